This design comes from an exercise in tuning for small area, a short achievable clock period and few clock cycles per item on the open sky130 flow, not from production work. Where RTL was checked, it was by simulation tests only, not by an equivalence proof against the original. The runs stand in the order in which they began. Some may have run side by side, so a run need not build on the results above it, and the first need not be the original design. Some runs may be left out. An edit can pass the tests and still lose a function that they never use. The RTL of runs 4 to 11 and 22 was laid out without a check of its function. No activity file was given, so power comes from the tool's default toggle rates.

--- flow/design.v ---
`timescale 1ns / 1ps
package lkv_pkg;
   localparam int DEPTH_DEFAULT    = 16;
   localparam int KEY_BITS_DEFAULT = 32;
   localparam int QUEUE_DEPTH      = 2;
   localparam int REQ_TYPE_W    = 2;
   localparam int KEY_W         = 32;
   localparam int VALUE_W       = 32;
   localparam int STATUS_W      = 2;
   localparam int ENTRY_COUNT_W = 5;
   localparam logic [REQ_TYPE_W-1:0] REQ_LOOKUP = 2'd0;
   localparam logic [REQ_TYPE_W-1:0] REQ_INSERT = 2'd1;
   localparam logic [REQ_TYPE_W-1:0] REQ_REMOVE = 2'd2;
   localparam logic [STATUS_W-1:0] STATUS_OK   = 2'd0;
   localparam logic [STATUS_W-1:0] STATUS_MISS = 2'd1;
   localparam logic [STATUS_W-1:0] STATUS_FULL = 2'd2;
   typedef struct packed {
      logic is_insert;
      logic is_remove;
   } op_type;
   localparam int OP_W = 2;
   typedef enum logic [4:0] {
      ST_IDLE       = 5'b00001,
      ST_SEARCH     = 5'b00010,
      ST_FETCH_LAST = 5'b00100,
      ST_DONE       = 5'b01000,
      ST_SPARE      = 5'b10000
   } back_state_type;
endpackage
`timescale 1ns / 1ps
module linear_key_value_table_core #(
   parameter int DEPTH    = lkv_pkg::DEPTH_DEFAULT,
   parameter int KEY_BITS = lkv_pkg::KEY_BITS_DEFAULT
) (
   input  logic                              clock,
   input  logic                              reset,
   input  logic                              req_valid,
   output logic                              req_ready,
   input  logic [lkv_pkg::REQ_TYPE_W-1:0]    req_type,
   input  logic [lkv_pkg::KEY_W-1:0]         req_key,
   input  logic [lkv_pkg::VALUE_W-1:0]       req_value,
   output logic                              rsp_valid,
   input  logic                              rsp_ready,
   output logic [lkv_pkg::STATUS_W-1:0]      rsp_status,
   output logic [lkv_pkg::VALUE_W-1:0]       rsp_value_out,
   output logic [lkv_pkg::ENTRY_COUNT_W-1:0] rsp_entry_count,
   output logic                              rsp_is_empty
);
   localparam int VW = lkv_pkg::VALUE_W;
   localparam int CW = lkv_pkg::ENTRY_COUNT_W;
   logic                r_v, r_ins, r_rem;
   logic [KEY_BITS-1:0] r_key;
   logic [VW-1:0]       r_val;
   logic                rdy_ff;
   logic [DEPTH-1:0]    tv;
   logic [KEY_BITS-1:0] tk [DEPTH];
   logic [VW-1:0]       tval [DEPTH];
   logic [CW-1:0]       cnt;
   logic                o_v, o_empty;
   logic [1:0]          o_st;
   logic [VW-1:0]       o_val;
   logic [CW-1:0]       o_cnt;
   logic                s_v;
   logic [1:0]          s_st;
   logic [VW-1:0]       s_val;
   logic                issue, hit, full, ins_ok, rem_ok, o_free, s_v_in, r_v_in;
   logic [DEPTH-1:0]    m, f, sel;
   logic [1:0]          n_st;
   logic [VW-1:0]       n_val;
   logic [CW-1:0]       cnt_in;
   logic                empty_in;
   assign issue = r_v && !s_v;
   assign full  = cnt[CW-1];
   always_comb begin
      logic seen;
      seen = 1'b0;
      for (int i = 0; i < DEPTH; i++) begin
         f[i] = !tv[i] && !seen;
         seen = seen || !tv[i];
      end
   end
   for (genvar i = 0; i < DEPTH; i++) begin : g_cmp
      assign m[i]   = tv[i] && (tk[i] == r_key);
      assign sel[i] = m[i] && !r_ins;
   end
   assign hit    = |m;
   assign ins_ok = issue && r_ins && !hit && !full;
   assign rem_ok = issue && r_rem && hit;
   always_comb begin
      n_val = '0;
      for (int i = 0; i < DEPTH; i++) n_val = n_val | ({VW{sel[i]}} & tval[i]);
   end
   always_comb begin
      if (r_ins) n_st = hit ? lkv_pkg::STATUS_MISS : (full ? lkv_pkg::STATUS_FULL : lkv_pkg::STATUS_OK);
      else       n_st = hit ? lkv_pkg::STATUS_OK : lkv_pkg::STATUS_MISS;
   end
   always_comb begin
      cnt_in = cnt;
      if (ins_ok) cnt_in = cnt + 1'b1;
      else if (rem_ok) cnt_in = cnt - 1'b1;
   end
   assign empty_in = (cnt == '0) ? !ins_ok : ((cnt == CW'(1)) && rem_ok);
   for (genvar i = 0; i < DEPTH; i++) begin : g_slot
      always_ff @(posedge clock) begin
         if (r_v && r_ins && f[i]) begin
            tk[i]   <= r_key;
            tval[i] <= r_val;
         end
      end
      always_ff @(posedge clock) begin
         if (reset) tv[i] <= 1'b0;
         else if (tv[i]) tv[i] <= !(rem_ok && m[i]);
         else            tv[i] <= ins_ok && f[i];
      end
   end
   assign o_free = !o_v || rsp_ready;
   assign s_v_in = s_v ? !o_free : (issue && !o_free);
   assign r_v_in = rdy_ff ? req_valid : r_v;
   always_ff @(posedge clock) begin
      if (reset) begin
         cnt    <= '0;
         r_v    <= 1'b0;
         s_v    <= 1'b0;
         o_v    <= 1'b0;
         rdy_ff <= 1'b1;
      end else begin
         cnt    <= cnt_in;
         r_v    <= r_v_in;
         s_v    <= s_v_in;
         o_v    <= o_free ? (s_v || issue) : 1'b1;
         rdy_ff <= !r_v_in || !s_v_in;
      end
   end
   always_ff @(posedge clock) begin
      if (rdy_ff) begin
         r_ins <= (req_type == lkv_pkg::REQ_INSERT);
         r_rem <= (req_type == lkv_pkg::REQ_REMOVE);
         r_key <= req_key;
         r_val <= req_value;
      end
      if (!s_v) begin
         s_st  <= n_st;
         s_val <= n_val;
      end
      if (o_free) begin
         if (s_v) begin
            o_st    <= s_st;
            o_val   <= s_val;
            o_cnt   <= cnt;
            o_empty <= (cnt == '0);
         end else begin
            o_st    <= n_st;
            o_val   <= n_val;
            o_cnt   <= cnt_in;
            o_empty <= empty_in;
         end
      end
   end
   assign req_ready       = rdy_ff;
   assign rsp_valid       = o_v;
   assign rsp_status      = o_st;
   assign rsp_value_out   = o_val;
   assign rsp_entry_count = o_cnt;
   assign rsp_is_empty    = o_empty;
endmodule
--- flow/config.mk ---
export PLATFORM = sky130hd
export DESIGN_NAME = linear_key_value_table_core
export DESIGN_NICKNAME = linear_key_value_table_core
export VERILOG_FILES = /design/flow/design.v
export SDC_FILE = /design/flow/constraint.sdc
export NUM_CORES = 4
export LEC_CHECK = 0
export CAP_MARGIN = 20
export CORE_MARGIN = 2
export CORE_UTILIZATION = 40
export SLEW_MARGIN = 20
--- flow/constraint.sdc ---
create_clock -name core_clock -period 5.0 [get_ports {clock}]
set_input_delay 1.0000 -clock core_clock [delete_from_list [all_inputs] [get_ports {clock}]]
set_output_delay 1.0000 -clock core_clock [all_outputs]
set_load 0.01 [all_outputs]
--- flow/run.sh ---
#!/bin/bash
# synth_recipe.tcl (not shown) runs the flow's synth.tcl, then flattens the netlist and writes it again
# the make line also repeats each setting of config.mk as NAME=value (left out here)
make -C /OpenROAD-flow-scripts/flow DESIGN_CONFIG=/design/flow/config.mk WORK_HOME=/design/flow/orfs CLKGATE_MAP_FILE= SYNTH_SCRIPT=/design/flow/synth_recipe.tcl finish
==> results of run 1 <==
worst min-delay path by stage:
stage                      startpoint                 to  slack (ps)
finish                s_st[0]$_DFF_P_    s_st[0]$_DFF_P_         480
CTS                   s_st[0]$_DFF_P_    s_st[0]$_DFF_P_         480
global placement      s_st[0]$_DFF_P_    s_st[0]$_DFF_P_         450
detailed placement    s_st[1]$_DFF_P_    s_st[1]$_DFF_P_         470
floorplan             s_st[0]$_DFF_P_    s_st[0]$_DFF_P_         430
global route        s_val[23]$_DFF_P_  s_val[23]$_DFF_P_         500
power by group through the flow:
stage | clock network (mW) | logic (mW) | registers [mW]
2_1_floorplan | 0 | 0.311 | 11.3
3_3_place_gp | 0 | 0.603 | 11.3
3_5_place_dp | 0 | 0.607 | 11.3
4_1_cts | 8.48 | 0.611 | 11.1
5_1_grt | 8.86 | 0.653 | 11.1
6_report | 8.36 | 0.611 | 11.1
layer usage:
layer	track usage [%]	up-vias
li1	-	10715
met1	31.0	13064
met2	33.8	1163
met3	2.74	158
met4	5.55	0
met5	0	-
flip-flops by register name, summed over array words and instances, names as in the netlist:
| signal | flops |
|---|---|
| s_st | 2 |
| tk | 512 |
| r_key | 32 |
| tv | 16 |
| r_val | 32 |
| tval | 512 |
| o_cnt | 5 |
| s_val | 32 |
| o_val | 32 |
| o_empty | 1 |
| rdy_ff | 1 |
| s_v | 1 |
| o_st | 2 |
| o_v | 1 |
| r_rem | 1 |
| cnt | 5 |
| r_ins | 1 |
| r_v | 1 |
worst max-delay path, delay by kind of cell (launching register included):
family	cells	cell delay (ps)
flops	1	980
xor+xnor	1	140
simple gates	5	1620
compound gates	2	460
buf+inv	2	870
cell usage in the layout, fill, tap and decap left out, drive strengths merged, types with 62 or more instances in the layout:
cell and n:
nor4 62, clkdlybuf4s50 110, a22oi 115, xor2 205, clkbuf 148, buf 146, a22o 73, edfxtp 1130
nand4 93, a221oi 63, xnor2 294, nor2 67
per-stage QoR:
stage	instances	setup slack [ps]	instance area, um2
global placement	4236	745	49500
CTS	4447	677	53100
global route	4448	558	53100
floorplan	2617	-1570	45600
detailed placement	4236	707	49500
finish	4448	673	53100
area by class of cell:
| class | count | area (um2) | area share [%] |
|---|---|---|---|
| sequential | 1189 | 35100 | 66.2 |
| multi-input combinational | 1272 | 9900 | 18.7 |
| clock buffer | 148 | 3020 | 5.70 |
| timing repair buffer | 256 | 2500 | 4.72 |
| tap | 1500 | 1880 | 3.54 |
| clock inverter | 63 | 574 | 1.08 |
| inverter | 20 | 75.1 | 0.141 |
synthesized netlist by cell type, drive strengths merged (2+ instances only):
cell type  count  area share (%)
nor2          67            0.56
a221oi        63             1.2
a22o          73             1.4
o221ai         4           0.091
and2           3           0.041
or3            5           0.069
nand2b        19            0.26
a22oi        115             1.9
nand3         40            0.44
a21oi         16            0.18
and3          18            0.25
nor2b          6           0.082
buf           88             1.1
nor3b          8            0.13
or4            3           0.058
edfxtp      1130              75
and4          16            0.31
nor4b          2           0.038
mux2i          5            0.11
nor3          48            0.53
xor2         205             3.9
ha             4            0.11
o31a           6            0.12
dfxtp         59             2.6
o21ai         15            0.16
nand2         24            0.20
nand4         93             1.3
clkbuf        48            0.40
nand4b         6            0.12
inv           20            0.16
nor4          62            0.95
a31oi          2           0.027
a32o           2           0.044
a221o          3           0.066
mux2           4           0.099
a2111oi        3           0.058
xnor2        294             5.7
a41oi         26            0.50
o41a           2           0.049
logic make-up after synthesis:
group,share of synthesized area (%)
buf+inv,1.66
simple gates,5.32
flops,77.1
xor+xnor,9.60
fa+ha+maj,0.110
mux,0.209
compound gates,5.99
==> insert_results.sql, run 1 <==
INSERT INTO impl_metrics (metric_group, metric, value, unit) VALUES
('pwr', 'power.share.switching', '21.0', '%'),
('routing', 'overall_routed_net_length', '125000', 'um'),
('finish', 'finalCoreUtilization', '47.1', '%'),
('setup_path', 'timing.critical_path.required', '5490', 'ps'),
('die', 'floorplan.die.height', '341', 'um'),
('synth', 'synth_seq_cells', '1189', ''),
('sta', 'slew_hr', '30.3', '%'),
('setup_path', 'setup.worst_path.start', 'r_key[20]$_DFFE_PP_', ''),
('clock_network', 'cts_tree', 'built', ''),
('placed_design', 'port_buffers', '111', ''),
('synth', 'synth_async_sr_flop_share', '0', '%'),
('clock_network', 'hold_fix_buffers_cts', '0', ''),
('global_route', 'overflow', '0', ''),
('sta', 'count_of_final_hold_check_violations', '0', ''),
('clock_network', 'number_of_gates_given_a_new_drive_strength_after_cts', '0', ''),
('placed_design', 'gp_congestion', '0.838', ''),
('job', 'drv.max_cap_violation_count', '0', ''),
('routing', 'firstDrtPassIters', '5', ''),
('synth', 'avg_inst_size_synth', '17.4', 'um2'),
('setup_path', 'path_cells', 'buf_4, xnor2_1, nand4_1, nor4_1, nand4_1, nor2_4, buf_4, a22oi_1, and3_1, a41oi_1', ''),
('pwr', 'comb_power_share', '3.0', '%'),
('min_path', 'worstHoldPathType', 'flop to flop', ''),
('routing', 'detail_route.vias_per_cell', '5.64', ''),
('clock_network', 'cts.sink_count', '1189', ''),
('die', 'floorplan.initialDensity', '40.4', '%'),
('clock_network', 'clockRootBuffer', 'sky130_fd_sc_hd__clkbuf_16', ''),
('routing', 'dr_wl_met3', '9550', 'um'),
('sta', 'worstMarginPinSlew', '1040', 'ps'),
('finish', 'post_route_cells_drive_above_1_share', '11.7', '%'),
('sta', 'fin_setup_tns', '0', 'ps'),
('pwr', 'power_frac_clock', '41.7', '%'),
('routing', 'antenna_violating_nets_post_route', '0', ''),
('min_path', 'min_delay_path_depth', '2', ''),
('sta', 'setup_repair_after_global_routing_missed_its_margin', 'no', ''),
('pwr', 'power_frac_seq', '55.3', '%'),
('setup_path', 'cp.arrival', '4810', 'ps'),
('sta', 'min_period_over_period', '86.5', '%'),
('pwr', 'switchingPower', '4.22', 'mW'),
('finish', 'final.fill_count', '9458', ''),
('clock_network', 'cts.reportedPaths.clkPinSlew', '70', 'ps'),
('clock_network', 'cts_inserted_buffers', '115', ''),
('routing', 'post-route-drc-count', '0', ''),
('routing', 'met2WireLength', '58400', 'um'),
('setup_path', 'worstReg2RegEnd', 'o_val[29]$_DFFE_PN_', ''),
('pwr', 'totalPowerFinal', '20.1', 'mW'),
('synth', 'yosysSeqAreaShare', '77.1', '%'),
('clock_network', 'htree_num_levels', '3', ''),
('synth', 'number_of_nets_in_the_synthesized_netlist', '2691', ''),
('setup_path', 'critPathCaptureType', 'flop', ''),
('die', 'fp-row-count', '123', ''),
('sta', 'time_the_worst_path_needs_with_i_o_delays_and_setup', '4330', 'ps'),
('synth', 'synth_enable_flop_cells', '1130', ''),
('global_route', 'wire_length_of_the_first_global_routing_pass', '180000', 'um'),
('die', 'die_w', '341', 'um'),
('pwr', 'power_leakage', '16.6', 'nW'),
('routing', 'route.vias.total', '25100', ''),
('finish', 'n_antenna_cell', '0', ''),
('synth', 'yosys.cell_types.count', '60', ''),
('die', 'core', '113000', 'um2'),
('outcome', 'outcome', 'complete, no violations', ''),
('die', 'io_pins', '112', ''),
('die', 'die_area', '117000', 'um2'),
('setup_path', 'reg2regPathDepth', '10', ''),
('sta', 'max_freq', '0.231', 'GHz'),
('setup_path', 'largest_driver_fanout_on_the_critical_path', '31', ''),
('sta', 'setup_violations', '0', ''),
('setup_path', 'worst_path_max_delay_cell', 'sky130_fd_sc_hd__edfxtp_1', ''),
('pwr', 'vdd_drop_max', '313', 'uV'),
('setup_path', 'cp-start-kind', 'flop', ''),
('routing', 'drt-initial-drc-count', '3283', ''),
('global_route', 'grt_start_max_net_pins', '61', '');
Testbench counts, summed over its fixed seeds: cycles 12,016, items 12,000.
==> run 2: changes to the inputs <==
--- a/flow/config.mk
+++ b/flow/config.mk
@@ -10,2 +10,3 @@
 export CORE_UTILIZATION = 40
+export SETUP_SLACK_MARGIN = 2.5
 export SLEW_MARGIN = 20
==> run 2 against run 1 <==
  * Power up 2.8%
  * Worst setup slack better by 1000 ps
  * Critical path depth up 2
  * Largest power group unchanged
  * Critical endpoint is now cnt[2]$_SDFF_PP0_
  * Largest cell class unchanged
  * Non-clock buffer count up 369
  * Fmax up 30%
  * Clock skew down 11 ps
  * Core utilization up 6.0 points
  * Via count up 10%
  * Final cell count up 8.6%
  * Clock power up 3.6%
  * Synthesized area unchanged
  * Synthesized cell count unchanged
==> insert_results.sql, run 2 <==
INSERT INTO impl_metrics (metric_group, metric, value, unit) VALUES
('pwr', 'cell_internal_pwr', '16.2', 'mW'),
('synth', 'synth_async_sr_flop_share', '0', '%'),
('finish', 'flow.area_growth_from_synthesis', '31.3', '%'),
('synth', 'synth_cell_area', '45500', 'um2'),
('pwr', 'power_frac_seq', '53.5', '%'),
('sta', 'fin_setup_tns', '0', 'ps'),
('finish', 'mostFrequentLayoutCells', 'sky130_fd_sc_hd__edfxtp_1 (1130), sky130_fd_sc_hd__buf_4 (292), sky130_fd_sc_hd__xnor2_1 (282)', ''),
('sta', 'timing.clock.skew', '43.6', 'ps'),
('clock_network', 'cts.sink_count', '1189', ''),
('routing', 'antenna_violating_nets_post_route', '0', ''),
('synth', 'synth_fa_ha_area_share', '0.110', '%'),
('synth', 'yosys_warnings', '3', ''),
('synth', 'synth.area.top_cells', 'sky130_fd_sc_hd__edfxtp_1 (75%), sky130_fd_sc_hd__xnor2_1 (5.7%), sky130_fd_sc_hd__xor2_1 (3.9%)', ''),
('synth', 'synth.largest_area_cell', 'sky130_fd_sc_hd__edfxtp_1', ''),
('pwr', 'vdd_drop_max', '331', 'uV'),
('placed_design', 'gp_congestion', '0.883', ''),
('routing', 'firstDrtPassIters', '7', ''),
('pwr', 'totalPowerFinal', '20.6', 'mW'),
('synth', 'post_synth_mux_area_share', '0.209', '%'),
('finish', 'fin_area', '59800', 'um2'),
('synth', 'synth_flop_cell', 'sky130_fd_sc_hd__edfxtp_1', ''),
('placed_design', 'dpl-instance-area', '49700', 'um2'),
('synth', 'avg_inst_size_synth', '17.4', 'um2'),
('synth', 'synth_enable_flop_cells', '1130', ''),
('finish', 'post_route_cells_drive_above_1_share', '29.2', '%'),
('clock_network', 'htree_num_levels', '3', ''),
('sta', 'time_the_worst_path_needs_with_i_o_delays_and_setup', '3330', 'ps'),
('setup_path', 'worst_path_largest_cell_delay', '460', 'ps'),
('synth', 'synth_compound_gate_area_share', '5.99', '%'),
('routing', 'overall_routed_net_length', '146000', 'um'),
('finish', 'design.final.nets', '3300', ''),
('sta', 'worstMarginPinSlew', '930', 'ps'),
('die', 'io_pins', '112', ''),
('finish', 'largest_registers_in_the_final_layout', 'tk x512, tval x512', ''),
('sta', 'finalMaxSlewViolations', '0', ''),
('global_route', 'first_global_vias', '26096', ''),
('min_path', 'worstHoldPathType', 'flop to flop', ''),
('die', 'core', '113000', 'um2'),
('routing', 'route.vias.total', '27720', ''),
('setup_path', 'critPathKind', 'flop to flop', ''),
('routing', 'post-route-drc-count', '0', ''),
('sta', 'min_period_over_period', '66.5', '%'),
('synth', 'synth_common_cells', 'sky130_fd_sc_hd__edfxtp_1 (1130), sky130_fd_sc_hd__xnor2_1 (294), sky130_fd_sc_hd__xor2_1 (205)', ''),
('routing', 'routedWlPerCell', '30.2', 'um'),
('global_route', 'wire_length_of_the_first_global_routing_pass', '194000', 'um'),
('setup_path', 'worst_path_max_delay_cell', 'sky130_fd_sc_hd__edfxtp_1', ''),
('setup_path', 'cp.arrival', '3910', 'ps'),
('pwr', 'switchingPower', '4.41', 'mW'),
('synth', 'number_of_nets_in_the_synthesized_netlist', '2691', ''),
('global_route', 'overflow', '0', ''),
('die', 'die_area', '117000', 'um2'),
('routing', 'drt-initial-drc-count', '3859', ''),
('clock_network', 'cts.reportedPaths.clkPinSlew', '70', 'ps'),
('synth', 'post_synthesis_share_of_cell_area_spent_on_xor_and_xnor_gates', '9.60', '%'),
('global_route', 'groute.usage.overall', '23.4', '%'),
('pwr', 'power-per-cell-area', '345', 'nW/um2'),
('global_route', 'initial_antenna_violation_count', '3', ''),
('finish', 'finalCoreUtilization', '53.1', '%'),
('synth', 'yosys.cell_count.top_type', 'sky130_fd_sc_hd__edfxtp_1', ''),
('setup_path', 'timing.critical_path.required', '5580', 'ps'),
('sta', 'slew_hr', '38.0', '%'),
('global_route', 'grt_start_max_net_pins', '65', ''),
('setup_path', 'path_cells', 'buf_12, xor2_2, a2111o_1, nor3_4, buf_4, nand4_1, nand4_1, nor4_4, buf_6, buf_12, mux2i_4, mux2_4', ''),
('die', 'die_w', '341', 'um'),
('clock_network', 'clk_latency', '730', 'ps'),
('placed_design', 'detailedPlacementHpwl', '73800', 'um'),
('pwr', 'comb_power_share', '4.5', '%'),
('routing', 'detail_route.vias_per_cell', '5.74', ''),
('clock_network', 'cts_inserted_buffers', '117', ''),
('setup_path', 'largest_driver_fanout_on_the_critical_path', '8', ''),
('clock_network', 'hold_fix_buffers_cts', '0', ''),
('pwr', 'power_leakage', '19.8', 'nW'),
('setup_path', 'critPathCaptureType', 'flop', ''),
('finish', 'mostFrequentLayoutCell', 'sky130_fd_sc_hd__edfxtp_1', ''),
('setup_path', 'cp-start-kind', 'flop', ''),
('synth', 'synth_top_area_share', '74.5', '%'),
('sta', 'setup_violations', '0', ''),
('sta', 'count_of_final_hold_check_violations', '0', ''),
('clock_network', 'cts_tree', 'built', ''),
('synth', 'mapped_cells', '2617', ''),
('die', 'floorplan.die.height', '341', 'um'),
('die', 'fp-row-count', '123', ''),
('setup_path', 'worst-path-buf-inv', '4', ''),
('job', 'drv.max_cap_violation_count', '0', ''),
('synth', 'synth_comb_area_leader', 'XOR/XNOR gates', ''),
('pwr', 'power.share.switching', '21.4', '%'),
('die', 'floorplan.initialDensity', '40.4', '%'),
('sta', 'max_freq', '0.301', 'GHz'),
('sta', 'setup_repair_after_global_routing_missed_its_margin', 'yes', ''),
('synth', 'synth_simple_gate_area_share', '5.32', '%'),
('synth', 'yosys.cell_types.count', '60', ''),
('pwr', 'power_frac_clock', '42.0', '%'),
('synth', 'yosysSeqAreaShare', '77.1', '%'),
('outcome', 'outcome', 'complete, no violations', ''),
('finish', 'final.fill_count', '8724', ''),
('synth', 'synth_seq_cells', '1189', ''),
('clock_network', 'clock_tree_buffer_depth', '3', ''),
('placed_design', 'port_buffers', '111', ''),
('setup_path', 'cpLargestDelayFamily', 'simple AND/OR/NAND/NOR gates', ''),
('clock_network', 'clockRootBuffer', 'sky130_fd_sc_hd__clkbuf_16', '');
run 2: cell count changes in the layout (fill, tap and decap cells not counted), moves of 23 or more:
cell / before / now
sky130_fd_sc_hd__a22oi_1: 115 / 85
sky130_fd_sc_hd__a22oi_2: 0 / 30
sky130_fd_sc_hd__a41oi_1: 26 / 0
sky130_fd_sc_hd__a41oi_2: 0 / 25
sky130_fd_sc_hd__buf_12: 24 / 83
sky130_fd_sc_hd__buf_4: 120 / 292
sky130_fd_sc_hd__buf_6: 0 / 71
sky130_fd_sc_hd__clkbuf_16: 116 / 140
sky130_fd_sc_hd__clkdlybuf4s50_1: 110 / 68
sky130_fd_sc_hd__dlygate4sd2_1: 0 / 34
sky130_fd_sc_hd__nor4_1: 54 / 18
sky130_fd_sc_hd__nor4_2: 1 / 26
sky130_fd_sc_hd__xor2_1: 205 / 182
run 2: area by class of cell:
| class | instances | area [um2] | share of cell area, % |
|---|---|---|---|
| antenna | 3 | 7.51 | 0.0126 |
| clock buffer | 147 | 3130 | 5.24 |
| clock inverter | 72 | 632 | 1.06 |
| inverter | 20 | 75.1 | 0.126 |
| multi-input combinational | 1273 | 11700 | 19.5 |
| sequential | 1189 | 35100 | 58.8 |
| tap | 1500 | 1880 | 3.14 |
| timing repair buffer | 625 | 7240 | 12.1 |
run 2: power by group through the flow:
stage	Combinational, mW	Sequential (mW)	Clock, mW
floorplan	0.336	11.3	0
global placement	0.607	11.3	0
detailed placement	0.615	11.3	0
CTS	0.801	11.0	8.72
global route	0.963	11.0	9.13
finish	0.924	11.0	8.66
run 2: logic make-up after synthesis:
logic type               after synthesis
AO/OA/AOI/OAI                        339
adder cells (fa/ha/maj)                4
multiplexers                           9
XOR/XNOR                             499
flip-flops                          1189
AND/OR/NAND/NOR                      421
buffers and inverters                156
run 2: final timing paths:
| path | start | endpoint | slack, ps | depth (start not counted) |
|---|---|---|---|---|
| worst max-delay path | r_key[29]$_DFFE_PP_ | cnt[2]$_SDFF_PP0_ | 1670 | 12 |
| worst min-delay path | s_st[1]$_DFF_P_ | s_st[1]$_DFF_P_ | 470 | 2 |
| worst max register to register | r_key[29]$_DFFE_PP_ | cnt[2]$_SDFF_PP0_ | 1670 | 12 |
| worst min register to register | s_st[1]$_DFF_P_ | s_st[1]$_DFF_P_ | 470 | 2 |
run 2: timing repair:
action | in CTS | in global routing
endpoints found under the setup margin | 718 | 522
resized for setup | 261 | 258
setup buffers | 188 | 125
gates cloned | 20 | 23
pin swaps | 64 | 133
run 2: worst min-delay path, delay by kind of cell (launching register included):
kind,cells,cell delay [ps]
AO/OA/AOI/OAI,1,60
flip-flops,1,310
AND/OR/NAND/NOR,1,60
run 2: per-stage QoR:
stage	setup WS, ps	cells	hold slack, ps
after floorplan	1360	2617	426
after global placement	266	4251	455
after detailed placement	262	4251	468
after CTS	1750	4678	460
after global routing	1650	4827	499
final	1670	4829	473
run 2: per-layer routing:
| layer | GRT usage [%] | wire (um) |
|---|---|---|
| met1 | 33.9 | 59700 |
| met2 | 36.2 | 66900 |
| met4 | 7.15 | 4480 |
| met5 | 0 | 0 |
| met3 | 3.76 | 15000 |
==> run 3: changes to the inputs <==
--- a/flow/config.mk
+++ b/flow/config.mk
@@ -10,3 +10,3 @@
 export CORE_UTILIZATION = 40
-export SETUP_SLACK_MARGIN = 2.5
+export SETUP_SLACK_MARGIN = 3.0
 export SLEW_MARGIN = 20
==> run 3 against run 2 <==
  * Wire length increased by 9.3%
  * Die area unchanged
  * Sequential cell count unchanged
  * Power increased by 2.2%
  * Cell area increased by 4.3%
  * Sequential share of layout area decreased by 2.4 points
  * Global-route usage increased by 2.5 points
  * Worst setup slack improved by 41 ps
  * Critical endpoint is now o_val[11]$_DFFE_PN_
  * Largest cell class unchanged
  * Largest power group unchanged
  * Highest routed layer is now met5
==> insert_results.sql, run 3 <==
INSERT INTO impl_metrics (metric_group, metric, value, unit) VALUES
('synth', 'synth_top_area_share', '74.5', '%'),
('placed_design', 'port_buffers', '111', ''),
('job', 'drv.max_cap_violation_count', '0', ''),
('die', 'floorplan.die.height', '341', 'um'),
('sta', 'count_of_final_hold_check_violations', '0', ''),
('routing', 'route.vias.total', '28995', ''),
('die', 'floorplan.initialDensity', '40.4', '%'),
('setup_path', 'cpLargestDelayFamily', 'simple AND/OR/NAND/NOR gates', ''),
('synth', 'mapped_cells', '2617', ''),
('placed_design', 'detailedPlacementHpwl', '73000', 'um'),
('setup_path', 'critPathKind', 'flop to flop', ''),
('clock_network', 'clockRootBuffer', 'sky130_fd_sc_hd__clkbuf_16', ''),
('clock_network', 'htree_num_levels', '3', ''),
('sta', 'time_the_worst_path_needs_with_i_o_delays_and_setup', '3290', 'ps'),
('setup_path', 'critPathCaptureType', 'flop', ''),
('routing', 'post-route-drc-count', '0', ''),
('die', 'die_area', '117000', 'um2'),
('synth', 'synth_flop_cell', 'sky130_fd_sc_hd__edfxtp_1', ''),
('synth', 'synth_fa_ha_area_share', '0.110', '%'),
('sta', 'setup_violations', '0', ''),
('pwr', 'power-per-cell-area', '338', 'nW/um2'),
('synth', 'yosys.cell_count.top_type', 'sky130_fd_sc_hd__edfxtp_1', ''),
('clock_network', 'cts_tree', 'built', ''),
('placed_design', 'gp_congestion', '0.856', ''),
('die', 'io_pins', '112', ''),
('synth', 'synth_async_sr_flop_share', '0', '%'),
('placed_design', 'numPlacedInstances', '4237', ''),
('die', 'fp-row-count', '123', ''),
('synth', 'synth_compound_gate_area_share', '5.99', '%'),
('sta', 'worstMarginPinSlew', '913', 'ps'),
('global_route', 'wire_length_of_the_first_global_routing_pass', '213000', 'um'),
('synth', 'synth_comb_area_leader', 'XOR/XNOR gates', ''),
('sta', 'post_route_worst_hold_slack', '457', 'ps'),
('setup_path', 'worst_path_max_delay_cell', 'sky130_fd_sc_hd__nor4_1', ''),
('clock_network', 'hold_fix_buffers_cts', '0', ''),
('synth', 'post_synth_mux_area_share', '0.209', '%'),
('routing', 'drt-initial-drc-count', '4298', ''),
('routing', 'routedWlPerCell', '32.6', 'um'),
('finish', 'final.fill_count', '8337', ''),
('finish', 'post_route_cells_drive_above_1_share', '31.6', '%'),
('synth', 'synth_enable_flop_cells', '1130', ''),
('pwr', 'totalPowerFinal', '21.1', 'mW'),
('synth', 'synth.largest_area_cell', 'sky130_fd_sc_hd__edfxtp_1', ''),
('clock_network', 'cts.reportedPaths.clkPinSlew', '70', 'ps'),
('global_route', 'first_global_vias', '27459', ''),
('setup_path', 'timing.critical_path.required', '5550', 'ps'),
('setup_path', 'worst_path_largest_cell_delay', '530', 'ps'),
('setup_path', 'cp-start-kind', 'flop', ''),
('sta', 'max_freq', '0.304', 'GHz'),
('synth', 'synth_simple_gate_area_share', '5.32', '%'),
('synth', 'synth_seq_cells', '1189', ''),
('sta', 'slew_hr', '39.2', '%'),
('synth', 'yosys.cell_types.count', '60', ''),
('finish', 'design.final.nets', '3365', ''),
('clock_network', 'clock_tree_buffer_depth', '3', ''),
('clock_network', 'cts.sink_count', '1189', ''),
('setup_path', 'worst-path-buf-inv', '5', ''),
('synth', 'yosysSeqAreaShare', '77.1', '%'),
('sta', 'fin_setup_tns', '0', 'ps'),
('synth', 'post_synthesis_share_of_cell_area_spent_on_xor_and_xnor_gates', '9.60', '%'),
('synth', 'number_of_nets_in_the_synthesized_netlist', '2691', ''),
('finish', 'finalCoreUtilization', '55.3', '%'),
('synth', 'synth_cell_area', '45500', 'um2'),
('finish', 'final_cell_count_no_fill', '4897', ''),
('sta', 'timing.clock.skew', '50.5', 'ps'),
('clock_network', 'clk_latency', '750', 'ps'),
('finish', 'largest_registers_in_the_final_layout', 'tk x512, tval x512', ''),
('synth', 'yosys_warnings', '3', ''),
('global_route', 'initial_antenna_violation_count', '6', ''),
('die', 'die_w', '341', 'um'),
('setup_path', 'path_cells', 'buf_6, buf_4, buf_6, xor2_1, nor4_1, and3_1, and4_4, buf_8, buf_12, a22o_1, a221oi_2, and3_1, a41oi_2', ''),
('routing', 'detail_route.vias_per_cell', '5.92', ''),
('clock_network', 'cts_inserted_buffers', '117', ''),
('global_route', 'overflow', '0', ''),
('sta', 'min_period_over_period', '65.7', '%'),
('die', 'core', '113000', 'um2'),
('routing', 'firstDrtPassIters', '6', ''),
('pwr', 'vdd_drop_max', '303', 'uV'),
('routing', 'antenna_violating_nets_post_route', '0', ''),
('synth', 'avg_inst_size_synth', '17.4', 'um2'),
('outcome', 'outcome', 'complete, no violations', ''),
('sta', 'setup_repair_after_global_routing_missed_its_margin', 'yes', ''),
('global_route', 'groute.usage.overall', '25.9', '%'),
('routing', 'overall_routed_net_length', '160000', 'um'),
('finish', 'mostFrequentLayoutCell', 'sky130_fd_sc_hd__edfxtp_1', ''),
('finish', 'mostFrequentLayoutCells', 'sky130_fd_sc_hd__edfxtp_1 (1130), sky130_fd_sc_hd__xnor2_1 (278), sky130_fd_sc_hd__buf_4 (208)', ''),
('synth', 'synth_common_cells', 'sky130_fd_sc_hd__edfxtp_1 (1130), sky130_fd_sc_hd__xnor2_1 (294), sky130_fd_sc_hd__xor2_1 (205)', ''),
('synth', 'synth.area.top_cells', 'sky130_fd_sc_hd__edfxtp_1 (75%), sky130_fd_sc_hd__xnor2_1 (5.7%), sky130_fd_sc_hd__xor2_1 (3.9%)', ''),
('finish', 'flow.area_growth_from_synthesis', '36.9', '%'),
('min_path', 'worstHoldPathType', 'flop to flop', ''),
('setup_path', 'largest_driver_fanout_on_the_critical_path', '8', ''),
('sta', 'finalMaxSlewViolations', '0', ''),
('pwr', 'power_leakage', '20.8', 'nW'),
('setup_path', 'cp.arrival', '3830', 'ps'),
('global_route', 'grt_start_max_net_pins', '51', '');
==> run 3: cell count changes in the layout (fill, tap and decap cells not counted), moves of 30 or more <==
cell | previous run | this run
sky130_fd_sc_hd__buf_12 | 83 | 123
sky130_fd_sc_hd__buf_16 | 21 | 83
sky130_fd_sc_hd__buf_6 | 71 | 117
sky130_fd_sc_hd__dlygate4sd2_1 | 34 | 0
sky130_fd_sc_hd__buf_4 | 292 | 208
sky130_fd_sc_hd__buf_2 | 5 | 35
==> run 3: what timing repair did <==
| item | CTS | global route |
|---|---|---|
| setup endpoints to repair | 1160 | 1019 |
| cloned | 81 | 26 |
| resized for setup | 617 | 193 |
| setup buffers | 259 | 69 |
| pin swaps | 108 | 77 |
==> run 3: kinds of logic after synthesis <==
kind of cell / count (synthesis)
flops: 1189
buf+inv: 156
simple gates: 421
xor+xnor: 499
mux: 9
fa+ha+maj: 4
compound gates: 339
==> run 3: layout make-up <==
| type | instances | area (um2) | area share [%] |
|---|---|---|---|
| diodes | 1 | 2.50 | 0.00401 |
| clock buffers | 150 | 3130 | 5.02 |
| clock inverters | 74 | 858 | 1.38 |
| inverters | 20 | 75.1 | 0.120 |
| multi-input cells | 1273 | 11600 | 18.6 |
| flip-flops and latches | 1189 | 35100 | 56.4 |
| well taps | 1500 | 1880 | 3.01 |
| repair buffers | 690 | 9670 | 15.5 |
==> run 3: through the flow <==
stage	setup WS [ps]	cell area, um2
after CTS	1920	60100
after detailed placement	714	49700
after global placement	707	49600
final	1710	62300
after global routing	1720	62300
after floorplan	1360	46000
==> run 3: power breakdown <==
group	switching [mW]	leakage [nW]	internal (mW)
registers	0.0925	10.9	10.9
clock network	3.93	1.94	5.23
logic	0.503	8.04	0.381
==> run 3: worst paths after layout <==
| kind | to | cells after the start | startpoint | slack (ps) |
|---|---|---|---|---|
| setup / recovery | o_val[11]$_DFFE_PN_ | 13 | r_key[9]$_DFFE_PP_ | 1710 |
| hold / removal | s_st[0]$_DFF_P_ | 2 | s_st[0]$_DFF_P_ | 460 |
| setup reg to reg | o_val[11]$_DFFE_PN_ | 13 | r_key[9]$_DFFE_PP_ | 1710 |
| hold reg to reg | s_st[0]$_DFF_P_ | 2 | s_st[0]$_DFF_P_ | 460 |
==> run 3: per-layer routing <==
metal	vias to the layer above	track usage (%)	part of all wire, %
met3	423	5.27	12
li1	11651	-	-
met1	14790	36.2	38
met5	-	0	0.026
met4	6	9.80	4.7
met2	2125	40.0	45
==> run 3: worst register-to-register path: cells and delay by family, from the launching register on <==
family,cells,cell delay [ps]
xor gates and xnor gates,1,170
buffers and inverters,5,770
and+or+nand+nor,4,1280
AOI/OAI and AO/OA,3,500
DFF,1,400
==> run 4: changes to the inputs <==
--- a/flow/design.v
+++ b/flow/design.v
@@ -53,2 +53,5 @@
    logic [VW-1:0]       r_val;
+   logic [DEPTH-1:0]    r_eq;      
+   logic [DEPTH-1:0]    r_wf;      
+   logic                r_eqp;     
    logic                rdy_ff;
@@ -81,5 +84,8 @@
    end
+   logic [DEPTH-1:0]    eq_in, wf_in;
    for (genvar i = 0; i < DEPTH; i++) begin : g_cmp
-      assign m[i]   = tv[i] && (tk[i] == r_key);
-      assign sel[i] = m[i] && !r_ins;
+      assign eq_in[i] = (tk[i] == req_key);
+      assign wf_in[i] = r_v && r_ins && f[i];
+      assign m[i]     = tv[i] && (r_wf[i] ? r_eqp : r_eq[i]);
+      assign sel[i]   = m[i] && !r_ins;
    end
@@ -139,2 +145,5 @@
          r_val <= req_value;
+         r_eq  <= eq_in;
+         r_wf  <= wf_in;
+         r_eqp <= (r_key == req_key);
       end
--- a/flow/config.mk
+++ b/flow/config.mk
@@ -10,3 +10,3 @@
 export CORE_UTILIZATION = 40
-export SETUP_SLACK_MARGIN = 3.0
+export SETUP_SLACK_MARGIN = 2.5
 export SLEW_MARGIN = 20
==> run 4 against run 3 <==
  * Still clean
  * Clock-buffer cell count increased by 2
  * Critical path depth decreased by 2
  * Global-route usage decreased by 3.7 points
  * Power decreased by 1.9%
  * Wire length decreased by 13%
  * Non-clock buffer count decreased by 343
  * Clock power decreased by 5.1%
  * Cell area decreased by 8.4%
  * Sequential cell count increased by 33
  * Hold slack improved by 8.9 ps
  * Critical path type unchanged
==> insert_results.sql, run 4 <==
INSERT INTO impl_metrics (metric_group, metric, value, unit) VALUES
('outcome', 'outcome', 'complete, no violations', ''),
('finish', 'final.fill_count', '9432', ''),
('min_path', 'timing.hold.worst.start', 's_val[28]$_DFF_P_', ''),
('finish', 'finalCoreUtilization', '49.1', '%'),
('clock_network', 'clk_latency', '720', 'ps'),
('routing', 'drt-initial-drc-count', '3261', ''),
('placed_design', 'port_buffers', '111', ''),
('die', 'core', '116000', 'um2'),
('clock_network', 'cts.sink_count', '1222', ''),
('synth', 'yosysSeqAreaShare', '77.0', '%'),
('setup_path', 'largest_driver_fanout_on_the_critical_path', '6', ''),
('synth', 'mapped_cells', '2762', ''),
('sta', 'timing.clock.skew', '27.9', 'ps'),
('setup_path', 'cp.arrival', '3070', 'ps'),
('setup_path', 'worst_path_max_delay_cell', 'sky130_fd_sc_hd__edfxtp_1', ''),
('routing', 'overall_routed_net_length', '138000', 'um'),
('clock_network', 'cts_tree', 'built', ''),
('setup_path', 'cp-start-kind', 'flop', ''),
('setup_path', 'timing.critical_path.required', '5410', 'ps'),
('routing', 'post-route-drc-count', '0', ''),
('pwr', 'totalPowerFinal', '20.7', 'mW'),
('sta', 'count_of_final_hold_check_violations', '0', ''),
('setup_path', 'critPathKind', 'flop to flop', ''),
('die', 'floorplan.initialDensity', '40.4', '%'),
('synth', 'synth_seq_cells', '1222', ''),
('global_route', 'grt_start_max_net_pins', '83', ''),
('die', 'die_w', '346', 'um'),
('synth', 'synth.area.top_cells', 'sky130_fd_sc_hd__edfxtp_1 (74%), sky130_fd_sc_hd__xor2_1 (10%), sky130_fd_sc_hd__a22oi_1 (4.1%)', ''),
('synth', 'yosys.cell_types.count', '50', ''),
('finish', 'mostFrequentLayoutCells', 'sky130_fd_sc_hd__edfxtp_1 (1163), sky130_fd_sc_hd__xor2_1 (546), sky130_fd_sc_hd__a22oi_1 (198)', ''),
('clock_network', 'cts_inserted_buffers', '119', ''),
('synth', 'avg_inst_size_synth', '17.0', 'um2'),
('clock_network', 'hold_fix_buffers_cts', '0', ''),
('synth', 'synth.largest_area_cell', 'sky130_fd_sc_hd__edfxtp_1', ''),
('placed_design', 'gp_congestion', '0.832', ''),
('sta', 'setup_violations', '0', ''),
('job', 'drv.max_cap_violation_count', '0', ''),
('setup_path', 'rr_startpoint', 'r_eqp$_DFFE_PP_', ''),
('routing', 'firstDrtPassIters', '5', ''),
('setup_path', 'setup.worst_path.start', 'r_eqp$_DFFE_PP_', ''),
('finish', 'sequential_area', '36100', 'um2'),
('global_route', 'groute.usage.overall', '22.2', '%'),
('global_route', 'overflow', '0', ''),
('sta', 'slew_hr', '22.4', '%'),
('clock_network', 'htree_num_levels', '3', ''),
('global_route', 'initial_antenna_violation_count', '1', ''),
('synth', 'synth_top_area_share', '74.4', '%'),
('finish', 'n_antenna_cell', '0', ''),
('routing', 'antenna_violating_nets_post_route', '0', ''),
('synth', 'yosys_warnings', '3', ''),
('setup_path', 'crit_top_cell', 'sky130_fd_sc_hd__buf_12', ''),
('synth', 'yosys.cell_count.top_type', 'sky130_fd_sc_hd__edfxtp_1', ''),
('routing', 'detail_route.vias_per_cell', '5.65', ''),
('clock_network', 'clock_tree_buffer_depth', '3', ''),
('min_path', 'worstHoldPathType', 'flop to flop', ''),
('synth', 'synth_cell_area', '46900', 'um2'),
('sta', 'worstMarginPinSlew', '1160', 'ps'),
('die', 'die_area', '120000', 'um2'),
('setup_path', 'critPathCaptureType', 'flop', ''),
('die', 'floorplan.die.height', '346', 'um'),
('finish', 'mostFrequentLayoutCell', 'sky130_fd_sc_hd__edfxtp_1', ''),
('synth', 'synth_enable_flop_cells', '1163', ''),
('pwr', 'vdd_drop_max', '298', 'uV'),
('sta', 'time_the_worst_path_needs_with_i_o_delays_and_setup', '2660', 'ps'),
('sta', 'max_freq', '0.376', 'GHz'),
('global_route', 'first_global_vias', '26569', ''),
('finish', 'multi_input_comb_area', '11200', 'um2'),
('synth', 'number_of_nets_in_the_synthesized_netlist', '2836', ''),
('die', 'fp-row-count', '125', ''),
('sta', 'fin_setup_tns', '0', 'ps'),
('routing', 'routedWlPerCell', '29.3', 'um'),
('finish', 'largest_registers_in_the_final_layout', 'tk x512, tval x512', ''),
('routing', 'route.vias.total', '26694', ''),
('die', 'io_pins', '112', ''),
('pwr', 'power-per-cell-area', '362', 'nW/um2'),
('sta', 'min_period_over_period', '53.2', '%'),
('sta', 'finalMaxSlewViolations', '0', ''),
('placed_design', 'detailedPlacementHpwl', '73500', 'um'),
('synth', 'synth_common_cells', 'sky130_fd_sc_hd__edfxtp_1 (1163), sky130_fd_sc_hd__xor2_1 (546), sky130_fd_sc_hd__a22oi_1 (258)', ''),
('clock_network', 'clockRootBuffer', 'sky130_fd_sc_hd__clkbuf_16', ''),
('setup_path', 'worst_path_largest_cell_delay', '420', 'ps'),
('setup_path', 'path_cells', 'buf_12, buf_12, mux2_4, nor3b_4, buf_12, buf_12, buf_6, a22oi_2, nand2_2, nor4_4, mux2i_1', ''),
('setup_path', 'worst-path-buf-inv', '5', ''),
('global_route', 'wire_length_of_the_first_global_routing_pass', '192000', 'um'),
('synth', 'synth_flop_cell', 'sky130_fd_sc_hd__edfxtp_1', ''),
('sta', 'setup_repair_after_global_routing_missed_its_margin', 'yes', ''),
('setup_path', 'cpLargestDelayFamily', 'buffers and inverters', ''),
('clock_network', 'cts.reportedPaths.clkPinSlew', '60', 'ps'),
('synth', 'synth_async_sr_flop_share', '0', '%'),
('pwr', 'power_leakage', '19.4', 'nW'),
('finish', 'post_route_cells_drive_above_1_share', '19.3', '%'),
('finish', 'flow.area_growth_from_synthesis', '21.7', '%'),
('finish', 'design.final.nets', '3173', '');
[run 4: cell count changes in the layout (fill, tap and decap cells not counted), sizes merged, moves of 31 or more]
cell | before | now
nor4 | 62 | 171
a22oi | 115 | 258
a22o | 73 | 1
nor2 | 68 | 37
edfxtp | 1130 | 1163
dlygate4sd2 | 0 | 41
xnor2 | 294 | 2
nand4 | 93 | 37
xor2 | 205 | 546
nand2 | 24 | 146
buf | 593 | 228
nand3 | 40 | 5
a221oi | 63 | 3
mux2i | 5 | 44
[run 4: kinds of logic (layout without fill, tap and decap cells)]
| logic type | after synthesis | count (layout) | synth area share [%] |
|---|---|---|---|
| mux | 54 | 54 | 1.20 |
| compound gates | 298 | 298 | 4.78 |
| simple gates | 456 | 457 | 5.13 |
| buf+inv | 180 | 616 | 1.58 |
| xor+xnor | 548 | 548 | 10.2 |
| flops | 1222 | 1222 | 77.0 |
| fa+ha+maj | 4 | 4 | 0.107 |
[run 4: layout make-up]
| type | instances | area share (%) |
|---|---|---|
| multi-input cells | 1361 | 19.6 |
| repair buffers | 347 | 6.88 |
| flip-flops and latches | 1222 | 63.3 |
| clock buffers | 152 | 5.45 |
| inverters | 48 | 0.316 |
| well taps | 1524 | 3.34 |
| clock inverters | 69 | 1.13 |
[run 4: where the power goes]
group          total [mW]  switching [mW]  internal, mW
combinational       0.648           0.430         0.218
clock                8.69            3.82          4.87
sequential           11.3          0.0941          11.2
[run 4: final timing paths]
check                           depth (start not counted)                  end  slack (ps)
worst max-delay path                                   11  o_val[12]$_DFFE_PN_        2340
worst min-delay path                                    2    s_val[28]$_DFF_P_         470
worst max register to register                         11  o_val[12]$_DFFE_PN_        2340
worst min register to register                          2    s_val[28]$_DFF_P_         470
[run 4: through the flow]
stage / worst slack [ps] / cell area, um2 / cells / hold WS (ps)
after floorplan: 1030 / 47100 / 2762 / 431
after global placement: 1040 / 50600 / 4386 / 445
after detailed placement: 1120 / 50600 / 4387 / 457
after CTS: 2410 / 56000 / 4672 / 467
after global routing: 2320 / 57100 / 4723 / 496
final: 2340 / 57100 / 4723 / 465
[run 4: worst min-delay path: stages (launching register included)]
cell                      delay [ps]
sky130_fd_sc_hd__dfxtp_1         290
sky130_fd_sc_hd__inv_1            40
sky130_fd_sc_hd__mux2i_1          70
[run 4: repair_timing]
item | 4_1_cts | 5_1_grt
gates cloned | 17 | 12
endpoints found under the hold margin | 0 | 0
setup endpoints to repair | 979 | 381
gates resized for setup | 247 | 120
setup buffers | 47 | 39
pin swaps | 40 | 82
[run 4: metal layers]
| layer | track usage [%] | share of wire, % |
|---|---|---|
| met1 | 29.8 | 40 |
| met4 | 6.55 | 3.1 |
| met2 | 37.3 | 49 |
| met5 | 0 | 0 |
| met3 | 3.32 | 7.7 |
==> run 5: changes to the inputs <==
--- a/flow/config.mk
+++ b/flow/config.mk
@@ -10,3 +10,3 @@
 export CORE_UTILIZATION = 40
-export SETUP_SLACK_MARGIN = 2.5
+export SETUP_SLACK_MARGIN = 2.8
 export SLEW_MARGIN = 20
==> run 5 against run 4 <==
  * Still clean
  * Wire length grew 8.5%
  * Sequential power is essentially flat
  * Core utilization grew 2.4 points
  * Clock-buffer cell count is the same
  * First-iteration DRC count grew 21%
  * Sequential cell count is the same
  * Combinational power grew 9.1%
  * Register-to-register slack gained 60 ps
  * Clock skew shrank 3.3 ps
  * Non-clock buffer count grew 132
  * Global-route usage grew 1.3 points
  * Critical endpoint unchanged
  * Largest cell class unchanged
  * Highest routed layer is now met5
==> insert_results.sql, run 5 <==
INSERT INTO impl_metrics (metric_group, metric, value, unit) VALUES
('pwr', 'vdd_drop_max', '283', 'uV'),
('setup_path', 'cpLargestDelayFamily', 'simple AND/OR/NAND/NOR gates', ''),
('setup_path', 'largest_driver_fanout_on_the_critical_path', '6', ''),
('routing', 'overall_routed_net_length', '150000', 'um'),
('synth', 'synth_enable_flop_cells', '1163', ''),
('sta', 'time_the_worst_path_needs_with_i_o_delays_and_setup', '2590', 'ps'),
('synth', 'synth_top_area_share', '74.4', '%'),
('finish', 'n_antenna_cell', '0', ''),
('setup_path', 'worst_path_max_delay_cell', 'sky130_fd_sc_hd__edfxtp_1', ''),
('clock_network', 'htree_num_levels', '3', ''),
('sta', 'finalMaxSlewViolations', '0', ''),
('setup_path', 'path_cells', 'buf_12, buf_8, mux2_4, nor3b_4, clkbuf_16, a22oi_2, nand2_2, nor4_4, mux2i_1', ''),
('placed_design', 'gp_congestion', '0.832', ''),
('routing', 'firstDrtPassIters', '5', ''),
('sta', 'worstMarginPinSlew', '1050', 'ps'),
('pwr', 'totalPowerFinal', '20.8', 'mW'),
('placed_design', 'detailedPlacementHpwl', '73500', 'um'),
('setup_path', 'timing.critical_path.required', '5420', 'ps'),
('finish', 'flow.area_growth_from_synthesis', '27.6', '%'),
('synth', 'mapped_cells', '2762', ''),
('routing', 'route.vias.total', '27856', ''),
('sta', 'max_freq', '0.386', 'GHz'),
('routing', 'detail_route.vias_per_cell', '5.74', ''),
('global_route', 'first_global_vias', '27278', ''),
('synth', 'synth.largest_area_cell', 'sky130_fd_sc_hd__edfxtp_1', ''),
('finish', 'mostFrequentLayoutCells', 'sky130_fd_sc_hd__edfxtp_1 (1163), sky130_fd_sc_hd__xor2_1 (546), sky130_fd_sc_hd__a22oi_1 (190)', ''),
('clock_network', 'cts.reportedPaths.clkPinSlew', '60', 'ps'),
('sta', 'min_period_over_period', '51.9', '%'),
('synth', 'synth_common_cells', 'sky130_fd_sc_hd__edfxtp_1 (1163), sky130_fd_sc_hd__xor2_1 (546), sky130_fd_sc_hd__a22oi_1 (258)', ''),
('synth', 'synth_async_sr_flop_share', '0', '%'),
('outcome', 'outcome', 'complete, no violations', ''),
('sta', 'setup_repair_after_global_routing_missed_its_margin', 'yes', ''),
('setup_path', 'worst-path-buf-inv', '3', ''),
('global_route', 'groute.usage.overall', '23.5', '%'),
('job', 'drv.max_cap_violation_count', '0', ''),
('min_path', 'worstHoldPathType', 'flop to flop', ''),
('placed_design', 'port_buffers', '111', ''),
('synth', 'number_of_nets_in_the_synthesized_netlist', '2836', ''),
('die', 'core', '116000', 'um2'),
('synth', 'synth.area.top_cells', 'sky130_fd_sc_hd__edfxtp_1 (74%), sky130_fd_sc_hd__xor2_1 (10%), sky130_fd_sc_hd__a22oi_1 (4.1%)', ''),
('global_route', 'grt_start_max_net_pins', '83', ''),
('die', 'die_area', '120000', 'um2'),
('global_route', 'wire_length_of_the_first_global_routing_pass', '202000', 'um'),
('global_route', 'initial_antenna_violation_count', '3', ''),
('routing', 'antenna_violating_nets_post_route', '0', ''),
('sta', 'timing.clock.skew', '24.6', 'ps'),
('finish', 'mostFrequentLayoutCell', 'sky130_fd_sc_hd__edfxtp_1', ''),
('pwr', 'power_leakage', '20.6', 'nW'),
('setup_path', 'critPathCaptureType', 'flop', ''),
('setup_path', 'worst_path_largest_cell_delay', '420', 'ps'),
('setup_path', 'cp-start-kind', 'flop', ''),
('finish', 'multi_input_comb_area', '11400', 'um2'),
('clock_network', 'clk_latency', '720', 'ps'),
('finish', 'sequential_area', '36100', 'um2'),
('die', 'die_w', '346', 'um'),
('routing', 'drt-initial-drc-count', '3936', ''),
('routing', 'routedWlPerCell', '30.9', 'um'),
('setup_path', 'critPathKind', 'flop to flop', ''),
('synth', 'yosysSeqAreaShare', '77.0', '%'),
('clock_network', 'clockRootBuffer', 'sky130_fd_sc_hd__clkbuf_16', ''),
('sta', 'setup_violations', '0', ''),
('pwr', 'power-per-cell-area', '347', 'nW/um2'),
('die', 'io_pins', '112', ''),
('die', 'floorplan.initialDensity', '40.4', '%'),
('die', 'fp-row-count', '125', ''),
('clock_network', 'hold_fix_buffers_cts', '0', ''),
('setup_path', 'cp.arrival', '3020', 'ps'),
('clock_network', 'cts.sink_count', '1222', ''),
('synth', 'yosys_warnings', '3', ''),
('clock_network', 'clock_tree_buffer_depth', '3', ''),
('synth', 'yosys.cell_types.count', '50', ''),
('clock_network', 'cts_inserted_buffers', '119', ''),
('die', 'floorplan.die.height', '346', 'um'),
('synth', 'avg_inst_size_synth', '17.0', 'um2'),
('synth', 'synth_cell_area', '46900', 'um2'),
('global_route', 'overflow', '0', ''),
('synth', 'yosys.cell_count.top_type', 'sky130_fd_sc_hd__edfxtp_1', ''),
('finish', 'final.fill_count', '9093', ''),
('clock_network', 'cts_tree', 'built', ''),
('sta', 'slew_hr', '30.3', '%'),
('synth', 'synth_flop_cell', 'sky130_fd_sc_hd__edfxtp_1', ''),
('sta', 'fin_setup_tns', '0', 'ps'),
('synth', 'synth_seq_cells', '1222', ''),
('routing', 'post-route-drc-count', '0', ''),
('finish', 'post_route_cells_drive_above_1_share', '24.8', '%'),
('finish', 'largest_registers_in_the_final_layout', 'tk x512, tval x512', ''),
('finish', 'design.final.nets', '3306', ''),
('sta', 'count_of_final_hold_check_violations', '0', '');
==> run 5: changes by cell type in the layout (fill, tap and decap cells not counted), sizes merged <==
cell           change
buf              +161
dlygate4sd2       -35
clkbuf            +21
clkdlybuf4s15      -8
clkdlybuf4s50      -8
dlymetal6s2s       +2
and4               +1
bufbuf             -1
==> run 5: final timing paths <==
path	startpoint	endpoint	slack, ps	cells past startpoint
worst max-delay path	r_eqp$_DFFE_PP_	o_val[12]$_DFFE_PN_	2410	9
worst min-delay path	s_val[21]$_DFF_P_	s_val[21]$_DFF_P_	460	2
worst max register to register	r_eqp$_DFFE_PP_	o_val[12]$_DFFE_PN_	2410	9
worst min register to register	s_val[21]$_DFF_P_	s_val[21]$_DFF_P_	460	2
==> run 5: cell families after synthesis <==
group | after synthesis | share of synthesized area (%)
compound gates | 298 | 4.78
flops | 1222 | 77.0
fa+ha+maj | 4 | 0.107
simple gates | 456 | 5.13
xor+xnor | 548 | 10.2
buf+inv | 180 | 1.58
mux | 54 | 1.20
==> run 5: metal layers <==
metal	GRT usage (%)	share of wire [%]	routed length [um]	vias up
li1	-	-	-	11565
met1	31.6	39	58600	14322
met2	38.9	48	71500	1644
met3	3.83	9.2	13800	323
met4	8.08	4.0	6050	2
met5	0	0.0067	10	-
==> run 5: worst min-delay path: stages, from the launching register on <==
cell and delay (ps):
sky130_fd_sc_hd__dfxtp_1 300, sky130_fd_sc_hd__inv_1 40, sky130_fd_sc_hd__mux2i_1 70
==> run 5: layout make-up <==
class | count | share of cell area, %
inverter | 48 | 0.301
tap | 1524 | 3.19
timing repair buffer | 479 | 10.8
clock inverter | 69 | 1.08
clock buffer | 152 | 5.20
sequential | 1222 | 60.3
multi-input combinational | 1362 | 19.1
==> run 5: through the flow <==
stage | instance area (um2) | utilization (%) | cells | setup slack, ps | hold WS [ps]
2_1_floorplan | 47100 | - | 2762 | 1030 | 431
3_3_place_gp | 50600 | 43.6 | 4386 | 1040 | 445
3_5_place_dp | 50600 | 43.6 | 4387 | 1120 | 457
4_1_cts | 58000 | 49.9 | 4780 | 2480 | 466
5_1_grt | 59900 | 51.5 | 4856 | 2380 | 495
6_report | 59900 | 51.5 | 4856 | 2410 | 465
==> run 5: timing repair <==
action / in CTS / in global routing
resized for setup: 578 / 160
gates cloned: 47 / 33
endpoints found under the setup margin: 1201 / 990
pin swaps: 71 / 69
setup buffers: 125 / 43
==> run 5: where the power goes <==
group	internal (mW)	switching, mW
logic	0.253	0.453
registers	11.2	0.0950
clock network	4.87	3.85
total	16.4	4.40
==> run 6: changes to the inputs <==
--- a/flow/design.v
+++ b/flow/design.v
@@ -51,7 +51,4 @@
    logic                r_v, r_ins, r_rem;
-   logic [KEY_BITS-1:0] r_key;
-   logic [VW-1:0]       r_val;
    logic [DEPTH-1:0]    r_eq;      
-   logic [DEPTH-1:0]    r_wf;      
-   logic                r_eqp;     
+   logic [DEPTH-1:0]    r_slot;    
    logic                rdy_ff;
@@ -68,4 +65,4 @@
    logic [VW-1:0]       s_val;
-   logic                issue, hit, full, ins_ok, rem_ok, o_free, s_v_in, r_v_in;
-   logic [DEPTH-1:0]    m, f, sel;
+   logic                issue, hit, full, ins_ok, rem_ok, o_free, s_v_in, r_v_in, r_pend;
+   logic [DEPTH-1:0]    m, sel, eq_in, avail, low, slot_in, wr;
    logic [1:0]          n_st;
@@ -74,17 +71,8 @@
    logic                empty_in;
-   assign issue = r_v && !s_v;
-   assign full  = cnt[CW-1];
-   always_comb begin
-      logic seen;
-      seen = 1'b0;
-      for (int i = 0; i < DEPTH; i++) begin
-         f[i] = !tv[i] && !seen;
-         seen = seen || !tv[i];
-      end
-   end
-   logic [DEPTH-1:0]    eq_in, wf_in;
+   assign issue  = r_v && !s_v;
+   assign full   = cnt[CW-1];
+   assign r_pend = r_v && r_ins;
    for (genvar i = 0; i < DEPTH; i++) begin : g_cmp
       assign eq_in[i] = (tk[i] == req_key);
-      assign wf_in[i] = r_v && r_ins && f[i];
-      assign m[i]     = tv[i] && (r_wf[i] ? r_eqp : r_eq[i]);
+      assign m[i]     = tv[i] && r_eq[i];
       assign sel[i]   = m[i] && !r_ins;
@@ -94,2 +82,14 @@
    assign rem_ok = issue && r_rem && hit;
+   assign avail = ~tv & ~(r_pend ? r_slot : '0);
+   always_comb begin
+      logic seen;
+      seen = 1'b0;
+      for (int i = 0; i < DEPTH; i++) begin
+         low[i] = avail[i] && !seen;
+         seen   = seen || avail[i];
+      end
+   end
+   assign slot_in = (|avail) ? low
+                             : ((r_pend ? (r_slot & ~tv) : '0) | (r_rem ? m : '0));
+   assign wr      = rdy_ff ? (slot_in & ~(ins_ok ? r_slot : '0)) : '0;
    always_comb begin
@@ -110,5 +110,5 @@
       always_ff @(posedge clock) begin
-         if (r_v && r_ins && f[i]) begin
-            tk[i]   <= r_key;
-            tval[i] <= r_val;
+         if (wr[i]) begin
+            tk[i]   <= req_key;
+            tval[i] <= req_value;
          end
@@ -118,3 +118,3 @@
          else if (tv[i]) tv[i] <= !(rem_ok && m[i]);
-         else            tv[i] <= ins_ok && f[i];
+         else            tv[i] <= ins_ok && r_slot[i];
       end
@@ -141,9 +141,6 @@
       if (rdy_ff) begin
-         r_ins <= (req_type == lkv_pkg::REQ_INSERT);
-         r_rem <= (req_type == lkv_pkg::REQ_REMOVE);
-         r_key <= req_key;
-         r_val <= req_value;
-         r_eq  <= eq_in;
-         r_wf  <= wf_in;
-         r_eqp <= (r_key == req_key);
+         r_ins  <= (req_type == lkv_pkg::REQ_INSERT);
+         r_rem  <= (req_type == lkv_pkg::REQ_REMOVE);
+         r_eq   <= eq_in;
+         r_slot <= slot_in;
       end
--- a/flow/config.mk
+++ b/flow/config.mk
@@ -10,3 +10,4 @@
 export CORE_UTILIZATION = 40
-export SETUP_SLACK_MARGIN = 2.8
+export CTS_BUF_LIST = sky130_fd_sc_hd__clkbuf_4 sky130_fd_sc_hd__clkbuf_8
+export SETUP_SLACK_MARGIN = 2.5
 export SLEW_MARGIN = 20
==> run 6 against run 5 <==
  * Fmax fell by 11%
  * Worst setup slack got worse by 320 ps
  * Synthesized cell count fell by 7.7%
  * Clock power fell by 7.1%
  * Via count fell by 0.64%
  * Power fell by 5.7%
  * Combinational power rose by 9.2%
  * Final cell count fell by 0.62%
  * Sequential share of layout area fell by 2.5 points
  * Critical path type unchanged
  * Highest routed layer unchanged
==> insert_results.sql, run 6 <==
INSERT INTO impl_metrics (metric_group, metric, value, unit) VALUES
('outcome', 'outcome', 'complete, no violations', ''),
('sta', 'fin_setup_tns', '0', 'ps'),
('synth', 'synth_common_cells', 'sky130_fd_sc_hd__edfxtp_1 (1098), sky130_fd_sc_hd__xor2_1 (514), sky130_fd_sc_hd__nor4_1 (130)', ''),
('die', 'core', '111000', 'um2'),
('synth', 'number_of_nets_in_the_synthesized_netlist', '2624', ''),
('routing', 'met2WireLength', '68700', 'um'),
('job', 'drv.max_cap_violation_count', '0', ''),
('finish', 'flow.area_growth_from_synthesis', '32.4', '%'),
('pwr', 'power.share.switching', '22.3', '%'),
('die', 'floorplan.die.height', '338', 'um'),
('die', 'fp-row-count', '122', ''),
('setup_path', 'critPathCaptureType', 'flop', ''),
('sta', 'time_the_worst_path_needs_with_i_o_delays_and_setup', '2920', 'ps'),
('global_route', 'overflow', '0', ''),
('sta', 'worstMarginPinSlew', '1170', 'ps'),
('finish', 'final.fill_count', '8482', ''),
('routing', 'dr_wl_met3', '13700', 'um'),
('pwr', 'power_leakage', '20.5', 'nW'),
('finish', 'fin_area', '59100', 'um2'),
('synth', 'yosys.cell_count.top_type', 'sky130_fd_sc_hd__edfxtp_1', ''),
('routing', 'overall_routed_net_length', '146000', 'um'),
('placed_design', 'gp_congestion', '0.841', ''),
('global_route', 'grt_start_max_net_pins', '44', ''),
('sta', 'count_of_final_hold_check_violations', '0', ''),
('die', 'die_area', '114000', 'um2'),
('pwr', 'power-per-cell-area', '332', 'nW/um2'),
('clock_network', 'htree_num_levels', '4', ''),
('routing', 'post-route-drc-count', '0', ''),
('synth', 'synth_flop_cell', 'sky130_fd_sc_hd__edfxtp_1', ''),
('placed_design', 'port_buffers', '111', ''),
('finish', 'post_route_cells_drive_above_1_share', '30.7', '%'),
('routing', 'route.vias.total', '27679', ''),
('finish', 'largest_registers_in_the_final_layout', 'tk x512, tval x512', ''),
('pwr', 'power_frac_seq', '54.7', '%'),
('die', 'floorplan.initialDensity', '40.3', '%'),
('clock_network', 'cts.sink_count', '1157', ''),
('pwr', 'switchingPower', '4.38', 'mW'),
('synth', 'yosys.cell_types.count', '54', ''),
('global_route', 'wire_length_of_the_first_global_routing_pass', '193000', 'um'),
('min_path', 'worstHoldPathType', 'flop to flop', ''),
('setup_path', 'cp.arrival', '3480', 'ps'),
('synth', 'synth_enable_flop_cells', '1098', ''),
('finish', 'mostFrequentLayoutCells', 'sky130_fd_sc_hd__edfxtp_1 (1098), sky130_fd_sc_hd__xor2_1 (514), sky130_fd_sc_hd__clkbuf_8 (193)', ''),
('die', 'io_pins', '112', ''),
('sta', 'setup_repair_after_global_routing_missed_its_margin', 'yes', ''),
('pwr', 'power_frac_clock', '41.3', '%'),
('setup_path', 'timing.critical_path.required', '5560', 'ps'),
('synth', 'synth_top_area_share', '73.9', '%'),
('sta', 'finalMaxSlewViolations', '0', ''),
('global_route', 'first_global_vias', '26696', ''),
('clock_network', 'cts_tree', 'built', ''),
('synth', 'synth_seq_cells', '1157', ''),
('die', 'die_w', '338', 'um'),
('clock_network', 'clockRootBuffer', 'sky130_fd_sc_hd__clkbuf_8', ''),
('clock_network', 'clk_latency', '880', 'ps'),
('pwr', 'cell_internal_pwr', '15.2', 'mW'),
('clock_network', 'clock_tree_buffer_depth', '3', ''),
('pwr', 'comb_power_share', '3.9', '%'),
('setup_path', 'critPathKind', 'flop to flop', ''),
('routing', 'drt-initial-drc-count', '3421', ''),
('routing', 'detail_route.wirelength.met1', '56200', 'um'),
('routing', 'routedWlPerCell', '30.2', 'um'),
('sta', 'slew_hr', '22.2', '%'),
('clock_network', 'cts_inserted_buffers', '188', ''),
('placed_design', 'dpl-instance-area', '48000', 'um2'),
('setup_path', 'largest_driver_fanout_on_the_critical_path', '12', ''),
('finish', 'design.final.nets', '3246', ''),
('placed_design', 'detailedPlacementHpwl', '62700', 'um'),
('sta', 'setup_violations', '0', ''),
('synth', 'synth.area.top_cells', 'sky130_fd_sc_hd__edfxtp_1 (74%), sky130_fd_sc_hd__xor2_1 (10%), sky130_fd_sc_hd__dfxtp_1 (2.6%)', ''),
('synth', 'synth_cell_area', '44600', 'um2'),
('synth', 'synth.largest_area_cell', 'sky130_fd_sc_hd__edfxtp_1', ''),
('setup_path', 'cp-start-kind', 'flop', ''),
('clock_network', 'cts.reportedPaths.clkPinSlew', '60', 'ps'),
('synth', 'synth_async_sr_flop_share', '0', '%'),
('routing', 'detail_route.vias_per_cell', '5.74', ''),
('global_route', 'initial_antenna_violation_count', '5', ''),
('synth', 'mapped_cells', '2550', ''),
('sta', 'max_freq', '0.343', 'GHz'),
('routing', 'firstDrtPassIters', '5', ''),
('routing', 'antenna_violating_nets_post_route', '0', ''),
('sta', 'timing.clock.skew', '48.3', 'ps'),
('global_route', 'groute.usage.overall', '23.8', '%'),
('synth', 'yosys_warnings', '3', ''),
('synth', 'avg_inst_size_synth', '17.5', 'um2'),
('pwr', 'vdd_drop_max', '244', 'uV'),
('sta', 'min_period_over_period', '58.3', '%'),
('routing', 'dr.max_layer_used', 'met5', ''),
('finish', 'mostFrequentLayoutCell', 'sky130_fd_sc_hd__edfxtp_1', ''),
('synth', 'yosysSeqAreaShare', '76.5', '%');
## run 6: cell types whose count changed in the layout (fill, tap and decap cells not counted), sizes merged, moves of 21 or more
cell,delta
buf,+74
nand4,+33
nand2,-98
xor2,-32
clkbuf,+112
nor4,-38
a22o,+127
nor2,+21
a221oi,+126
inv,-42
a22oi,-254
mux2i,-41
mux2,+22
edfxtp,-65
## run 6: path summary, 6_finish.rpt
kind                                        start                    to  slack (ps)  depth (start not counted)
worst max-delay path               r_v$_SDFF_PP0_  tk[13][25]$_DFFE_PP_        2080                         13
worst min-delay path            s_val[19]$_DFF_P_     s_val[19]$_DFF_P_         470                          1
worst max register to register     r_v$_SDFF_PP0_  tk[13][25]$_DFFE_PP_        2080                         13
worst min register to register  s_val[19]$_DFF_P_     s_val[19]$_DFF_P_         470                          1
## run 6: what timing repair did
item | in CTS | in global routing
cloned | 88 | 40
resized for setup | 453 | 230
setup buffers | 154 | 94
pin swaps | 41 | 83
hold buffers | 0 | 0
endpoints found under the setup margin | 1182 | 1072
## run 6: per-stage QoR
stage	cells	total power [mW]	worst slack, ps	hold slack [ps]	utilization, %
3_5_place_dp	4094	11.6	1150	459	43.4
3_3_place_gp	4094	11.6	1210	454	43.4
4_1_cts	4688	19.7	2190	473	50.8
6_report	4826	19.6	2080	470	53.4
5_1_grt	4824	20.2	2030	479	53.4
2_1_floorplan	2550	11.2	1330	427	-
## run 6: cell type report
type,instances,area (um2),share of cell area (%)
antenna,4,10.0,0.0169
clock buffer,264,3190,5.40
clock inverter,88,527,0.892
inverter,3,11.3,0.0191
multi-input combinational,1276,11400,19.4
sequential,1157,34200,57.8
tap,1488,1860,3.15
timing repair buffer,546,7880,13.3
## run 6: routing by layer
layer	global-route usage, %	vias to the layer above
met5	0	-
met4	9.36	2
met3	4.15	367
met2	39.3	1710
met1	31.3	14139
li1	-	11461
## run 6: critical path, stage by stage (launching register included)
cell and delay (ps):
sky130_fd_sc_hd__dfxtp_1 370, sky130_fd_sc_hd__buf_12 190, sky130_fd_sc_hd__buf_4 150, sky130_fd_sc_hd__and3_4 200, sky130_fd_sc_hd__o21ai_4 70, sky130_fd_sc_hd__nor4_4 330, sky130_fd_sc_hd__buf_6 170, sky130_fd_sc_hd__buf_6 120
sky130_fd_sc_hd__nand2_8 60, sky130_fd_sc_hd__buf_6 130, sky130_fd_sc_hd__a211oi_4 270, sky130_fd_sc_hd__buf_12 170, sky130_fd_sc_hd__buf_12 170, sky130_fd_sc_hd__clkbuf_16 180
## run 6: cells by family (layout without fill, tap and decap cells)
logic type	after synthesis	after routing	synth area share [%]
adder cells (fa/ha/maj)	4	4	0.112
other	0	4	0
AO/OA/AOI/OAI	353	353	6.55
XOR/XNOR	515	515	10.1
multiplexers	35	35	0.875
AND/OR/NAND/NOR	347	369	4.42
buffers and inverters	139	901	1.39
flip-flops	1157	1157	76.5
## run 6: power by group through the flow
| stage | clock network, mW | logic (mW) | registers, mW |
|---|---|---|---|
| floorplan | 0 | 0.301 | 10.9 |
| global placement | 0 | 0.636 | 10.9 |
| detailed placement | 0 | 0.654 | 10.9 |
| CTS | 8.19 | 0.737 | 10.7 |
| global route | 8.63 | 0.819 | 10.7 |
| finish | 8.10 | 0.772 | 10.7 |
==> run 7: changes to the inputs <==
--- a/flow/design.v
+++ b/flow/design.v
@@ -53,2 +53,3 @@
    logic [DEPTH-1:0]    r_slot;    
+   logic [DEPTH-1:0]    nf;        
    logic                rdy_ff;
@@ -66,3 +67,4 @@
    logic                issue, hit, full, ins_ok, rem_ok, o_free, s_v_in, r_v_in, r_pend;
-   logic [DEPTH-1:0]    m, sel, eq_in, avail, low, slot_in, wr;
+   logic [DEPTH-1:0]    m, sel, eq_in, slot_in, wr, tv_in, hold_in, avail_in, nf_in;
+   logic                nf_none;
    logic [1:0]          n_st;
@@ -82,3 +84,9 @@
    assign rem_ok = issue && r_rem && hit;
-   assign avail = ~tv & ~(r_pend ? r_slot : '0);
+   assign nf_none = ~|nf;
+   assign slot_in = nf_none ? ((r_pend ? (r_slot & ~tv) : '0) | (r_rem ? m : '0)) : nf;
+   assign wr      = rdy_ff ? (nf | (nf_none ? (((r_pend && !ins_ok) ? (r_slot & ~tv) : '0) |
+                                               (r_rem ? m : '0)) : '0)) : '0;
+   assign hold_in  = rdy_ff ? ((req_valid && req_type == lkv_pkg::REQ_INSERT) ? slot_in : '0)
+                            : (r_pend ? r_slot : '0);
+   assign avail_in = ~tv_in & ~hold_in;
    always_comb begin
@@ -87,9 +95,6 @@
       for (int i = 0; i < DEPTH; i++) begin
-         low[i] = avail[i] && !seen;
-         seen   = seen || avail[i];
+         nf_in[i] = avail_in[i] && !seen;
+         seen     = seen || avail_in[i];
       end
    end
-   assign slot_in = (|avail) ? low
-                             : ((r_pend ? (r_slot & ~tv) : '0) | (r_rem ? m : '0));
-   assign wr      = rdy_ff ? (slot_in & ~(ins_ok ? r_slot : '0)) : '0;
    always_comb begin
@@ -115,6 +120,6 @@
       end
+      assign tv_in[i] = tv[i] ? !(rem_ok && m[i]) : (ins_ok && r_slot[i]);
       always_ff @(posedge clock) begin
          if (reset) tv[i] <= 1'b0;
-         else if (tv[i]) tv[i] <= !(rem_ok && m[i]);
-         else            tv[i] <= ins_ok && r_slot[i];
+         else       tv[i] <= tv_in[i];
       end
@@ -131,3 +136,5 @@
          rdy_ff <= 1'b1;
+         nf     <= DEPTH'(1);
       end else begin
+         nf     <= nf_in;
          cnt    <= cnt_in;
--- a/flow/config.mk
+++ b/flow/config.mk
@@ -10,3 +10,2 @@
 export CORE_UTILIZATION = 40
-export CTS_BUF_LIST = sky130_fd_sc_hd__clkbuf_4 sky130_fd_sc_hd__clkbuf_8
 export SETUP_SLACK_MARGIN = 2.5
==> run 7 against run 6 <==
  * Via count rose by 0.34%
  * Clock power rose by about 10%
  * Fmax rose by 2.7%
  * Largest cell class unchanged
  * Highest routed layer is now met4
==> insert_results.sql, run 7 <==
INSERT INTO impl_metrics (metric_group, metric, value, unit) VALUES
('outcome', 'outcome', 'complete, no violations', ''),
('synth', 'avg_inst_size_synth', '17.0', 'um2'),
('finish', 'final.fill_count', '8995', ''),
('synth', 'synth_common_cells', 'sky130_fd_sc_hd__edfxtp_1 (1098), sky130_fd_sc_hd__xor2_1 (514), sky130_fd_sc_hd__nor4_1 (138)', ''),
('clock_network', 'clockRootBuffer', 'sky130_fd_sc_hd__clkbuf_16', ''),
('placed_design', 'gp_congestion', '0.860', ''),
('synth', 'synth_flop_cell', 'sky130_fd_sc_hd__edfxtp_1', ''),
('clock_network', 'clk_latency', '720', 'ps'),
('die', 'die_w', '341', 'um'),
('sta', 'max_freq', '0.352', 'GHz'),
('synth', 'synth_top_area_share', '72.7', '%'),
('global_route', 'overflow', '0', ''),
('sta', 'slew_hr', '30.1', '%'),
('die', 'io_pins', '112', ''),
('setup_path', 'worst_path_max_delay_cell', 'sky130_fd_sc_hd__or4_4', ''),
('global_route', 'wire_length_of_the_first_global_routing_pass', '192000', 'um'),
('pwr', 'power_frac_seq', '52.8', '%'),
('synth', 'number_of_nets_in_the_synthesized_netlist', '2742', ''),
('synth', 'synth.area.top_cells', 'sky130_fd_sc_hd__edfxtp_1 (73%), sky130_fd_sc_hd__xor2_1 (9.9%), sky130_fd_sc_hd__dfxtp_1 (3.3%)', ''),
('die', 'floorplan.initialDensity', '40.3', '%'),
('pwr', 'comb_power_share', '3.8', '%'),
('pwr', 'power-per-cell-area', '359', 'nW/um2'),
('setup_path', 'largest_driver_fanout_on_the_critical_path', '4', ''),
('setup_path', 'critPathKind', 'flop to flop', ''),
('routing', 'overall_routed_net_length', '146000', 'um'),
('routing', 'post-route-drc-count', '0', ''),
('synth', 'yosysSeqAreaShare', '76.0', '%'),
('finish', 'fin_area', '57200', 'um2'),
('job', 'drv.max_cap_violation_count', '0', ''),
('global_route', 'initial_antenna_violation_count', '3', ''),
('synth', 'synth_cell_area', '45400', 'um2'),
('clock_network', 'htree_num_levels', '3', ''),
('routing', 'drt-initial-drc-count', '3675', ''),
('placed_design', 'detailedPlacementHpwl', '67100', 'um'),
('sta', 'worstMarginPinSlew', '1050', 'ps'),
('global_route', 'grt_start_max_net_pins', '51', ''),
('global_route', 'first_global_vias', '26372', ''),
('clock_network', 'cts_tree', 'built', ''),
('sta', 'count_of_final_hold_check_violations', '0', ''),
('die', 'floorplan.die.height', '341', 'um'),
('sta', 'time_the_worst_path_needs_with_i_o_delays_and_setup', '2840', 'ps'),
('finish', 'largest_registers_in_the_final_layout', 'tk x512, tval x512', ''),
('placed_design', 'dpl-instance-area', '48700', 'um2'),
('setup_path', 'critPathCaptureType', 'flop', ''),
('pwr', 'totalPowerFinal', '20.5', 'mW'),
('pwr', 'cell_internal_pwr', '16.2', 'mW'),
('pwr', 'vdd_drop_max', '304', 'uV'),
('sta', 'setup_repair_after_global_routing_missed_its_margin', 'yes', ''),
('die', 'die_area', '116000', 'um2'),
('setup_path', 'timing.critical_path.required', '5630', 'ps'),
('clock_network', 'clock_tree_buffer_depth', '3', ''),
('routing', 'routedWlPerCell', '31.0', 'um'),
('synth', 'yosys.cell_types.count', '56', ''),
('setup_path', 'worst_path_largest_cell_delay', '530', 'ps'),
('pwr', 'power_leakage', '19.6', 'nW'),
('setup_path', 'worst-path-buf-inv', '2', ''),
('sta', 'fin_setup_tns', '0', 'ps'),
('routing', 'route.vias.total', '27773', ''),
('sta', 'min_period_over_period', '56.8', '%'),
('finish', 'mostFrequentLayoutCell', 'sky130_fd_sc_hd__edfxtp_1', ''),
('setup_path', 'cp.arrival', '3470', 'ps'),
('sta', 'setup_violations', '0', ''),
('die', 'core', '112000', 'um2'),
('synth', 'yosys.cell_count.top_type', 'sky130_fd_sc_hd__edfxtp_1', ''),
('finish', 'finalCoreUtilization', '50.9', '%'),
('synth', 'synth_enable_flop_cells', '1098', ''),
('finish', 'mostFrequentLayoutCells', 'sky130_fd_sc_hd__edfxtp_1 (1098), sky130_fd_sc_hd__xor2_1 (514), sky130_fd_sc_hd__buf_4 (150)', ''),
('finish', 'post_route_cells_drive_above_1_share', '22.1', '%'),
('setup_path', 'path_cells', 'a22oi_2, nand4_4, or4_4, o211a_4, a221oi_4, buf_6, nand4_4, buf_6, nor3_4', ''),
('setup_path', 'cp-start-kind', 'flop', ''),
('setup_path', 'cpLargestDelayFamily', 'simple AND/OR/NAND/NOR gates', ''),
('synth', 'synth_seq_cells', '1173', ''),
('sta', 'finalMaxSlewViolations', '0', ''),
('finish', 'flow.area_growth_from_synthesis', '26.2', '%'),
('routing', 'detail_route.vias_per_cell', '5.91', ''),
('min_path', 'worstHoldPathType', 'flop to flop', ''),
('synth', 'yosys_warnings', '3', ''),
('placed_design', 'port_buffers', '111', ''),
('pwr', 'switchingPower', '4.33', 'mW'),
('sta', 'timing.clock.skew', '60.9', 'ps'),
('clock_network', 'hold_fix_buffers_cts', '0', ''),
('pwr', 'power_frac_clock', '43.5', '%'),
('synth', 'synth.largest_area_cell', 'sky130_fd_sc_hd__edfxtp_1', ''),
('clock_network', 'cts.reportedPaths.clkPinSlew', '60', 'ps'),
('synth', 'synth_async_sr_flop_share', '0', '%'),
('routing', 'antenna_violating_nets_post_route', '0', ''),
('clock_network', 'cts.sink_count', '1173', ''),
('synth', 'mapped_cells', '2668', ''),
('routing', 'firstDrtPassIters', '6', ''),
('die', 'fp-row-count', '123', ''),
('setup_path', 'setup.reg_to_reg.worst_slack', '2160', 'ps'),
('finish', 'design.final.nets', '3167', ''),
('clock_network', 'cts_inserted_buffers', '115', ''),
('pwr', 'power.share.switching', '21.1', '%'),
('global_route', 'groute.usage.overall', '22.9', '%');
==> run 7: changes by cell type after synthesis, moves of 13 or more <==
cell                       delta
sky130_fd_sc_hd__a221oi_1    -23
sky130_fd_sc_hd__a22o_1      -23
sky130_fd_sc_hd__a22oi_1     +59
sky130_fd_sc_hd__a311oi_1    -17
sky130_fd_sc_hd__buf_2       -42
sky130_fd_sc_hd__clkbuf_1    +45
sky130_fd_sc_hd__dfxtp_1     +16
sky130_fd_sc_hd__inv_1       +20
sky130_fd_sc_hd__nor2b_1     +13
sky130_fd_sc_hd__nor3_1      +15
sky130_fd_sc_hd__o21ai_0     +13
==> run 7: layout make-up <==
class	instances	area (um2)	area share [%]
Tap cell	1500	1880	3.28
Multi-Input combinational cell	1363	11600	20.3
Clock inverter	74	872	1.52
Timing Repair Buffer	417	5180	9.06
Clock buffer	144	3030	5.29
Sequential cell	1173	34500	60.3
Inverter	23	86.3	0.151
Antenna cell	5	12.5	0.0219
==> run 7: logic make-up after synthesis <==
logic type               after synthesis  share of synthesized area (%)
flip-flops                          1173                           76.0
adder cells (fa/ha/maj)                4                          0.110
AO/OA/AOI/OAI                        389                           6.91
buffers and inverters                161                           1.34
AND/OR/NAND/NOR                      400                           5.05
multiplexers                          25                          0.618
XOR/XNOR                             516                           9.96
==> run 7: path summary, 6_finish.rpt <==
kind | endpoint | cells past startpoint | startpoint
setup / recovery | nf[11]$_SDFF_PP0_ | 9 | r_eq[2]$_DFFE_PP_
hold / removal | s_val[2]$_DFF_P_ | 2 | s_val[2]$_DFF_P_
setup reg to reg | nf[11]$_SDFF_PP0_ | 9 | r_eq[2]$_DFFE_PP_
hold reg to reg | s_val[2]$_DFF_P_ | 2 | s_val[2]$_DFF_P_
==> run 7: repair_timing <==
| item | in CTS | in global routing |
|---|---|---|
| setup endpoints to repair | 1182 | 712 |
| pin swaps | 52 | 45 |
| setup buffers | 92 | 75 |
| gates resized for setup | 232 | 180 |
| gates cloned | 31 | 53 |
==> run 7: power groups by stage <==
stage	Sequential [mW]	Combinational [mW]	Clock [mW]
after floorplan	11.1	0.307	0
after global placement	11.1	0.664	0
after detailed placement	11.1	0.684	0
after CTS	10.8	0.730	9.01
after global routing	10.8	0.821	9.41
final	10.8	0.772	8.93
==> run 7: worst min-delay path, cell delays in order (launching register included) <==
cell and delay (ps):
sky130_fd_sc_hd__dfxtp_1 300, sky130_fd_sc_hd__inv_1 40, sky130_fd_sc_hd__a21oi_1 60
==> run 7: stage by stage <==
stage,instances,hold WS [ps],setup WS [ps]
after floorplan,2668,423,2260
after global placement,4225,446,1280
after detailed placement,4225,447,1290
after CTS,4566,457,2280
after global routing,4696,477,2110
final,4699,451,2160
==> run 7: routing by layer <==
metal	part of all wire (%)	vias up	wire, um	track usage [%]
met5	0	-	0	0
met4	4.6	0	6760	8.30
met3	9.1	380	13200	3.36
met2	47	1747	68500	37.7
met1	39	14218	57400	31.0
li1	-	11428	-	-
==> run 8: changes to the inputs <==
==> flow/flow/run.sh (new file) <==
#!/bin/bash
# The standard layout, with plain buffers (not delay cells) on the ports
set -euo pipefail
bash standard.sh BUFFER_PORTS_ARGS="-buffer_cell sky130_fd_sc_hd__buf_4" finish > standard_flow.log 2>&1
==> flow/standard.sh (new file) <==
#!/bin/bash
# synth_recipe.tcl (not shown) runs the flow's synth.tcl, then flattens the netlist and writes it again
# the make line also repeats each setting of config.mk as NAME=value (left out here)
make -C /OpenROAD-flow-scripts/flow DESIGN_CONFIG=/design/flow/config.mk WORK_HOME=/design/flow/orfs CLKGATE_MAP_FILE= SYNTH_SCRIPT=/design/flow/synth_recipe.tcl "${@:-finish}"
removed: flow/run.sh
==> run 8 against run 7 <==
  * Critical endpoint is now tval[11][3]$_DFFE_PP_
  * Sequential power is essentially flat
  * Final cell count shrank 1.1%
  * Via count shrank 2.1%
  * Power shrank 2.0%
  * Sequential share of layout area grew 1.0 points
  * Clock-buffer cell count grew 7
  * Clock skew shrank 4.5 ps
  * Global-route usage is essentially flat
==> insert_results.sql, run 8 <==
INSERT INTO impl_metrics (metric_group, metric, value, unit) VALUES
('outcome', 'outcome', 'complete, no violations', ''),
('clock_network', 'hold_fix_buffers_cts', '0', ''),
('global_route', 'initial_antenna_violation_count', '6', ''),
('routing', 'antenna_violating_nets_post_route', '0', ''),
('finish', 'mostFrequentLayoutCell', 'sky130_fd_sc_hd__edfxtp_1', ''),
('pwr', 'power-per-cell-area', '358', 'nW/um2'),
('global_route', 'overflow', '0', ''),
('pwr', 'comb_power_share', '3.6', '%'),
('sta', 'slew_hr', '31.3', '%'),
('job', 'drv.max_cap_violation_count', '0', ''),
('die', 'core', '112000', 'um2'),
('clock_network', 'cts.sink_count', '1173', ''),
('setup_path', 'path_cells', 'nor4_4, nand4_1, buf_4, o21bai_4, o311a_4, buf_12, buf_12', ''),
('synth', 'synth_enable_flop_cells', '1098', ''),
('setup_path', 'worst_path_largest_cell_delay', '490', 'ps'),
('routing', 'route.vias.total', '27200', ''),
('die', 'floorplan.die.height', '341', 'um'),
('pwr', 'cell_internal_pwr', '15.8', 'mW'),
('finish', 'flow.area_growth_from_synthesis', '24.0', '%'),
('sta', 'worstMarginPinSlew', '1030', 'ps'),
('synth', 'avg_inst_size_synth', '17.0', 'um2'),
('synth', 'synth_common_cells', 'sky130_fd_sc_hd__edfxtp_1 (1098), sky130_fd_sc_hd__xor2_1 (514), sky130_fd_sc_hd__nor4_1 (138)', ''),
('global_route', 'wire_length_of_the_first_global_routing_pass', '191000', 'um'),
('synth', 'yosys.cell_count.top_type', 'sky130_fd_sc_hd__edfxtp_1', ''),
('synth', 'synth.area.top_cells', 'sky130_fd_sc_hd__edfxtp_1 (73%), sky130_fd_sc_hd__xor2_1 (9.9%), sky130_fd_sc_hd__dfxtp_1 (3.3%)', ''),
('synth', 'synth_async_sr_flop_share', '0', '%'),
('min_path', 'worstHoldPathType', 'flop to flop', ''),
('die', 'floorplan.initialDensity', '40.3', '%'),
('synth', 'number_of_nets_in_the_synthesized_netlist', '2742', ''),
('setup_path', 'rr_startpoint', 'nf[7]$_SDFF_PP0_', ''),
('sta', 'max_freq', '0.349', 'GHz'),
('routing', 'drt-initial-drc-count', '3503', ''),
('placed_design', 'preCtsSetupSlack', '1380', 'ps'),
('setup_path', 'worst-path-buf-inv', '3', ''),
('routing', 'firstDrtPassIters', '6', ''),
('synth', 'yosys.cell_types.count', '56', ''),
('finish', 'design.final.nets', '3118', ''),
('pwr', 'power_leakage', '19.1', 'nW'),
('clock_network', 'clockRootBuffer', 'sky130_fd_sc_hd__clkbuf_16', ''),
('synth', 'synth_seq_cells', '1173', ''),
('clock_network', 'clk_latency', '750', 'ps'),
('sta', 'min_period_over_period', '57.4', '%'),
('global_route', 'grt_start_max_net_pins', '65', ''),
('die', 'die_w', '341', 'um'),
('clock_network', 'cts.reportedPaths.clkPinSlew', '70', 'ps'),
('sta', 'count_of_final_hold_check_violations', '0', ''),
('pwr', 'power.share.switching', '21.5', '%'),
('routing', 'post-route-drc-count', '0', ''),
('synth', 'mapped_cells', '2668', ''),
('placed_design', 'gp_congestion', '0.835', ''),
('clock_network', 'clock_tree_buffer_depth', '3', ''),
('synth', 'synth_top_area_share', '72.7', '%'),
('pwr', 'vdd_drop_max', '313', 'uV'),
('global_route', 'groute.usage.overall', '22.9', '%'),
('routing', 'routedWlPerCell', '30.6', 'um'),
('finish', 'fin_area', '56200', 'um2'),
('placed_design', 'dpl-instance-area', '48300', 'um2'),
('sta', 'setup_repair_after_global_routing_missed_its_margin', 'yes', ''),
('setup_path', 'largest_driver_fanout_on_the_critical_path', '16', ''),
('placed_design', 'detailedPlacementHpwl', '63700', 'um'),
('clock_network', 'cts_tree', 'built', ''),
('finish', 'mostFrequentLayoutCells', 'sky130_fd_sc_hd__edfxtp_1 (1098), sky130_fd_sc_hd__xor2_1 (514), sky130_fd_sc_hd__buf_4 (200)', ''),
('setup_path', 'worst_path_max_delay_cell', 'sky130_fd_sc_hd__dfxtp_2', ''),
('die', 'io_pins', '112', ''),
('sta', 'setup_violations', '0', ''),
('routing', 'overall_routed_net_length', '142000', 'um'),
('sta', 'fin_setup_tns', '0', 'ps'),
('min_path', 'timing.hold.worst.start', 's_val[2]$_DFF_P_', ''),
('finish', 'post_route_cells_drive_above_1_share', '22.5', '%'),
('die', 'die_area', '116000', 'um2'),
('synth', 'yosysSeqAreaShare', '76.0', '%'),
('placed_design', 'port_buffers', '111', ''),
('synth', 'yosys_warnings', '3', ''),
('die', 'fp-row-count', '123', ''),
('pwr', 'power_frac_clock', '42.5', '%'),
('sta', 'timing.clock.skew', '56.4', 'ps'),
('setup_path', 'critPathKind', 'flop to flop', ''),
('setup_path', 'cp.arrival', '3300', 'ps'),
('synth', 'synth_flop_cell', 'sky130_fd_sc_hd__edfxtp_1', ''),
('pwr', 'power_frac_seq', '53.9', '%'),
('setup_path', 'crit_top_cell', 'sky130_fd_sc_hd__buf_12', ''),
('sta', 'fin_ws', '2130', 'ps'),
('pwr', 'switchingPower', '4.32', 'mW'),
('sta', 'time_the_worst_path_needs_with_i_o_delays_and_setup', '2870', 'ps'),
('synth', 'synth_cell_area', '45400', 'um2'),
('routing', 'detail_route.vias_per_cell', '5.85', ''),
('sta', 'finalMaxSlewViolations', '0', ''),
('setup_path', 'setup.worst_path.start', 'nf[7]$_SDFF_PP0_', ''),
('synth', 'synth.largest_area_cell', 'sky130_fd_sc_hd__edfxtp_1', ''),
('setup_path', 'cp-start-kind', 'flop', ''),
('setup_path', 'cpLargestDelayFamily', 'compound AO/OA/AOI/OAI gates', ''),
('setup_path', 'critPathCaptureType', 'flop', ''),
('global_route', 'first_global_vias', '26147', ''),
('finish', 'largest_registers_in_the_final_layout', 'tk x512, tval x512', ''),
('clock_network', 'htree_num_levels', '3', ''),
('setup_path', 'timing.critical_path.required', '5430', 'ps'),
('clock_network', 'cts_inserted_buffers', '117', '');
==> run 8: cell counts after synthesis <==
Identical to the previous run, type by type.
==> run 8: metal layers <==
| layer | vias up | part of all wire (%) | GRT usage (%) |
|---|---|---|---|
| met5 | - | 0 | 0 |
| li1 | 11356 | - | - |
| met3 | 317 | 8.1 | 3.80 |
| met1 | 14065 | 40 | 30.2 |
| met4 | 0 | 4.6 | 9.86 |
| met2 | 1462 | 48 | 37.5 |
==> run 8: worst paths after layout <==
check                          endpoint  slack [ps]  cells past startpoint
setup / recovery  tval[11][3]$_DFFE_PP_        2130                      7
hold / removal         s_val[2]$_DFF_P_         450                      2
setup reg to reg  tval[11][3]$_DFFE_PP_        2130                      7
hold reg to reg        s_val[2]$_DFF_P_         450                      2
==> run 8: repair_timing <==
| item | in CTS | in global routing |
|---|---|---|
| setup buffers | 94 | 56 |
| pin swaps | 51 | 43 |
| resized for setup | 176 | 141 |
| setup endpoints to repair | 1125 | 924 |
| gates cloned | 42 | 42 |
==> run 8: logic make-up after synthesis <==
group	after synthesis	synth area share (%)
and+or+nand+nor	400	5.05
muxes	25	0.618
DFF	1173	76.0
adders and majority gates	4	0.110
AOI/OAI and AO/OA	389	6.91
buffers and inverters	161	1.34
xor gates and xnor gates	516	9.96
==> run 8: worst register-to-register path, delay by kind of cell (launching register included) <==
| kind | cells | cell delay [ps] |
|---|---|---|
| AO/OA/AOI/OAI | 2 | 910 |
| buffers and inverters | 3 | 640 |
| AND/OR/NAND/NOR | 2 | 530 |
| flip-flops | 1 | 490 |
==> run 8: layout make-up <==
type,instances,area [um2]
well taps,1500,1880
fillers,9109,56300
multi-input cells,1381,11800
clock inverters,67,601
diodes,6,15.0
repair buffers,348,4280
inverters,23,86.3
flip-flops and latches,1173,34500
clock buffers,151,3120
==> run 8: per-stage QoR <==
stage	utilization (%)	hold WS [ps]	std cells	total power, mW
6_report	50.0	453	4649	20.1
5_1_grt	50.0	484	4643	20.6
4_1_cts	48.3	457	4545	20.2
3_5_place_dp	42.9	448	4191	11.7
3_3_place_gp	42.9	446	4188	11.7
2_1_floorplan	-	423	2668	11.4
==> run 8: power by group through the flow <==
stage / clock network [mW] / registers, mW / logic, mW
6_report: 8.56 / 10.8 / 0.728
3_3_place_gp: 0 / 11.0 / 0.632
2_1_floorplan: 0 / 11.1 / 0.307
4_1_cts: 8.65 / 10.8 / 0.698
3_5_place_dp: 0 / 11.1 / 0.655
5_1_grt: 9.02 / 10.8 / 0.780
==> run 9: changes to the inputs <==
--- a/flow/design.v
+++ b/flow/design.v
@@ -51,5 +51,6 @@
    logic                r_v, r_ins, r_rem;
-   logic [DEPTH-1:0]    r_eq;      
+   logic [DEPTH-1:0]    r_m;       
    logic [DEPTH-1:0]    r_slot;    
    logic [DEPTH-1:0]    nf;        
+   logic                nf_none;   
    logic                rdy_ff;
@@ -67,4 +68,4 @@
    logic                issue, hit, full, ins_ok, rem_ok, o_free, s_v_in, r_v_in, r_pend;
-   logic [DEPTH-1:0]    m, sel, eq_in, slot_in, wr, tv_in, hold_in, avail_in, nf_in;
-   logic                nf_none;
+   logic [DEPTH-1:0]    m, eq_in, slot_in, wr, tv_in, hold_in, avail_in, nf_in;
+   logic                nf_none_in;
    logic [1:0]          n_st;
@@ -78,4 +79,3 @@
       assign eq_in[i] = (tk[i] == req_key);
-      assign m[i]     = tv[i] && r_eq[i];
-      assign sel[i]   = m[i] && !r_ins;
+      assign m[i]     = r_m[i];
    end
@@ -84,5 +84,4 @@
    assign rem_ok = issue && r_rem && hit;
-   assign nf_none = ~|nf;
    assign slot_in = nf_none ? ((r_pend ? (r_slot & ~tv) : '0) | (r_rem ? m : '0)) : nf;
-   assign wr      = rdy_ff ? (nf | (nf_none ? (((r_pend && !ins_ok) ? (r_slot & ~tv) : '0) |
+   assign wr      = rdy_ff ? (nf | (nf_none ? (((r_pend && hit) ? (r_slot & ~tv) : '0) |
                                                (r_rem ? m : '0)) : '0)) : '0;
@@ -99,5 +98,7 @@
    end
+   assign nf_none_in = ~|avail_in;
    always_comb begin
       n_val = '0;
-      for (int i = 0; i < DEPTH; i++) n_val = n_val | ({VW{sel[i]}} & tval[i]);
+      for (int i = 0; i < DEPTH; i++) n_val = n_val | ({VW{m[i]}} & tval[i]);
+      if (r_ins) n_val = '0;
    end
@@ -136,5 +137,7 @@
          rdy_ff <= 1'b1;
-         nf     <= DEPTH'(1);
+         nf      <= DEPTH'(1);
+         nf_none <= 1'b0;
       end else begin
-         nf     <= nf_in;
+         nf      <= nf_in;
+         nf_none <= nf_none_in;
          cnt    <= cnt_in;
@@ -150,3 +153,3 @@
          r_rem  <= (req_type == lkv_pkg::REQ_REMOVE);
-         r_eq   <= eq_in;
+         r_m    <= eq_in & tv_in;
          r_slot <= slot_in;
==> run 9 against run 8 <==
  * Still clean on timing, DRC and antenna
  * Via count down 4.2%
  * Sequential share of layout area is 1.4 points higher
  * Sequential cell count grew 1
  * Critical path depth did not move
  * Non-clock buffer count shrank 46
==> insert_results.sql, run 9 <==
INSERT INTO impl_metrics (metric_group, metric, value, unit) VALUES
('clock_network', 'cts.sink_count', '1174', ''),
('routing', 'routedWlPerCell', '27.9', 'um'),
('pwr', 'vdd_drop_max', '350', 'uV'),
('synth', 'synth_enable_flop_cells', '1098', ''),
('synth', 'post_synthesis_share_of_cell_area_spent_on_xor_and_xnor_gates', '9.94', '%'),
('clock_network', 'htree_num_levels', '3', ''),
('pwr', 'power_frac_seq', '53.3', '%'),
('clock_network', 'cts.reportedPaths.clkPinSlew', '60', 'ps'),
('setup_path', 'critPathKind', 'flop to flop', ''),
('routing', 'route.vias.total', '26063', ''),
('synth', 'synth_simple_gate_area_share', '5.93', '%'),
('placed_design', 'gp_congestion', '0.834', ''),
('sta', 'timing.clock.skew', '56.2', 'ps'),
('synth', 'synth.area.top_cells', 'sky130_fd_sc_hd__edfxtp_1 (73%), sky130_fd_sc_hd__xor2_1 (9.9%), sky130_fd_sc_hd__dfxtp_1 (3.3%)', ''),
('synth', 'synth_compound_gate_area_share', '6.68', '%'),
('setup_path', 'worst-path-buf-inv', '2', ''),
('synth', 'synth_seq_cells', '1174', ''),
('routing', 'antenna_violating_nets_post_route', '0', ''),
('synth', 'post_synth_mux_area_share', '0', '%'),
('synth', 'synth_top_area_share', '72.5', '%'),
('synth', 'synth_comb_area_leader', 'XOR/XNOR gates', ''),
('pwr', 'cell_internal_pwr', '16.1', 'mW'),
('die', 'die_w', '341', 'um'),
('pwr', 'power.share.switching', '21.3', '%'),
('die', 'fp-row-count', '123', ''),
('sta', 'worstMarginPinSlew', '807', 'ps'),
('clock_network', 'cts_tree', 'built', ''),
('global_route', 'first_global_vias', '25336', ''),
('synth', 'yosysSeqAreaShare', '75.9', '%'),
('finish', 'largest_registers_in_the_final_layout', 'tk x512, tval x512', ''),
('routing', 'firstDrtPassIters', '6', ''),
('die', 'core', '113000', 'um2'),
('clock_network', 'cts_inserted_buffers', '117', ''),
('pwr', 'power-per-cell-area', '372', 'nW/um2'),
('setup_path', 'worst_path_largest_cell_delay', '620', 'ps'),
('routing', 'detail_route.vias_per_cell', '5.63', ''),
('finish', 'fin_area', '55000', 'um2'),
('sta', 'slew_hr', '46.2', '%'),
('setup_path', 'largest_driver_fanout_on_the_critical_path', '7', ''),
('placed_design', 'dpl-instance-area', '48100', 'um2'),
('routing', 'overall_routed_net_length', '129000', 'um'),
('min_path', 'worstHoldPathType', 'flop to flop', ''),
('synth', 'yosys.cell_types.count', '60', ''),
('synth', 'synth_flop_cell', 'sky130_fd_sc_hd__edfxtp_1', ''),
('finish', 'final.fill_count', '9334', ''),
('finish', 'flow.area_growth_from_synthesis', '20.9', '%'),
('sta', 'count_of_final_hold_check_violations', '0', ''),
('synth', 'number_of_nets_in_the_synthesized_netlist', '2830', ''),
('clock_network', 'clk_latency', '740', 'ps'),
('setup_path', 'timing.critical_path.required', '5640', 'ps'),
('setup_path', 'cp.arrival', '3440', 'ps'),
('global_route', 'grt_start_max_net_pins', '70', ''),
('sta', 'max_freq', '0.357', 'GHz'),
('routing', 'post-route-drc-count', '0', ''),
('outcome', 'outcome', 'complete, no violations', ''),
('sta', 'time_the_worst_path_needs_with_i_o_delays_and_setup', '2800', 'ps'),
('global_route', 'wire_length_of_the_first_global_routing_pass', '175000', 'um'),
('die', 'io_pins', '112', ''),
('setup_path', 'critPathCaptureType', 'flop', ''),
('setup_path', 'cp-start-kind', 'flop', ''),
('sta', 'setup_violations', '0', ''),
('placed_design', 'detailedPlacementHpwl', '62100', 'um'),
('synth', 'mapped_cells', '2756', ''),
('synth', 'synth_common_cells', 'sky130_fd_sc_hd__edfxtp_1 (1098), sky130_fd_sc_hd__xor2_1 (512), sky130_fd_sc_hd__a22oi_1 (177)', ''),
('finish', 'mostFrequentLayoutCells', 'sky130_fd_sc_hd__edfxtp_1 (1098), sky130_fd_sc_hd__xor2_1 (512), sky130_fd_sc_hd__a22oi_1 (176)', ''),
('setup_path', 'cpLargestDelayFamily', 'simple AND/OR/NAND/NOR gates', ''),
('sta', 'setup_repair_after_global_routing_missed_its_margin', 'yes', ''),
('finish', 'post_route_cells_drive_above_1_share', '18.0', '%'),
('finish', 'finalCoreUtilization', '48.8', '%'),
('finish', 'mostFrequentLayoutCell', 'sky130_fd_sc_hd__edfxtp_1', ''),
('setup_path', 'path_cells', 'buf_12, or4_4, o41a_1, and2_1, a211o_4, buf_4, nor4_2', ''),
('setup_path', 'worst_path_max_delay_cell', 'sky130_fd_sc_hd__or4_4', ''),
('die', 'floorplan.initialDensity', '40.3', '%'),
('synth', 'yosys.cell_count.top_type', 'sky130_fd_sc_hd__edfxtp_1', ''),
('synth', 'avg_inst_size_synth', '16.5', 'um2'),
('synth', 'synth_async_sr_flop_share', '0', '%'),
('synth', 'synth.largest_area_cell', 'sky130_fd_sc_hd__edfxtp_1', ''),
('sta', 'min_period_over_period', '55.9', '%'),
('synth', 'synth_fa_ha_area_share', '0.110', '%'),
('clock_network', 'hold_fix_buffers_cts', '0', ''),
('pwr', 'power_frac_clock', '43.0', '%'),
('synth', 'yosys_warnings', '3', ''),
('sta', 'fin_setup_tns', '0', 'ps'),
('pwr', 'switchingPower', '4.36', 'mW'),
('global_route', 'initial_antenna_violation_count', '5', ''),
('global_route', 'groute.usage.overall', '20.5', '%'),
('pwr', 'comb_power_share', '3.8', '%'),
('pwr', 'totalPowerFinal', '20.4', 'mW'),
('clock_network', 'clockRootBuffer', 'sky130_fd_sc_hd__clkbuf_16', ''),
('die', 'die_area', '116000', 'um2'),
('clock_network', 'clock_tree_buffer_depth', '3', ''),
('synth', 'synth_cell_area', '45500', 'um2'),
('sta', 'finalMaxSlewViolations', '0', ''),
('finish', 'design.final.nets', '3097', ''),
('die', 'floorplan.die.height', '341', 'um'),
('placed_design', 'port_buffers', '111', ''),
('routing', 'drt-initial-drc-count', '3166', ''),
('global_route', 'overflow', '0', ''),
('job', 'drv.max_cap_violation_count', '0', ''),
('pwr', 'power_leakage', '18.5', 'nW');
-- run 9: worst register-to-register path: stages (launching register included) --
cell,delay [ps]
sky130_fd_sc_hd__edfxtp_1,500
sky130_fd_sc_hd__buf_12,180
sky130_fd_sc_hd__or4_4,620
sky130_fd_sc_hd__o41a_1,440
sky130_fd_sc_hd__and2_1,240
sky130_fd_sc_hd__a211o_4,320
sky130_fd_sc_hd__buf_4,140
sky130_fd_sc_hd__nor4_2,280
-- run 9: timing repair --
| item | CTS | global route |
|---|---|---|
| cloned | 11 | 47 |
| gates resized for setup | 91 | 165 |
| setup buffers | 40 | 53 |
| setup endpoints to repair | 1072 | 988 |
| hold endpoints to repair | 0 | 0 |
| pin swaps | 18 | 30 |
-- run 9: final timing paths --
kind | to | slack (ps) | cells after the start | from
max | nf[13]$_SDFF_PP0_ | 2200 | 7 | r_m[14]$_DFFE_PP_
min | s_val[0]$_DFF_P_ | 460 | 2 | s_val[0]$_DFF_P_
max reg2reg | nf[13]$_SDFF_PP0_ | 2200 | 7 | r_m[14]$_DFFE_PP_
min reg2reg | s_val[0]$_DFF_P_ | 460 | 2 | s_val[0]$_DFF_P_
-- run 9: kinds of logic after synthesis --
family	after synthesis
xor+xnor	516
flops	1174
fa+ha+maj	4
simple gates	494
buf+inv	170
compound gates	398
-- run 9: layer usage --
| layer | vias to the layer above | wire length (um) | global-route usage [%] |
|---|---|---|---|
| met3 | 234 | 10000 | 3.58 |
| met4 | 2 | 3720 | 5.53 |
| met1 | 13412 | 53500 | 27.9 |
| met2 | 1163 | 62100 | 34.1 |
| li1 | 11252 | - | - |
| met5 | - | 7 | 0 |
-- run 9: layout make-up --
| cell class | count | area, um2 | share of cell area (%) |
|---|---|---|---|
| Sequential cell | 1174 | 34500 | 62.8 |
| Timing Repair Buffer | 302 | 3750 | 6.82 |
| Clock inverter | 76 | 808 | 1.47 |
| Tap cell | 1500 | 1880 | 3.41 |
| Inverter | 9 | 33.8 | 0.0615 |
| Multi-Input combinational cell | 1419 | 10900 | 19.9 |
| Clock buffer | 145 | 3070 | 5.59 |
| Antenna cell | 3 | 7.51 | 0.0137 |
-- run 9: power groups by stage --
stage / clock, mW / sequential, mW / combinational (mW)
final: 8.78 / 10.9 / 0.770
after global routing: 9.31 / 10.9 / 0.828
after CTS: 8.91 / 10.9 / 0.757
after detailed placement: 0 / 11.1 / 0.733
after global placement: 0 / 11.1 / 0.714
after floorplan: 0 / 11.1 / 0.348
-- run 9: metrics by stage --
stage | setup slack (ps) | cells | hold WS (ps)
2_1_floorplan | 2500 | 2756 | 423
3_3_place_gp | 1520 | 4252 | 437
3_5_place_dp | 1540 | 4253 | 443
4_1_cts | 2170 | 4525 | 458
5_1_grt | 2140 | 4626 | 479
6_report | 2200 | 4628 | 456
==> run 10: changes to the inputs <==
--- a/flow/config.mk
+++ b/flow/config.mk
@@ -9,3 +9,3 @@
 export CORE_MARGIN = 2
-export CORE_UTILIZATION = 40
+export CORE_UTILIZATION = 60
 export SETUP_SLACK_MARGIN = 2.5
==> run 10 against run 9 <==
  * Still clean on timing, DRC and antenna
  * Clock skew down 36 ps
  * Clock power about the same
  * Register-to-register slack improved by 30 ps
  * Sequential power about the same
  * Cell area is 3.3% lower
  * Non-clock buffer count shrank 42
==> insert_results.sql, run 10 <==
INSERT INTO impl_metrics (metric_group, metric, value, unit) VALUES
('outcome', 'outcome', 'complete, no violations', ''),
('routing', 'firstDrtPassIters', '6', ''),
('setup_path', 'largest_driver_fanout_on_the_critical_path', '6', ''),
('finish', 'final.fill_count', '4764', ''),
('die', 'io_pins', '112', ''),
('clock_network', 'hold_fix_buffers_cts', '0', ''),
('synth', 'synth_cell_area', '45500', 'um2'),
('synth', 'yosys_warnings', '3', ''),
('synth', 'yosys.cell_types.count', '60', ''),
('placed_design', 'gp_congestion', '0.884', ''),
('sta', 'time_the_worst_path_needs_with_i_o_delays_and_setup', '2770', 'ps'),
('sta', 'fin_setup_tns', '0', 'ps'),
('synth', 'synth_flop_cell', 'sky130_fd_sc_hd__edfxtp_1', ''),
('synth', 'yosys.cell_count.top_type', 'sky130_fd_sc_hd__edfxtp_1', ''),
('global_route', 'initial_antenna_violation_count', '1', ''),
('sta', 'fin_ws', '2230', 'ps'),
('routing', 'post-route-drc-count', '0', ''),
('die', 'floorplan.initialDensity', '60.9', '%'),
('sta', 'post_route_worst_hold_slack', '458', 'ps'),
('setup_path', 'timing.critical_path.required', '5600', 'ps'),
('finish', 'mostFrequentLayoutCell', 'sky130_fd_sc_hd__edfxtp_1', ''),
('finish', 'largest_registers_in_the_final_layout', 'tk x512, tval x512', ''),
('synth', 'synth_common_cells', 'sky130_fd_sc_hd__edfxtp_1 (1098), sky130_fd_sc_hd__xor2_1 (512), sky130_fd_sc_hd__a22oi_1 (177)', ''),
('routing', 'antenna_violating_nets_post_route', '0', ''),
('finish', 'flow.area_growth_from_synthesis', '16.9', '%'),
('clock_network', 'clock_tree_buffer_depth', '3', ''),
('synth', 'synth.largest_area_cell', 'sky130_fd_sc_hd__edfxtp_1', ''),
('placed_design', 'port_buffers', '111', ''),
('setup_path', 'cp.arrival', '3370', 'ps'),
('synth', 'synth_enable_flop_cells', '1098', ''),
('routing', 'detail_route.vias_per_cell', '6.42', ''),
('global_route', 'groute.usage.overall', '30.2', '%'),
('finish', 'final_cell_count_no_fill', '4043', ''),
('synth', 'synth.area.top_cells', 'sky130_fd_sc_hd__edfxtp_1 (73%), sky130_fd_sc_hd__xor2_1 (9.9%), sky130_fd_sc_hd__dfxtp_1 (3.3%)', ''),
('placed_design', 'dpl-instance-area', '47400', 'um2'),
('clock_network', 'cts_inserted_buffers', '115', ''),
('job', 'drv.max_cap_violation_count', '0', ''),
('min_path', 'worstHoldPathType', 'flop to flop', ''),
('routing', 'routedWlPerCell', '30.2', 'um'),
('sta', 'worstMarginPinSlew', '925', 'ps'),
('finish', 'finalCoreUtilization', '71.2', '%'),
('sta', 'setup_violations', '0', ''),
('pwr', 'totalPowerFinal', '20.4', 'mW'),
('routing', 'drt-initial-drc-count', '2925', ''),
('clock_network', 'cts.reportedPaths.clkPinSlew', '60', 'ps'),
('die', 'die_w', '279', 'um'),
('global_route', 'gr-usage-met2', '51.4', '%'),
('die', 'fp-row-count', '100', ''),
('die', 'floorplan.die.height', '279', 'um'),
('clock_network', 'cts.sink_count', '1174', ''),
('routing', 'route.vias.total', '25968', ''),
('placed_design', 'preCtsSetupSlack', '1680', 'ps'),
('global_route', 'grt.met3_usage', '3.89', '%'),
('die', 'core', '74700', 'um2'),
('finish', 'design.final.nets', '3049', ''),
('synth', 'avg_inst_size_synth', '16.5', 'um2'),
('setup_path', 'critPathCaptureType', 'flop', ''),
('setup_path', 'reg2regPathDepth', '10', ''),
('clock_network', 'clk_latency', '690', 'ps'),
('min_path', 'min_delay_path_depth', '2', ''),
('sta', 'finalMaxSlewViolations', '0', ''),
('finish', 'sequential_area', '34500', 'um2'),
('global_route', 'grt_start_max_net_pins', '72', ''),
('synth', 'synth_top_area_share', '72.5', '%'),
('pwr', 'vdd_drop_max', '329', 'uV'),
('synth', 'yosysSeqAreaShare', '75.9', '%'),
('synth', 'number_of_nets_in_the_synthesized_netlist', '2830', ''),
('setup_path', 'cp-start-kind', 'flop', ''),
('global_route', 'wire_length_of_the_first_global_routing_pass', '171000', 'um'),
('sta', 'min_period_over_period', '55.4', '%'),
('finish', 'multi_input_comb_area', '10800', 'um2'),
('finish', 'fin_area', '53200', 'um2'),
('pwr', 'power-per-cell-area', '384', 'nW/um2'),
('setup_path', 'critPathKind', 'flop to flop', ''),
('routing', 'overall_routed_net_length', '122000', 'um'),
('placed_design', 'numPlacedInstances', '3722', ''),
('clock_network', 'cts_tree', 'built', ''),
('sta', 'count_of_final_hold_check_violations', '0', ''),
('global_route', 'grt.busiest_layer', 'met2', ''),
('sta', 'max_freq', '0.361', 'GHz'),
('setup_path', 'setup.reg_to_reg.worst_slack', '2230', 'ps'),
('global_route', 'grt.met1_usage', '40.9', '%'),
('clock_network', 'clockRootBuffer', 'sky130_fd_sc_hd__clkbuf_16', ''),
('die', 'die_area', '78000', 'um2'),
('synth', 'synth_async_sr_flop_share', '0', '%'),
('clock_network', 'htree_num_levels', '3', ''),
('sta', 'slew_hr', '38.1', '%'),
('synth', 'mapped_cells', '2756', ''),
('finish', 'mostFrequentLayoutCells', 'sky130_fd_sc_hd__edfxtp_1 (1098), sky130_fd_sc_hd__xor2_1 (512), sky130_fd_sc_hd__buf_4 (182)', ''),
('global_route', 'overflow', '0', ''),
('global_route', 'first_global_vias', '25786', ''),
('sta', 'setup_repair_after_global_routing_missed_its_margin', 'yes', ''),
('placed_design', 'detailedPlacementHpwl', '61100', 'um'),
('synth', 'synth_seq_cells', '1174', ''),
('sta', 'timing.clock.skew', '19.9', 'ps'),
('pwr', 'power_leakage', '18.1', 'nW'),
('finish', 'post_route_cells_drive_above_1_share', '16.8', '%');
-- run 10: timing repair --
| item | 4_1_cts | 5_1_grt |
|---|---|---|
| endpoints found under the setup margin | 1069 | 707 |
| hold endpoints to repair | 0 | 0 |
| pin swaps | 22 | 28 |
| setup buffers | 42 | 33 |
| gates cloned | 4 | 26 |
| gates resized for setup | 75 | 92 |
-- run 10: kinds of logic (layout without fill, tap and decap cells) --
group / count (synthesis) / after routing / synth area share [%]
AO/OA/AOI/OAI: 398 / 398 / 6.68
other: 0 / 3 / 0
buffers and inverters: 170 / 482 / 1.45
XOR/XNOR: 516 / 516 / 9.94
flip-flops: 1174 / 1174 / 75.9
AND/OR/NAND/NOR: 494 / 497 / 5.93
adder cells (fa/ha/maj): 4 / 4 / 0.110
-- run 10: path summary, 6_finish.rpt --
path                        end              start
min            s_val[7]$_DFF_P_   s_val[7]$_DFF_P_
max reg2reg  nf_none$_SDFF_PP0_  r_m[14]$_DFFE_PP_
max          nf_none$_SDFF_PP0_  r_m[14]$_DFFE_PP_
min reg2reg    s_val[7]$_DFF_P_   s_val[7]$_DFF_P_
-- run 10: critical path, stage by stage, from the launching register on --
cell,delay [ps]
sky130_fd_sc_hd__edfxtp_1,450
sky130_fd_sc_hd__buf_12,160
sky130_fd_sc_hd__or4_4,590
sky130_fd_sc_hd__buf_4,170
sky130_fd_sc_hd__o41a_1,340
sky130_fd_sc_hd__and2_4,180
sky130_fd_sc_hd__nor3b_4,270
sky130_fd_sc_hd__buf_6,160
sky130_fd_sc_hd__nand3_4,90
sky130_fd_sc_hd__buf_4,160
sky130_fd_sc_hd__nor3_2,130
-- run 10: area by class of cell --
class                   instances  area share (%)
repair buffers                260            5.15
well taps                     969            2.28
inverters                       9          0.0636
flip-flops and latches       1174            64.9
multi-input cells            1415            20.3
clock buffers                 150            5.95
diodes                          3          0.0141
clock inverters                63            1.30
-- run 10: report_power, final --
group | switching, mW | internal (mW) | total [mW] | leakage, nW
Combinational | 0.523 | 0.226 | 0.749 | 5.38
Sequential | 0.0428 | 10.9 | 10.9 | 10.8
Clock | 3.61 | 5.16 | 8.77 | 1.89
-- run 10: per-layer routing --
| layer | part of all wire (%) | vias to the layer above |
|---|---|---|
| met2 | 49 | 1264 |
| met1 | 40 | 13365 |
| met4 | 3.2 | 0 |
| met3 | 7.6 | 213 |
| li1 | - | 11126 |
| met5 | 0 | - |
==> run 11: changes to the inputs <==
--- a/flow/design.v
+++ b/flow/design.v
@@ -55,3 +55,2 @@
    logic                nf_none;   
-   logic                rdy_ff;
    logic [DEPTH-1:0]    tv;
@@ -63,7 +62,3 @@
    logic [VW-1:0]       o_val;
-   logic [CW-1:0]       o_cnt;
-   logic                s_v;
-   logic [1:0]          s_st;
-   logic [VW-1:0]       s_val;
-   logic                issue, hit, full, ins_ok, rem_ok, o_free, s_v_in, r_v_in, r_pend;
+   logic                issue, hit, full, ins_ok, rem_ok, o_free, rdy, r_v_in, r_pend;
    logic [DEPTH-1:0]    m, eq_in, slot_in, wr, tv_in, hold_in, avail_in, nf_in;
@@ -74,3 +69,5 @@
    logic                empty_in;
-   assign issue  = r_v && !s_v;
+   assign o_free = !o_v || rsp_ready;
+   assign rdy    = !r_v || o_free;
+   assign issue  = r_v && o_free;
    assign full   = cnt[CW-1];
@@ -85,5 +82,5 @@
    assign slot_in = nf_none ? ((r_pend ? (r_slot & ~tv) : '0) | (r_rem ? m : '0)) : nf;
-   assign wr      = rdy_ff ? (nf | (nf_none ? (((r_pend && hit) ? (r_slot & ~tv) : '0) |
+   assign wr      = rdy ? (nf | (nf_none ? (((r_pend && hit) ? (r_slot & ~tv) : '0) |
                                                (r_rem ? m : '0)) : '0)) : '0;
-   assign hold_in  = rdy_ff ? ((req_valid && req_type == lkv_pkg::REQ_INSERT) ? slot_in : '0)
+   assign hold_in  = rdy ? ((req_valid && req_type == lkv_pkg::REQ_INSERT) ? slot_in : '0)
                             : (r_pend ? r_slot : '0);
@@ -127,12 +124,9 @@
    end
-   assign o_free = !o_v || rsp_ready;
-   assign s_v_in = s_v ? !o_free : (issue && !o_free);
-   assign r_v_in = rdy_ff ? req_valid : r_v;
+   assign r_v_in = rdy ? req_valid : r_v;
    always_ff @(posedge clock) begin
       if (reset) begin
-         cnt    <= '0;
-         r_v    <= 1'b0;
-         s_v    <= 1'b0;
-         o_v    <= 1'b0;
-         rdy_ff <= 1'b1;
+         cnt     <= '0;
+         o_empty <= 1'b1;
+         r_v     <= 1'b0;
+         o_v     <= 1'b0;
          nf      <= DEPTH'(1);
@@ -140,9 +134,8 @@
       end else begin
+         cnt     <= cnt_in;
+         o_empty <= empty_in;
+         r_v     <= r_v_in;
+         o_v     <= o_free ? issue : 1'b1;
          nf      <= nf_in;
          nf_none <= nf_none_in;
-         cnt    <= cnt_in;
-         r_v    <= r_v_in;
-         s_v    <= s_v_in;
-         o_v    <= o_free ? (s_v || issue) : 1'b1;
-         rdy_ff <= !r_v_in || !s_v_in;
       end
@@ -150,3 +143,3 @@
    always_ff @(posedge clock) begin
-      if (rdy_ff) begin
+      if (rdy) begin
          r_ins  <= (req_type == lkv_pkg::REQ_INSERT);
@@ -156,21 +149,8 @@
       end
-      if (!s_v) begin
-         s_st  <= n_st;
-         s_val <= n_val;
-      end
       if (o_free) begin
-         if (s_v) begin
-            o_st    <= s_st;
-            o_val   <= s_val;
-            o_cnt   <= cnt;
-            o_empty <= (cnt == '0);
-         end else begin
-            o_st    <= n_st;
-            o_val   <= n_val;
-            o_cnt   <= cnt_in;
-            o_empty <= empty_in;
-         end
+         o_st  <= n_st;
+         o_val <= n_val;
       end
    end
-   assign req_ready       = rdy_ff;
+   assign req_ready       = rdy;
    assign rsp_valid       = o_v;
@@ -178,3 +158,3 @@
    assign rsp_value_out   = o_val;
-   assign rsp_entry_count = o_cnt;
+   assign rsp_entry_count = cnt;
    assign rsp_is_empty    = o_empty;
==> run 11 against run 10 <==
  * Still clean
  * First-iteration DRC count is 27% higher
  * Sequential share of layout area fell by 2.5 points
  * Wire length is 9.7% higher
  * Sequential power barely moved
  * Combinational power up 24%
  * Clock skew increased by 17 ps
  * Core utilization increased by 2.7 points
  * Die area shrank 2.7%
  * Highest routed layer unchanged
==> insert_results.sql, run 11 <==
INSERT INTO impl_metrics (metric_group, metric, value, unit) VALUES
('clock_network', 'clockRootBuffer', 'sky130_fd_sc_hd__clkbuf_16', ''),
('synth', 'synth_enable_flop_cells', '1092', ''),
('clock_network', 'cts_inserted_buffers', '111', ''),
('setup_path', 'worst-path-buf-inv', '4', ''),
('finish', 'fin_area', '53900', 'um2'),
('job', 'drv.max_cap_violation_count', '0', ''),
('sta', 'setup_violations', '0', ''),
('min_path', 'worst_hold_path.endpoint', 'r_v$_SDFFE_PP0N_', ''),
('pwr', 'vdd_drop_max', '315', 'uV'),
('pwr', 'power_leakage', '18.1', 'nW'),
('routing', 'detail_route.vias_per_cell', '6.66', ''),
('placed_design', 'dpl-instance-area', '46400', 'um2'),
('die', 'die_area', '75800', 'um2'),
('finish', 'largest_registers_in_the_final_layout', 'tk x512, tval x512, o_val x32', ''),
('die', 'fp-row-count', '99', ''),
('synth', 'synth_top_area_share', '74.2', '%'),
('die', 'core', '73000', 'um2'),
('global_route', 'first_global_vias', '24986', ''),
('synth', 'synth.area.top_cells', 'sky130_fd_sc_hd__edfxtp_1 (74%), sky130_fd_sc_hd__xor2_1 (10%), sky130_fd_sc_hd__a22o_1 (2.1%)', ''),
('clock_network', 'htree_num_levels', '3', ''),
('routing', 'routedWlPerCell', '33.7', 'um'),
('outcome', 'outcome', 'complete, no violations', ''),
('synth', 'number_of_nets_in_the_synthesized_netlist', '2682', ''),
('placed_design', 'detailedPlacementHpwl', '58000', 'um'),
('placed_design', 'port_buffers', '111', ''),
('synth', 'yosys_warnings', '3', ''),
('synth', 'synth_flop_cell', 'sky130_fd_sc_hd__edfxtp_1', ''),
('routing', 'drt-initial-drc-count', '3708', ''),
('setup_path', 'worst_path_largest_cell_delay', '570', 'ps'),
('clock_network', 'cts.reportedPaths.clkPinSlew', '60', 'ps'),
('setup_path', 'worst_path_max_delay_cell', 'sky130_fd_sc_hd__or4_4', ''),
('routing', 'antenna_violating_nets_post_route', '0', ''),
('setup_path', 'setup.reg_to_reg.worst_slack', '2230', 'ps'),
('die', 'floorplan.initialDensity', '60.6', '%'),
('clock_network', 'clock_tree_buffer_depth', '3', ''),
('sta', 'count_of_final_hold_check_violations', '0', ''),
('sta', 'time_the_worst_path_needs_with_i_o_delays_and_setup', '2770', 'ps'),
('min_path', 'timing.hold.worst.start', 'req_valid', ''),
('clock_network', 'cts_tree', 'built', ''),
('pwr', 'power-per-cell-area', '362', 'nW/um2'),
('min_path', 'min_delay_path_depth', '3', ''),
('synth', 'synth_common_cells', 'sky130_fd_sc_hd__edfxtp_1 (1092), sky130_fd_sc_hd__xor2_1 (515), sky130_fd_sc_hd__clkbuf_1 (133)', ''),
('synth', 'synth.largest_area_cell', 'sky130_fd_sc_hd__edfxtp_1', ''),
('sta', 'setup_repair_after_global_routing_missed_its_margin', 'yes', ''),
('global_route', 'groute.usage.overall', '33.5', '%'),
('global_route', 'initial_antenna_violation_count', '1', ''),
('finish', 'mostFrequentLayoutCells', 'sky130_fd_sc_hd__edfxtp_1 (1092), sky130_fd_sc_hd__xor2_1 (515), sky130_fd_sc_hd__buf_4 (186)', ''),
('setup_path', 'critPathCaptureType', 'flop', ''),
('setup_path', 'rr_startpoint', 'r_m[9]$_DFFE_PN_', ''),
('synth', 'yosys.cell_count.top_type', 'sky130_fd_sc_hd__edfxtp_1', ''),
('synth', 'yosysSeqAreaShare', '76.1', '%'),
('clock_network', 'clk_latency', '700', 'ps'),
('finish', 'mostFrequentLayoutCell', 'sky130_fd_sc_hd__edfxtp_1', ''),
('clock_network', 'hold_fix_buffers_cts', '0', ''),
('setup_path', 'timing.critical_path.required', '5430', 'ps'),
('synth', 'synth_cell_area', '44200', 'um2'),
('sta', 'post_route_worst_hold_slack', '541', 'ps'),
('synth', 'mapped_cells', '2608', ''),
('synth', 'yosys.cell_types.count', '48', ''),
('routing', 'overall_routed_net_length', '134000', 'um'),
('setup_path', 'cp.arrival', '3200', 'ps'),
('routing', 'post-route-drc-count', '0', ''),
('die', 'floorplan.die.height', '275', 'um'),
('routing', 'route.vias.total', '26454', ''),
('setup_path', 'largest_driver_fanout_on_the_critical_path', '12', ''),
('sta', 'max_freq', '0.360', 'GHz'),
('die', 'io_pins', '112', ''),
('sta', 'worstMarginPinSlew', '925', 'ps'),
('global_route', 'wire_length_of_the_first_global_routing_pass', '178000', 'um'),
('setup_path', 'critPathKind', 'flop to flop', ''),
('finish', 'design.final.nets', '2992', ''),
('setup_path', 'worstReg2RegEnd', 'tval[15][30]$_DFFE_PP_', ''),
('global_route', 'grt_start_max_net_pins', '65', ''),
('min_path', 'worstHoldPathType', 'input port to flop', ''),
('setup_path', 'reg2regPathDepth', '9', ''),
('sta', 'timing.clock.skew', '36.7', 'ps'),
('finish', 'flow.area_growth_from_synthesis', '21.9', '%'),
('clock_network', 'cts.sink_count', '1133', ''),
('sta', 'min_period_over_period', '55.5', '%'),
('routing', 'firstDrtPassIters', '6', ''),
('setup_path', 'cpLargestDelayFamily', 'simple AND/OR/NAND/NOR gates', ''),
('finish', 'post_route_cells_drive_above_1_share', '19.9', '%'),
('sta', 'fin_setup_tns', '0', 'ps'),
('synth', 'avg_inst_size_synth', '16.9', 'um2'),
('synth', 'synth_async_sr_flop_share', '0', '%'),
('sta', 'finalMaxSlewViolations', '0', ''),
('die', 'die_w', '275', 'um'),
('placed_design', 'gp_congestion', '0.844', ''),
('setup_path', 'path_cells', 'or4_4, nor4_4, buf_6, buf_4, o21ai_0, a21oi_2, nor2_4, buf_12, buf_16', ''),
('synth', 'synth_seq_cells', '1133', ''),
('global_route', 'overflow', '0', ''),
('setup_path', 'cp-start-kind', 'flop', ''),
('sta', 'slew_hr', '38.2', '%');
-- run 11: cell count changes after synthesis, sizes merged, moves of 16 or more --
| cell | change |
|---|---|
| o21ai | -18 |
| nand3 | -35 |
| o31ai | -33 |
| nand2 | -48 |
| nand4 | -16 |
| dfxtp | -35 |
| a22o | +62 |
| and3 | +30 |
| a22oi | -91 |
| a31oi | +46 |
| a221oi | +47 |
-- run 11: final cells by class --
cell class | instances | area [um2]
diodes | 2 | 5.00
repair buffers | 349 | 4940
clock buffers | 147 | 2950
well taps | 959 | 1200
fillers | 4429 | 19100
flip-flops and latches | 1133 | 33600
clock inverters | 57 | 509
multi-input cells | 1312 | 10600
inverters | 11 | 46.3
-- run 11: worst min-delay path: stages --
cell and delay (ps):
sky130_fd_sc_hd__buf_4 80, sky130_fd_sc_hd__nor2_1 30, sky130_fd_sc_hd__nor2_1 70
-- run 11: metal layers --
| metal | wire length [um] | up-vias | GRT usage, % |
|---|---|---|---|
| met5 | 0 | - | 0 |
| met4 | 6570 | 0 | 12.8 |
| met3 | 13000 | 342 | 5.40 |
| met2 | 63900 | 1692 | 55.6 |
| met1 | 50200 | 13508 | 45.2 |
| li1 | - | 10912 | - |
-- run 11: worst max-delay path by stage --
stage | startpoint | to | slack [ps] | cells past startpoint
finish | r_m[9]$_DFFE_PN_ | tval[15][30]$_DFFE_PP_ | 2230 | 9
global placement | r_m[7]$_DFFE_PN_ | tval[10][21]$_DFFE_PP_ | 1320 | 8
floorplan | rsp_ready | req_ready | 1930 | 4
global route | r_m[9]$_DFFE_PN_ | tval[15][9]$_DFFE_PP_ | 2200 | 9
detailed placement | rsp_ready | nf_none$_SDFF_PP0_ | 1250 | 7
CTS | r_m[0]$_DFFE_PN_ | tval[4][10]$_DFFE_PP_ | 2250 | 9
-- run 11: cell families (layout without fill, tap and decap cells) --
logic type,after synthesis,after routing,share of synthesized area (%)
DFF,1133,1133,76.1
xor gates and xnor gates,516,516,10.2
AOI/OAI and AO/OA,392,392,7.02
and+or+nand+nor,391,399,5.06
buffers and inverters,171,564,1.49
adders and majority gates,4,4,0.113
muxes,1,1,0.0255
other,0,2,0
-- run 11: where the power goes --
part / total [mW] / switching [mW] / internal, mW / leakage (nW)
registers: 10.6 / 0.0410 / 10.5 / 10.4
clock network: 8.03 / 3.56 / 4.47 / 1.70
logic: 0.932 / 0.619 / 0.313 / 5.96
-- run 11: repair_timing --
item,CTS,global route
setup buffers,61,27
hold endpoints to repair,0,0
gates cloned,61,35
resized for setup,176,88
pin swaps,37,39
setup endpoints to repair,1062,1051
-- run 11: per-stage QoR --
stage          power, mW  utilization (%)  setup WS, ps  cells
2_1_floorplan       11.2                -          1930   2608
3_3_place_gp        11.5             63.5          1320   3580
3_5_place_dp        11.6             63.5          1250   3580
4_1_cts             19.5             72.2          2250   3906
5_1_grt             20.0             73.8          2200   3968
6_report            19.5             73.8          2230   3970
==> run 12: changes to the inputs <==
--- a/flow/design.v
+++ b/flow/design.v
@@ -63,3 +63,4 @@
    logic                issue, hit, full, ins_ok, rem_ok, o_free, rdy, r_v_in, r_pend;
-   logic [DEPTH-1:0]    m, eq_in, slot_in, wr, tv_in, hold_in, avail_in, nf_in;
+   logic [DEPTH-1:0]    m, eq_in, slot_in, wr, tv_in, hold_in, nf_in, r_hold, free_a, free_b, low_a;
+   logic                take_in;
    logic                nf_none_in;
@@ -84,5 +85,7 @@
                                                (r_rem ? m : '0)) : '0)) : '0;
-   assign hold_in  = rdy ? ((req_valid && req_type == lkv_pkg::REQ_INSERT) ? slot_in : '0)
-                            : (r_pend ? r_slot : '0);
-   assign avail_in = ~tv_in & ~hold_in;
+   assign r_hold  = r_pend ? r_slot : '0;
+   assign take_in = rdy && req_valid && req_type == lkv_pkg::REQ_INSERT;
+   assign hold_in = rdy ? (take_in ? slot_in : '0) : r_hold;
+   assign free_a  = ~tv & ~r_hold & ~(rdy ? (take_in ? nf : '0) : r_hold);
+   assign free_b  = ((issue && r_rem) ? m : '0) | ((issue && r_pend && hit) ? (r_slot & ~tv) : '0);
    always_comb begin
@@ -91,7 +94,8 @@
       for (int i = 0; i < DEPTH; i++) begin
-         nf_in[i] = avail_in[i] && !seen;
-         seen     = seen || avail_in[i];
+         low_a[i] = free_a[i] && !seen;
+         seen     = seen || free_a[i];
       end
    end
-   assign nf_none_in = ~|avail_in;
+   assign nf_in      = (|free_a) ? low_a : (free_b & ~hold_in);
+   assign nf_none_in = ~|free_a && ~|(free_b & ~hold_in);
    always_comb begin
==> run 12 against run 11 <==
  * Still clean on timing, DRC and antenna
  * Core utilization is 4.5 points lower
  * First-iteration DRC count decreased by 33%
  * Hold slack improved by 49 ps
  * Fmax up 3.2%
  * Global-route usage shrank 3.3 points
  * Cell area fell by 4.5%
  * Synthesized area grew 1.5%
  * Critical path type is now input port to output pin
==> insert_results.sql, run 12 <==
INSERT INTO impl_metrics (metric_group, metric, value, unit) VALUES
('sta', 'worstMarginPinSlew', '753', 'ps'),
('min_path', 'worstHoldPathType', 'input port to flop', ''),
('finish', 'sequential_area', '33600', 'um2'),
('global_route', 'first_global_vias', '24837', ''),
('sta', 'finalMaxSlewViolations', '0', ''),
('setup_path', 'setup.reg_to_reg.worst_slack', '2550', 'ps'),
('synth', 'synth_cell_area', '44900', 'um2'),
('global_route', 'initial_antenna_violation_count', '1', ''),
('global_route', 'groute.usage.overall', '30.3', '%'),
('routing', 'post-route-drc-count', '0', ''),
('sta', 'fin_setup_tns', '0', 'ps'),
('job', 'drv.max_cap_violation_count', '0', ''),
('synth', 'mapped_cells', '2703', ''),
('sta', 'max_freq', '0.372', 'GHz'),
('setup_path', 'worstReg2RegEnd', 'nf_none$_SDFF_PP0_', ''),
('die', 'floorplan.die.height', '277', 'um'),
('sta', 'slew_hr', '49.8', '%'),
('sta', 'count_of_final_hold_check_violations', '0', ''),
('die', 'fp-row-count', '100', ''),
('routing', 'overall_routed_net_length', '118000', 'um'),
('clock_network', 'cts_tree', 'built', ''),
('sta', 'timing.clock.skew', '32.3', 'ps'),
('synth', 'synth_flop_cell', 'sky130_fd_sc_hd__edfxtp_1', ''),
('clock_network', 'cts_inserted_buffers', '111', ''),
('clock_network', 'hold_fix_buffers_cts', '0', ''),
('setup_path', 'cp-start-kind', 'input port', ''),
('pwr', 'totalPowerFinal', '20.0', 'mW'),
('clock_network', 'cts.sink_count', '1133', ''),
('routing', 'antenna_violating_nets_post_route', '0', ''),
('synth', 'synth.largest_area_cell', 'sky130_fd_sc_hd__edfxtp_1', ''),
('placed_design', 'preCtsSetupSlack', '1450', 'ps'),
('finish', 'post_route_cells_drive_above_1_share', '15.2', '%'),
('setup_path', 'worst_path_max_delay_cell', 'sky130_fd_sc_hd__and3b_2', ''),
('clock_network', 'clock_tree_buffer_depth', '3', ''),
('finish', 'largest_registers_in_the_final_layout', 'tk x512, tval x512, o_val x32', ''),
('pwr', 'power_leakage', '17.0', 'nW'),
('min_path', 'min_delay_path_depth', '3', ''),
('setup_path', 'cp.arrival', '1690', 'ps'),
('setup_path', 'reg2regPathDepth', '7', ''),
('clock_network', 'htree_num_levels', '3', ''),
('die', 'core', '74200', 'um2'),
('synth', 'synth_top_area_share', '73.1', '%'),
('synth', 'synth_async_sr_flop_share', '0', '%'),
('finish', 'n_antenna_cell', '0', ''),
('setup_path', 'termination_of_the_worst_setup_path', 'req_ready', ''),
('global_route', 'grt_start_max_net_pins', '65', ''),
('outcome', 'outcome', 'complete, no violations', ''),
('setup_path', 'worst_path_largest_cell_delay', '270', 'ps'),
('global_route', 'overflow', '0', ''),
('die', 'die_area', '77000', 'um2'),
('placed_design', 'port_buffers', '111', ''),
('routing', 'detail_route.vias_per_cell', '6.44', ''),
('finish', 'mostFrequentLayoutCells', 'sky130_fd_sc_hd__edfxtp_1 (1092), sky130_fd_sc_hd__xor2_1 (514), sky130_fd_sc_hd__buf_4 (171)', ''),
('clock_network', 'clk_latency', '680', 'ps'),
('finish', 'flow.area_growth_from_synthesis', '14.6', '%'),
('sta', 'setup_violations', '0', ''),
('setup_path', 'cpLargestDelayFamily', 'buffers and inverters', ''),
('finish', 'multi_input_comb_area', '10800', 'um2'),
('die', 'floorplan.initialDensity', '60.5', '%'),
('synth', 'yosys.cell_types.count', '59', ''),
('clock_network', 'clockRootBuffer', 'sky130_fd_sc_hd__clkbuf_16', ''),
('finish', 'mostFrequentLayoutCell', 'sky130_fd_sc_hd__edfxtp_1', ''),
('setup_path', 'critPathCaptureType', 'output pin', ''),
('synth', 'yosysSeqAreaShare', '74.9', '%'),
('synth', 'yosys_warnings', '3', ''),
('setup_path', 'path_cells', 'buf_8, and3b_2, clkinv_4, buf_16, buf_6', ''),
('synth', 'yosys.cell_count.top_type', 'sky130_fd_sc_hd__edfxtp_1', ''),
('finish', 'final.fill_count', '4828', ''),
('setup_path', 'critPathKind', 'input port to output pin', ''),
('synth', 'synth_common_cells', 'sky130_fd_sc_hd__edfxtp_1 (1092), sky130_fd_sc_hd__xor2_1 (514), sky130_fd_sc_hd__nor4_1 (130)', ''),
('routing', 'firstDrtPassIters', '7', ''),
('sta', 'fin_ws', '2310', 'ps'),
('synth', 'synth.area.top_cells', 'sky130_fd_sc_hd__edfxtp_1 (73%), sky130_fd_sc_hd__xor2_1 (10%), sky130_fd_sc_hd__a221oi_1 (2.0%)', ''),
('sta', 'time_the_worst_path_needs_with_i_o_delays_and_setup', '2690', 'ps'),
('setup_path', 'setup.worst_path.start', 'rsp_ready', ''),
('placed_design', 'numPlacedInstances', '3666', ''),
('synth', 'number_of_nets_in_the_synthesized_netlist', '2777', ''),
('setup_path', 'timing.critical_path.required', '4000', 'ps'),
('clock_network', 'cts.reportedPaths.clkPinSlew', '70', 'ps'),
('setup_path', 'critical_path_depth', '5', ''),
('die', 'io_pins', '112', ''),
('finish', 'design.final.nets', '2934', ''),
('finish', 'fin_area', '51400', 'um2'),
('setup_path', 'worst-path-buf-inv', '4', ''),
('synth', 'synth_enable_flop_cells', '1092', ''),
('sta', 'min_period_over_period', '53.8', '%'),
('placed_design', 'gp_congestion', '0.846', ''),
('setup_path', 'rr_startpoint', 'r_m[7]$_DFFE_PN_', ''),
('finish', 'finalCoreUtilization', '69.3', '%'),
('synth', 'synth_seq_cells', '1133', ''),
('pwr', 'power-per-cell-area', '389', 'nW/um2'),
('global_route', 'wire_length_of_the_first_global_routing_pass', '169000', 'um'),
('finish', 'final_cell_count_no_fill', '3923', ''),
('placed_design', 'dpl-instance-area', '46800', 'um2'),
('die', 'die_w', '277', 'um'),
('pwr', 'vdd_drop_max', '407', 'uV'),
('sta', 'setup_repair_after_global_routing_missed_its_margin', 'yes', ''),
('placed_design', 'detailedPlacementHpwl', '61300', 'um'),
('sta', 'post_route_worst_hold_slack', '591', 'ps'),
('routing', 'routedWlPerCell', '30.0', 'um'),
('setup_path', 'largest_driver_fanout_on_the_critical_path', '2', ''),
('routing', 'route.vias.total', '25256', ''),
('routing', 'drt-initial-drc-count', '2491', ''),
('synth', 'avg_inst_size_synth', '16.6', 'um2');
## run 12: layer usage
layer  GRT usage (%)  up-vias  wire (um)
met1            40.4    13022      47100
met2            52.4     1123      59600
met4            8.61        2       2830
met3            4.22      180       8110
li1                -    10929          -
met5               0        -         10
## run 12: worst min-delay path by stage
| stage | start | to | slack (ps) |
|---|---|---|---|
| 2_1_floorplan | nf[0]$_SDFF_PP1_ | nf[0]$_SDFF_PP1_ | 520 |
| 3_3_place_gp | cnt[2]$_SDFFE_PP0P_ | cnt[4]$_SDFFE_PP0P_ | 550 |
| 3_5_place_dp | cnt[2]$_SDFFE_PP0P_ | cnt[4]$_SDFFE_PP0P_ | 570 |
| 4_1_cts | req_valid | r_v$_SDFFE_PP0N_ | 550 |
| 5_1_grt | req_valid | r_v$_SDFFE_PP0N_ | 600 |
| 6_report | req_valid | r_v$_SDFFE_PP0N_ | 590 |
## run 12: layout make-up
| cell class | instances | area share, % |
|---|---|---|
| clock buffers | 137 | 5.71 |
| flip-flops and latches | 1133 | 65.4 |
| well taps | 969 | 2.36 |
| repair buffers | 210 | 3.75 |
| inverters | 8 | 0.0754 |
| multi-input cells | 1396 | 21.0 |
| clock inverters | 70 | 1.69 |
## run 12: worst register-to-register path: cells and delay by family (launching register included)
family                 cells  cell delay [ps]
AND/OR/NAND/NOR            3              590
AO/OA/AOI/OAI              3              810
flip-flops                 1              400
buffers and inverters      1              560
## run 12: what timing repair did
item / CTS / global route
setup endpoints to repair: 1077 / 627
gates cloned: 2 / 3
endpoints found under the hold margin: 0 / 0
resized for setup: 42 / 29
setup buffers: 26 / 19
pin swaps: 13 / 12
## run 12: where the power goes
part           switching (mW)  total (mW)  internal, mW
Combinational           0.573       0.840         0.267
Clock                    3.52        8.63          5.11
Sequential             0.0460        10.6          10.5
Total                    4.14        20.0          15.9
## run 12: kinds of logic after synthesis
kind of cell,after synthesis,synth area share [%]
fa+ha+maj,4,0.112
simple gates,404,5.31
flops,1133,74.9
compound gates,469,7.91
xor+xnor,515,10.1
buf+inv,176,1.65
mux,2,0.0446
Testbench counts for the RTL of run 12, summed over its fixed seeds: cycles 12,016, items 12,000.
==> run 13: changes to the inputs <==
--- a/flow/design.v
+++ b/flow/design.v
@@ -60,2 +60,3 @@
    logic                o_v, o_empty;
+   logic                idle_ff;   
    logic [1:0]          o_st;
@@ -71,3 +72,3 @@
    assign o_free = !o_v || rsp_ready;
-   assign rdy    = !r_v || o_free;
+   assign rdy    = idle_ff || rsp_ready;
    assign issue  = r_v && o_free;
@@ -135,2 +136,3 @@
          o_v     <= 1'b0;
+         idle_ff <= 1'b1;
          nf      <= DEPTH'(1);
@@ -142,2 +144,3 @@
          o_v     <= o_free ? issue : 1'b1;
+         idle_ff <= !r_v_in || !(o_free ? issue : 1'b1);
          nf      <= nf_in;
--- a/flow/config.mk
+++ b/flow/config.mk
@@ -10,3 +10,3 @@
 export CORE_UTILIZATION = 60
-export SETUP_SLACK_MARGIN = 2.5
+export SETUP_SLACK_MARGIN = 2.6
 export SLEW_MARGIN = 20
==> run 13 against run 12 <==
  * Synthesized area increased by 0.35%
  * Register-to-register slack got worse by 70 ps
  * Worst setup slack improved by 170 ps
  * Non-clock buffer count increased by 53
  * Sequential power about the same
  * Die area increased by 0.35%
  * Wire length increased by 5.8%
  * Clock power decreased by 6.6%
  * Combinational power increased by 24%
  * Cell area increased by 1.7%
  * Critical path type is now flop to flop
  * Clock skew increased by 6.9 ps
  * Critical path depth increased by 4
==> insert_results.sql, run 13 <==
INSERT INTO impl_metrics (metric_group, metric, value, unit) VALUES
('setup_path', 'critPathCaptureType', 'flop', ''),
('synth', 'yosys.cell_types.count', '68', ''),
('synth', 'synth.area.top_cells', 'sky130_fd_sc_hd__edfxtp_1 (73%), sky130_fd_sc_hd__xor2_1 (10%), sky130_fd_sc_hd__a221oi_1 (1.9%)', ''),
('setup_path', 'critPathKind', 'flop to flop', ''),
('global_route', 'groute.usage.overall', '30.9', '%'),
('pwr', 'comb_power_share', '5.3', '%'),
('die', 'die_w', '278', 'um'),
('die', 'floorplan.die.height', '278', 'um'),
('routing', 'overall_routed_net_length', '125000', 'um'),
('job', 'drv.max_cap_violation_count', '0', ''),
('clock_network', 'clk_latency', '690', 'ps'),
('clock_network', 'cts_tree', 'built', ''),
('sta', 'count_of_final_hold_check_violations', '0', ''),
('pwr', 'cell_internal_pwr', '15.4', 'mW'),
('placed_design', 'port_buffers', '111', ''),
('placed_design', 'detailedPlacementHpwl', '61900', 'um'),
('synth', 'yosys.cell_count.top_type', 'sky130_fd_sc_hd__edfxtp_1', ''),
('setup_path', 'cp.arrival', '3040', 'ps'),
('die', 'die_area', '77200', 'um2'),
('routing', 'drt-initial-drc-count', '3216', ''),
('pwr', 'switchingPower', '4.29', 'mW'),
('finish', 'mostFrequentLayoutCells', 'sky130_fd_sc_hd__edfxtp_1 (1092), sky130_fd_sc_hd__xor2_1 (514), sky130_fd_sc_hd__buf_4 (175)', ''),
('pwr', 'power_leakage', '17.4', 'nW'),
('clock_network', 'cts_inserted_buffers', '111', ''),
('pwr', 'power-per-cell-area', '377', 'nW/um2'),
('routing', 'post-route-drc-count', '0', ''),
('finish', 'largest_registers_in_the_final_layout', 'tk x512, tval x512, o_val x32', ''),
('finish', 'finalCoreUtilization', '70.4', '%'),
('sta', 'fin_setup_tns', '0', 'ps'),
('sta', 'min_period_over_period', '50.5', '%'),
('finish', 'mostFrequentLayoutCell', 'sky130_fd_sc_hd__edfxtp_1', ''),
('synth', 'synth_common_cells', 'sky130_fd_sc_hd__edfxtp_1 (1092), sky130_fd_sc_hd__xor2_1 (514), sky130_fd_sc_hd__nor4_1 (129)', ''),
('die', 'fp-row-count', '100', ''),
('die', 'io_pins', '112', ''),
('synth', 'synth_enable_flop_cells', '1092', ''),
('global_route', 'initial_antenna_violation_count', '2', ''),
('synth', 'yosysSeqAreaShare', '74.7', '%'),
('synth', 'synth_flop_cell', 'sky130_fd_sc_hd__edfxtp_1', ''),
('die', 'core', '74300', 'um2'),
('clock_network', 'cts.reportedPaths.clkPinSlew', '70', 'ps'),
('finish', 'flow.area_growth_from_synthesis', '16.2', '%'),
('setup_path', 'largest_driver_fanout_on_the_critical_path', '5', ''),
('setup_path', 'cpLargestDelayFamily', 'simple AND/OR/NAND/NOR gates', ''),
('finish', 'multi_input_comb_area', '11000', 'um2'),
('clock_network', 'clock_tree_buffer_depth', '3', ''),
('synth', 'synth_async_sr_flop_share', '0', '%'),
('sta', 'timing.clock.skew', '39.2', 'ps'),
('pwr', 'power_frac_clock', '40.9', '%'),
('finish', 'design.final.nets', '2991', ''),
('routing', 'firstDrtPassIters', '5', ''),
('setup_path', 'worst-path-buf-inv', '3', ''),
('sta', 'finalMaxSlewViolations', '0', ''),
('synth', 'synth_cell_area', '45000', 'um2'),
('routing', 'route.vias.total', '26156', ''),
('placed_design', 'gp_congestion', '0.916', ''),
('setup_path', 'path_cells', 'nor4_4, nand4_4, buf_12, nor4_4, buf_4, clkbuf_16, a21oi_2, a31o_1, nor3_2', ''),
('synth', 'avg_inst_size_synth', '16.6', 'um2'),
('global_route', 'wire_length_of_the_first_global_routing_pass', '172000', 'um'),
('synth', 'synth.largest_area_cell', 'sky130_fd_sc_hd__edfxtp_1', ''),
('synth', 'yosys_warnings', '3', ''),
('sta', 'time_the_worst_path_needs_with_i_o_delays_and_setup', '2520', 'ps'),
('sta', 'setup_repair_after_global_routing_missed_its_margin', 'yes', ''),
('synth', 'synth_seq_cells', '1134', ''),
('setup_path', 'worst_path_max_delay_cell', 'sky130_fd_sc_hd__edfxtp_1', ''),
('routing', 'antenna_violating_nets_post_route', '0', ''),
('sta', 'setup_violations', '0', ''),
('routing', 'routedWlPerCell', '31.3', 'um'),
('outcome', 'outcome', 'complete, no violations', ''),
('clock_network', 'clockRootBuffer', 'sky130_fd_sc_hd__clkbuf_16', ''),
('pwr', 'power.share.switching', '21.8', '%'),
('sta', 'worstMarginPinSlew', '901', 'ps'),
('clock_network', 'cts.sink_count', '1134', ''),
('global_route', 'first_global_vias', '25481', ''),
('die', 'floorplan.initialDensity', '60.6', '%'),
('setup_path', 'crit_top_cell', 'sky130_fd_sc_hd__nor4_4', ''),
('clock_network', 'hold_fix_buffers_cts', '0', ''),
('setup_path', 'timing.critical_path.required', '5510', 'ps'),
('finish', 'final.fill_count', '4752', ''),
('routing', 'detail_route.vias_per_cell', '6.57', ''),
('pwr', 'vdd_drop_max', '301', 'uV'),
('pwr', 'power_frac_seq', '53.8', '%'),
('synth', 'mapped_cells', '2706', ''),
('finish', 'post_route_cells_drive_above_1_share', '17.5', '%'),
('finish', 'sequential_area', '33600', 'um2'),
('clock_network', 'htree_num_levels', '3', ''),
('global_route', 'grt_start_max_net_pins', '65', ''),
('synth', 'number_of_nets_in_the_synthesized_netlist', '2780', ''),
('synth', 'synth_top_area_share', '72.8', '%'),
('global_route', 'overflow', '0', ''),
('setup_path', 'cp-start-kind', 'flop', ''),
('min_path', 'worstHoldPathType', 'flop to flop', ''),
('sta', 'slew_hr', '39.9', '%'),
('sta', 'max_freq', '0.396', 'GHz'),
('setup_path', 'worst_path_largest_cell_delay', '430', 'ps');
-- run 13: cell type report --
| cell class | instances | area share, % |
|---|---|---|
| antenna | 2 | 0.00957 |
| clock inverter | 80 | 1.24 |
| multi-input combinational | 1400 | 20.9 |
| tap | 969 | 2.32 |
| timing repair buffer | 263 | 5.61 |
| inverter | 7 | 0.0646 |
| sequential | 1134 | 64.3 |
| clock buffer | 126 | 5.50 |
-- run 13: routing by layer --
layer  share of wire (%)  track usage, %  vias to the layer above
met5              0.0064               0                        -
met4                 2.7            9.87                        2
met3                 8.1            4.93                      201
met2                  49            52.0                     1338
met1                  40            41.7                    13537
li1                    -               -                    11078
-- run 13: what timing repair did --
action / CTS / global route
gates cloned: 8 / 27
gates resized for setup: 67 / 77
setup buffers: 40 / 27
pin swaps: 20 / 31
endpoints found under the setup margin: 1034 / 740
-- run 13: cells by family (layout without fill, tap and decap cells) --
kind of cell / after synthesis / count (layout) / share of synthesized area [%]
adders and majority gates: 4 / 4 / 0.111
buffers and inverters: 176 / 476 / 1.69
muxes: 4 / 4 / 0.0945
xor gates and xnor gates: 515 / 515 / 10.0
and+or+nand+nor: 408 / 412 / 5.41
DFF: 1134 / 1134 / 74.7
AOI/OAI and AO/OA: 465 / 465 / 7.98
other: 0 / 2 / 0
-- run 13: worst paths after layout --
check | start | end | slack (ps) | cells past startpoint
setup / recovery | r_m[0]$_DFFE_PN_ | r_m[10]$_DFFE_PN_ | 2480 | 9
hold / removal | cnt[3]$_SDFFE_PP0P_ | o_empty$_SDFF_PP1_ | 570 | 1
hold reg to reg | cnt[3]$_SDFFE_PP0P_ | o_empty$_SDFF_PP1_ | 570 | 1
setup reg to reg | r_m[0]$_DFFE_PN_ | r_m[10]$_DFFE_PN_ | 2480 | 9
-- run 13: power by group through the flow --
stage	Sequential, mW	Combinational (mW)	Clock [mW]
after floorplan	10.8	0.473	0
after global placement	10.8	0.887	0
after detailed placement	10.8	0.910	0
after CTS	10.6	1.00	8.14
after global routing	10.6	1.11	8.52
final	10.6	1.04	8.06
-- run 13: metrics by stage --
stage	hold WS (ps)	setup WS (ps)	power [mW]	area, um2	cells
after detailed placement	523	1570	11.7	47000	3671
after global placement	517	1630	11.7	47000	3671
after global routing	594	2380	20.2	52300	3980
after floorplan	531	1850	11.3	45300	2706
after CTS	572	2490	19.7	51300	3925
final	573	2480	19.7	52300	3981
Testbench counts for the RTL of run 13, summed over its fixed seeds: cycles 12,016, items 12,000.
==> run 14: changes to the inputs <==
--- a/flow/config.mk
+++ b/flow/config.mk
@@ -10,3 +10,3 @@
 export CORE_UTILIZATION = 60
-export SETUP_SLACK_MARGIN = 2.6
+export SETUP_SLACK_MARGIN = 2.8
 export SLEW_MARGIN = 20
==> run 14 against run 13 <==
  * Register-to-register slack worse by 50 ps
  * Largest cell class unchanged
  * Highest routed layer unchanged
  * Sequential cell count unchanged
  * First-iteration DRC count up 34%
  * Largest power group unchanged
  * Wire length up 17%
==> insert_results.sql, run 14 <==
INSERT INTO impl_metrics (metric_group, metric, value, unit) VALUES
('outcome', 'outcome', 'complete, no violations', ''),
('global_route', 'groute.usage.overall', '35.9', '%'),
('setup_path', 'rr_startpoint', 'r_m[14]$_DFFE_PN_', ''),
('pwr', 'power-per-cell-area', '352', 'nW/um2'),
('sta', 'time_the_worst_path_needs_with_i_o_delays_and_setup', '2570', 'ps'),
('min_path', 'worstHoldPathType', 'flop to flop', ''),
('synth', 'yosys.cell_types.count', '68', ''),
('routing', 'routedWlPerCell', '34.6', 'um'),
('synth', 'synth_enable_flop_cells', '1092', ''),
('clock_network', 'clk_latency', '690', 'ps'),
('setup_path', 'largest_driver_fanout_on_the_critical_path', '20', ''),
('synth', 'synth_flop_cell', 'sky130_fd_sc_hd__edfxtp_1', ''),
('sta', 'max_freq', '0.389', 'GHz'),
('setup_path', 'setup.worst_path.start', 'r_m[14]$_DFFE_PN_', ''),
('synth', 'yosys_warnings', '3', ''),
('placed_design', 'port_buffers', '111', ''),
('sta', 'count_of_final_hold_check_violations', '0', ''),
('setup_path', 'worst-path-buf-inv', '6', ''),
('setup_path', 'critPathCaptureType', 'flop', ''),
('clock_network', 'htree_num_levels', '3', ''),
('routing', 'route.vias.total', '28430', ''),
('setup_path', 'cp-start-kind', 'flop', ''),
('routing', 'detail_route.vias_per_cell', '6.78', ''),
('die', 'core', '74300', 'um2'),
('setup_path', 'critPathKind', 'flop to flop', ''),
('finish', 'finalCoreUtilization', '77.0', '%'),
('setup_path', 'worst_path_largest_cell_delay', '450', 'ps'),
('finish', 'design.final.nets', '3204', ''),
('setup_path', 'path_cells', 'nor4_4, buf_4, buf_6, and4_4, buf_6, buf_6, o21ai_4, a21oi_2, nor2_4, buf_12, buf_16', ''),
('die', 'die_area', '77200', 'um2'),
('finish', 'flow.area_growth_from_synthesis', '27.0', '%'),
('min_path', 'min_delay_path_depth', '1', ''),
('clock_network', 'cts_inserted_buffers', '110', ''),
('synth', 'synth_common_cells', 'sky130_fd_sc_hd__edfxtp_1 (1092), sky130_fd_sc_hd__xor2_1 (514), sky130_fd_sc_hd__nor4_1 (129)', ''),
('pwr', 'totalPowerFinal', '20.2', 'mW'),
('job', 'drv.max_cap_violation_count', '0', ''),
('pwr', 'power_frac_clock', '41.1', '%'),
('sta', 'finalMaxSlewViolations', '0', ''),
('min_path', 'worst_hold_path.endpoint', 'o_empty$_SDFF_PP1_', ''),
('sta', 'fin_setup_tns', '0', 'ps'),
('clock_network', 'cts.sink_count', '1134', ''),
('routing', 'antenna_violating_nets_post_route', '0', ''),
('global_route', 'initial_antenna_violation_count', '4', ''),
('die', 'io_pins', '112', ''),
('finish', 'largest_registers_in_the_final_layout', 'tk x512, tval x512, o_val x32', ''),
('synth', 'synth_cell_area', '45000', 'um2'),
('die', 'floorplan.die.height', '278', 'um'),
('global_route', 'wire_length_of_the_first_global_routing_pass', '196000', 'um'),
('setup_path', 'crit_top_cell', 'sky130_fd_sc_hd__buf_6', ''),
('sta', 'slew_hr', '45.6', '%'),
('pwr', 'power_leakage', '19.5', 'nW'),
('routing', 'firstDrtPassIters', '6', ''),
('min_path', 'timing.hold.worst.start', 'cnt[3]$_SDFFE_PP0P_', ''),
('setup_path', 'setup.reg_to_reg.worst_slack', '2430', 'ps'),
('finish', 'final_cell_count_no_fill', '4195', ''),
('finish', 'mostFrequentLayoutCell', 'sky130_fd_sc_hd__edfxtp_1', ''),
('die', 'floorplan.initialDensity', '60.6', '%'),
('pwr', 'power.share.switching', '21.8', '%'),
('setup_path', 'cp.arrival', '2990', 'ps'),
('die', 'die_w', '278', 'um'),
('clock_network', 'clockRootBuffer', 'sky130_fd_sc_hd__clkbuf_16', ''),
('pwr', 'vdd_drop_max', '430', 'uV'),
('synth', 'number_of_nets_in_the_synthesized_netlist', '2780', ''),
('finish', 'mostFrequentLayoutCells', 'sky130_fd_sc_hd__edfxtp_1 (1092), sky130_fd_sc_hd__xor2_1 (514), sky130_fd_sc_hd__buf_4 (154)', ''),
('setup_path', 'timing.critical_path.required', '5430', 'ps'),
('clock_network', 'cts.reportedPaths.clkPinSlew', '70', 'ps'),
('sta', 'timing.clock.skew', '21.2', 'ps'),
('finish', 'post_route_cells_drive_above_1_share', '25.4', '%'),
('setup_path', 'worstReg2RegEnd', 'tval[12][5]$_DFFE_PP_', ''),
('pwr', 'comb_power_share', '6.3', '%'),
('setup_path', 'reg2regPathDepth', '11', ''),
('synth', 'synth_top_area_share', '72.8', '%'),
('setup_path', 'cpLargestDelayFamily', 'buffers and inverters', ''),
('synth', 'synth_async_sr_flop_share', '0', '%'),
('placed_design', 'numPlacedInstances', '3664', ''),
('sta', 'setup_repair_after_global_routing_missed_its_margin', 'yes', ''),
('sta', 'worstMarginPinSlew', '817', 'ps'),
('synth', 'yosysSeqAreaShare', '74.7', '%'),
('routing', 'drt-initial-drc-count', '4295', ''),
('sta', 'setup_violations', '0', ''),
('setup_path', 'worst_path_max_delay_cell', 'sky130_fd_sc_hd__edfxtp_1', ''),
('sta', 'min_period_over_period', '51.4', '%'),
('synth', 'synth_seq_cells', '1134', ''),
('synth', 'mapped_cells', '2706', ''),
('pwr', 'power_frac_seq', '52.6', '%'),
('global_route', 'first_global_vias', '27041', ''),
('pwr', 'switchingPower', '4.39', 'mW'),
('placed_design', 'gp_congestion', '0.925', ''),
('clock_network', 'cts_tree', 'built', ''),
('synth', 'avg_inst_size_synth', '16.6', 'um2'),
('die', 'fp-row-count', '100', ''),
('routing', 'post-route-drc-count', '0', ''),
('global_route', 'grt_start_max_net_pins', '38', ''),
('synth', 'synth.area.top_cells', 'sky130_fd_sc_hd__edfxtp_1 (73%), sky130_fd_sc_hd__xor2_1 (10%), sky130_fd_sc_hd__a221oi_1 (1.9%)', ''),
('clock_network', 'clock_tree_buffer_depth', '3', ''),
('synth', 'synth.largest_area_cell', 'sky130_fd_sc_hd__edfxtp_1', ''),
('placed_design', 'detailedPlacementHpwl', '61900', 'um'),
('synth', 'yosys.cell_count.top_type', 'sky130_fd_sc_hd__edfxtp_1', ''),
('pwr', 'cell_internal_pwr', '15.8', 'mW'),
('routing', 'overall_routed_net_length', '145000', 'um'),
('global_route', 'overflow', '0', '');
-- run 14: cell counts after synthesis --
No cell type changed its count.
-- run 14: routing by layer --
metal	global-route usage, %	part of all wire, %	up-vias	wire, um
li1	-	-	11567	-
met4	15.5	5.5	6	7920
met3	6.90	11	442	15600
met1	48.2	37	14457	53700
met5	0	0.021	-	30
met2	57.9	47	1958	68000
-- run 14: how the worst max path moves through the flow --
stage / end / slack (ps) / cells past startpoint
3_5_place_dp: tval[7][7]$_DFFE_PP_ / 1460 / 5
5_1_grt: tk[4][15]$_DFFE_PP_ / 2390 / 12
2_1_floorplan: req_ready / 1850 / 3
3_3_place_gp: tval[7][28]$_DFFE_PP_ / 1510 / 5
4_1_cts: req_ready / 2500 / 4
6_report: tval[12][5]$_DFFE_PP_ / 2430 / 11
-- run 14: power by group through the flow --
| stage | Combinational, mW | Sequential [mW] | Clock [mW] |
|---|---|---|---|
| floorplan | 0.474 | 10.8 | 0 |
| global placement | 0.896 | 10.8 | 0 |
| detailed placement | 0.917 | 10.8 | 0 |
| CTS | 1.17 | 10.6 | 8.28 |
| finish | 1.27 | 10.6 | 8.28 |
| global route | 1.32 | 10.6 | 8.70 |
-- run 14: through the flow --
step	instance area, um2	worst slack (ps)	hold WS, ps
4_1_cts	55300	2500	495
2_1_floorplan	45300	1850	531
6_report	57200	2430	490
5_1_grt	57200	2390	510
3_5_place_dp	46900	1460	542
3_3_place_gp	46900	1510	517
-- run 14: repair_timing --
item / in CTS / in global routing
gates resized for setup: 378 / 109
hold buffers: 0 / 0
endpoints found under the hold margin: 0 / 0
endpoints found under the setup margin: 1117 / 1110
setup buffers: 143 / 58
pin swaps: 87 / 51
cloned: 84 / 38
-- run 14: cell type report --
cell class                 instances  area, um2
sequential                      1134      33700
fill                            4153      17100
multi-input combinational       1406      11500
timing repair buffer             471       7170
clock buffer                     142       3010
tap                              969       1210
clock inverter                    62        607
inverter                           7       33.8
antenna                            4       10.0
-- run 14: kinds of logic after synthesis --
kind of cell	share of synthesized area [%]
mux	0.0945
fa+ha+maj	0.111
flops	74.7
compound gates	7.98
buf+inv	1.69
xor+xnor	10.0
simple gates	5.41
==> run 15: changes to the inputs <==
--- a/flow/config.mk
+++ b/flow/config.mk
@@ -10,3 +10,5 @@
 export CORE_UTILIZATION = 60
-export SETUP_SLACK_MARGIN = 2.8
+export CTS_CLUSTER_DIAMETER = 90
+export CTS_CLUSTER_SIZE = 30
+export SETUP_SLACK_MARGIN = 2.6
 export SLEW_MARGIN = 20
==> run 15 against run 14 <==
  * Still clean
  * Largest cell class unchanged
  * Clock power decreased by 43%
  * Critical endpoint is now tk[0][17]$_DFFE_PP_
  * Die area stayed put
  * Wire length down 11%
  * Global-route usage shrank 5.3 points
  * Power decreased by 18%
  * Non-clock buffer count decreased by 141
  * Sequential power about the same
  * Final cell count is 6.9% lower
  * Combinational power fell by 13%
  * Sequential share of layout area is 6.2 points higher
==> insert_results.sql, run 15 <==
INSERT INTO impl_metrics (metric_group, metric, value, unit) VALUES
('outcome', 'outcome', 'complete, no violations', ''),
('synth', 'synth_cell_area', '45000', 'um2'),
('die', 'fp-row-count', '100', ''),
('global_route', 'initial_antenna_violation_count', '2', ''),
('synth', 'post_synth_mux_area_share', '0.0945', '%'),
('pwr', 'power-per-cell-area', '318', 'nW/um2'),
('synth', 'yosys.cell_types.count', '68', ''),
('sta', 'time_the_worst_path_needs_with_i_o_delays_and_setup', '2560', 'ps'),
('clock_network', 'clockRootBuffer', 'sky130_fd_sc_hd__clkbuf_16', ''),
('finish', 'largest_registers_in_the_final_layout', 'tk x512, tval x512, o_val x32', ''),
('sta', 'max_freq', '0.390', 'GHz'),
('setup_path', 'critPathKind', 'flop to flop', ''),
('setup_path', 'worst_path_largest_cell_delay', '440', 'ps'),
('setup_path', 'worstReg2RegEnd', 'tk[0][17]$_DFFE_PP_', ''),
('clock_network', 'cts.reportedPaths.clkPinSlew', '110', 'ps'),
('routing', 'routedWlPerCell', '33.1', 'um'),
('synth', 'synth_comb_area_leader', 'XOR/XNOR gates', ''),
('routing', 'drt-initial-drc-count', '3349', ''),
('pwr', 'power_leakage', '17.0', 'nW'),
('clock_network', 'cts.sink_count', '1134', ''),
('pwr', 'vdd_drop_max', '323', 'uV'),
('sta', 'count_of_final_hold_check_violations', '0', ''),
('placed_design', 'numPlacedInstances', '3671', ''),
('synth', 'synth_flop_cell', 'sky130_fd_sc_hd__edfxtp_1', ''),
('setup_path', 'reg2regPathDepth', '11', ''),
('clock_network', 'cts_tree', 'built', ''),
('min_path', 'worst_hold_path.endpoint', 'o_empty$_SDFF_PP1_', ''),
('sta', 'worstMarginPinSlew', '738', 'ps'),
('global_route', 'wire_length_of_the_first_global_routing_pass', '171000', 'um'),
('synth', 'synth.largest_area_cell', 'sky130_fd_sc_hd__edfxtp_1', ''),
('finish', 'mostFrequentLayoutCell', 'sky130_fd_sc_hd__edfxtp_1', ''),
('die', 'io_pins', '112', ''),
('synth', 'synth_fa_ha_area_share', '0.111', '%'),
('setup_path', 'critPathCaptureType', 'flop', ''),
('routing', 'antenna_violating_nets_post_route', '0', ''),
('synth', 'yosysSeqAreaShare', '74.7', '%'),
('routing', 'firstDrtPassIters', '6', ''),
('finish', 'mostFrequentLayoutCells', 'sky130_fd_sc_hd__edfxtp_1 (1092), sky130_fd_sc_hd__xor2_1 (514), sky130_fd_sc_hd__buf_4 (176)', ''),
('min_path', 'min_delay_path_depth', '1', ''),
('routing', 'overall_routed_net_length', '129000', 'um'),
('setup_path', 'cpLargestDelayFamily', 'buffers and inverters', ''),
('synth', 'avg_inst_size_synth', '16.6', 'um2'),
('synth', 'yosys.cell_count.top_type', 'sky130_fd_sc_hd__edfxtp_1', ''),
('synth', 'synth_enable_flop_cells', '1092', ''),
('synth', 'synth_async_sr_flop_share', '0', '%'),
('synth', 'synth_seq_cells', '1134', ''),
('sta', 'setup_repair_after_global_routing_missed_its_margin', 'yes', ''),
('die', 'floorplan.die.height', '278', 'um'),
('routing', 'route.vias.total', '26325', ''),
('min_path', 'timing.hold.worst.start', 'cnt[3]$_SDFFE_PP0P_', ''),
('min_path', 'worstHoldPathType', 'flop to flop', ''),
('die', 'floorplan.initialDensity', '60.6', '%'),
('finish', 'flow.area_growth_from_synthesis', '14.9', '%'),
('global_route', 'grt_start_max_net_pins', '65', ''),
('pwr', 'totalPowerFinal', '16.4', 'mW'),
('synth', 'synth.area.top_cells', 'sky130_fd_sc_hd__edfxtp_1 (73%), sky130_fd_sc_hd__xor2_1 (10%), sky130_fd_sc_hd__a221oi_1 (1.9%)', ''),
('synth', 'mapped_cells', '2706', ''),
('placed_design', 'detailedPlacementHpwl', '61900', 'um'),
('clock_network', 'clock_tree_buffer_depth', '3', ''),
('setup_path', 'worst-path-buf-inv', '6', ''),
('die', 'core', '74300', 'um2'),
('setup_path', 'cp.arrival', '2970', 'ps'),
('sta', 'min_period_over_period', '51.3', '%'),
('finish', 'final.fill_count', '4793', ''),
('sta', 'finalMaxSlewViolations', '0', ''),
('die', 'die_area', '77200', 'um2'),
('synth', 'post_synthesis_share_of_cell_area_spent_on_xor_and_xnor_gates', '10.0', '%'),
('sta', 'fin_setup_tns', '0', 'ps'),
('setup_path', 'path_cells', 'nor4_4, buf_4, and4_4, buf_6, buf_12, buf_12, o21ai_2, a21oi_2, nor2_4, buf_12, buf_12', ''),
('job', 'drv.max_cap_violation_count', '0', ''),
('placed_design', 'port_buffers', '111', ''),
('finish', 'design.final.nets', '2991', ''),
('finish', 'final_cell_count_no_fill', '3907', ''),
('synth', 'number_of_nets_in_the_synthesized_netlist', '2780', ''),
('clock_network', 'cts_inserted_buffers', '46', ''),
('global_route', 'groute.usage.overall', '30.6', '%'),
('setup_path', 'rr_startpoint', 'r_m[9]$_DFFE_PN_', ''),
('synth', 'yosys_warnings', '3', ''),
('global_route', 'first_global_vias', '24743', ''),
('finish', 'post_route_cells_drive_above_1_share', '17.4', '%'),
('setup_path', 'crit_top_cell', 'sky130_fd_sc_hd__buf_12', ''),
('sta', 'slew_hr', '50.8', '%'),
('setup_path', 'largest_driver_fanout_on_the_critical_path', '7', ''),
('synth', 'synth_compound_gate_area_share', '7.98', '%'),
('clock_network', 'htree_num_levels', '2', ''),
('setup_path', 'timing.critical_path.required', '5400', 'ps'),
('placed_design', 'gp_congestion', '0.916', ''),
('synth', 'synth_top_area_share', '72.8', '%'),
('setup_path', 'setup.reg_to_reg.worst_slack', '2440', 'ps'),
('routing', 'detail_route.vias_per_cell', '6.74', ''),
('finish', 'sequential_area', '33600', 'um2'),
('die', 'die_w', '278', 'um'),
('sta', 'setup_violations', '0', ''),
('clock_network', 'hold_fix_buffers_cts', '0', ''),
('synth', 'synth_common_cells', 'sky130_fd_sc_hd__edfxtp_1 (1092), sky130_fd_sc_hd__xor2_1 (514), sky130_fd_sc_hd__nor4_1 (129)', ''),
('finish', 'multi_input_comb_area', '11100', 'um2'),
('sta', 'timing.clock.skew', '36.0', 'ps'),
('clock_network', 'clk_latency', '640', 'ps'),
('synth', 'synth_simple_gate_area_share', '5.41', '%'),
('setup_path', 'worst_path_max_delay_cell', 'sky130_fd_sc_hd__edfxtp_1', ''),
('setup_path', 'cp-start-kind', 'flop', ''),
('global_route', 'overflow', '0', ''),
('routing', 'post-route-drc-count', '0', '');
==> run 15: power breakdown <==
group | switching, mW | internal [mW]
registers | 0.0627 | 10.5
logic | 0.697 | 0.417
clock network | 2.86 | 1.88
==> run 15: stage by stage <==
stage / cell area (um2) / hold slack, ps / util [%] / setup WS [ps]
3_3_place_gp: 47000 / 517 / 63.2 / 1630
6_report: 51700 / 566 / 69.6 / 2440
3_5_place_dp: 47000 / 523 / 63.2 / 1570
2_1_floorplan: 45300 / 531 / - / 1850
4_1_cts: 49300 / 558 / 66.4 / 2470
5_1_grt: 51700 / 599 / 69.6 / 2330
==> run 15: worst max path at each step <==
stage	from	to	slack, ps	depth (start not counted)
detailed placement	rsp_ready	tk[11][30]$_DFFE_PP_	1570	5
global placement	rsp_ready	tk[11][0]$_DFFE_PP_	1630	5
CTS	r_m[9]$_DFFE_PN_	tk[11][0]$_DFFE_PP_	2470	10
floorplan	rsp_ready	req_ready	1850	3
global route	r_m[9]$_DFFE_PN_	nf_none$_SDFF_PP0_	2330	10
finish	r_m[9]$_DFFE_PN_	tk[0][17]$_DFFE_PP_	2440	11
==> run 15: kinds of logic (layout without fill, tap and decap cells) <==
logic type	count (synthesis)	after routing
simple gates	408	410
flops	1134	1134
xor+xnor	515	515
mux	4	4
fa+ha+maj	4	4
other cells	0	2
compound gates	465	465
buf+inv	176	404
==> run 15: layout make-up <==
type	instances	area share (%)
inverters	7	0.0653
diodes	2	0.00967
clock buffers	56	2.30
clock inverters	11	0.435
well taps	969	2.34
flip-flops and latches	1134	65.0
multi-input cells	1398	21.4
repair buffers	330	8.43
==> run 15: layer usage <==
metal  wire (um)  global-route usage (%)  part of all wire [%]  up-vias
li1            -                       -                     -    10980
met5           8                       0                0.0062        -
met3       11600                    3.28                   9.0      227
met2       61900                    52.0                    48     1462
met1       50900                    42.2                    39    13654
met4        4830                    8.87                   3.7        2
==> run 15: what timing repair did <==
| item | 4_1_cts | 5_1_grt |
|---|---|---|
| setup buffers | 33 | 58 |
| cloned | 11 | 65 |
| setup endpoints to repair | 1034 | 881 |
| resized for setup | 96 | 121 |
| pin swaps | 34 | 42 |
==> run 16: changes to the inputs <==
==> flow/flow/run.sh (replaced) <==
#!/bin/bash
# The standard layout, with plain buffers (not delay cells) on the ports and a clock tree
# with fewer buffers along its wires
set -euo pipefail
bash standard.sh BUFFER_PORTS_ARGS="-buffer_cell sky130_fd_sc_hd__buf_4" CTS_BUF_DISTANCE=200 finish > standard_flow.log 2>&1
==> run 16 against run 15 <==
  * Via count did not move
  * Cell area unchanged
  * Die area unchanged
  * Sequential cell count is the same
  * Clock skew is the same
  * Hold slack is the same
  * Wire length did not move
  * Clock-buffer cell count stayed put
  * Synthesized area unchanged
  * Sequential power about the same
  * Power stayed put
  * Final cell count stayed put
  * Largest power group unchanged
  * Highest routed layer unchanged
==> insert_results.sql, run 16 <==
INSERT INTO impl_metrics (metric_group, metric, value, unit) VALUES
('global_route', 'overflow', '0', ''),
('clock_network', 'clockRootBuffer', 'sky130_fd_sc_hd__clkbuf_16', ''),
('finish', 'mostFrequentLayoutCell', 'sky130_fd_sc_hd__edfxtp_1', ''),
('min_path', 'timing.hold.worst.start', 'cnt[3]$_SDFFE_PP0P_', ''),
('min_path', 'worst_hold_path.endpoint', 'o_empty$_SDFF_PP1_', ''),
('global_route', 'grt_start_max_net_pins', '65', ''),
('pwr', 'power_leakage', '17.0', 'nW'),
('placed_design', 'numPlacedInstances', '3671', ''),
('clock_network', 'hold_fix_buffers_cts', '0', ''),
('synth', 'synth_fa_ha_area_share', '0.111', '%'),
('synth', 'yosys.cell_types.count', '68', ''),
('sta', 'post_route_worst_hold_slack', '566', 'ps'),
('synth', 'synth_common_cells', 'sky130_fd_sc_hd__edfxtp_1 (1092), sky130_fd_sc_hd__xor2_1 (514), sky130_fd_sc_hd__nor4_1 (129)', ''),
('setup_path', 'reg2regPathDepth', '11', ''),
('setup_path', 'critPathCaptureType', 'flop', ''),
('synth', 'synth_comb_area_leader', 'XOR/XNOR gates', ''),
('setup_path', 'worstReg2RegEnd', 'tk[0][17]$_DFFE_PP_', ''),
('sta', 'worstMarginPinSlew', '738', 'ps'),
('setup_path', 'timing.critical_path.required', '5400', 'ps'),
('synth', 'synth_simple_gate_area_share', '5.41', '%'),
('sta', 'time_the_worst_path_needs_with_i_o_delays_and_setup', '2560', 'ps'),
('pwr', 'power.share.switching', '22.0', '%'),
('pwr', 'power_frac_seq', '64.4', '%'),
('setup_path', 'cp.arrival', '2970', 'ps'),
('routing', 'detail_route.vias_per_cell', '6.74', ''),
('sta', 'setup_violations', '0', ''),
('die', 'floorplan.die.height', '278', 'um'),
('outcome', 'outcome', 'complete, no violations', ''),
('finish', 'finalCoreUtilization', '69.6', '%'),
('synth', 'synth_enable_flop_cells', '1092', ''),
('die', 'fp-row-count', '100', ''),
('synth', 'synth_compound_gate_area_share', '7.98', '%'),
('finish', 'flow.area_growth_from_synthesis', '14.9', '%'),
('finish', 'post_route_cells_drive_above_1_share', '17.4', '%'),
('synth', 'avg_inst_size_synth', '16.6', 'um2'),
('die', 'die_area', '77200', 'um2'),
('synth', 'synth.area.top_cells', 'sky130_fd_sc_hd__edfxtp_1 (73%), sky130_fd_sc_hd__xor2_1 (10%), sky130_fd_sc_hd__a221oi_1 (1.9%)', ''),
('finish', 'final_cell_count_no_fill', '3907', ''),
('synth', 'yosys.cell_count.top_type', 'sky130_fd_sc_hd__edfxtp_1', ''),
('sta', 'max_freq', '0.390', 'GHz'),
('setup_path', 'largest_driver_fanout_on_the_critical_path', '7', ''),
('synth', 'synth_seq_cells', '1134', ''),
('placed_design', 'port_buffers', '111', ''),
('clock_network', 'cts.reportedPaths.clkPinSlew', '110', 'ps'),
('min_path', 'min_delay_path_depth', '1', ''),
('synth', 'yosys_warnings', '3', ''),
('finish', 'largest_registers_in_the_final_layout', 'tk x512, tval x512, o_val x32', ''),
('synth', 'synth_flop_cell', 'sky130_fd_sc_hd__edfxtp_1', ''),
('routing', 'routedWlPerCell', '33.1', 'um'),
('sta', 'min_period_over_period', '51.3', '%'),
('placed_design', 'gp_congestion', '0.916', ''),
('synth', 'mapped_cells', '2706', ''),
('die', 'floorplan.initialDensity', '60.6', '%'),
('finish', 'mostFrequentLayoutCells', 'sky130_fd_sc_hd__edfxtp_1 (1092), sky130_fd_sc_hd__xor2_1 (514), sky130_fd_sc_hd__buf_4 (176)', ''),
('die', 'core', '74300', 'um2'),
('pwr', 'totalPowerFinal', '16.4', 'mW'),
('sta', 'finalMaxSlewViolations', '0', ''),
('synth', 'post_synth_mux_area_share', '0.0945', '%'),
('min_path', 'worstHoldPathType', 'flop to flop', ''),
('pwr', 'comb_power_share', '6.8', '%'),
('global_route', 'first_global_vias', '24743', ''),
('synth', 'synth.largest_area_cell', 'sky130_fd_sc_hd__edfxtp_1', ''),
('sta', 'timing.clock.skew', '36.0', 'ps'),
('sta', 'count_of_final_hold_check_violations', '0', ''),
('global_route', 'initial_antenna_violation_count', '2', ''),
('placed_design', 'detailedPlacementHpwl', '61900', 'um'),
('pwr', 'power-per-cell-area', '318', 'nW/um2'),
('routing', 'post-route-drc-count', '0', ''),
('sta', 'fin_setup_tns', '0', 'ps'),
('routing', 'firstDrtPassIters', '6', ''),
('clock_network', 'cts_inserted_buffers', '46', ''),
('setup_path', 'setup.reg_to_reg.worst_slack', '2440', 'ps'),
('synth', 'post_synthesis_share_of_cell_area_spent_on_xor_and_xnor_gates', '10.0', '%'),
('die', 'io_pins', '112', ''),
('pwr', 'cell_internal_pwr', '12.8', 'mW'),
('synth', 'number_of_nets_in_the_synthesized_netlist', '2780', ''),
('setup_path', 'rr_startpoint', 'r_m[9]$_DFFE_PN_', ''),
('global_route', 'groute.usage.overall', '30.6', '%'),
('clock_network', 'htree_num_levels', '2', ''),
('clock_network', 'cts.sink_count', '1134', ''),
('synth', 'yosysSeqAreaShare', '74.7', '%'),
('finish', 'design.final.nets', '2991', ''),
('routing', 'route.vias.total', '26325', ''),
('pwr', 'power_frac_clock', '28.8', '%'),
('routing', 'antenna_violating_nets_post_route', '0', ''),
('synth', 'synth_cell_area', '45000', 'um2'),
('setup_path', 'cp-start-kind', 'flop', ''),
('synth', 'synth_top_area_share', '72.8', '%'),
('clock_network', 'clock_tree_buffer_depth', '3', ''),
('clock_network', 'clk_latency', '640', 'ps'),
('sta', 'slew_hr', '50.8', '%'),
('global_route', 'wire_length_of_the_first_global_routing_pass', '171000', 'um'),
('routing', 'drt-initial-drc-count', '3349', ''),
('setup_path', 'critPathKind', 'flop to flop', ''),
('job', 'drv.max_cap_violation_count', '0', ''),
('synth', 'synth_async_sr_flop_share', '0', '%'),
('pwr', 'vdd_drop_max', '323', 'uV'),
('clock_network', 'cts_tree', 'built', ''),
('die', 'die_w', '278', 'um'),
('pwr', 'switchingPower', '3.62', 'mW'),
('routing', 'overall_routed_net_length', '129000', 'um'),
('finish', 'final.fill_count', '4793', ''),
('sta', 'setup_repair_after_global_routing_missed_its_margin', 'yes', '');
[run 16: cell counts after synthesis]
Identical to the previous run, type by type.
[run 16: area by class of cell]
class	count	area, um2	share of cell area, %
Tap cell	969	1210	2.34
Antenna cell	2	5.00	0.00967
Clock inverter	11	225	0.435
Clock buffer	56	1190	2.30
Inverter	7	33.8	0.0653
Multi-Input combinational cell	1398	11100	21.4
Timing Repair Buffer	330	4360	8.43
Sequential cell	1134	33600	65.0
[run 16: critical path, cell delays in order, from the launching register on]
cell,delay [ps]
sky130_fd_sc_hd__edfxtp_1,440
sky130_fd_sc_hd__nor4_4,360
sky130_fd_sc_hd__buf_4,170
sky130_fd_sc_hd__and4_4,250
sky130_fd_sc_hd__buf_6,120
sky130_fd_sc_hd__buf_12,120
sky130_fd_sc_hd__buf_12,110
sky130_fd_sc_hd__o21ai_2,50
sky130_fd_sc_hd__a21oi_2,210
sky130_fd_sc_hd__nor2_4,110
sky130_fd_sc_hd__buf_12,220
sky130_fd_sc_hd__buf_12,160
[run 16: layer usage]
metal / track usage [%] / share of wire (%)
met1: 42.2 / 39
met2: 52.0 / 48
met3: 3.28 / 9.0
met4: 8.87 / 3.7
met5: 0 / 0.0062
[run 16: repair_timing]
item,4_1_cts,5_1_grt
setup buffers,33,58
setup endpoints to repair,1034,881
gates cloned,11,65
resized for setup,96,121
pin swaps,34,42
[run 16: worst max-delay path by stage]
| stage | startpoint | endpoint | depth (start not counted) |
|---|---|---|---|
| after floorplan | rsp_ready | req_ready | 3 |
| after global placement | rsp_ready | tk[11][0]$_DFFE_PP_ | 5 |
| after detailed placement | rsp_ready | tk[11][30]$_DFFE_PP_ | 5 |
| after CTS | r_m[9]$_DFFE_PN_ | tk[11][0]$_DFFE_PP_ | 10 |
| after global routing | r_m[9]$_DFFE_PN_ | nf_none$_SDFF_PP0_ | 10 |
| final | r_m[9]$_DFFE_PN_ | tk[0][17]$_DFFE_PP_ | 11 |
[run 16: cell families after synthesis]
kind of cell / count (synthesis)
AO/OA/AOI/OAI: 465
XOR/XNOR: 515
adder cells (fa/ha/maj): 4
buffers and inverters: 176
flip-flops: 1134
multiplexers: 4
AND/OR/NAND/NOR: 408
[run 16: metrics by stage]
step | setup slack [ps] | instance area [um2]
after floorplan | 1850 | 45300
final | 2440 | 51700
after global routing | 2330 | 51700
after global placement | 1630 | 47000
after CTS | 2470 | 49300
after detailed placement | 1570 | 47000
[run 16: power by group through the flow]
stage                     Combinational, mW  Sequential [mW]  Clock [mW]
after global routing                   1.17             10.6        5.08
after detailed placement              0.910             10.8           0
after CTS                             0.981             10.6        4.76
final                                  1.11             10.6        4.74
after global placement                0.887             10.8           0
after floorplan                       0.473             10.8           0
==> run 17: changes to the inputs <==
==> flow/flow/run.sh (replaced) <==
#!/bin/bash
# The standard layout, with plain buffers (not delay cells) on the ports
set -euo pipefail
bash standard.sh BUFFER_PORTS_ARGS="-buffer_cell sky130_fd_sc_hd__buf_4" finish > standard_flow.log 2>&1
--- a/flow/config.mk
+++ b/flow/config.mk
@@ -9,5 +9,3 @@
 export CORE_MARGIN = 2
-export CORE_UTILIZATION = 60
-export CTS_CLUSTER_DIAMETER = 90
-export CTS_CLUSTER_SIZE = 30
+export CORE_UTILIZATION = 75
 export SETUP_SLACK_MARGIN = 2.6
==> run 17 against run 16 <==
  * Clock skew shrank 1.0 ps
  * Worst setup slack gained 27 ps
  * Core utilization up 18 points
  * Register-to-register slack better by 50 ps
  * Synthesized area unchanged
  * Combinational power shrank 5%
  * Sequential cell count did not move
  * Largest power group unchanged
  * Cell area is 0.10% higher
  * Final cell count is 3.8% lower
  * Still clean
  * Clock power rose by about 70%
  * Highest routed layer unchanged
  * Critical endpoint is now req_ready
  * First-iteration DRC count rose by 60%
==> insert_results.sql, run 17 <==
INSERT INTO impl_metrics (metric_group, metric, value, unit) VALUES
('synth', 'mapped_cells', '2706', ''),
('min_path', 'min_delay_path_depth', '2', ''),
('finish', 'largest_registers_in_the_final_layout', 'tk x512, tval x512, o_val x32', ''),
('global_route', 'first_global_vias', '28015', ''),
('synth', 'number_of_nets_in_the_synthesized_netlist', '2780', ''),
('global_route', 'gr-usage-met2', '66.3', '%'),
('die', 'die_w', '249', 'um'),
('global_route', 'grt.busiest_layer', 'met2', ''),
('setup_path', 'critPathKind', 'input port to output pin', ''),
('synth', 'avg_inst_size_synth', '16.6', 'um2'),
('die', 'io_pins', '112', ''),
('sta', 'setup_repair_after_global_routing_missed_its_margin', 'yes', ''),
('global_route', 'grt.met3_usage', '9.53', '%'),
('routing', 'route.vias.total', '28603', ''),
('global_route', 'groute.usage.overall', '41.2', '%'),
('finish', 'flow.area_growth_from_synthesis', '15.1', '%'),
('routing', 'firstDrtPassIters', '10', ''),
('clock_network', 'clk_latency', '690', 'ps'),
('clock_network', 'clockRootBuffer', 'sky130_fd_sc_hd__clkbuf_16', ''),
('clock_network', 'hold_fix_buffers_cts', '0', ''),
('synth', 'post_synth_mux_area_share', '0.0945', '%'),
('synth', 'yosys_warnings', '3', ''),
('synth', 'yosysSeqAreaShare', '74.7', '%'),
('finish', 'final_cell_count_no_fill', '3757', ''),
('setup_path', 'cp-start-kind', 'input port', ''),
('placed_design', 'detailedPlacementHpwl', '61900', 'um'),
('sta', 'setup_violations', '0', ''),
('synth', 'synth.area.top_cells', 'sky130_fd_sc_hd__edfxtp_1 (73%), sky130_fd_sc_hd__xor2_1 (10%), sky130_fd_sc_hd__a221oi_1 (1.9%)', ''),
('setup_path', 'cp.arrival', '1540', 'ps'),
('clock_network', 'cts.reportedPaths.clkPinSlew', '70', 'ps'),
('synth', 'synth_async_sr_flop_share', '0', '%'),
('synth', 'synth_enable_flop_cells', '1092', ''),
('setup_path', 'critPathCaptureType', 'output pin', ''),
('pwr', 'power-per-cell-area', '381', 'nW/um2'),
('sta', 'slew_hr', '40.6', '%'),
('die', 'fp-row-count', '89', ''),
('placed_design', 'port_buffers', '111', ''),
('synth', 'synth_compound_gate_area_share', '7.98', '%'),
('outcome', 'outcome', 'complete, no violations', ''),
('min_path', 'worstHoldPathType', 'input port to flop', ''),
('setup_path', 'worstReg2RegEnd', 'tk[2][24]$_DFFE_PP_', ''),
('sta', 'timing.clock.skew', '35.0', 'ps'),
('synth', 'synth_comb_area_leader', 'XOR/XNOR gates', ''),
('synth', 'synth_flop_cell', 'sky130_fd_sc_hd__edfxtp_1', ''),
('setup_path', 'largest_driver_fanout_on_the_critical_path', '3', ''),
('sta', 'min_period_over_period', '50.8', '%'),
('finish', 'post_route_cells_drive_above_1_share', '17.6', '%'),
('pwr', 'vdd_drop_max', '329', 'uV'),
('finish', 'final.fill_count', '2138', ''),
('clock_network', 'cts_tree', 'built', ''),
('sta', 'fin_setup_tns', '0', 'ps'),
('die', 'core', '59100', 'um2'),
('min_path', 'worst_hold_path.endpoint', 'r_rem$_DFFE_PN_', ''),
('routing', 'detail_route.vias_per_cell', '7.61', ''),
('routing', 'post-route-drc-count', '0', ''),
('sta', 'max_freq', '0.394', 'GHz'),
('clock_network', 'cts_inserted_buffers', '105', ''),
('clock_network', 'htree_num_levels', '3', ''),
('synth', 'synth.largest_area_cell', 'sky130_fd_sc_hd__edfxtp_1', ''),
('global_route', 'overflow', '0', ''),
('pwr', 'totalPowerFinal', '19.7', 'mW'),
('synth', 'synth_fa_ha_area_share', '0.111', '%'),
('routing', 'drt-initial-drc-count', '5363', ''),
('setup_path', 'timing.critical_path.required', '4000', 'ps'),
('sta', 'count_of_final_hold_check_violations', '0', ''),
('synth', 'synth_simple_gate_area_share', '5.41', '%'),
('synth', 'synth_common_cells', 'sky130_fd_sc_hd__edfxtp_1 (1092), sky130_fd_sc_hd__xor2_1 (514), sky130_fd_sc_hd__nor4_1 (129)', ''),
('finish', 'design.final.nets', '2973', ''),
('synth', 'synth_seq_cells', '1134', ''),
('synth', 'yosys.cell_types.count', '68', ''),
('finish', 'mostFrequentLayoutCell', 'sky130_fd_sc_hd__edfxtp_1', ''),
('job', 'drv.max_cap_violation_count', '0', ''),
('pwr', 'power_leakage', '17.2', 'nW'),
('finish', 'mostFrequentLayoutCells', 'sky130_fd_sc_hd__edfxtp_1 (1092), sky130_fd_sc_hd__xor2_1 (514), sky130_fd_sc_hd__buf_4 (162)', ''),
('placed_design', 'numPlacedInstances', '3469', ''),
('placed_design', 'gp_congestion', '0.920', ''),
('clock_network', 'cts.sink_count', '1134', ''),
('synth', 'post_synthesis_share_of_cell_area_spent_on_xor_and_xnor_gates', '10.0', '%'),
('setup_path', 'rr_startpoint', 'r_m[5]$_DFFE_PN_', ''),
('routing', 'routedWlPerCell', '36.3', 'um'),
('routing', 'overall_routed_net_length', '136000', 'um'),
('min_path', 'timing.hold.worst.start', 'req_type[0]', ''),
('die', 'floorplan.die.height', '249', 'um'),
('die', 'floorplan.initialDensity', '76.1', '%'),
('setup_path', 'setup.reg_to_reg.worst_slack', '2490', 'ps'),
('sta', 'worstMarginPinSlew', '890', 'ps'),
('routing', 'antenna_violating_nets_post_route', '0', ''),
('global_route', 'grt.met1_usage', '52.6', '%'),
('synth', 'synth_top_area_share', '72.8', '%'),
('setup_path', 'reg2regPathDepth', '8', ''),
('sta', 'time_the_worst_path_needs_with_i_o_delays_and_setup', '2540', 'ps'),
('sta', 'finalMaxSlewViolations', '0', ''),
('global_route', 'grt_start_max_net_pins', '65', ''),
('die', 'die_area', '62000', 'um2'),
('global_route', 'wire_length_of_the_first_global_routing_pass', '184000', 'um'),
('synth', 'synth_cell_area', '45000', 'um2'),
('synth', 'yosys.cell_count.top_type', 'sky130_fd_sc_hd__edfxtp_1', ''),
('clock_network', 'clock_tree_buffer_depth', '3', ''),
('global_route', 'initial_antenna_violation_count', '2', '');
-- run 17: layout make-up --
| cell class | instances | area [um2] | share of cell area (%) |
|---|---|---|---|
| antenna | 2 | 5.00 | 0.00966 |
| clock buffer | 117 | 2690 | 5.20 |
| clock inverter | 73 | 689 | 1.33 |
| inverter | 7 | 33.8 | 0.0652 |
| multi-input combinational | 1402 | 11100 | 21.4 |
| sequential | 1134 | 33600 | 64.9 |
| tap | 773 | 967 | 1.87 |
| timing repair buffer | 249 | 2700 | 5.22 |
-- run 17: power breakdown --
part | internal (mW) | switching [mW]
Clock | 4.42 | 3.63
Sequential | 10.5 | 0.0765
Combinational | 0.351 | 0.711
Total | 15.3 | 4.42
-- run 17: critical path, stage by stage --
cell	delay [ps]
sky130_fd_sc_hd__buf_12	110
sky130_fd_sc_hd__nor2_4	150
sky130_fd_sc_hd__clkinvlp_4	140
sky130_fd_sc_hd__buf_6	130
-- run 17: worst max-delay path by stage --
stage / startpoint / to / slack [ps] / cells past startpoint
floorplan: rsp_ready / req_ready / 1850 / 3
global placement: rsp_ready / req_ready / 1250 / 4
detailed placement: rsp_ready / req_ready / 1190 / 4
CTS: rsp_ready / req_ready / 2460 / 4
global route: idle_ff$_SDFF_PP1_ / req_ready / 2450 / 3
finish: rsp_ready / req_ready / 2460 / 4
-- run 17: kinds of logic (layout without fill, tap and decap cells) --
group / count (synthesis) / after routing
buffers and inverters: 176 / 446
multiplexers: 4 / 4
AO/OA/AOI/OAI: 465 / 465
flip-flops: 1134 / 1134
adder cells (fa/ha/maj): 4 / 4
AND/OR/NAND/NOR: 408 / 414
XOR/XNOR: 515 / 515
other: 0 / 2
-- run 17: layer usage --
| metal | up-vias | wire [um] |
|---|---|---|
| li1 | 11016 | - |
| met1 | 13829 | 43000 |
| met2 | 3061 | 63200 |
| met3 | 695 | 19900 |
| met4 | 2 | 10400 |
| met5 | - | 15 |
-- run 17: stage by stage --
stage	hold slack, ps	instance area, um2	utilization (%)	worst slack [ps]
finish	607	51800	87.6	2460
detailed placement	586	46700	78.9	1190
global route	607	51800	87.6	2450
floorplan	531	45300	-	1850
global placement	576	46700	78.9	1250
CTS	587	50800	85.9	2460
-- run 17: repair_timing --
action | 4_1_cts | 5_1_grt
setup endpoints to repair | 1037 | 840
setup buffers | 39 | 23
pin swaps | 27 | 43
cloned | 9 | 25
gates resized for setup | 79 | 95
endpoints found under the hold margin | 0 | 0
==> run 18: changes to the inputs <==
--- a/flow/config.mk
+++ b/flow/config.mk
@@ -10,2 +10,3 @@
 export CORE_UTILIZATION = 75
+export PLACE_DENSITY = 0.8
 export SETUP_SLACK_MARGIN = 2.6
==> run 18 against run 17 <==
  * Cell area did not move
  * Clock skew did not move
  * Synthesized cell count did not move
  * Power did not move
  * First-iteration DRC count did not move
  * Critical path depth did not move
  * Clock power barely moved
  * Sequential power barely moved
  * Core utilization did not move
  * Non-clock buffer count did not move
  * Hold slack did not move
  * Largest cell class unchanged
  * Sequential cell count did not move
==> insert_results.sql, run 18 <==
INSERT INTO impl_metrics (metric_group, metric, value, unit) VALUES
('sta', 'slew_hr', '40.6', '%'),
('sta', 'setup_violations', '0', ''),
('synth', 'yosys.cell_count.top_type', 'sky130_fd_sc_hd__edfxtp_1', ''),
('clock_network', 'clk_latency', '690', 'ps'),
('synth', 'yosys_warnings', '3', ''),
('global_route', 'grt_start_max_net_pins', '65', ''),
('setup_path', 'critPathKind', 'input port to output pin', ''),
('finish', 'design.final.nets', '2973', ''),
('synth', 'synth_seq_cells', '1134', ''),
('sta', 'count_of_final_hold_check_violations', '0', ''),
('routing', 'overall_routed_net_length', '136000', 'um'),
('clock_network', 'cts_tree', 'built', ''),
('finish', 'mostFrequentLayoutCells', 'sky130_fd_sc_hd__edfxtp_1 (1092), sky130_fd_sc_hd__xor2_1 (514), sky130_fd_sc_hd__buf_4 (162)', ''),
('synth', 'synth.largest_area_cell', 'sky130_fd_sc_hd__edfxtp_1', ''),
('placed_design', 'dpl-instance-area', '46700', 'um2'),
('setup_path', 'timing.critical_path.required', '4000', 'ps'),
('pwr', 'comb_power_share', '5.4', '%'),
('synth', 'yosysSeqAreaShare', '74.7', '%'),
('finish', 'post_route_cells_drive_above_1_share', '17.6', '%'),
('synth', 'synth_cell_area', '45000', 'um2'),
('placed_design', 'gp_congestion', '0.920', ''),
('pwr', 'power_frac_seq', '53.8', '%'),
('synth', 'synth_async_sr_flop_share', '0', '%'),
('die', 'die_w', '249', 'um'),
('setup_path', 'critPathCaptureType', 'output pin', ''),
('global_route', 'groute.usage.overall', '41.2', '%'),
('pwr', 'vdd_drop_max', '329', 'uV'),
('die', 'fp-row-count', '89', ''),
('sta', 'finalMaxSlewViolations', '0', ''),
('pwr', 'power.share.switching', '22.4', '%'),
('finish', 'fin_area', '51800', 'um2'),
('synth', 'synth_top_area_share', '72.8', '%'),
('sta', 'time_the_worst_path_needs_with_i_o_delays_and_setup', '2540', 'ps'),
('setup_path', 'cp-start-kind', 'input port', ''),
('sta', 'timing.clock.skew', '35.0', 'ps'),
('routing', 'firstDrtPassIters', '10', ''),
('setup_path', 'cp.arrival', '1540', 'ps'),
('setup_path', 'path_cells', 'buf_12, nor2_4, clkinvlp_4, buf_6', ''),
('synth', 'synth_flop_cell', 'sky130_fd_sc_hd__edfxtp_1', ''),
('sta', 'fin_setup_tns', '0', 'ps'),
('clock_network', 'clockRootBuffer', 'sky130_fd_sc_hd__clkbuf_16', ''),
('job', 'drv.max_cap_violation_count', '0', ''),
('pwr', 'power_frac_clock', '40.8', '%'),
('pwr', 'power-per-cell-area', '381', 'nW/um2'),
('placed_design', 'detailedPlacementHpwl', '61900', 'um'),
('routing', 'routedWlPerCell', '36.3', 'um'),
('placed_design', 'port_buffers', '111', ''),
('synth', 'number_of_nets_in_the_synthesized_netlist', '2780', ''),
('clock_network', 'clock_tree_buffer_depth', '3', ''),
('sta', 'max_freq', '0.394', 'GHz'),
('clock_network', 'cts.reportedPaths.clkPinSlew', '70', 'ps'),
('setup_path', 'worst_path_max_delay_cell', 'sky130_fd_sc_hd__nor2_4', ''),
('die', 'io_pins', '112', ''),
('synth', 'synth.area.top_cells', 'sky130_fd_sc_hd__edfxtp_1 (73%), sky130_fd_sc_hd__xor2_1 (10%), sky130_fd_sc_hd__a221oi_1 (1.9%)', ''),
('clock_network', 'cts_inserted_buffers', '105', ''),
('min_path', 'worstHoldPathType', 'input port to flop', ''),
('synth', 'synth_enable_flop_cells', '1092', ''),
('clock_network', 'cts.sink_count', '1134', ''),
('pwr', 'cell_internal_pwr', '15.3', 'mW'),
('synth', 'mapped_cells', '2706', ''),
('sta', 'fin_ws', '2460', 'ps'),
('clock_network', 'htree_num_levels', '3', ''),
('setup_path', 'largest_driver_fanout_on_the_critical_path', '3', ''),
('global_route', 'overflow', '0', ''),
('clock_network', 'hold_fix_buffers_cts', '0', ''),
('routing', 'detail_route.vias_per_cell', '7.61', ''),
('outcome', 'outcome', 'complete, no violations', ''),
('synth', 'avg_inst_size_synth', '16.6', 'um2'),
('sta', 'min_period_over_period', '50.8', '%'),
('global_route', 'initial_antenna_violation_count', '2', ''),
('routing', 'drt-initial-drc-count', '5363', ''),
('sta', 'setup_repair_after_global_routing_missed_its_margin', 'yes', ''),
('global_route', 'wire_length_of_the_first_global_routing_pass', '184000', 'um'),
('routing', 'route.vias.total', '28603', ''),
('sta', 'worstMarginPinSlew', '890', 'ps'),
('routing', 'antenna_violating_nets_post_route', '0', ''),
('global_route', 'first_global_vias', '28015', ''),
('die', 'die_area', '62000', 'um2'),
('finish', 'mostFrequentLayoutCell', 'sky130_fd_sc_hd__edfxtp_1', ''),
('die', 'core', '59100', 'um2'),
('finish', 'largest_registers_in_the_final_layout', 'tk x512, tval x512, o_val x32', ''),
('synth', 'yosys.cell_types.count', '68', ''),
('setup_path', 'worst_path_largest_cell_delay', '150', 'ps'),
('pwr', 'switchingPower', '4.42', 'mW'),
('finish', 'flow.area_growth_from_synthesis', '15.1', '%'),
('die', 'floorplan.die.height', '249', 'um'),
('placed_design', 'preCtsSetupSlack', '1190', 'ps'),
('synth', 'synth_common_cells', 'sky130_fd_sc_hd__edfxtp_1 (1092), sky130_fd_sc_hd__xor2_1 (514), sky130_fd_sc_hd__nor4_1 (129)', ''),
('pwr', 'power_leakage', '17.2', 'nW'),
('routing', 'post-route-drc-count', '0', ''),
('die', 'floorplan.initialDensity', '76.1', '%');
## run 18: cell counts after synthesis
No cell type changed its count.
## run 18: logic make-up (layout without fill, tap and decap cells)
logic type	count (synthesis)	in the layout	share of synthesized area, %
other cells	0	2	0
buf+inv	176	446	1.69
flops	1134	1134	74.7
xor+xnor	515	515	10.0
simple gates	408	414	5.41
mux	4	4	0.0945
fa+ha+maj	4	4	0.111
compound gates	465	465	7.98
## run 18: timing repair
item / in CTS / in global routing
setup endpoints to repair: 1037 / 840
resized for setup: 79 / 95
cloned: 9 / 25
pin swaps: 27 / 43
setup buffers: 39 / 23
## run 18: final timing paths
kind	cells after the start	startpoint	to	slack [ps]
hold / removal	2	req_type[0]	r_rem$_DFFE_PN_	610
setup / recovery	4	rsp_ready	req_ready	2460
setup reg to reg	8	r_m[5]$_DFFE_PN_	tk[2][24]$_DFFE_PP_	2490
hold reg to reg	2	cnt[2]$_SDFFE_PP0P_	cnt[4]$_SDFFE_PP0P_	610
## run 18: through the flow
stage          util [%]  power (mW)  hold slack (ps)  instances
3_3_place_gp       78.9        11.7              576       3469
3_5_place_dp       78.9        11.7              586       3469
2_1_floorplan         -        11.3              531       2706
5_1_grt            87.6        20.1              607       3756
4_1_cts            85.9        19.5              587       3707
6_report           87.6        19.7              607       3757
## run 18: area by class of cell
| class | instances | area, um2 |
|---|---|---|
| antenna | 2 | 5.00 |
| clock buffer | 117 | 2690 |
| clock inverter | 73 | 689 |
| fill | 2138 | 7330 |
| inverter | 7 | 33.8 |
| multi-input combinational | 1402 | 11100 |
| sequential | 1134 | 33600 |
| tap | 773 | 967 |
| timing repair buffer | 249 | 2700 |
## run 18: power by group through the flow
stage	clock (mW)	combinational, mW	sequential [mW]
after CTS	7.95	0.988	10.6
final	8.05	1.06	10.6
after global placement	0	0.858	10.8
after detailed placement	0	0.900	10.8
after floorplan	0	0.473	10.8
after global routing	8.35	1.10	10.6
## run 18: metal layers
metal  vias to the layer above  global-route usage [%]  share of wire (%)
met5                         -                       0              0.011
met4                         2                    23.3                7.7
met3                       695                    9.53                 15
met2                      3061                    66.3                 46
met1                     13829                    52.6                 31
li1                      11016                       -                  -
## run 18: worst max-delay path: cells and delay by family
| kind | cells | cell delay, ps |
|---|---|---|
| buffers and inverters | 3 | 380 |
| AND/OR/NAND/NOR | 1 | 150 |
==> run 19: changes to the inputs <==
--- a/flow/config.mk
+++ b/flow/config.mk
@@ -7,2 +7,3 @@
 export LEC_CHECK = 0
+export ABC_AREA = 1
 export CAP_MARGIN = 20
@@ -10,3 +11,2 @@
 export CORE_UTILIZATION = 75
-export PLACE_DENSITY = 0.8
 export SETUP_SLACK_MARGIN = 2.6
==> run 19 against run 18 <==
  * Combinational power is essentially flat
  * Critical path depth grew 1
  * Clock skew grew 22 ps
  * Sequential power is essentially flat
  * Largest cell class unchanged
==> insert_results.sql, run 19 <==
INSERT INTO impl_metrics (metric_group, metric, value, unit) VALUES
('routing', 'detail_route.vias_per_cell', '7.23', ''),
('routing', 'post-route-drc-count', '0', ''),
('synth', 'synth_flop_cell', 'sky130_fd_sc_hd__edfxtp_1', ''),
('synth', 'synth_async_sr_flop_share', '0', '%'),
('sta', 'setup_repair_after_global_routing_missed_its_margin', 'yes', ''),
('synth', 'synth_common_cells', 'sky130_fd_sc_hd__edfxtp_1 (1092), sky130_fd_sc_hd__nand2_1 (556), sky130_fd_sc_hd__xnor2_1 (301)', ''),
('setup_path', 'timing.critical_path.required', '4000', 'ps'),
('global_route', 'grt.busiest_layer', 'met2', ''),
('finish', 'multi_input_comb_area', '11500', 'um2'),
('global_route', 'gr-usage-met2', '69.9', '%'),
('min_path', 'worstHoldPathType', 'flop to flop', ''),
('sta', 'fin_setup_tns', '0', 'ps'),
('synth', 'yosysSeqAreaShare', '73.3', '%'),
('sta', 'count_of_final_hold_check_violations', '0', ''),
('placed_design', 'port_buffers', '111', ''),
('synth', 'synth_cell_area', '45900', 'um2'),
('clock_network', 'cts_inserted_buffers', '106', ''),
('die', 'die_w', '251', 'um'),
('finish', 'sequential_area', '33600', 'um2'),
('job', 'drv.max_cap_violation_count', '0', ''),
('clock_network', 'clock_tree_buffer_depth', '3', ''),
('finish', 'final.fill_count', '2519', ''),
('routing', 'drt-initial-drc-count', '4956', ''),
('global_route', 'grt_start_max_net_pins', '65', ''),
('routing', 'routedWlPerCell', '32.7', 'um'),
('synth', 'avg_inst_size_synth', '14.3', 'um2'),
('synth', 'synth_top_area_share', '71.5', '%'),
('sta', 'finalMaxSlewViolations', '0', ''),
('clock_network', 'cts.sink_count', '1134', ''),
('setup_path', 'critPathKind', 'input port to output pin', ''),
('global_route', 'wire_length_of_the_first_global_routing_pass', '196000', 'um'),
('die', 'floorplan.initialDensity', '76.0', '%'),
('finish', 'mostFrequentLayoutCell', 'sky130_fd_sc_hd__edfxtp_1', ''),
('sta', 'timing.clock.skew', '57.0', 'ps'),
('routing', 'antenna_violating_nets_post_route', '0', ''),
('routing', 'firstDrtPassIters', '6', ''),
('global_route', 'first_global_vias', '30796', ''),
('placed_design', 'gp_congestion', '0.973', ''),
('sta', 'worstMarginPinSlew', '955', 'ps'),
('global_route', 'grt.met3_usage', '9.60', '%'),
('synth', 'mapped_cells', '3212', ''),
('finish', 'finalCoreUtilization', '86.4', '%'),
('synth', 'number_of_nets_in_the_synthesized_netlist', '3286', ''),
('synth', 'synth_seq_cells', '1134', ''),
('global_route', 'initial_antenna_violation_count', '4', ''),
('sta', 'max_freq', '0.391', 'GHz'),
('die', 'die_area', '63100', 'um2'),
('setup_path', 'cp.arrival', '1560', 'ps'),
('die', 'core', '60400', 'um2'),
('synth', 'synth_enable_flop_cells', '1092', ''),
('die', 'fp-row-count', '90', ''),
('global_route', 'overflow', '0', ''),
('finish', 'post_route_cells_drive_above_1_share', '16.4', '%'),
('sta', 'slew_hr', '36.3', '%'),
('finish', 'largest_registers_in_the_final_layout', 'tk x512, tval x512, o_val x32', ''),
('finish', 'mostFrequentLayoutCells', 'sky130_fd_sc_hd__edfxtp_1 (1092), sky130_fd_sc_hd__nand2_1 (555), sky130_fd_sc_hd__xnor2_1 (301)', ''),
('clock_network', 'hold_fix_buffers_cts', '0', ''),
('clock_network', 'clk_latency', '710', 'ps'),
('pwr', 'vdd_drop_max', '359', 'uV'),
('synth', 'yosys_warnings', '3', ''),
('global_route', 'groute.usage.overall', '43.6', '%'),
('pwr', 'power-per-cell-area', '378', 'nW/um2'),
('global_route', 'grt.met1_usage', '52.6', '%'),
('finish', 'design.final.nets', '3443', ''),
('synth', 'yosys.cell_count.top_type', 'sky130_fd_sc_hd__edfxtp_1', ''),
('clock_network', 'cts.reportedPaths.clkPinSlew', '70', 'ps'),
('die', 'io_pins', '112', ''),
('setup_path', 'critPathCaptureType', 'output pin', ''),
('min_path', 'timing.hold.worst.start', 'cnt[3]$_SDFFE_PP0P_', ''),
('finish', 'flow.area_growth_from_synthesis', '13.7', '%'),
('setup_path', 'cp-start-kind', 'input port', ''),
('clock_network', 'htree_num_levels', '3', ''),
('placed_design', 'detailedPlacementHpwl', '71600', 'um'),
('setup_path', 'rr_startpoint', 'r_m[11]$_DFFE_PN_', ''),
('sta', 'setup_violations', '0', ''),
('clock_network', 'clockRootBuffer', 'sky130_fd_sc_hd__clkbuf_16', ''),
('setup_path', 'largest_driver_fanout_on_the_critical_path', '3', ''),
('pwr', 'power_leakage', '17.3', 'nW'),
('setup_path', 'setup.worst_path.start', 'rsp_ready', ''),
('routing', 'overall_routed_net_length', '139000', 'um'),
('clock_network', 'cts_tree', 'built', ''),
('sta', 'time_the_worst_path_needs_with_i_o_delays_and_setup', '2560', 'ps'),
('routing', 'route.vias.total', '30695', ''),
('outcome', 'outcome', 'complete, no violations', ''),
('synth', 'yosys.cell_types.count', '49', ''),
('sta', 'min_period_over_period', '51.1', '%'),
('die', 'floorplan.die.height', '251', 'um'),
('synth', 'synth.area.top_cells', 'sky130_fd_sc_hd__edfxtp_1 (72%), sky130_fd_sc_hd__xnor2_1 (5.7%), sky130_fd_sc_hd__nand2_1 (4.6%)', ''),
('synth', 'synth.largest_area_cell', 'sky130_fd_sc_hd__edfxtp_1', '');
run 19: cell types whose count changed in the layout (fill, tap and decap cells not counted), sizes merged, moves of 48 or more:
cell | previous run | this run
o2111ai | 0 | 62
nand4 | 41 | 102
or2 | 3 | 114
a22oi | 69 | 18
xnor2 | 1 | 301
inv | 12 | 109
nand3 | 6 | 65
xor2 | 514 | 19
and3 | 48 | 0
nor4 | 134 | 43
nor2 | 71 | 138
nand2 | 56 | 568
run 19: area by class of cell:
cell class / count / area share (%)
diodes: 2 / 0.00960
clock buffers: 128 / 5.25
clock inverters: 70 / 1.38
inverters: 117 / 0.965
multi-input cells: 1793 / 22.0
flip-flops and latches: 1134 / 64.5
well taps: 782 / 1.88
repair buffers: 212 / 3.96
repair inverters: 5 / 0.0672
run 19: metal layers:
| metal | vias up | part of all wire [%] |
|---|---|---|
| li1 | 12302 | - |
| met1 | 14533 | 32 |
| met2 | 3042 | 47 |
| met3 | 814 | 13 |
| met4 | 4 | 8.9 |
| met5 | - | 0.021 |
run 19: through the flow:
step                total power [mW]  instances  hold WS, ps  setup WS [ps]  area [um2]
global placement                11.7       4001          501           1360       47700
global route                    20.0       4241          579           2420       52100
floorplan                       11.2       3212          490           1320       46100
finish                          19.7       4243          539           2440       52100
detailed placement              11.7       4002          489           1360       47800
CTS                             19.6       4229          521           2430       51900
run 19: power breakdown:
part	switching [mW]	total (mW)	internal [mW]
Sequential	0.0552	10.6	10.5
Combinational	0.726	1.06	0.332
Clock	3.57	8.06	4.49
run 19: final timing paths:
check	endpoint	slack, ps	cells past startpoint
setup / recovery	req_ready	2440	5
hold reg to reg	cnt[3]$_SDFFE_PP0P_	540	1
hold / removal	cnt[3]$_SDFFE_PP0P_	540	1
setup reg to reg	tval[11][12]$_DFFE_PP_	2610	4
run 19: repair_timing:
item | 4_1_cts | 5_1_grt
endpoints found under the setup margin | 1082 | 702
gates cloned | 7 | 4
resized for setup | 77 | 33
setup buffers | 22 | 8
pin swaps | 9 | 3
run 19: logic make-up after synthesis:
family	Yosys count	share of synthesized area, %
adder cells (fa/ha/maj)	4	0.109
AO/OA/AOI/OAI	414	7.36
AND/OR/NAND/NOR	1054	10.6
buffers and inverters	286	2.52
flip-flops	1134	73.3
XOR/XNOR	320	6.11
run 19: critical path, stage by stage:
cell                         delay [ps]
sky130_fd_sc_hd__buf_8              100
sky130_fd_sc_hd__nor2_4             140
sky130_fd_sc_hd__buf_12             130
sky130_fd_sc_hd__clkinvlp_4          70
sky130_fd_sc_hd__buf_6              120
==> run 20: changes to the inputs <==
==> flow/flow/run.sh (replaced) <==
#!/bin/bash
# The standard layout, with plain buffers (not delay cells) on the ports
set -euo pipefail
bash standard.sh BUFFER_PORTS_ARGS="-buffer_cell sky130_fd_sc_hd__buf_2" finish > standard_flow.log 2>&1
--- a/flow/config.mk
+++ b/flow/config.mk
@@ -7,3 +7,2 @@
 export LEC_CHECK = 0
-export ABC_AREA = 1
 export CAP_MARGIN = 20
==> run 20 against run 19 <==
  * Die area fell by 1.8%
  * Critical path type unchanged
  * Critical path depth shrank 1
  * Hold slack better by 45 ps
  * Clock skew is 6.2 ps higher
==> insert_results.sql, run 20 <==
INSERT INTO impl_metrics (metric_group, metric, value, unit) VALUES
('outcome', 'outcome', 'complete, no violations', ''),
('global_route', 'grt_start_max_net_pins', '65', ''),
('synth', 'yosys.cell_count.top_type', 'sky130_fd_sc_hd__edfxtp_1', ''),
('synth', 'synth_cell_area', '45000', 'um2'),
('synth', 'synth_seq_cells', '1134', ''),
('routing', 'routedWlPerCell', '34.6', 'um'),
('setup_path', 'termination_of_the_worst_setup_path', 'req_ready', ''),
('sta', 'max_freq', '0.401', 'GHz'),
('synth', 'yosysSeqAreaShare', '74.7', '%'),
('setup_path', 'worst_path_max_delay_cell', 'sky130_fd_sc_hd__clkinvlp_4', ''),
('finish', 'flow.area_growth_from_synthesis', '14.7', '%'),
('synth', 'avg_inst_size_synth', '16.6', 'um2'),
('sta', 'min_period_over_period', '49.9', '%'),
('routing', 'antenna_violating_nets_post_route', '0', ''),
('die', 'die_area', '62000', 'um2'),
('clock_network', 'cts.sink_count', '1134', ''),
('setup_path', 'setup.worst_path.start', 'rsp_ready', ''),
('finish', 'fin_area', '51600', 'um2'),
('setup_path', 'critPathKind', 'input port to output pin', ''),
('job', 'drv.max_cap_violation_count', '0', ''),
('global_route', 'wire_length_of_the_first_global_routing_pass', '186000', 'um'),
('clock_network', 'clock_tree_buffer_depth', '3', ''),
('synth', 'synth_flop_cell', 'sky130_fd_sc_hd__edfxtp_1', ''),
('sta', 'timing.clock.skew', '63.2', 'ps'),
('clock_network', 'cts_inserted_buffers', '105', ''),
('synth', 'synth_async_sr_flop_share', '0', '%'),
('setup_path', 'critical_path_depth', '4', ''),
('finish', 'final_cell_count_no_fill', '3794', ''),
('clock_network', 'htree_num_levels', '3', ''),
('routing', 'firstDrtPassIters', '6', ''),
('placed_design', 'port_buffers', '111', ''),
('finish', 'mostFrequentLayoutCells', 'sky130_fd_sc_hd__edfxtp_1 (1092), sky130_fd_sc_hd__xor2_1 (514), sky130_fd_sc_hd__nor4_1 (128)', ''),
('sta', 'count_of_final_hold_check_violations', '0', ''),
('placed_design', 'preCtsSetupSlack', '1260', 'ps'),
('clock_network', 'cts_tree', 'built', ''),
('setup_path', 'setup.reg_to_reg.worst_slack', '2540', 'ps'),
('global_route', 'overflow', '0', ''),
('sta', 'worstMarginPinSlew', '730', 'ps'),
('routing', 'post-route-drc-count', '0', ''),
('setup_path', 'timing.critical_path.required', '4000', 'ps'),
('die', 'floorplan.initialDensity', '76.1', '%'),
('routing', 'drt-initial-drc-count', '4511', ''),
('global_route', 'initial_antenna_violation_count', '3', ''),
('synth', 'synth_enable_flop_cells', '1092', ''),
('synth', 'yosys.cell_types.count', '68', ''),
('synth', 'mapped_cells', '2706', ''),
('setup_path', 'critPathCaptureType', 'output pin', ''),
('routing', 'detail_route.vias_per_cell', '7.42', ''),
('synth', 'synth_top_area_share', '72.8', '%'),
('finish', 'post_route_cells_drive_above_1_share', '18.0', '%'),
('die', 'io_pins', '112', ''),
('sta', 'fin_setup_tns', '0', 'ps'),
('finish', 'design.final.nets', '3001', ''),
('global_route', 'groute.usage.overall', '41.7', '%'),
('clock_network', 'cts.reportedPaths.clkPinSlew', '70', 'ps'),
('placed_design', 'detailedPlacementHpwl', '63000', 'um'),
('die', 'floorplan.die.height', '249', 'um'),
('placed_design', 'gp_congestion', '0.951', ''),
('setup_path', 'worstReg2RegEnd', 'tk[14][6]$_DFFE_PP_', ''),
('sta', 'fin_ws', '2500', 'ps'),
('placed_design', 'numPlacedInstances', '3498', ''),
('setup_path', 'path_cells', 'buf_12, nor2_4, clkinvlp_4, buf_6', ''),
('clock_network', 'clk_latency', '710', 'ps'),
('sta', 'time_the_worst_path_needs_with_i_o_delays_and_setup', '2500', 'ps'),
('die', 'fp-row-count', '89', ''),
('die', 'die_w', '249', 'um'),
('synth', 'synth_common_cells', 'sky130_fd_sc_hd__edfxtp_1 (1092), sky130_fd_sc_hd__xor2_1 (514), sky130_fd_sc_hd__nor4_1 (129)', ''),
('synth', 'synth.largest_area_cell', 'sky130_fd_sc_hd__edfxtp_1', ''),
('placed_design', 'dpl-instance-area', '46600', 'um2'),
('sta', 'setup_repair_after_global_routing_missed_its_margin', 'yes', ''),
('setup_path', 'worst-path-buf-inv', '3', ''),
('setup_path', 'cpLargestDelayFamily', 'buffers and inverters', ''),
('synth', 'number_of_nets_in_the_synthesized_netlist', '2780', ''),
('routing', 'overall_routed_net_length', '131000', 'um'),
('pwr', 'power_leakage', '17.3', 'nW'),
('sta', 'slew_hr', '51.3', '%'),
('finish', 'mostFrequentLayoutCell', 'sky130_fd_sc_hd__edfxtp_1', ''),
('setup_path', 'reg2regPathDepth', '6', ''),
('finish', 'final.fill_count', '2276', ''),
('sta', 'setup_violations', '0', ''),
('global_route', 'first_global_vias', '28289', ''),
('pwr', 'vdd_drop_max', '485', 'uV'),
('setup_path', 'worst_path_largest_cell_delay', '140', 'ps'),
('clock_network', 'clockRootBuffer', 'sky130_fd_sc_hd__clkbuf_16', ''),
('synth', 'synth.area.top_cells', 'sky130_fd_sc_hd__edfxtp_1 (73%), sky130_fd_sc_hd__xor2_1 (10%), sky130_fd_sc_hd__a221oi_1 (1.9%)', ''),
('pwr', 'power-per-cell-area', '381', 'nW/um2'),
('synth', 'yosys_warnings', '3', ''),
('setup_path', 'cp-start-kind', 'input port', ''),
('setup_path', 'cp.arrival', '1500', 'ps'),
('sta', 'finalMaxSlewViolations', '0', ''),
('finish', 'largest_registers_in_the_final_layout', 'tk x512, tval x512, o_val x32', ''),
('routing', 'route.vias.total', '28137', ''),
('setup_path', 'rr_startpoint', 'r_v$_SDFF_PP0_', ''),
('die', 'core', '59100', 'um2'),
('min_path', 'worstHoldPathType', 'flop to flop', ''),
('setup_path', 'largest_driver_fanout_on_the_critical_path', '2', '');
-- run 20: changes by cell type in the layout (fill, tap and decap cells not counted), moves of 56 or more --
| cell | delta |
|---|---|
| sky130_fd_sc_hd__or2_2 | -112 |
| sky130_fd_sc_hd__a22oi_1 | +61 |
| sky130_fd_sc_hd__xor2_1 | +495 |
| sky130_fd_sc_hd__nor2_1 | -81 |
| sky130_fd_sc_hd__inv_1 | -96 |
| sky130_fd_sc_hd__nand3_1 | -56 |
| sky130_fd_sc_hd__buf_2 | +82 |
| sky130_fd_sc_hd__o2111ai_1 | -62 |
| sky130_fd_sc_hd__xnor2_1 | -300 |
| sky130_fd_sc_hd__nand4_1 | -62 |
| sky130_fd_sc_hd__nand2_1 | -500 |
| sky130_fd_sc_hd__nor4_1 | +89 |
-- run 20: logic make-up after synthesis --
kind of cell             Yosys count  share of synthesized area [%]
AO/OA/AOI/OAI                    465                           7.98
flip-flops                      1134                           74.7
AND/OR/NAND/NOR                  408                           5.41
XOR/XNOR                         515                           10.0
buffers and inverters            176                           1.69
adder cells (fa/ha/maj)            4                          0.111
multiplexers                       4                         0.0945
-- run 20: layout make-up --
class                   count  area, um2  share of cell area (%)
clock buffers             124       2720                    5.27
flip-flops and latches   1134      33600                    65.2
diodes                      5       12.5                  0.0242
repair buffers            276       2550                    4.95
well taps                 773        967                    1.87
inverters                   7       33.8                  0.0654
clock inverters            72        661                    1.28
multi-input cells        1403      11000                    21.4
-- run 20: how the worst min path moves through the flow --
stage / startpoint / to / slack (ps) / depth (start not counted)
after floorplan: nf[0]$_SDFF_PP1_ / nf[0]$_SDFF_PP1_ / 530 / 3
after global placement: cnt[3]$_SDFFE_PP0P_ / o_empty$_SDFF_PP1_ / 530 / 1
after detailed placement: cnt[3]$_SDFFE_PP0P_ / o_empty$_SDFF_PP1_ / 570 / 1
after global routing: cnt[3]$_SDFFE_PP0P_ / o_empty$_SDFF_PP1_ / 620 / 1
after CTS: cnt[3]$_SDFFE_PP0P_ / o_empty$_SDFF_PP1_ / 580 / 1
final: cnt[3]$_SDFFE_PP0P_ / o_empty$_SDFF_PP1_ / 580 / 1
-- run 20: through the flow --
step	util, %	hold slack (ps)	total power [mW]
finish	87.3	584	19.7
global route	87.3	615	20.0
CTS	86.1	581	19.5
detailed placement	78.8	566	11.7
global placement	78.8	534	11.6
floorplan	-	531	11.3
-- run 20: where the power goes --
| part | switching, mW | leakage (nW) | internal (mW) |
|---|---|---|---|
| clock network | 3.62 | 1.65 | 4.39 |
| logic | 0.704 | 5.17 | 0.340 |
| registers | 0.0742 | 10.4 | 10.5 |
| total | 4.40 | 17.3 | 15.3 |
-- run 20: worst register-to-register path: cells and delay by family (launching register included) --
kind | cells | cell delay [ps]
buffers and inverters | 2 | 620
and+or+nand+nor | 2 | 520
DFF | 1 | 480
AOI/OAI and AO/OA | 2 | 450
-- run 20: what timing repair did --
action	in CTS	in global routing
setup buffers	40	35
pin swaps	23	37
endpoints found under the setup margin	1081	853
cloned	11	9
hold buffers	0	0
gates resized for setup	85	70
-- run 20: per-layer routing --
layer,track usage [%],part of all wire (%),up-vias
li1,-,-,11088
met1,53.1,33,13758
met3,9.41,13,561
met2,67.6,47,2728
met4,23.1,6.5,2
met5,0,0.0099,-
==> run 21: changes to the inputs <==
==> flow/flow/run.sh (replaced) <==
#!/bin/bash
# The standard layout, with plain buffers (not delay cells) on the ports
set -euo pipefail
bash standard.sh BUFFER_PORTS_ARGS="-buffer_cell sky130_fd_sc_hd__buf_1" finish > standard_flow.log 2>&1
==> run 21 against run 20 <==
  * Register-to-register slack worse by 110 ps
  * Non-clock buffer count is 27 higher
  * Sequential share of layout area is 0.53 points lower
  * Cell area rose by 0.81%
  * Highest routed layer unchanged
  * Power stayed put
  * Still clean
  * First-iteration DRC count rose by 15%
  * Clock power down 0.7%
  * Combinational power rose by 5%
  * Sequential cell count stayed put
  * Fmax decreased by 2.9%
  * Core utilization rose by 0.71 points
  * Clock-buffer cell count is 1 lower
==> insert_results.sql, run 21 <==
INSERT INTO impl_metrics (metric_group, metric, value, unit) VALUES
('outcome', 'outcome', 'complete, no violations', ''),
('global_route', 'wire_length_of_the_first_global_routing_pass', '184000', 'um'),
('die', 'io_pins', '112', ''),
('synth', 'synth.area.top_cells', 'sky130_fd_sc_hd__edfxtp_1 (73%), sky130_fd_sc_hd__xor2_1 (10%), sky130_fd_sc_hd__a221oi_1 (1.9%)', ''),
('clock_network', 'cts_tree', 'built', ''),
('sta', 'setup_repair_after_global_routing_missed_its_margin', 'yes', ''),
('pwr', 'power_frac_seq', '54.0', '%'),
('sta', 'min_period_over_period', '51.4', '%'),
('sta', 'count_of_final_hold_check_violations', '0', ''),
('die', 'floorplan.initialDensity', '76.1', '%'),
('min_path', 'worstHoldPathType', 'flop to flop', ''),
('synth', 'yosys.cell_count.top_type', 'sky130_fd_sc_hd__edfxtp_1', ''),
('synth', 'yosys.cell_types.count', '68', ''),
('clock_network', 'cts.reportedPaths.clkPinSlew', '70', 'ps'),
('setup_path', 'cp-start-kind', 'flop', ''),
('job', 'drv.max_cap_violation_count', '0', ''),
('synth', 'synth_top_area_share', '72.8', '%'),
('clock_network', 'clk_latency', '690', 'ps'),
('sta', 'max_freq', '0.389', 'GHz'),
('pwr', 'power_frac_clock', '40.4', '%'),
('pwr', 'switchingPower', '4.47', 'mW'),
('global_route', 'grt_start_max_net_pins', '65', ''),
('finish', 'finalCoreUtilization', '88.0', '%'),
('finish', 'largest_registers_in_the_final_layout', 'tk x512, tval x512, o_val x32', ''),
('placed_design', 'port_buffers', '111', ''),
('setup_path', 'critPathKind', 'flop to flop', ''),
('synth', 'avg_inst_size_synth', '16.6', 'um2'),
('placed_design', 'preCtsSetupSlack', '1300', 'ps'),
('global_route', 'grt.busiest_layer', 'met2', ''),
('synth', 'synth_seq_cells', '1134', ''),
('synth', 'synth_cell_area', '45000', 'um2'),
('routing', 'overall_routed_net_length', '142000', 'um'),
('setup_path', 'timing.critical_path.required', '5600', 'ps'),
('sta', 'timing.clock.skew', '32.2', 'ps'),
('routing', 'detail_route.vias_per_cell', '7.67', ''),
('die', 'die_w', '249', 'um'),
('routing', 'antenna_violating_nets_post_route', '0', ''),
('finish', 'multi_input_comb_area', '11000', 'um2'),
('die', 'fp-row-count', '89', ''),
('global_route', 'grt.met1_usage', '52.8', '%'),
('pwr', 'power.share.switching', '22.8', '%'),
('pwr', 'cell_internal_pwr', '15.2', 'mW'),
('sta', 'slew_hr', '46.8', '%'),
('pwr', 'vdd_drop_max', '400', 'uV'),
('sta', 'time_the_worst_path_needs_with_i_o_delays_and_setup', '2570', 'ps'),
('finish', 'post_route_cells_drive_above_1_share', '16.2', '%'),
('global_route', 'gr-usage-met2', '67.0', '%'),
('sta', 'setup_violations', '0', ''),
('placed_design', 'detailedPlacementHpwl', '63900', 'um'),
('sta', 'fin_setup_tns', '0', 'ps'),
('finish', 'final.fill_count', '2142', ''),
('finish', 'sequential_area', '33600', 'um2'),
('pwr', 'totalPowerFinal', '19.7', 'mW'),
('pwr', 'power-per-cell-area', '378', 'nW/um2'),
('synth', 'yosys_warnings', '3', ''),
('setup_path', 'cp.arrival', '3170', 'ps'),
('routing', 'routedWlPerCell', '37.3', 'um'),
('die', 'die_area', '62000', 'um2'),
('finish', 'mostFrequentLayoutCells', 'sky130_fd_sc_hd__edfxtp_1 (1092), sky130_fd_sc_hd__xor2_1 (514), sky130_fd_sc_hd__nor4_1 (128)', ''),
('routing', 'route.vias.total', '29255', ''),
('synth', 'synth_enable_flop_cells', '1092', ''),
('pwr', 'power_leakage', '17.2', 'nW'),
('sta', 'fin_ws', '2430', 'ps'),
('clock_network', 'clock_tree_buffer_depth', '3', ''),
('synth', 'synth.largest_area_cell', 'sky130_fd_sc_hd__edfxtp_1', ''),
('pwr', 'comb_power_share', '5.6', '%'),
('setup_path', 'critPathCaptureType', 'flop', ''),
('finish', 'design.final.nets', '3024', ''),
('clock_network', 'clockRootBuffer', 'sky130_fd_sc_hd__clkbuf_16', ''),
('placed_design', 'gp_congestion', '0.963', ''),
('synth', 'synth_async_sr_flop_share', '0', '%'),
('setup_path', 'largest_driver_fanout_on_the_critical_path', '6', ''),
('global_route', 'groute.usage.overall', '41.2', '%'),
('sta', 'finalMaxSlewViolations', '0', ''),
('global_route', 'grt.met3_usage', '8.89', '%'),
('die', 'core', '59100', 'um2'),
('clock_network', 'cts.sink_count', '1134', ''),
('synth', 'number_of_nets_in_the_synthesized_netlist', '2780', ''),
('die', 'floorplan.die.height', '249', 'um'),
('finish', 'mostFrequentLayoutCell', 'sky130_fd_sc_hd__edfxtp_1', ''),
('synth', 'mapped_cells', '2706', ''),
('synth', 'synth_common_cells', 'sky130_fd_sc_hd__edfxtp_1 (1092), sky130_fd_sc_hd__xor2_1 (514), sky130_fd_sc_hd__nor4_1 (129)', ''),
('clock_network', 'cts_inserted_buffers', '104', ''),
('sta', 'worstMarginPinSlew', '798', 'ps'),
('placed_design', 'numPlacedInstances', '3503', ''),
('clock_network', 'hold_fix_buffers_cts', '0', ''),
('global_route', 'initial_antenna_violation_count', '6', ''),
('routing', 'drt-initial-drc-count', '5199', ''),
('global_route', 'overflow', '0', ''),
('synth', 'yosysSeqAreaShare', '74.7', '%'),
('synth', 'synth_flop_cell', 'sky130_fd_sc_hd__edfxtp_1', ''),
('finish', 'final_cell_count_no_fill', '3812', ''),
('routing', 'firstDrtPassIters', '8', ''),
('routing', 'post-route-drc-count', '0', ''),
('clock_network', 'htree_num_levels', '3', ''),
('global_route', 'first_global_vias', '28016', ''),
('finish', 'flow.area_growth_from_synthesis', '15.6', '%');
run 21: cell counts after synthesis:
Identical to the previous run, type by type.
run 21: path summary, 6_finish.rpt:
check	startpoint	endpoint	slack, ps	depth (start not counted)
worst max-delay path	r_m[2]$_DFFE_PN_	tv[8]$_SDFF_PP0_	2430	10
worst min-delay path	cnt[3]$_SDFFE_PP0P_	o_empty$_SDFF_PP1_	570	1
worst max register to register	r_m[2]$_DFFE_PN_	tv[8]$_SDFF_PP0_	2430	10
worst min register to register	cnt[3]$_SDFFE_PP0P_	o_empty$_SDFF_PP1_	570	1
run 21: layout make-up:
| type | count | area share [%] |
|---|---|---|
| diodes | 2 | 0.00962 |
| clock buffers | 123 | 5.22 |
| clock inverters | 70 | 1.15 |
| inverters | 7 | 0.0649 |
| multi-input cells | 1400 | 21.2 |
| flip-flops and latches | 1134 | 64.6 |
| well taps | 773 | 1.86 |
| repair buffers | 303 | 5.85 |
run 21: timing repair:
| action | 4_1_cts | 5_1_grt |
|---|---|---|
| cloned | 9 | 28 |
| setup buffers | 37 | 40 |
| setup endpoints to repair | 1081 | 967 |
| gates resized for setup | 91 | 96 |
| pin swaps | 29 | 42 |
run 21: logic make-up (layout without fill, tap and decap cells):
logic type      after synthesis  count (layout)  share of synthesized area, %
mux                           4               4                        0.0945
other cells                   0               2                             0
compound gates              465             465                          7.98
xor+xnor                    515             515                          10.0
flops                      1134            1134                          74.7
simple gates                408             412                          5.41
buf+inv                     176             503                          1.69
fa+ha+maj                     4               4                         0.111
run 21: stage by stage:
step	hold WS, ps	area (um2)
2_1_floorplan	531	45300
3_3_place_gp	505	46600
3_5_place_dp	525	46600
4_1_cts	543	50800
5_1_grt	599	52000
6_report	570	52000
run 21: power by group through the flow:
stage | registers [mW] | clock network [mW] | logic, mW
after floorplan | 10.8 | 0 | 0.473
after global placement | 10.8 | 0 | 0.829
after detailed placement | 10.8 | 0 | 0.868
after CTS | 10.6 | 7.80 | 0.975
after global routing | 10.6 | 8.22 | 1.12
final | 10.6 | 7.95 | 1.09
run 21: routing by layer:
layer / up-vias / wire (um)
met5: - / 44
met4: 6 / 11100
met3: 795 / 20800
met2: 3169 / 65900
met1: 14156 / 44100
li1: 11129 / -
run 21: worst max-delay path: stages (launching register included):
cell	delay (ps)
sky130_fd_sc_hd__edfxtp_1	460
sky130_fd_sc_hd__nor4_4	310
sky130_fd_sc_hd__buf_4	190
sky130_fd_sc_hd__nand4_4	260
sky130_fd_sc_hd__nor4_4	280
sky130_fd_sc_hd__buf_4	190
sky130_fd_sc_hd__clkbuf_16	160
sky130_fd_sc_hd__a21oi_2	70
sky130_fd_sc_hd__a31o_1	260
sky130_fd_sc_hd__buf_4	150
sky130_fd_sc_hd__nor2_1	140
==> run 22: changes to the inputs <==
--- a/flow/design.v
+++ b/flow/design.v
@@ -72,3 +72,3 @@
    assign o_free = !o_v || rsp_ready;
-   assign rdy    = idle_ff || rsp_ready;
+   assign rdy    = !r_v || o_free;
    assign issue  = r_v && o_free;
@@ -161,3 +161,3 @@
    end
-   assign req_ready       = rdy;
+   assign req_ready       = idle_ff || rsp_ready;
    assign rsp_valid       = o_v;
==> flow/flow/run.sh (replaced) <==
#!/bin/bash
# The standard layout, with plain buffers (not delay cells) on the ports
set -euo pipefail
bash standard.sh BUFFER_PORTS_ARGS="-buffer_cell sky130_fd_sc_hd__buf_2" finish > standard_flow.log 2>&1
==> run 22 against run 21 <==
  * First-iteration DRC count up 18%
  * Global-route usage up 2.4 points
  * Synthesized cell count up 0.37%
  * Power up 0.61%
  * Sequential share of layout area down 1.3 points
  * Register-to-register slack worse by 260 ps
  * Non-clock buffer count up 28
  * Final cell count up 1.1%
  * Synthesized area down 0.13%
  * Die area down 0.12%
  * Sequential cell count unchanged
  * Via count up 4.9%
  * Critical endpoint is now o_val[10]$_SDFFCE_PP0P_
  * Largest power group unchanged
  * Highest routed layer unchanged
==> insert_results.sql, run 22 <==
INSERT INTO impl_metrics (metric_group, metric, value, unit) VALUES
('outcome', 'outcome', 'complete, no violations', ''),
('die', 'die_area', '61900', 'um2'),
('sta', 'max_freq', '0.354', 'GHz'),
('synth', 'mapped_cells', '2716', ''),
('synth', 'synth_enable_flop_cells', '1092', ''),
('finish', 'mostFrequentLayoutCells', 'sky130_fd_sc_hd__edfxtp_1 (1092), sky130_fd_sc_hd__xor2_1 (514), sky130_fd_sc_hd__clkbuf_16 (134)', ''),
('sta', 'time_the_worst_path_needs_with_i_o_delays_and_setup', '2830', 'ps'),
('clock_network', 'cts.sink_count', '1134', ''),
('routing', 'routedWlPerCell', '40.5', 'um'),
('synth', 'yosys_warnings', '3', ''),
('finish', 'final_cell_count_no_fill', '3853', ''),
('clock_network', 'clockRootBuffer', 'sky130_fd_sc_hd__clkbuf_16', ''),
('synth', 'synth_seq_cells', '1134', ''),
('setup_path', 'worst-path-buf-inv', '1', ''),
('clock_network', 'hold_fix_buffers_cts', '0', ''),
('sta', 'slew_hr', '28.5', '%'),
('sta', 'count_of_final_hold_check_violations', '0', ''),
('synth', 'yosys.cell_count.top_type', 'sky130_fd_sc_hd__edfxtp_1', ''),
('die', 'core', '59100', 'um2'),
('clock_network', 'clk_latency', '730', 'ps'),
('setup_path', 'largest_driver_fanout_on_the_critical_path', '35', ''),
('sta', 'fin_setup_tns', '0', 'ps'),
('pwr', 'power.share.switching', '22.7', '%'),
('min_path', 'worstHoldPathType', 'flop to flop', ''),
('synth', 'synth_flop_cell', 'sky130_fd_sc_hd__edfxtp_1', ''),
('sta', 'worstMarginPinSlew', '1070', 'ps'),
('finish', 'design.final.nets', '3058', ''),
('routing', 'drt-initial-drc-count', '6136', ''),
('synth', 'avg_inst_size_synth', '16.6', 'um2'),
('global_route', 'first_global_vias', '28725', ''),
('job', 'drv.max_cap_violation_count', '0', ''),
('synth', 'synth_cell_area', '45000', 'um2'),
('global_route', 'overflow', '0', ''),
('setup_path', 'worst_path_max_delay_cell', 'sky130_fd_sc_hd__a31oi_1', ''),
('global_route', 'groute.usage.overall', '43.6', '%'),
('routing', 'route.vias.total', '30682', ''),
('global_route', 'grt_start_max_net_pins', '65', ''),
('synth', 'synth.area.top_cells', 'sky130_fd_sc_hd__edfxtp_1 (73%), sky130_fd_sc_hd__xor2_1 (10%), sky130_fd_sc_hd__a221oi_1 (1.9%)', ''),
('synth', 'yosys.cell_types.count', '59', ''),
('global_route', 'wire_length_of_the_first_global_routing_pass', '193000', 'um'),
('setup_path', 'cp.arrival', '3180', 'ps'),
('die', 'floorplan.die.height', '249', 'um'),
('synth', 'synth_top_area_share', '72.9', '%'),
('clock_network', 'clock_tree_buffer_depth', '3', ''),
('clock_network', 'cts_inserted_buffers', '104', ''),
('clock_network', 'htree_num_levels', '3', ''),
('clock_network', 'cts_tree', 'built', ''),
('routing', 'firstDrtPassIters', '12', ''),
('setup_path', 'cpLargestDelayFamily', 'compound AO/OA/AOI/OAI gates', ''),
('pwr', 'power_frac_clock', '41.5', '%'),
('sta', 'min_period_over_period', '56.6', '%'),
('setup_path', 'critPathCaptureType', 'flop', ''),
('placed_design', 'port_buffers', '111', ''),
('finish', 'post_route_cells_drive_above_1_share', '18.9', '%'),
('synth', 'synth.largest_area_cell', 'sky130_fd_sc_hd__edfxtp_1', ''),
('clock_network', 'cts.reportedPaths.clkPinSlew', '70', 'ps'),
('pwr', 'vdd_drop_max', '359', 'uV'),
('setup_path', 'cp-start-kind', 'flop', ''),
('synth', 'synth_common_cells', 'sky130_fd_sc_hd__edfxtp_1 (1092), sky130_fd_sc_hd__xor2_1 (514), sky130_fd_sc_hd__nor4_1 (129)', ''),
('pwr', 'cell_internal_pwr', '15.3', 'mW'),
('die', 'floorplan.initialDensity', '76.0', '%'),
('global_route', 'initial_antenna_violation_count', '12', ''),
('routing', 'antenna_violating_nets_post_route', '0', ''),
('routing', 'post-route-drc-count', '0', ''),
('synth', 'synth_async_sr_flop_share', '0', '%'),
('pwr', 'comb_power_share', '5.0', '%'),
('setup_path', 'path_cells', 'buf_4, a221oi_1, and3_1, a31oi_1', ''),
('synth', 'yosysSeqAreaShare', '74.8', '%'),
('sta', 'setup_repair_after_global_routing_missed_its_margin', 'yes', ''),
('sta', 'finalMaxSlewViolations', '0', ''),
('pwr', 'switchingPower', '4.49', 'mW'),
('finish', 'largest_registers_in_the_final_layout', 'tk x512, tval x512, o_val x32', ''),
('die', 'io_pins', '112', ''),
('sta', 'setup_violations', '0', ''),
('placed_design', 'numPlacedInstances', '3501', ''),
('die', 'fp-row-count', '89', ''),
('pwr', 'power-per-cell-area', '372', 'nW/um2'),
('setup_path', 'timing.critical_path.required', '5350', 'ps'),
('finish', 'mostFrequentLayoutCell', 'sky130_fd_sc_hd__edfxtp_1', ''),
('placed_design', 'gp_congestion', '0.920', ''),
('setup_path', 'critPathKind', 'flop to flop', ''),
('routing', 'overall_routed_net_length', '156000', 'um'),
('pwr', 'power_frac_seq', '53.5', '%'),
('placed_design', 'detailedPlacementHpwl', '63300', 'um'),
('pwr', 'power_leakage', '17.8', 'nW'),
('sta', 'timing.clock.skew', '60.7', 'ps'),
('synth', 'number_of_nets_in_the_synthesized_netlist', '2790', ''),
('finish', 'flow.area_growth_from_synthesis', '18.1', '%'),
('routing', 'detail_route.vias_per_cell', '7.96', ''),
('setup_path', 'worst_path_largest_cell_delay', '760', 'ps'),
('die', 'die_w', '249', 'um');
-- run 22: cell families (layout without fill, tap and decap cells) --
logic type / count (synthesis) / count (layout) / synth area share (%)
adder cells (fa/ha/maj): 4 / 4 / 0.111
buffers and inverters: 177 / 532 / 1.59
XOR/XNOR: 515 / 515 / 10.0
other: 0 / 9 / 0
multiplexers: 3 / 3 / 0.0668
AND/OR/NAND/NOR: 401 / 401 / 5.37
AO/OA/AOI/OAI: 482 / 482 / 8.03
flip-flops: 1134 / 1134 / 74.8
-- run 22: final timing paths --
| path | start | end | slack [ps] | depth (start not counted) |
|---|---|---|---|---|
| max | r_m[10]$_DFFE_PN_ | o_val[10]$_SDFFCE_PP0P_ | 2170 | 4 |
| max reg2reg | r_m[10]$_DFFE_PN_ | o_val[10]$_SDFFCE_PP0P_ | 2170 | 4 |
| min | cnt[2]$_SDFFE_PP0P_ | cnt[4]$_SDFFE_PP0P_ | 580 | 2 |
| min reg2reg | cnt[2]$_SDFFE_PP0P_ | cnt[4]$_SDFFE_PP0P_ | 580 | 2 |
-- run 22: layer usage --
metal | part of all wire, % | GRT usage [%] | up-vias
li1 | - | - | 11221
met1 | 30 | 55.6 | 14567
met2 | 44 | 68.8 | 3806
met3 | 17 | 10.1 | 1074
met4 | 9.3 | 27.5 | 14
met5 | 0.062 | 0 | -
-- run 22: per-stage QoR --
stage	setup slack [ps]	util, %	hold slack [ps]	area [um2]	power (mW)
after floorplan	1990	-	564	45200	11.2
after global placement	1650	78.8	548	46600	11.5
after detailed placement	1620	78.8	568	46600	11.6
after CTS	2440	86.9	572	51400	19.3
after global routing	2310	89.8	592	53100	20.0
final	2170	89.8	576	53100	19.8
-- run 22: what timing repair did --
item / 4_1_cts / 5_1_grt
setup buffers: 46 / 38
gates resized for setup: 104 / 140
pin swaps: 23 / 37
gates cloned: 23 / 43
endpoints found under the setup margin: 1080 / 917
-- run 22: area by class of cell --
class	instances	area [um2]
clock buffer	132	2790
antenna	9	22.5
tap	773	967
sequential	1134	33600
fill	1885	6030
clock inverter	61	588
timing repair buffer	331	3970
multi-input combinational	1405	11100
inverter	8	46.3
-- run 22: worst reg2reg max path, delay by kind of cell (launching register included) --
kind / cells / cell delay, ps
AND/OR/NAND/NOR: 1 / 230
AO/OA/AOI/OAI: 2 / 1070
buffers and inverters: 1 / 670
flip-flops: 1 / 530
-- run 22: power groups by stage --
stage / sequential (mW) / clock (mW) / combinational [mW]
after floorplan: 10.8 / 0 / 0.402
after global placement: 10.8 / 0 / 0.747
after detailed placement: 10.8 / 0 / 0.782
after CTS: 10.6 / 7.90 / 0.845
after global routing: 10.6 / 8.44 / 0.997
final: 10.6 / 8.20 / 0.986

## re-timing with driven ports
The flow's constraints put no driver on any port. The routed layouts listed below were extracted and timed again, unchanged, in two steps.
Step 1 (the two cells are an assumption about what drives the block):
set clk [get_ports {clock}]
set_driving_cell -lib_cell sky130_fd_sc_hd__clkbuf_16 $clk
set_driving_cell -lib_cell sky130_fd_sc_hd__buf_2 [delete_from_list [all_inputs] $clk]
Step 2 also shifts input and output timing later by t, the mid clock arrival at the registers, as if the neighbouring blocks saw the same clock.
Three values: ideal, step 1, step 2; two values: the first two.
run | t (ns) | setup slack, ns | worst setup path at the end | worst data-port slew with drivers (ns) | pins driven straight from the clock port
run 1 | 0.768 | 0.673 / 0.673 / 0.673 | register to register | 0.05 | 1
run 2 | 0.770 | 1.673 / 1.673 / 1.673 | register to register | 0.07 | 1
run 3 | 0.794 | 1.715 / 1.715 / 1.715 | register to register | 0.08 | 1
run 4 | 0.772 | 2.341 / 2.341 / 1.745 | input to register | 0.06 | 1
run 5 | 0.775 | 2.406 / 2.406 / 2.035 | input to register | 0.07 | 1
run 6 | 0.923 | 2.083 / 2.083 / 1.776 | input to register | 0.15 | 1
run 7 | 0.755 | 2.160 / 2.160 / 1.686 | input to register | 0.15 | 1
run 8 | 0.784 | 2.131 / 2.131 / 1.809 | input to register | 0.16 | 1
run 9 | 0.780 | 2.203 / 2.203 / 1.760 | input to register | 0.16 | 1
run 10 | 0.744 | 2.229 / 2.229 / 1.894 | input to register | 0.13 | 1
run 11 | 0.754 | 2.225 / 2.225 / 1.731 | input to register | 0.13 | 1
run 12 | 0.735 | 2.310 / 2.269 / 1.862 | input to register | 0.12 | 1
run 13 | 0.738 | 2.477 / 2.477 / 1.960 | input to register | 0.13 | 1
run 14 | 0.738 | 2.431 / 2.431 / 1.923 | input to register | 0.15 | 1
run 15 | 0.700 | 2.435 / 2.435 / 1.977 | input to register | 0.14 | 1
run 16 | 0.700 | 2.435 / 2.435 / 1.977 | input to register | 0.14 | 1
run 17 | 0.744 | 2.462 / 2.415 / 1.848 | input to register | 0.15 | 1
run 18 | 0.744 | 2.462 / 2.415 / 1.848 | input to register | 0.15 | 1
run 19 | 0.754 | 2.443 / 2.402 / 1.815 | input to register | 0.17 | 1
run 20 | 0.748 | 2.504 / 2.446 / 1.859 | input to register | 0.13 | 1
run 21 | 0.740 | 2.430 / 2.412 / 1.846 | input to register | 0.12 | 1
run 22 | 0.761 | 2.172 / 2.172 / 1.728 | input to register | 0.19 | 1
After both steps setup and hold are still met in every run listed. The setup slack of run 20, which loses most, moves by -0.058 ns with the drivers and by -0.645 ns with both steps.
